Context: an optimization exercise on an open-source flow, tuned for a short achievable clock period and few clock cycles. The choices shown serve that exercise and are no tape-out recipe.
RTL that was checked went through simulation tests only; none was proved equivalent to the original.
Order is by start time. A run may have started before the one above it ended, and the first run may already hold edits.
Some runs may be left out. An edit can pass the tests and still lose a function that they never use.
For runs 2 to 6, only the layout was checked, not whether the RTL still works.
No activity file was given, so power comes from the tool's default toggle rates.

File: config.mk
export PLATFORM = sky130hd
export DESIGN_NAME = l2_top
export DESIGN_NICKNAME = l2_top
export VERILOG_FILES = /design/flow/design.v
export SDC_FILE = /design/flow/constraint.sdc
export NUM_CORES = 4
export LEC_CHECK = 0
export CAP_MARGIN = 20
export CORE_MARGIN = 2
export CORE_UTILIZATION = 40
export SLEW_MARGIN = 20
File: constraint.sdc
create_clock -name core_clock -period 5.0 [get_ports {clk}]
set_input_delay 1.0000 -clock core_clock [delete_from_list [all_inputs] [get_ports {clk}]]
set_output_delay 1.0000 -clock core_clock [all_outputs]
set_load 0.01 [all_outputs]
File: design.v
package cache_pkg;
  localparam int DATA_W    = 32;
  localparam int ADDR_W    = 12;
  localparam int INDEX_W   = 4;
  localparam int SETS      = 16;
  localparam int TAG_W     = 8;
  localparam int NUM_PORTS = 2;
  localparam int PORT_W    = 1;
  typedef enum logic [2:0] {
    IDLE,
    CHECK,
    WRITEBACK,
    FETCH,
    FETCH_WAIT
  } ctrl_state_t;
  typedef enum logic {
    OP_READ,
    OP_WRITE
  } mem_op_t;
  typedef struct packed {
    mem_op_t             op;
    logic [ADDR_W-1:0]   addr;
    logic [DATA_W-1:0]   wdata;
  } cache_req_t;
  typedef struct packed {
    logic [DATA_W-1:0]   rdata;
    logic [PORT_W-1:0]   port;
  } cache_resp_t;
  typedef struct packed {
    logic                read;
    logic                write;
    logic [ADDR_W-1:0]   addr;
    logic [DATA_W-1:0]   wdata;
  } mem_req_t;
  typedef struct packed {
    logic                resp;
    logic [DATA_W-1:0]   rdata;
  } mem_resp_t;
endpackage
module l2_arbiter (
  input  logic                                clk,
  input  logic                                rst,
  input  logic [cache_pkg::NUM_PORTS-1:0]     req_valid,
  input  cache_pkg::cache_req_t               req0,
  input  cache_pkg::cache_req_t               req1,
  input  logic                                idle,
  input  logic                                respond,
  output logic                                grant,
  output cache_pkg::cache_req_t               grant_req,
  output logic [cache_pkg::PORT_W-1:0]        grant_port,
  output logic [cache_pkg::NUM_PORTS-1:0]     resp_valid
);
  logic [cache_pkg::NUM_PORTS-1:0] pending;
  cache_pkg::cache_req_t pend_req0;
  cache_pkg::cache_req_t pend_req1;
  logic [cache_pkg::PORT_W-1:0]    last_port;
  logic                 grant_q;
  logic [cache_pkg::PORT_W-1:0]    sel;
  always_comb begin
    if (pending[0] && pending[1]) begin
      sel = ~last_port;
    end
    else if (pending[1]) begin
      sel = cache_pkg::PORT_W'(1);
    end
    else begin
      sel = cache_pkg::PORT_W'(0);
    end
  end
  assign grant      = idle && !grant_q && (|pending);
  assign grant_req  = sel ? pend_req1 : pend_req0;
  assign grant_port = sel;
  always_ff @(posedge clk) begin
    if (rst) begin
      pending <= '0;
    end
    else begin
      for (int p = 0; p < cache_pkg::NUM_PORTS; p++) begin
        if (grant && (sel == cache_pkg::PORT_W'(p))) begin
          pending[p] <= 1'b0;
        end
        if (req_valid[p]) begin
          pending[p] <= 1'b1;
        end
      end
    end
  end
  always_ff @(posedge clk) begin
    if (req_valid[0]) begin
      pend_req0 <= req0;
    end
    if (req_valid[1]) begin
      pend_req1 <= req1;
    end
  end
  always_ff @(posedge clk) begin
    if (rst) begin
      grant_q    <= 1'b0;
      last_port  <= '1;
      resp_valid <= '0;
    end
    else begin
      grant_q <= grant;
      if (grant) begin
        last_port <= sel;
      end
      for (int p = 0; p < cache_pkg::NUM_PORTS; p++) begin
        resp_valid[p] <= respond && (last_port == cache_pkg::PORT_W'(p));
      end
    end
  end
endmodule
module l2_control (
  input  logic clk,
  input  logic rst,
  input  logic grant,
  output logic idle,
  output logic respond,
  input  logic hit,
  input  logic victim_dirty,
  input  logic is_write,
  output logic lookup,
  output logic write_from_cpu,
  output logic write_from_mem,
  input  logic mem_resp_flag,
  output logic mem_read,
  output logic mem_write
);
  cache_pkg::ctrl_state_t curr_state;
  cache_pkg::ctrl_state_t next_state;
  assign idle = (curr_state == cache_pkg::IDLE);
  always_comb begin
    next_state     = curr_state;
    lookup         = 1'b0;
    write_from_cpu = 1'b0;
    write_from_mem = 1'b0;
    respond        = 1'b0;
    mem_read       = 1'b0;
    mem_write      = 1'b0;
    unique case (curr_state)
      cache_pkg::IDLE: begin
        if (grant) begin
          lookup     = 1'b1;
          next_state = cache_pkg::CHECK;
        end
      end
      cache_pkg::CHECK: begin
        if (hit) begin
          respond        = 1'b1;
          write_from_cpu = is_write;
          next_state     = cache_pkg::IDLE;
        end
        else if (victim_dirty) begin
          next_state = cache_pkg::WRITEBACK;
        end
        else begin
          next_state = cache_pkg::FETCH;
        end
      end
      cache_pkg::WRITEBACK: begin
        mem_write = 1'b1;
        if (mem_resp_flag) begin
          next_state = cache_pkg::FETCH;
        end
      end
      cache_pkg::FETCH: begin
        mem_read = 1'b1;
        if (mem_resp_flag) begin
          write_from_mem = 1'b1;
          next_state     = cache_pkg::FETCH_WAIT;
        end
      end
      cache_pkg::FETCH_WAIT: begin
        lookup     = 1'b1;
        next_state = cache_pkg::CHECK;
      end
      default: begin
        next_state = cache_pkg::IDLE;
      end
    endcase
  end
  always_ff @(posedge clk) begin
    if (rst) begin
      curr_state <= cache_pkg::IDLE;
    end
    else begin
      curr_state <= next_state;
    end
  end
endmodule
module l2_datapath (
  input  logic                          clk,
  input  logic                          rst,
  input  logic                          grant,
  input  cache_pkg::cache_req_t         grant_req,
  input  logic [cache_pkg::PORT_W-1:0]  grant_port,
  input  logic                          lookup,
  input  logic                          write_from_cpu,
  input  logic                          write_from_mem,
  input  logic                          respond,
  input  cache_pkg::mem_resp_t          mem_resp,
  output logic                          hit,
  output logic                          victim_dirty,
  output logic                          is_write,
  output cache_pkg::mem_req_t           mem_addr_data,
  output cache_pkg::cache_resp_t        resp
);
  logic [cache_pkg::SETS-1:0]                      valid0, valid1;
  logic [cache_pkg::SETS-1:0]                      dirty0, dirty1;
  logic [cache_pkg::TAG_W-1:0]                     tag0 [0:cache_pkg::SETS-1];
  logic [cache_pkg::TAG_W-1:0]                     tag1 [0:cache_pkg::SETS-1];
  logic [cache_pkg::DATA_W-1:0]                    data0 [0:cache_pkg::SETS-1];
  logic [cache_pkg::DATA_W-1:0]                    data1 [0:cache_pkg::SETS-1];
  logic [cache_pkg::SETS-1:0]                      lru;
  logic [1:0]                   snap_valid;
  logic [1:0]                   snap_dirty;
  logic [cache_pkg::TAG_W-1:0]  snap_tag0, snap_tag1;
  logic [cache_pkg::DATA_W-1:0] snap_data0, snap_data1;
  logic                         snap_lru;
  cache_pkg::cache_req_t         req_q;
  logic [cache_pkg::PORT_W-1:0]  port_q;
  logic [cache_pkg::INDEX_W-1:0] index;
  logic [cache_pkg::INDEX_W-1:0] rd_index;
  logic [cache_pkg::TAG_W-1:0]   tag;
  logic [1:0]                    way_hit;
  logic                          hit_way;
  logic                          victim_way;
  logic [cache_pkg::TAG_W-1:0]   victim_tag;
  logic [cache_pkg::DATA_W-1:0]  victim_data;
  assign index    = req_q.addr[cache_pkg::INDEX_W-1:0];
  assign tag      = req_q.addr[cache_pkg::ADDR_W-1:cache_pkg::INDEX_W];
  assign rd_index = grant ? grant_req.addr[cache_pkg::INDEX_W-1:0] : index;
  always_ff @(posedge clk) begin
    if (grant) begin
      req_q  <= grant_req;
      port_q <= grant_port;
    end
  end
  always_ff @(posedge clk) begin
    if (rst) begin
      snap_valid <= 2'b00;
      snap_dirty <= 2'b00;
    end
    else if (lookup) begin
      snap_valid <= {valid1[rd_index], valid0[rd_index]};
      snap_dirty <= {dirty1[rd_index], dirty0[rd_index]};
    end
    else if (mem_resp.resp) begin
      snap_dirty[victim_way] <= 1'b0;
    end
  end
  always_ff @(posedge clk) begin
    if (!rst && lookup) begin
      snap_tag0  <= tag0[rd_index];
      snap_tag1  <= tag1[rd_index];
      snap_data0 <= data0[rd_index];
      snap_data1 <= data1[rd_index];
      snap_lru   <= lru[rd_index];
    end
  end
  assign way_hit[0] = snap_valid[0] && (snap_tag0 == tag);
  assign way_hit[1] = snap_valid[1] && (snap_tag1 == tag);
  assign hit      = |way_hit;
  assign hit_way  = way_hit[1];
  assign is_write = (req_q.op == cache_pkg::OP_WRITE);
  always_comb begin
    if (!snap_valid[0]) begin
      victim_way = 1'b0;
    end
    else if (!snap_valid[1]) begin
      victim_way = 1'b1;
    end
    else begin
      victim_way = snap_lru;
    end
  end
  assign victim_tag   = victim_way ? snap_tag1 : snap_tag0;
  assign victim_data  = victim_way ? snap_data1 : snap_data0;
  assign victim_dirty = snap_valid[victim_way] && snap_dirty[victim_way];
  always_comb begin
    mem_addr_data.read  = 1'b0;
    mem_addr_data.write = 1'b0;
    mem_addr_data.wdata = victim_data;
    if (victim_dirty) begin
      mem_addr_data.addr = {victim_tag, index};
    end
    else begin
      mem_addr_data.addr = req_q.addr;
    end
  end
  always_ff @(posedge clk) begin
    if (rst) begin
      valid0 <= '0;
      valid1 <= '0;
      dirty0 <= '0;
      dirty1 <= '0;
      lru    <= '0;
    end
    else begin
      if (write_from_cpu) begin
        if (hit_way) begin
          dirty1[index] <= 1'b1;
        end
        else begin
          dirty0[index] <= 1'b1;
        end
      end
      if (write_from_mem) begin
        if (victim_way) begin
          valid1[index] <= 1'b1;
          dirty1[index] <= 1'b0;
        end
        else begin
          valid0[index] <= 1'b1;
          dirty0[index] <= 1'b0;
        end
      end
      if (respond) begin
        lru[index] <= ~hit_way;
      end
    end
  end
  always_ff @(posedge clk) begin
    if (!rst && write_from_cpu) begin
      if (hit_way) begin
        data1[index] <= req_q.wdata;
      end
      else begin
        data0[index] <= req_q.wdata;
      end
    end
    if (!rst && write_from_mem) begin
      if (victim_way) begin
        tag1[index]  <= tag;
        data1[index] <= mem_resp.rdata;
      end
      else begin
        tag0[index]  <= tag;
        data0[index] <= mem_resp.rdata;
      end
    end
  end
  always_ff @(posedge clk) begin
    if (respond) begin
      resp.rdata <= is_write ? req_q.wdata : (hit_way ? snap_data1 : snap_data0);
      resp.port  <= port_q;
    end
  end
endmodule
module l2_core (
  input  logic                               clk,
  input  logic                               rst,
  input  logic [cache_pkg::NUM_PORTS-1:0]    req_valid,
  input  cache_pkg::cache_req_t              req0,
  input  cache_pkg::cache_req_t              req1,
  output logic [cache_pkg::NUM_PORTS-1:0]    resp_valid,
  output cache_pkg::cache_resp_t             resp,
  output cache_pkg::mem_req_t                mem_req,
  input  cache_pkg::mem_resp_t               mem_resp
);
  logic              grant;
  cache_pkg::cache_req_t        grant_req;
  logic [cache_pkg::PORT_W-1:0] grant_port;
  logic              idle;
  logic              respond;
  logic              hit;
  logic              victim_dirty;
  logic              is_write;
  logic              lookup;
  logic              write_from_cpu;
  logic              write_from_mem;
  logic              mem_read;
  logic              mem_write;
  cache_pkg::mem_req_t          mem_addr_data;
  assign mem_req.read  = mem_read;
  assign mem_req.write = mem_write;
  assign mem_req.addr  = mem_addr_data.addr;
  assign mem_req.wdata = mem_addr_data.wdata;
  l2_arbiter l2_arbiter_i (
    .clk        (clk),
    .rst        (rst),
    .req_valid  (req_valid),
    .req0       (req0),
    .req1       (req1),
    .idle       (idle),
    .respond    (respond),
    .grant      (grant),
    .grant_req  (grant_req),
    .grant_port (grant_port),
    .resp_valid (resp_valid)
  );
  l2_control l2_control_i (
    .clk            (clk),
    .rst            (rst),
    .grant          (grant),
    .idle           (idle),
    .respond        (respond),
    .hit            (hit),
    .victim_dirty   (victim_dirty),
    .is_write       (is_write),
    .lookup         (lookup),
    .write_from_cpu (write_from_cpu),
    .write_from_mem (write_from_mem),
    .mem_resp_flag  (mem_resp.resp),
    .mem_read       (mem_read),
    .mem_write      (mem_write)
  );
  l2_datapath l2_datapath_i (
    .clk            (clk),
    .rst            (rst),
    .grant          (grant),
    .grant_req      (grant_req),
    .grant_port     (grant_port),
    .lookup         (lookup),
    .write_from_cpu (write_from_cpu),
    .write_from_mem (write_from_mem),
    .respond        (respond),
    .mem_resp       (mem_resp),
    .hit            (hit),
    .victim_dirty   (victim_dirty),
    .is_write       (is_write),
    .mem_addr_data  (mem_addr_data),
    .resp           (resp)
  );
endmodule
module l2_top (
  input  logic        clk,
  input  logic        rst,
  input  logic [1:0]  req_valid,
  input  logic [1:0]  req_write,
  input  logic [23:0] req_addr,
  input  logic [63:0] req_wdata,
  output logic [1:0]  resp_valid,
  output logic [31:0] resp_rdata,
  output logic        resp_port,
  output logic        mem_read,
  output logic        mem_write,
  output logic [11:0] mem_addr,
  output logic [31:0] mem_wdata,
  input  logic        mem_resp,
  input  logic [31:0] mem_rdata
);
  cache_pkg::cache_req_t req0;
  cache_pkg::cache_req_t req1;
  cache_pkg::cache_resp_t resp;
  cache_pkg::mem_req_t    mreq;
  cache_pkg::mem_resp_t   mresp;
  assign req0.op    = req_write[0] ? cache_pkg::OP_WRITE : cache_pkg::OP_READ;
  assign req0.addr  = req_addr[11:0];
  assign req0.wdata = req_wdata[31:0];
  assign req1.op    = req_write[1] ? cache_pkg::OP_WRITE : cache_pkg::OP_READ;
  assign req1.addr  = req_addr[23:12];
  assign req1.wdata = req_wdata[63:32];
  assign mresp.resp  = mem_resp;
  assign mresp.rdata = mem_rdata;
  assign resp_rdata = resp.rdata;
  assign resp_port  = resp.port;
  assign mem_read   = mreq.read;
  assign mem_write  = mreq.write;
  assign mem_addr   = mreq.addr;
  assign mem_wdata  = mreq.wdata;
  l2_core l2_core_i (
    .clk        (clk),
    .rst        (rst),
    .req_valid  (req_valid),
    .req0       (req0),
    .req1       (req1),
    .resp_valid (resp_valid),
    .resp       (resp),
    .mem_req    (mreq),
    .mem_resp   (mresp)
  );
endmodule
File: run.sh
#!/bin/bash
# synth_recipe.tcl (not shown) runs the flow's synth.tcl, then flattens the netlist and writes it again
# the make line also repeats each setting of config.mk as NAME=value (left out here)
make -C /OpenROAD-flow-scripts/flow DESIGN_CONFIG=/design/flow/config.mk WORK_HOME=/design/flow/orfs CLKGATE_MAP_FILE= SYNTH_SCRIPT=/design/flow/synth_recipe.tcl finish
==> results of run 1 <==
[layout make-up]
type	count	share of cell area, %
antenna	5	0.0170
clock buffer	209	6.18
clock inverter	106	1.43
inverter	10	0.0527
multi-input combinational	1390	19.4
sequential	1623	64.9
tap	2058	3.50
timing repair buffer	320	4.51
[worst register-to-register path, stage by stage (launching register included)]
cell and delay, ns:
dfxtp_1 0.43, nor3_4 0.33, nand2_2 0.17, clkinv_2 0.23, mux2i_1 0.73, and2_4 0.71, buf_4 0.52, a22oi_1 0.12
nand2_1 0.19
[routing by layer]
layer	track usage (%)	routed length (um)	up-vias
li1	-	-	13700
met1	29.8	70000	17200
met2	33.5	79700	1515
met5	0	39	-
met4	6.13	4580	6
met3	4.26	15000	247
[sequential cells by signal, indices dropped and copies added (netlist names), 16 cells and up]
| register | cells |
|---|---|
| l2_core_i.l2_arbiter_i.pend_req0 | 45 |
| l2_core_i.l2_arbiter_i.pend_req1 | 45 |
| l2_core_i.l2_datapath_i.data0 | 512 |
| l2_core_i.l2_datapath_i.data1 | 512 |
| l2_core_i.l2_datapath_i.dirty0 | 16 |
| l2_core_i.l2_datapath_i.dirty1 | 16 |
| l2_core_i.l2_datapath_i.lru | 16 |
| l2_core_i.l2_datapath_i.req_q | 45 |
| l2_core_i.l2_datapath_i.resp | 33 |
| l2_core_i.l2_datapath_i.snap_data0 | 32 |
| l2_core_i.l2_datapath_i.snap_data1 | 32 |
| l2_core_i.l2_datapath_i.tag0 | 128 |
| l2_core_i.l2_datapath_i.tag1 | 128 |
| l2_core_i.l2_datapath_i.valid0 | 16 |
| l2_core_i.l2_datapath_i.valid1 | 16 |
[where the power goes]
group | switching [W] | internal, W | total, W
combinational | 0.00468 | 0.00326 | 0.00794
clock | 0.00530 | 0.00728 | 0.0126
sequential | 0.000541 | 0.0161 | 0.0166
total | 0.0105 | 0.0266 | 0.0371
[final timing paths]
check                                      endpoint                                  start  slack [ns]
max reg2reg  l2_core_i.l2_datapath_i.snap_data1[15]   l2_core_i.l2_control_i.curr_state[1]        1.40
min reg2reg         l2_core_i.l2_datapath_i.resp[0]         l2_core_i.l2_datapath_i.port_q        0.42
max                                    mem_wdata[7]  l2_core_i.l2_datapath_i.snap_valid[1]        0.63
min                 l2_core_i.l2_datapath_i.resp[0]         l2_core_i.l2_datapath_i.port_q        0.42
[logic make-up (layout without fill, tap and decap cells)]
family | count (synthesis) | after routing | share of synthesized area [%]
AO/OA/AOI/OAI | 391 | 391 | 4.14
XOR/XNOR | 20 | 20 | 0.280
adder cells (fa/ha/maj) | 4 | 4 | 0.0799
buffers and inverters | 192 | 645 | 1.44
flip-flops | 1623 | 1623 | 76.3
multiplexers | 494 | 494 | 14.6
other | 0 | 5 | 0
AND/OR/NAND/NOR | 481 | 481 | 3.18
[cells in the final DEF, fill, tap and decap left out, drive strengths merged, types with 3 or more instances in the layout]
master	count
clkinvlp	11
a211oi	37
clkdlybuf4s50	204
inv	19
or3	9
o21ai	68
mux4	324
nand3b	4
edfxtp	1530
nand2b	5
nand2	256
clkinv	71
nor2b	16
bufinv	15
a21oi	86
ha	4
dfxtp	93
a22oi	170
nor2	146
clkbuf	209
xnor2	18
nand3	17
nor3	13
diode	5
a32oi	3
o21bai	4
buf	116
a31oi	4
nand4	5
mux2i	57
and2	4
mux2	113
a222oi	3
[stage by stage]
step	area [um^2]	hold slack [ns]	worst slack [ns]	utilization, %	power [W]
6_report	73700	0.422	0.630	47.3	0.0371
5_1_grt	73600	0.439	0.574	47.3	0.0384
4_1_cts	73600	0.426	0.620	47.2	0.0374
3_5_place_dp	68000	0.411	1.10	43.7	0.0249
3_3_place_gp	68000	0.407	1.18	43.6	0.0248
2_1_floorplan	62700	0.400	0.854	-	0.0217
==> flow_summary.ini, run 1 <==
[synth]
syn_area_per_cell_um2 = 19.6
synth_edf_count = 1530
ys_seq_elements = 1623
yosysSeqAreaShare_pct = 76.3
yosys.cell_count.top_type = edfxtp_1
ys_types = 56
synth_top_area_share_pct = 73.3
synthFlopType = edfxtp_1
syn_nets = 3336
synth-async-reset-ratio_pct = 0
synth.area.top_cells = edfxtp_1 (73%), mux4_2 (12%), dfxtp_1 (3.0%), a22oi_1 (2.0%), mux2_2 (2.0%)
synth_area_leader_cell = edfxtp_1
ys.warnings.count = 3
syn-cell-area_um2 = 62700
synth_common_cells = edfxtp_1 (1530), mux4_2 (324), nand2_1 (255)
synthCells = 3205

[setup_path]
cpPeakStageDelay_ns = 0.55
crit_buf_inv = 3
crit_path_top_delay_cell = o21ai_4
r2r_cells = 8
worst_setup_path_end_kind = primary output
cp.required_ns = 4.00
cp-start-kind = flop
cp_max_fo = 40
cp.arrival_ns = 3.37
path_depth = 5
worstPathCellList = inv_1 -> o21ai_4 -> buf_12 -> mux2_2 -> clkdlybuf4s50_1
crit_family = buffers and inverters
crit_type = reg2out

[drt]
dr.pass1.iters = 7
drt_drc_violations_left = 0
drt_iter0_drc = 4155
vias_per_cell = 5.70
vias = 32600
drtAntennaViolNets = 0
drt-total-wl_mm = 169
routedWlPerCell_um = 29.6

[floorplanning]
die_w_um = 400
dieHeight_um = 400
io-pin-count = 208
start_util_pct = 40.2
die_area_um2 = 160000
rows = 145
core-area_um2 = 156000

[clocking]
cts_tree = built
cts_sinks = 1623
clk_pin_slew_ns = 0.06
clock_latency_ns = 0.80
cts_root_buf = clkbuf_16
cts_made_buffers = 169
cts_buffer_depth = 3
post_cts_resized = 0
ctsHoldBuffers = 0
cts_max_level = 4
cts_setup_buffers = 0

[timing]
layout_worst_path_cycle_share_pct = 87.4
slew_violations = 0
tns_ns = 0
maxSlewHeadroom_pct = 20.7
clock.fmax_mhz = 229
worstMarginPinSlew_ns = 1.18
finClkSkew_ns = 0.0308
rsz0062_at_grt = no
finalSetupViolCount = 0
finalHoldViolCount = 0
final.min_clock_period_ns = 4.37

[global_route]
antenna_found_initial = 11
globalRoute.totalOverflow = 0
grt.total_usage_pct = 21.2
grt_pass1_wl_mm = 239
grt_pass1_vias = 32400
grt_max_degree = 86

[run]
maxCapViolCount = 0

[finish]
final_cells = 5721
syn_to_final_growth_pct = 17.5
fillers = 12900
multi_input_area_um2 = 14300
fin_nets = 3645
seq_area_um2 = 47800
drive_above_1_share_pct = 23.5

[pwr]
power.ir.vdd_worst_mv = 0.402
power_leakage_nw = 23.6
p_per_area_nw_per_um2 = 504

[placement]
numPortBuffers = 207
hpwlAfterDp_mm = 103
globalplace.congestion = 0.858
dp_cells = 5400

[min_path]
hold_depth = 0
hold_class = reg2reg

[outcome]
status = no timing/DRC/antenna violations
Testbench counts, summed over its fixed seeds: cycles 81,905.
==> run 2, diff against run 1 <==
==> design.v (replaced) <==
package cache_pkg;
  localparam int DATA_W    = 32;
  localparam int ADDR_W    = 12;
  localparam int INDEX_W   = 4;
  localparam int SETS      = 16;
  localparam int TAG_W     = 8;
  localparam int NUM_PORTS = 2;
  localparam int PORT_W    = 1;
  typedef enum logic [2:0] {
    IDLE,
    CHECK,
    WRITEBACK,
    FETCH,
    FETCH_WAIT
  } ctrl_state_t;
  typedef enum logic {
    OP_READ,
    OP_WRITE
  } mem_op_t;
  typedef struct packed {
    mem_op_t             op;
    logic [ADDR_W-1:0]   addr;
    logic [DATA_W-1:0]   wdata;
  } cache_req_t;
  typedef struct packed {
    logic [DATA_W-1:0]   rdata;
    logic [PORT_W-1:0]   port;
  } cache_resp_t;
  typedef struct packed {
    logic                read;
    logic                write;
    logic [ADDR_W-1:0]   addr;
    logic [DATA_W-1:0]   wdata;
  } mem_req_t;
  typedef struct packed {
    logic                resp;
    logic [DATA_W-1:0]   rdata;
  } mem_resp_t;
endpackage
module l2_core (
  input  logic        clk,
  input  logic        rst,
  input  logic [1:0]  req_valid,
  input  logic [1:0]  req_write,
  input  logic [23:0] req_addr,
  input  logic [63:0] req_wdata,
  output logic [1:0]  resp_valid,
  output logic [31:0] resp_rdata,
  output logic        resp_port,
  output logic        mem_read,
  output logic        mem_write,
  output logic [11:0] mem_addr,
  output logic [31:0] mem_wdata,
  input  logic        mem_resp,
  input  logic [31:0] mem_rdata
);
  logic [15:0] vld0, vld1, dty0, dty1, lru;
  logic [7:0]  tg0 [16];
  logic [7:0]  tg1 [16];
  logic [31:0] dat0 [16];
  logic [31:0] dat1 [16];
  logic [1:0]  o;          
  logic [1:0]  c;          
  logic [11:0] a  [2];
  logic [1:0]  w;
  logic [31:0] d  [2];
  logic [1:0]  sv0, sv1, sd0, sd1, sl, sok;
  logic [7:0]  st0 [2];
  logic [7:0]  st1 [2];
  logic [1:0]  hw;         
  logic [1:0]  rdy;        
  logic [1:0]  wbp, rdp;   
  logic [7:0]  wbt [2];
  logic [31:0] wbd [2];
  logic        lastp;      
  logic        ord;        
  logic        cur;        
  logic [3:0]  idx  [2];
  logic [7:0]  tag  [2];
  logic [1:0]  h0, h1, hit, vw, vwb, way;
  logic [7:0]  vtag [2];
  logic [31:0] vdat [2];
  logic [1:0]  ready, fill, cand, com, rnew, rold, resp, first, second, pend, iss;
  logic        free, comN, issN;
  logic [3:0]  cidx;
  logic [3:0]  nidx [2];
  always_comb begin
    for (int p = 0; p < 2; p++) begin
      idx[p]  = a[p][3:0];
      tag[p]  = a[p][11:4];
      h0[p]   = sv0[p] && (st0[p] == tag[p]);
      h1[p]   = sv1[p] && (st1[p] == tag[p]);
      hit[p]  = h0[p] || h1[p];
      vw[p]   = !sv0[p] ? 1'b0 : (!sv1[p] ? 1'b1 : sl[p]);
      vwb[p]  = vw[p] ? (sv1[p] && sd1[p]) : (sv0[p] && sd0[p]);
      vtag[p] = vw[p] ? st1[p] : st0[p];
      vdat[p] = vw[p] ? dat1[idx[p]] : dat0[idx[p]];
      way[p]  = hit[p] ? h1[p] : vw[p];
      nidx[p] = req_valid[p] ? req_addr[12*p +: 4] : idx[p];
    end
  end
  assign free = !(mem_read || mem_write) || mem_resp;
  always_comb begin
    for (int p = 0; p < 2; p++) begin
      fill[p]   = mem_resp && mem_read && (cur == p[0]);
      ready[p]  = rdy[p] || fill[p];
      first[p]  = c[p] && (!c[1-p] || ord == p[0]);
      second[p] = c[p] && c[1-p] && ord != p[0];
      pend[p]   = wbp[p] || rdp[p];
      cand[p]   = o[p] && !c[p] && sok[p] && (c[1-p] || !(lastp == p[0] && o[1-p]));
    end
    com = cand;
    comN = |com;
    cidx = com[1] ? idx[1] : idx[0];
    for (int p = 0; p < 2; p++) begin
      rold[p] = first[p] && ready[p];
      rnew[p] = com[p] && hit[p] &&
                (!c[1-p] || (!ready[1-p] && idx[1-p] != idx[p] && lastp != p[0]));
      resp[p] = rold[p] || rnew[p];
      iss[p]  = free && pend[p] && (first[p] || (second[p] && !pend[1-p]));
    end
    issN = free && comN && !(|(c & pend));
  end
  always_ff @(posedge clk) begin
    if (rst) begin
      o          <= '0;
      c          <= '0;
      rdy        <= '0;
      wbp        <= '0;
      rdp        <= '0;
      sok        <= '0;
      lastp      <= 1'b1;
      ord        <= 1'b0;
      resp_valid <= '0;
      mem_read   <= 1'b0;
      mem_write  <= 1'b0;
      vld0       <= '0;
      vld1       <= '0;
      dty0       <= '0;
      dty1       <= '0;
      lru        <= '0;
    end
    else begin
      resp_valid <= resp;
      for (int p = 0; p < 2; p++) begin
        sok[p] <= !(comN && cidx == nidx[p]);
        if (req_valid[p]) begin
          o[p] <= 1'b1;
        end
        if (com[p]) begin
          c[p]   <= 1'b1;
          rdy[p] <= hit[p];
          wbp[p] <= !hit[p] && vwb[p];
          rdp[p] <= !hit[p];
          ord    <= ~p[0];
        end
        if (fill[p]) begin
          rdy[p] <= 1'b1;
        end
        if (resp[p]) begin
          o[p]  <= 1'b0;
          c[p]  <= 1'b0;
          rdy[p] <= 1'b0;
          lastp <= p[0];
        end
      end
      for (int p = 0; p < 2; p++) begin
        if (com[p]) begin
          lru[idx[p]] <= ~way[p];
          if (hit[p]) begin
            if (w[p]) begin
              if (h1[p]) dty1[idx[p]] <= 1'b1;
              else       dty0[idx[p]] <= 1'b1;
            end
          end
          else begin
            if (vw[p]) begin
              vld1[idx[p]] <= 1'b1;
              dty1[idx[p]] <= w[p];
            end
            else begin
              vld0[idx[p]] <= 1'b1;
              dty0[idx[p]] <= w[p];
            end
          end
        end
      end
      if (free) begin
        mem_read  <= 1'b0;
        mem_write <= 1'b0;
        if (|iss) begin
          for (int p = 0; p < 2; p++) begin
            if (iss[p]) begin
              cur <= p[0];
              if (wbp[p]) begin
                mem_write <= 1'b1;
                wbp[p]    <= 1'b0;
              end
              else begin
                mem_read <= 1'b1;
                rdp[p]   <= 1'b0;
              end
            end
          end
        end
        else if (issN) begin
          for (int p = 0; p < 2; p++) begin
            if (com[p] && !hit[p]) begin
              cur <= p[0];
              if (vwb[p]) begin
                mem_write <= 1'b1;
                wbp[p]    <= 1'b0;
              end
              else begin
                mem_read <= 1'b1;
                rdp[p]   <= 1'b0;
              end
            end
          end
        end
      end
    end
  end
  always_ff @(posedge clk) begin
    for (int p = 0; p < 2; p++) begin
      if (req_valid[p]) begin
        a[p] <= req_addr[12*p +: 12];
        w[p] <= req_write[p];
        d[p] <= req_wdata[32*p +: 32];
      end
      sv0[p]  <= vld0[nidx[p]];
      sv1[p]  <= vld1[nidx[p]];
      sd0[p]  <= dty0[nidx[p]];
      sd1[p]  <= dty1[nidx[p]];
      sl[p]   <= lru[nidx[p]];
      st0[p]  <= tg0[nidx[p]];
      st1[p]  <= tg1[nidx[p]];
      if (com[p]) begin
        hw[p]  <= way[p];
        wbt[p] <= vtag[p];
        wbd[p] <= vdat[p];
        if (!hit[p]) begin
          if (vw[p]) tg1[idx[p]] <= tag[p];
          else       tg0[idx[p]] <= tag[p];
        end
      end
    end
    if (free) begin
      if (|iss) begin
        for (int p = 0; p < 2; p++) begin
          if (iss[p]) begin
            mem_addr  <= wbp[p] ? {wbt[p], idx[p]} : a[p];
            mem_wdata <= wbd[p];
          end
        end
      end
      else begin
        for (int p = 0; p < 2; p++) begin
          if (com[p]) begin
            mem_addr  <= vwb[p] ? {vtag[p], idx[p]} : a[p];
            mem_wdata <= vdat[p];
          end
        end
      end
    end
    for (int p = 0; p < 2; p++) begin
      if (resp[p]) begin
        resp_port <= p[0];
        if (w[p])
          resp_rdata <= d[p];
        else if (fill[p])
          resp_rdata <= mem_rdata;
        else
          resp_rdata <= (c[p] ? hw[p] : h1[p]) ? dat1[idx[p]] : dat0[idx[p]];
      end
    end
    for (int p = 0; p < 2; p++) begin
      if (fill[p] || (resp[p] && w[p])) begin
        if (c[p] ? hw[p] : h1[p])
          dat1[idx[p]] <= w[p] ? d[p] : mem_rdata;
        else
          dat0[idx[p]] <= w[p] ? d[p] : mem_rdata;
      end
    end
  end
endmodule
module l2_top (
  input  logic        clk,
  input  logic        rst,
  input  logic [1:0]  req_valid,
  input  logic [1:0]  req_write,
  input  logic [23:0] req_addr,
  input  logic [63:0] req_wdata,
  output logic [1:0]  resp_valid,
  output logic [31:0] resp_rdata,
  output logic        resp_port,
  output logic        mem_read,
  output logic        mem_write,
  output logic [11:0] mem_addr,
  output logic [31:0] mem_wdata,
  input  logic        mem_resp,
  input  logic [31:0] mem_rdata
);
  l2_core l2_core_i (
    .clk        (clk),
    .rst        (rst),
    .req_valid  (req_valid),
    .req_write  (req_write),
    .req_addr   (req_addr),
    .req_wdata  (req_wdata),
    .resp_valid (resp_valid),
    .resp_rdata (resp_rdata),
    .resp_port  (resp_port),
    .mem_read   (mem_read),
    .mem_write  (mem_write),
    .mem_addr   (mem_addr),
    .mem_wdata  (mem_wdata),
    .mem_resp   (mem_resp),
    .mem_rdata  (mem_rdata)
  );
endmodule
==> run 2 against run 1 <==
  * Sequential share of layout area is 19 points lower
  * Count of clock-buffer cells in the layout is 16 higher
  * Die area up 48%
  * Sequential power down 2%
  * Worst hold slack better by 0.026 ns
  * First-iteration DRC count is 130% higher
  * Setup slack worse by 0.024 ns
  * Still clean on timing, DRC and antenna
==> flow_summary.ini, run 2 <==
[timing]
tns_ns = 0
slew_violations = 0
worstMarginPinSlew_ns = 1.25
finClkSkew_ns = 0.0900
clock.fmax_mhz = 228
finalHoldViolCount = 0
final.min_clock_period_ns = 4.39
layout_worst_path_cycle_share_pct = 87.9
rsz0062_at_grt = no
finalSetupViolCount = 0
maxSlewHeadroom_pct = 16.9

[setup_path]
cp.required_ns = 5.52
cp_max_fo = 21
cp-start-kind = flop
crit_type = reg2reg
worst_setup_path_end_kind = flop
cp.arrival_ns = 4.92

[clocking]
cts_buffer_depth = 3
post_cts_resized = 0
cts_root_buf = clkbuf_16
ctsHoldBuffers = 0
cts_setup_buffers = 0
clock_latency_ns = 0.90
cts_sinks = 1678
clk_pin_slew_ns = 0.06
cts_made_buffers = 186
cts_tree = built
cts_max_level = 4

[drt]
vias = 68100
vias_per_cell = 6.64
routedWlPerCell_um = 34.6
drt_iter0_drc = 9395
drtAntennaViolNets = 0
drt_drc_violations_left = 0
dr.pass1.iters = 6
drt-total-wl_mm = 354

[floorplanning]
die_area_um2 = 237000
core-area_um2 = 232000
rows = 177
io-pin-count = 208
die_w_um = 487
dieHeight_um = 487
start_util_pct = 40.2

[synth]
synth.area.top_cells = edfxtp_1 (49%), mux4_2 (14%), mux2i_1 (14%), nand2_1 (4.2%), dfxtp_1 (3.2%)
synth_area_leader_cell = edfxtp_1
synthFlopType = edfxtp_1
yosysSeqAreaShare_pct = 52.4
synth_top_area_share_pct = 49.2
synth-async-reset-ratio_pct = 0
synth_common_cells = edfxtp_1 (1529), mux2i_1 (1259), nand2_1 (1048)
ys_seq_elements = 1678
syn_area_per_cell_um2 = 13.2
ys_types = 78
ys.warnings.count = 12
yosys.cell_count.top_type = edfxtp_1
synthCells = 7055
syn_nets = 7190
syn-cell-area_um2 = 93300
synth_edf_count = 1529

[finish]
final_common_cell = edfxtp_1
fin_util_pct = 46.0
fin_nets = 7183
final_cell_mix = edfxtp_1 (1529), mux2i_1 (1194), nand2_1 (1046), mux4_2 (581), buf_4 (273)
final_cells = 10300
drive_above_1_share_pct = 19.9
syn_to_final_growth_pct = 14.5
fillers = 20500
fin_area_um2 = 107000

[global_route]
antenna_found_initial = 17
globalRoute.totalOverflow = 0
grt_pass1_vias = 66500
grt_pass1_wl_mm = 497
grt.total_usage_pct = 29.4
grt_max_degree = 88

[pwr]
p_total_w = 0.0370
power.ir.vdd_worst_mv = 0.298
power_leakage_nw = 33.7
p_per_area_nw_per_um2 = 346

[placement]
hpwlAfterDp_mm = 222
globalplace.congestion = 0.957
numPortBuffers = 207
place_area_um2 = 100000
dp_cells = 9902

[min_path]
hold_class = reg2reg

[outcome]
status = no timing/DRC/antenna violations

[run]
maxCapViolCount = 0
-- run 2: worst paths after layout --
kind / from / end / slack (ns) / cells past startpoint
max reg2reg: l2_core_i.a[0][11] / l2_core_i.dat0[0][19] / 0.61 / 9
min: l2_core_i.resp_port / l2_core_i.resp_port / 0.45 / 2
min reg2reg: l2_core_i.resp_port / l2_core_i.resp_port / 0.45 / 2
max: l2_core_i.a[0][11] / l2_core_i.dat0[0][19] / 0.61 / 9
-- run 2: metal layers --
metal,GRT usage [%],up-vias,routed length [um]
met2,45.5,4682,161000
met5,0,-,15
met4,14.5,2,19900
met3,6.41,907,40300
met1,39.0,34900,134000
li1,-,27600,-
-- run 2: area by class of cell --
cell class | count | area [um^2] | share of cell area [%]
sequential | 1678 | 48900 | 45.8
multi-input combinational | 4546 | 41700 | 39.0
timing repair buffer | 564 | 5830 | 5.46
clock buffer | 225 | 4840 | 4.53
tap | 3043 | 3810 | 3.56
clock inverter | 119 | 1440 | 1.35
inverter | 72 | 279 | 0.261
antenna | 7 | 17.5 | 0.0164
-- run 2: kinds of logic after synthesis --
group	Yosys count	share of synthesized area [%]
XOR/XNOR	50	0.469
adder cells (fa/ha/maj)	8	0.107
AND/OR/NAND/NOR	1680	8.15
AO/OA/AOI/OAI	938	7.13
buffers and inverters	831	3.82
multiplexers	1870	27.9
flip-flops	1678	52.4
-- run 2: metrics by stage --
step / hold slack [ns] / setup WS, ns
global placement: 0.434 / 0.0290
global route: 0.478 / 0.559
finish: 0.448 / 0.606
detailed placement: 0.437 / 0.0847
CTS: 0.447 / 0.761
floorplan: 0.433 / 0.0690
-- run 2: report_power, final --
part / internal [W] / switching [W] / total, W
Sequential: 0.0159 / 0.000344 / 0.0162
Clock: 0.00806 / 0.00620 / 0.0143
Combinational: 0.00238 / 0.00411 / 0.00649
Total: 0.0263 / 0.0107 / 0.0370
-- run 2: worst max-delay path: stages (launching register included) --
cell	delay, ns
edfxtp_1	0.50
xnor2_1	0.21
nand4_1	0.32
or3_1	0.50
a221o_1	0.38
a21oi_1	0.41
o21ai_4	0.39
buf_4	0.31
o21bai_4	0.47
buf_4	0.50
==> run 3, diff against run 2 <==
==> design.v (replaced) <==
package cache_pkg;
  localparam int DATA_W    = 32;
  localparam int ADDR_W    = 12;
  localparam int INDEX_W   = 4;
  localparam int SETS      = 16;
  localparam int TAG_W     = 8;
  localparam int NUM_PORTS = 2;
  localparam int PORT_W    = 1;
  typedef enum logic [2:0] {
    IDLE,
    CHECK,
    WRITEBACK,
    FETCH,
    FETCH_WAIT
  } ctrl_state_t;
  typedef enum logic {
    OP_READ,
    OP_WRITE
  } mem_op_t;
  typedef struct packed {
    mem_op_t             op;
    logic [ADDR_W-1:0]   addr;
    logic [DATA_W-1:0]   wdata;
  } cache_req_t;
  typedef struct packed {
    logic [DATA_W-1:0]   rdata;
    logic [PORT_W-1:0]   port;
  } cache_resp_t;
  typedef struct packed {
    logic                read;
    logic                write;
    logic [ADDR_W-1:0]   addr;
    logic [DATA_W-1:0]   wdata;
  } mem_req_t;
  typedef struct packed {
    logic                resp;
    logic [DATA_W-1:0]   rdata;
  } mem_resp_t;
endpackage
module l2_lookup (
  input  logic [15:0]  vld0,
  input  logic [15:0]  vld1,
  input  logic [15:0]  dty0,
  input  logic [15:0]  dty1,
  input  logic [15:0]  lru,
  input  logic [127:0] tg0,
  input  logic [127:0] tg1,
  input  logic [511:0] dat0,
  input  logic [511:0] dat1,
  input  logic [11:0]  addr,
  output logic         h0,
  output logic         h1,
  output logic         vw,
  output logic         vwb,
  output logic [7:0]   vtag,
  output logic [31:0]  d0,
  output logic [31:0]  d1
);
  logic [3:0]  idx;
  logic [7:0]  tag;
  logic [15:0] eq0, eq1;
  logic        v0, v1, dd0, dd1, l;
  logic [7:0]  t0, t1;
  assign idx = addr[3:0];
  assign tag = addr[11:4];
  always_comb begin
    for (int s = 0; s < 16; s++) begin
      eq0[s] = vld0[s] && (tg0[8*s +: 8] == tag);
      eq1[s] = vld1[s] && (tg1[8*s +: 8] == tag);
    end
  end
  assign h0   = eq0[idx];
  assign h1   = eq1[idx];
  assign v0   = vld0[idx];
  assign v1   = vld1[idx];
  assign dd0  = dty0[idx];
  assign dd1  = dty1[idx];
  assign l    = lru[idx];
  assign t0   = tg0[8*idx +: 8];
  assign t1   = tg1[8*idx +: 8];
  assign d0   = dat0[32*idx +: 32];
  assign d1   = dat1[32*idx +: 32];
  assign vw   = !v0 ? 1'b0 : (!v1 ? 1'b1 : l);
  assign vwb  = vw ? (v1 && dd1) : (v0 && dd0);
  assign vtag = vw ? t1 : t0;
endmodule
module l2_core (
  input  logic        clk,
  input  logic        rst,
  input  logic [1:0]  req_valid,
  input  logic [1:0]  req_write,
  input  logic [23:0] req_addr,
  input  logic [63:0] req_wdata,
  output logic [1:0]  resp_valid,
  output logic [31:0] resp_rdata,
  output logic        resp_port,
  output logic        mem_read,
  output logic        mem_write,
  output logic [11:0] mem_addr,
  output logic [31:0] mem_wdata,
  input  logic        mem_resp,
  input  logic [31:0] mem_rdata
);
  logic [15:0]  vld0, vld1, dty0, dty1, lru;
  logic [127:0] tg0, tg1;
  logic [511:0] dat0, dat1;
  logic         pu_v, pu_hit, pu_way, pu_w;
  logic [3:0]   pu_idx;
  logic [7:0]   pu_tag;
  logic         pw_v, pw_way;
  logic [3:0]   pw_idx;
  logic [31:0]  pw_dat;
  logic [1:0]  o;          
  logic [1:0]  c;          
  logic [11:0] a  [2];
  logic [1:0]  w;
  logic [31:0] d  [2];
  logic [1:0]  hw;         
  logic [1:0]  rdy;        
  logic [1:0]  wbp, rdp;   
  logic [7:0]  wbt [2];
  logic [31:0] wbd [2];
  logic        lastp;      
  logic        ord;        
  logic        cur;        
  logic [1:0]  rv_q;       
  logic [1:0]  frd_q;      
  logic        fsel_q;     
  logic        rp_q;
  logic [31:0] rd_q;
  assign resp_valid = rv_q | (frd_q & {2{mem_resp}});
  assign resp_rdata = fsel_q ? mem_rdata : rd_q;
  assign resp_port  = rp_q;
  logic [1:0]  ih0, ih1, ivw, ivwb, sh0, sh1, svw, svwb;
  logic [7:0]  ivtag [2];
  logic [7:0]  svtag [2];
  logic [31:0] id0 [2];
  logic [31:0] id1 [2];
  logic [31:0] sd0 [2];
  logic [31:0] sd1 [2];
  logic [31:0] fd0 [2];    
  logic [31:0] fd1 [2];
  for (genvar g = 0; g < 2; g++) begin : g_lk
    l2_lookup lk_in (
      .vld0 (vld0), .vld1 (vld1), .dty0 (dty0), .dty1 (dty1), .lru (lru),
      .tg0  (tg0),  .tg1  (tg1),  .dat0 (dat0), .dat1 (dat1),
      .addr (req_addr[12*g +: 12]),
      .h0 (ih0[g]), .h1 (ih1[g]), .vw (ivw[g]), .vwb (ivwb[g]), .vtag (ivtag[g]),
      .d0 (id0[g]), .d1 (id1[g])
    );
    l2_lookup lk_slot (
      .vld0 (vld0), .vld1 (vld1), .dty0 (dty0), .dty1 (dty1), .lru (lru),
      .tg0  (tg0),  .tg1  (tg1),  .dat0 (dat0), .dat1 (dat1),
      .addr (a[g]),
      .h0 (sh0[g]), .h1 (sh1[g]), .vw (svw[g]), .vwb (svwb[g]), .vtag (svtag[g]),
      .d0 (sd0[g]), .d1 (sd1[g])
    );
  end
  logic [1:0]  arr, lw, unc;
  logic [11:0] la   [2];
  logic [31:0] ld   [2];
  logic [3:0]  lidx [2];
  logic [1:0]  h0, h1, hit, vw, vwb, way;
  logic [7:0]  vtag [2];
  logic [31:0] vdat [2];
  logic [31:0] ld0  [2];
  logic [31:0] ld1  [2];
  logic [31:0] hdat [2];
  logic [31:0] cdat [2];
  logic [1:0]  fill, emit, ready, first, second, pend, com, iss;
  logic [1:0]  dF, dS, dN, dec;
  logic        free, comN, issN, fany;
  logic [31:0] fval;
  logic        fway;
  logic [3:0]  fidx;
  always_comb begin
    for (int p = 0; p < 2; p++) begin
      arr[p]  = req_valid[p];
      la[p]   = arr[p] ? req_addr[12*p +: 12]  : a[p];
      lw[p]   = arr[p] ? req_write[p]          : w[p];
      ld[p]   = arr[p] ? req_wdata[32*p +: 32] : d[p];
      unc[p]  = arr[p] || (o[p] && !c[p]);
      lidx[p] = la[p][3:0];
      h0[p]   = arr[p] ? ih0[p]   : sh0[p];
      h1[p]   = arr[p] ? ih1[p]   : sh1[p];
      vw[p]   = arr[p] ? ivw[p]   : svw[p];
      vwb[p]  = arr[p] ? ivwb[p]  : svwb[p];
      vtag[p] = arr[p] ? ivtag[p] : svtag[p];
      ld0[p]  = (pw_v && !pw_way && pw_idx == lidx[p]) ? pw_dat : (arr[p] ? id0[p] : sd0[p]);
      ld1[p]  = (pw_v &&  pw_way && pw_idx == lidx[p]) ? pw_dat : (arr[p] ? id1[p] : sd1[p]);
      fd0[p]  = (pw_v && !pw_way && pw_idx == a[p][3:0]) ? pw_dat : sd0[p];
      fd1[p]  = (pw_v &&  pw_way && pw_idx == a[p][3:0]) ? pw_dat : sd1[p];
      vdat[p] = vw[p] ? ld1[p] : ld0[p];
      hit[p]  = h0[p] || h1[p];
      way[p]  = hit[p] ? h1[p] : vw[p];
    end
  end
  assign free = !(mem_read || mem_write) || mem_resp;
  always_comb begin
    for (int p = 0; p < 2; p++) begin
      fill[p]   = mem_resp && mem_read && (cur == p[0]);
      emit[p]   = mem_resp && frd_q[p];
      ready[p]  = rdy[p] || fill[p];
      first[p]  = c[p] && (!c[1-p] || ord == p[0]);
      second[p] = c[p] && c[1-p] && ord != p[0];
      pend[p]   = wbp[p] || rdp[p];
    end
    for (int p = 0; p < 2; p++) begin
      com[p] = unc[p] && !(pu_v && pu_idx == lidx[p]) &&
               (c[1-p] || !(lastp == p[0] && unc[1-p]));
    end
    comN = |com;
    fany = |fill;
    fway = fill[1] ? hw[1] : hw[0];
    fidx = fill[1] ? a[1][3:0] : a[0][3:0];
    fval = (fill[1] ? w[1] : w[0]) ? (fill[1] ? d[1] : d[0]) : mem_rdata;
    for (int p = 0; p < 2; p++) begin
      hdat[p] = (fany && fidx == lidx[p] && fway == h1[p]) ? fval :
                (h1[p] ? ld1[p] : ld0[p]);
      cdat[p] = (fany && fidx == a[p][3:0] && fway == hw[p]) ? fval :
                (hw[p] ? fd1[p] : fd0[p]);
    end
    for (int p = 0; p < 2; p++) begin
      dF[p] = first[p] && ready[p] && !emit[p];
      dS[p] = second[p] && emit[1-p] && rdy[p];
      dN[p] = com[p] && hit[p] &&
              (!c[1-p] || emit[1-p] ||
               (!ready[1-p] && a[1-p][3:0] != lidx[p] && lastp != p[0]));
      dec[p] = dF[p] || dS[p] || dN[p];
      iss[p] = free && pend[p] && (first[p] || (second[p] && !pend[1-p]));
    end
    issN = free && comN && !(|(c & pend));
  end
  logic       mr_d, mw_d, cur_d;
  always_comb begin
    mr_d  = mem_read && !mem_resp;
    mw_d  = mem_write && !mem_resp;
    cur_d = cur;
    if (free) begin
      mr_d = 1'b0;
      mw_d = 1'b0;
      if (|iss) begin
        cur_d = iss[1];
        mw_d  = iss[1] ? wbp[1] : wbp[0];
        mr_d  = !mw_d;
      end
      else if (issN) begin
        cur_d = com[1];
        mw_d  = com[1] ? (!hit[1] && vwb[1]) : (!hit[0] && vwb[0]);
        mr_d  = com[1] ? (!hit[1] && !vwb[1]) : (!hit[0] && !vwb[0]);
      end
    end
  end
  always_ff @(posedge clk) begin
    if (rst) begin
      o         <= '0;
      c         <= '0;
      rdy       <= '0;
      wbp       <= '0;
      rdp       <= '0;
      lastp     <= 1'b1;
      ord       <= 1'b0;
      rv_q      <= '0;
      frd_q     <= '0;
      mem_read  <= 1'b0;
      mem_write <= 1'b0;
      pu_v      <= 1'b0;
      pw_v      <= 1'b0;
      vld0      <= '0;
      vld1      <= '0;
      dty0      <= '0;
      dty1      <= '0;
      lru       <= '0;
    end
    else begin
      rv_q      <= dec;
      frd_q[0]  <= !(|dec) && mr_d && !cur_d;
      frd_q[1]  <= !(|dec) && mr_d && cur_d;
      mem_read  <= mr_d;
      mem_write <= mw_d;
      pu_v      <= comN;
      pw_v      <= |(dec & lw & ~fill);
      if (pu_v) begin
        lru[pu_idx] <= ~pu_way;
        if (pu_hit) begin
          if (pu_w) begin
            if (pu_way) dty1[pu_idx] <= 1'b1;
            else        dty0[pu_idx] <= 1'b1;
          end
        end
        else begin
          if (pu_way) begin
            vld1[pu_idx] <= 1'b1;
            dty1[pu_idx] <= pu_w;
          end
          else begin
            vld0[pu_idx] <= 1'b1;
            dty0[pu_idx] <= pu_w;
          end
        end
      end
      for (int p = 0; p < 2; p++) begin
        if (arr[p]) begin
          o[p] <= 1'b1;
        end
        if (com[p]) begin
          c[p]   <= 1'b1;
          rdy[p] <= hit[p];
          wbp[p] <= !hit[p] && vwb[p];
          rdp[p] <= !hit[p];
          ord    <= ~p[0];
        end
        if (fill[p]) begin
          rdy[p] <= 1'b1;
        end
      end
      for (int p = 0; p < 2; p++) begin
        if (emit[p]) begin
          o[p]  <= 1'b0;
          c[p]  <= 1'b0;
          rdy[p] <= 1'b0;
          lastp <= p[0];
        end
      end
      for (int p = 0; p < 2; p++) begin
        if (dec[p]) begin
          o[p]  <= 1'b0;
          c[p]  <= 1'b0;
          rdy[p] <= 1'b0;
          lastp <= p[0];
        end
      end
      if (free) begin
        if (|iss) begin
          for (int p = 0; p < 2; p++) begin
            if (iss[p]) begin
              if (wbp[p]) wbp[p] <= 1'b0;
              else        rdp[p] <= 1'b0;
            end
          end
        end
        else if (issN) begin
          for (int p = 0; p < 2; p++) begin
            if (com[p]) begin
              if (vwb[p]) wbp[p] <= 1'b0;
              else        rdp[p] <= 1'b0;
            end
          end
        end
      end
    end
  end
  always_ff @(posedge clk) begin
    cur    <= cur_d;
    if (pu_v && !pu_hit) begin
      if (pu_way) tg1[8*pu_idx +: 8] <= pu_tag;
      else        tg0[8*pu_idx +: 8] <= pu_tag;
    end
    pu_idx <= com[1] ? lidx[1] : lidx[0];
    pu_hit <= com[1] ? hit[1] : hit[0];
    pu_way <= com[1] ? way[1] : way[0];
    pu_w   <= com[1] ? lw[1] : lw[0];
    pu_tag <= com[1] ? la[1][11:4] : la[0][11:4];
    for (int p = 0; p < 2; p++) begin
      if (arr[p]) begin
        a[p] <= req_addr[12*p +: 12];
        w[p] <= req_write[p];
        d[p] <= req_wdata[32*p +: 32];
      end
      if (com[p]) begin
        hw[p]  <= way[p];
        wbt[p] <= vtag[p];
        wbd[p] <= vdat[p];
      end
    end
    if (free) begin
      if (|iss) begin
        for (int p = 0; p < 2; p++) begin
          if (iss[p]) begin
            mem_addr  <= wbp[p] ? {wbt[p], a[p][3:0]} : a[p];
            mem_wdata <= wbd[p];
          end
        end
      end
      else begin
        for (int p = 0; p < 2; p++) begin
          if (com[p]) begin
            mem_addr  <= vwb[p] ? {vtag[p], lidx[p]} : la[p];
            mem_wdata <= vdat[p];
          end
        end
      end
    end
    rp_q   <= cur_d;
    rd_q   <= cur_d ? d[1] : d[0];
    fsel_q <= !(|dec) && !(cur_d ? w[1] : w[0]);
    for (int p = 0; p < 2; p++) begin
      if (dec[p]) begin
        rp_q <= p[0];
        if (dN[p])
          rd_q <= lw[p] ? ld[p] : hdat[p];
        else
          rd_q <= w[p] ? d[p] : (fill[p] ? mem_rdata : cdat[p]);
      end
    end
    pw_idx <= dec[1] ? lidx[1] : lidx[0];
    pw_dat <= dec[1] ? ld[1] : ld[0];
    pw_way <= dec[1] ? (dN[1] ? h1[1] : hw[1]) : (dN[0] ? h1[0] : hw[0]);
    if (pw_v) begin
      if (pw_way) dat1[32*pw_idx +: 32] <= pw_dat;
      else        dat0[32*pw_idx +: 32] <= pw_dat;
    end
    for (int p = 0; p < 2; p++) begin
      if (fill[p]) begin
        if (hw[p]) dat1[32*a[p][3:0] +: 32] <= w[p] ? d[p] : mem_rdata;
        else       dat0[32*a[p][3:0] +: 32] <= w[p] ? d[p] : mem_rdata;
      end
    end
  end
endmodule
module l2_top (
  input  logic        clk,
  input  logic        rst,
  input  logic [1:0]  req_valid,
  input  logic [1:0]  req_write,
  input  logic [23:0] req_addr,
  input  logic [63:0] req_wdata,
  output logic [1:0]  resp_valid,
  output logic [31:0] resp_rdata,
  output logic        resp_port,
  output logic        mem_read,
  output logic        mem_write,
  output logic [11:0] mem_addr,
  output logic [31:0] mem_wdata,
  input  logic        mem_resp,
  input  logic [31:0] mem_rdata
);
  l2_core l2_core_i (
    .clk        (clk),
    .rst        (rst),
    .req_valid  (req_valid),
    .req_write  (req_write),
    .req_addr   (req_addr),
    .req_wdata  (req_wdata),
    .resp_valid (resp_valid),
    .resp_rdata (resp_rdata),
    .resp_port  (resp_port),
    .mem_read   (mem_read),
    .mem_write  (mem_write),
    .mem_addr   (mem_addr),
    .mem_wdata  (mem_wdata),
    .mem_resp   (mem_resp),
    .mem_rdata  (mem_rdata)
  );
endmodule
--- a/config.mk
+++ b/config.mk
@@ -5,7 +5,9 @@
 export SDC_FILE = /design/flow/constraint.sdc
 export NUM_CORES = 4
 export LEC_CHECK = 0
+export ABC_CLOCK_PERIOD_IN_PS = 3000
 export CAP_MARGIN = 20
 export CORE_MARGIN = 2
 export CORE_UTILIZATION = 40
+export SETUP_SLACK_MARGIN = 1.5
 export SLEW_MARGIN = 20
==> run 3 against run 2 <==
  * The flow now stops in 5_1_grt
  * Area after synthesis rose by 56%
  * Synthesized cell count rose by 140%
==> flow_summary.ini, run 3 <==
[outcome]
status = aborted with a tool error
haltStage = 5_1_grt
error_line = [ERROR GRT-0232] Routing congestion too high. Check the congestion heatmap in the GUI.

[clocking]
cts_max_level = 4
cts_buffer_depth = 4
cts_root_buf = clkbuf_16
cts_sinks = 1683
cts_made_buffers = 209

[synth]
synthFlopType = dfxtp_1
synth_top_area_share_pct = 17.9
syn-cell-area_um2 = 145000
synth_area_leader_cell = dfxtp_1
synthXorXnorAreaFrac_pct = 6.45
syn_nets = 17300
yosysSeqAreaShare_pct = 25.8
yosys.cell_count.top_type = nand2_1
synth.area.top_cells = dfxtp_1 (18%), mux4_2 (15%), mux2i_1 (10%), edfxtp_1 (7.9%), nand2_1 (7.2%)
synth_comb_area_leader = multiplexers
yosys.area_share.simple_pct = 12.5
synth_compound_area_share_pct = 21.9
ys_types = 90
synthCells = 17100
syn_area_per_cell_um2 = 8.48
synthMuxAreaShare_pct = 27.0
synth_common_cells = nand2_1 (2775), a21oi_1 (2018), mux2i_1 (1454)
ys_seq_elements = 1683
ys.warnings.count = 38
synthAdderAreaFrac_pct = 0.155
synth-async-reset-ratio_pct = 0
synth_edf_count = 382

[placement]
numPortBuffers = 207
hpwlAfterDp_mm = 762
preCtsSetupSlack_ns = -0.457
globalplace.congestion = 1.15

[floorplanning]
io-pin-count = 208
die_w_um = 607
dieHeight_um = 607
start_util_pct = 40.1
rows = 221

[global_route]
globalRoute.totalOverflow = 3
grt_max_degree = 102
grt.total_usage_pct = 64.3
[run 3: cell types whose count changed after synthesis, sizes merged, moves of 781 or more]
| cell | delta |
|---|---|
| a21oi | +1859 |
| nand2 | +1728 |
| dfxtp | +1152 |
| edfxtp | -1147 |
| o22ai | +925 |
| clkbuf | +844 |
| o21ai | +781 |
[run 3: cells by family after synthesis]
kind of cell               after synthesis
AOI/OAI and AO/OA                     5212
and+or+nand+nor                       4337
muxes                                 2655
buffers and inverters                 2157
DFF                                   1683
xor gates and xnor gates              1070
adders and majority gates               18
[run 3: worst max path at each step]
| stage | start | slack [ns] | endpoint |
|---|---|---|---|
| global placement | req_addr[23] | -0.39 | l2_core_i.rd_q[0] |
| detailed placement | req_addr[23] | -0.46 | l2_core_i.rd_q[2] |
| CTS | l2_core_i.a[0][0] | 0.65 | l2_core_i.mem_addr[10] |
| floorplan | req_addr[0] | 0.92 | l2_core_i.mem_addr[7] |
[run 3: power groups by stage]
stage / combinational, W / clock, W / sequential [W]
2_1_floorplan: 0.0277 / 0 / 0.0229
3_3_place_gp: 0.0440 / 0 / 0.0272
3_5_place_dp: 0.0443 / 0 / 0.0273
4_1_cts: 0.0464 / 0.0164 / 0.0268
[run 3: layer usage]
metal,track usage [%],GRT overflow
met1,71.3,0
met2,73.2,0
met3,54.6,2
met4,48.5,1
met5,35.7,0
[run 3: per-stage QoR]
stage,std cells,utilization (%),total power [W],instance area (um^2)
3_3_place_gp,21900,45.4,0.0711,164000
3_5_place_dp,21900,45.4,0.0715,164000
2_1_floorplan,17100,-,0.0506,146000
4_1_cts,22600,48.9,0.0896,177000
[run 3: timing repair]
item	CTS
setup buffers	243
cloned	31
resized for setup	512
pin swaps	62
hold buffers	0
setup endpoints to repair	1429
==> run 4, diff against run 3 <==
==> design.v (replaced) <==
package cache_pkg;
  localparam int DATA_W    = 32;
  localparam int ADDR_W    = 12;
  localparam int INDEX_W   = 4;
  localparam int SETS      = 16;
  localparam int TAG_W     = 8;
  localparam int NUM_PORTS = 2;
  localparam int PORT_W    = 1;
  typedef enum logic [2:0] {
    IDLE,
    CHECK,
    WRITEBACK,
    FETCH,
    FETCH_WAIT
  } ctrl_state_t;
  typedef enum logic {
    OP_READ,
    OP_WRITE
  } mem_op_t;
  typedef struct packed {
    mem_op_t             op;
    logic [ADDR_W-1:0]   addr;
    logic [DATA_W-1:0]   wdata;
  } cache_req_t;
  typedef struct packed {
    logic [DATA_W-1:0]   rdata;
    logic [PORT_W-1:0]   port;
  } cache_resp_t;
  typedef struct packed {
    logic                read;
    logic                write;
    logic [ADDR_W-1:0]   addr;
    logic [DATA_W-1:0]   wdata;
  } mem_req_t;
  typedef struct packed {
    logic                resp;
    logic [DATA_W-1:0]   rdata;
  } mem_resp_t;
endpackage
module l2_lookup (
  input  logic [15:0]  vld0,
  input  logic [15:0]  vld1,
  input  logic [15:0]  dty0,
  input  logic [15:0]  dty1,
  input  logic [15:0]  lru,
  input  logic [127:0] tg0,
  input  logic [127:0] tg1,
  input  logic [15:0]  sel,
  input  logic [7:0]   tag,
  output logic         h0,
  output logic         h1,
  output logic         vw,
  output logic         vwb,
  output logic [7:0]   vtag
);
  logic [15:0] eq0, eq1;
  logic        v0, v1, dd0, dd1, l;
  logic [7:0]  t0, t1;
  always_comb begin
    for (int s = 0; s < 16; s++) begin
      eq0[s] = vld0[s] && (tg0[8*s +: 8] == tag);
      eq1[s] = vld1[s] && (tg1[8*s +: 8] == tag);
    end
  end
  always_comb begin
    h0  = |(eq0 & sel);
    h1  = |(eq1 & sel);
    v0  = |(vld0 & sel);
    v1  = |(vld1 & sel);
    dd0 = |(dty0 & sel);
    dd1 = |(dty1 & sel);
    l   = |(lru & sel);
    t0  = '0;
    t1  = '0;
    for (int s = 0; s < 16; s++) begin
      t0 = t0 | (tg0[8*s +: 8] & {8{sel[s]}});
      t1 = t1 | (tg1[8*s +: 8] & {8{sel[s]}});
    end
  end
  assign vw   = !v0 ? 1'b0 : (!v1 ? 1'b1 : l);
  assign vwb  = vw ? (v1 && dd1) : (v0 && dd0);
  assign vtag = vw ? t1 : t0;
endmodule
module l2_core (
  input  logic        clk,
  input  logic        rst,
  input  logic [1:0]  req_valid,
  input  logic [1:0]  req_write,
  input  logic [23:0] req_addr,
  input  logic [63:0] req_wdata,
  output logic [1:0]  resp_valid,
  output logic [31:0] resp_rdata,
  output logic        resp_port,
  output logic        mem_read,
  output logic        mem_write,
  output logic [11:0] mem_addr,
  output logic [31:0] mem_wdata,
  input  logic        mem_resp,
  input  logic [31:0] mem_rdata
);
  logic [15:0]  vld0, vld1, dty0, dty1, lru;
  logic [127:0] tg0, tg1;
  logic [511:0] dat0, dat1;
  logic [1:0]  o;          
  logic [1:0]  c;          
  logic [11:0] a  [2];
  logic [15:0] aoh [2];    
  logic [1:0]  w;
  logic [31:0] d  [2];
  logic [1:0]  sok;        
  logic [1:0]  k0, k1, kvw, kvwb;
  logic [7:0]  kvtag [2];
  logic [1:0]  hw;         
  logic [1:0]  rdy;        
  logic [1:0]  wbp, rdp;   
  logic [7:0]  wbt [2];
  logic [31:0] wbd [2];
  logic        lastp;      
  logic        ord;        
  logic        cur;        
  logic [1:0]  rv_q;       
  logic [1:0]  frd_q;      
  logic        fsel_q;     
  logic        rp_q;
  logic [31:0] rd_q;
  assign resp_valid = rv_q | (frd_q & {2{mem_resp}});
  assign resp_rdata = fsel_q ? mem_rdata : rd_q;
  assign resp_port  = rp_q;
  logic [1:0]  ih0, ih1, ivw, ivwb, sh0, sh1, svw, svwb;
  logic [7:0]  ivtag [2];
  logic [7:0]  svtag [2];
  for (genvar g = 0; g < 2; g++) begin : g_lk
    l2_lookup lk_in (
      .vld0 (vld0), .vld1 (vld1), .dty0 (dty0), .dty1 (dty1), .lru (lru),
      .tg0  (tg0),  .tg1  (tg1),
      .sel  (16'b1 << req_addr[12*g +: 4]), .tag (req_addr[12*g+4 +: 8]),
      .h0 (ih0[g]), .h1 (ih1[g]), .vw (ivw[g]), .vwb (ivwb[g]), .vtag (ivtag[g])
    );
    l2_lookup lk_slot (
      .vld0 (vld0), .vld1 (vld1), .dty0 (dty0), .dty1 (dty1), .lru (lru),
      .tg0  (tg0),  .tg1  (tg1),
      .sel  (aoh[g]), .tag (a[g][11:4]),
      .h0 (sh0[g]), .h1 (sh1[g]), .vw (svw[g]), .vwb (svwb[g]), .vtag (svtag[g])
    );
  end
  logic [1:0]  arr, unc, hit, way;
  logic [3:0]  idx  [2];
  logic [3:0]  nidx [2];
  logic [31:0] rd0  [2];    
  logic [31:0] rd1  [2];
  logic [31:0] vdat [2];
  logic [31:0] hdat [2];
  logic [31:0] cdat [2];
  logic [1:0]  fill, emit, ready, first, second, pend, com, iss;
  logic [1:0]  dF, dS, dN, dec, wr;
  logic        free, comN, issN, fany;
  logic [31:0] fval;
  logic        fway;
  logic [3:0]  fidx, cidx;
  always_comb begin
    for (int p = 0; p < 2; p++) begin
      arr[p]  = req_valid[p];
      idx[p]  = a[p][3:0];
      nidx[p] = arr[p] ? req_addr[12*p +: 4] : a[p][3:0];
      unc[p]  = o[p] && !c[p];
      hit[p]  = k0[p] || k1[p];
      way[p]  = hit[p] ? k1[p] : kvw[p];
    end
  end
  assign free = !(mem_read || mem_write) || mem_resp;
  always_comb begin
    for (int p = 0; p < 2; p++) begin
      fill[p]   = mem_resp && mem_read && (cur == p[0]);
      emit[p]   = mem_resp && frd_q[p];
      ready[p]  = rdy[p] || fill[p];
      first[p]  = c[p] && (!c[1-p] || ord == p[0]);
      second[p] = c[p] && c[1-p] && ord != p[0];
      pend[p]   = wbp[p] || rdp[p];
    end
    for (int p = 0; p < 2; p++) begin
      com[p] = unc[p] && sok[p] && (c[1-p] || !(lastp == p[0] && unc[1-p]));
    end
    comN = |com;
    cidx = com[1] ? idx[1] : idx[0];
    fany = |fill;
    fway = fill[1] ? hw[1] : hw[0];
    fidx = fill[1] ? idx[1] : idx[0];
    fval = (fill[1] ? w[1] : w[0]) ? (fill[1] ? d[1] : d[0]) : mem_rdata;
    for (int p = 0; p < 2; p++) begin
      rd0[p] = '0;
      rd1[p] = '0;
      for (int s = 0; s < 16; s++) begin
        rd0[p] = rd0[p] | (dat0[32*s +: 32] & {32{aoh[p][s]}});
        rd1[p] = rd1[p] | (dat1[32*s +: 32] & {32{aoh[p][s]}});
      end
      vdat[p] = kvw[p] ? rd1[p] : rd0[p];
      hdat[p] = (fany && fidx == idx[p] && fway == k1[p]) ? fval :
                (k1[p] ? rd1[p] : rd0[p]);
      cdat[p] = (fany && fidx == idx[p] && fway == hw[p]) ? fval :
                (hw[p] ? rd1[p] : rd0[p]);
    end
    for (int p = 0; p < 2; p++) begin
      dF[p] = first[p] && ready[p] && !emit[p];
      dS[p] = second[p] && emit[1-p] && rdy[p];
      dN[p] = com[p] && hit[p] &&
              (!c[1-p] || emit[1-p] ||
               (!ready[1-p] && idx[1-p] != idx[p] && lastp != p[0]));
      dec[p] = dF[p] || dS[p] || dN[p];
      wr[p]  = dec[p] && w[p] && !fill[p];
      iss[p] = free && pend[p] && (first[p] || (second[p] && !pend[1-p]));
    end
    issN = free && comN && !(|(c & pend));
  end
  logic       mr_d, mw_d, cur_d;
  always_comb begin
    mr_d  = mem_read && !mem_resp;
    mw_d  = mem_write && !mem_resp;
    cur_d = cur;
    if (free) begin
      mr_d = 1'b0;
      mw_d = 1'b0;
      if (|iss) begin
        cur_d = iss[1];
        mw_d  = iss[1] ? wbp[1] : wbp[0];
        mr_d  = !mw_d;
      end
      else if (issN) begin
        cur_d = com[1];
        mw_d  = com[1] ? (!hit[1] && kvwb[1]) : (!hit[0] && kvwb[0]);
        mr_d  = com[1] ? (!hit[1] && !kvwb[1]) : (!hit[0] && !kvwb[0]);
      end
    end
  end
  always_ff @(posedge clk) begin
    if (rst) begin
      o         <= '0;
      c         <= '0;
      sok       <= '0;
      rdy       <= '0;
      wbp       <= '0;
      rdp       <= '0;
      lastp     <= 1'b1;
      ord       <= 1'b0;
      rv_q      <= '0;
      frd_q     <= '0;
      mem_read  <= 1'b0;
      mem_write <= 1'b0;
      vld0      <= '0;
      vld1      <= '0;
      dty0      <= '0;
      dty1      <= '0;
      lru       <= '0;
    end
    else begin
      rv_q      <= dec;
      frd_q[0]  <= !(|dec) && mr_d && !cur_d;
      frd_q[1]  <= !(|dec) && mr_d && cur_d;
      mem_read  <= mr_d;
      mem_write <= mw_d;
      for (int p = 0; p < 2; p++) begin
        sok[p] <= !(comN && cidx == nidx[p]);
        if (arr[p]) begin
          o[p] <= 1'b1;
        end
        if (com[p]) begin
          c[p]   <= 1'b1;
          rdy[p] <= hit[p];
          wbp[p] <= !hit[p] && kvwb[p];
          rdp[p] <= !hit[p];
          ord    <= ~p[0];
        end
        if (fill[p]) begin
          rdy[p] <= 1'b1;
        end
      end
      for (int p = 0; p < 2; p++) begin
        if (emit[p]) begin
          o[p]  <= 1'b0;
          c[p]  <= 1'b0;
          rdy[p] <= 1'b0;
          lastp <= p[0];
        end
      end
      for (int p = 0; p < 2; p++) begin
        if (dec[p]) begin
          o[p]  <= 1'b0;
          c[p]  <= 1'b0;
          rdy[p] <= 1'b0;
          lastp <= p[0];
        end
      end
      for (int p = 0; p < 2; p++) begin
        if (com[p]) begin
          lru[idx[p]] <= ~way[p];
          if (hit[p]) begin
            if (w[p]) begin
              if (k1[p]) dty1[idx[p]] <= 1'b1;
              else       dty0[idx[p]] <= 1'b1;
            end
          end
          else begin
            if (kvw[p]) begin
              vld1[idx[p]] <= 1'b1;
              dty1[idx[p]] <= w[p];
            end
            else begin
              vld0[idx[p]] <= 1'b1;
              dty0[idx[p]] <= w[p];
            end
          end
        end
      end
      if (free) begin
        if (|iss) begin
          for (int p = 0; p < 2; p++) begin
            if (iss[p]) begin
              if (wbp[p]) wbp[p] <= 1'b0;
              else        rdp[p] <= 1'b0;
            end
          end
        end
        else if (issN) begin
          for (int p = 0; p < 2; p++) begin
            if (com[p]) begin
              if (kvwb[p]) wbp[p] <= 1'b0;
              else         rdp[p] <= 1'b0;
            end
          end
        end
      end
    end
  end
  always_ff @(posedge clk) begin
    cur <= cur_d;
    for (int p = 0; p < 2; p++) begin
      if (arr[p]) begin
        a[p] <= req_addr[12*p +: 12];
        aoh[p] <= 16'b1 << req_addr[12*p +: 4];
        w[p] <= req_write[p];
        d[p] <= req_wdata[32*p +: 32];
      end
      k0[p]    <= arr[p] ? ih0[p]   : sh0[p];
      k1[p]    <= arr[p] ? ih1[p]   : sh1[p];
      kvw[p]   <= arr[p] ? ivw[p]   : svw[p];
      kvwb[p]  <= arr[p] ? ivwb[p]  : svwb[p];
      kvtag[p] <= arr[p] ? ivtag[p] : svtag[p];
      if (com[p]) begin
        hw[p]  <= way[p];
        wbt[p] <= kvtag[p];
        wbd[p] <= vdat[p];
        if (!hit[p]) begin
          if (kvw[p]) tg1[8*idx[p] +: 8] <= a[p][11:4];
          else        tg0[8*idx[p] +: 8] <= a[p][11:4];
        end
      end
    end
    if (free) begin
      if (|iss) begin
        for (int p = 0; p < 2; p++) begin
          if (iss[p]) begin
            mem_addr  <= wbp[p] ? {wbt[p], idx[p]} : a[p];
            mem_wdata <= wbd[p];
          end
        end
      end
      else begin
        for (int p = 0; p < 2; p++) begin
          if (com[p]) begin
            mem_addr  <= kvwb[p] ? {kvtag[p], idx[p]} : a[p];
            mem_wdata <= vdat[p];
          end
        end
      end
    end
    rp_q   <= cur_d;
    rd_q   <= cur_d ? d[1] : d[0];
    fsel_q <= !(|dec) && !(cur_d ? w[1] : w[0]);
    for (int p = 0; p < 2; p++) begin
      if (dec[p]) begin
        rp_q <= p[0];
        if (w[p])
          rd_q <= d[p];
        else if (dN[p])
          rd_q <= hdat[p];
        else
          rd_q <= fill[p] ? mem_rdata : cdat[p];
      end
    end
    for (int p = 0; p < 2; p++) begin
      if (fill[p]) begin
        if (hw[p]) dat1[32*idx[p] +: 32] <= w[p] ? d[p] : mem_rdata;
        else       dat0[32*idx[p] +: 32] <= w[p] ? d[p] : mem_rdata;
      end
    end
    for (int p = 0; p < 2; p++) begin
      if (wr[p]) begin
        if (dN[p] ? k1[p] : hw[p]) dat1[32*idx[p] +: 32] <= d[p];
        else                       dat0[32*idx[p] +: 32] <= d[p];
      end
    end
  end
endmodule
module l2_top (
  input  logic        clk,
  input  logic        rst,
  input  logic [1:0]  req_valid,
  input  logic [1:0]  req_write,
  input  logic [23:0] req_addr,
  input  logic [63:0] req_wdata,
  output logic [1:0]  resp_valid,
  output logic [31:0] resp_rdata,
  output logic        resp_port,
  output logic        mem_read,
  output logic        mem_write,
  output logic [11:0] mem_addr,
  output logic [31:0] mem_wdata,
  input  logic        mem_resp,
  input  logic [31:0] mem_rdata
);
  l2_core l2_core_i (
    .clk        (clk),
    .rst        (rst),
    .req_valid  (req_valid),
    .req_write  (req_write),
    .req_addr   (req_addr),
    .req_wdata  (req_wdata),
    .resp_valid (resp_valid),
    .resp_rdata (resp_rdata),
    .resp_port  (resp_port),
    .mem_read   (mem_read),
    .mem_write  (mem_write),
    .mem_addr   (mem_addr),
    .mem_wdata  (mem_wdata),
    .mem_resp   (mem_resp),
    .mem_rdata  (mem_rdata)
  );
endmodule
--- a/config.mk
+++ b/config.mk
@@ -8,6 +8,7 @@
 export ABC_CLOCK_PERIOD_IN_PS = 3000
 export CAP_MARGIN = 20
 export CORE_MARGIN = 2
-export CORE_UTILIZATION = 40
-export SETUP_SLACK_MARGIN = 1.5
+export CORE_UTILIZATION = 35
+export SETUP_SLACK_MARGIN = 2.0
 export SLEW_MARGIN = 20
+export TNS_END_PERCENT = 10
==> run 4 against run 3 <==
  * The run again fails in 5_1_grt
  * Synthesized cell count shrank 7.4%
  * Area after synthesis shrank 15%
==> flow_summary.ini, run 4 <==
[synth]
syn-cell-area_um2 = 123000
syn_area_per_cell_um2 = 7.76
synth_comb_area_leader = compound AO/OA/AOI/OAI gates
synthXorXnorAreaFrac_pct = 7.47
ys.warnings.count = 30
synth_top_area_share_pct = 23.4
synth.area.top_cells = dfxtp_1 (23%), edfxtp_1 (6.0%), o22ai_1 (5.6%), nand2_1 (5.5%), clkbuf_1 (4.9%)
synthAdderAreaFrac_pct = 0.102
synthCells = 15900
synth_area_leader_cell = dfxtp_1
synth_common_cells = nand2_1 (1819), clkbuf_1 (1602), dfxtp_1 (1439)
yosys.cell_count.top_type = nand2_1
yosysSeqAreaShare_pct = 29.4
synthFlopType = dfxtp_1
syn_nets = 16000
synthMuxAreaShare_pct = 5.37
synth_edf_count = 248
synth-async-reset-ratio_pct = 0
ys_seq_elements = 1687
synth_compound_area_share_pct = 35.5
yosys.area_share.simple_pct = 15.6
ys_types = 88

[clocking]
cts_max_level = 4
cts_made_buffers = 215
ctsHoldBuffers = 0
cts_root_buf = clkbuf_16
cts_sinks = 1687
cts_buffer_depth = 4

[global_route]
grt.total_usage_pct = 64.5
globalRoute.totalOverflow = 3
grt_max_degree = 70

[floorplanning]
start_util_pct = 35.2
rows = 217
die_w_um = 597
dieHeight_um = 597
io-pin-count = 208

[outcome]
status = aborted with a tool error
haltStage = 5_1_grt
error_line = [ERROR GRT-0232] Routing congestion too high. Check the congestion heatmap in the GUI.

[placement]
globalplace.congestion = 1.17
hpwlAfterDp_mm = 744
numPortBuffers = 207
dp_cells = 19900
preCtsSetupSlack_ns = -0.0543
place_area_um2 = 138000
-- run 4: cell count changes after synthesis, sizes merged, moves of 169 or more --
| cell | previous run | this run |
|---|---|---|
| a22oi | 222 | 433 |
| nand3 | 201 | 370 |
| nor2 | 658 | 1229 |
| a221o | 9 | 283 |
| buf | 680 | 441 |
| mux4 | 984 | 2 |
| clkbuf | 1355 | 1608 |
| a221oi | 305 | 681 |
| o221ai | 38 | 542 |
| a22o | 144 | 654 |
| mux2i | 1455 | 568 |
| a21oi | 2018 | 630 |
| nand2 | 2776 | 1821 |
-- run 4: worst max-delay path by stage --
stage / cells past startpoint / from / slack (ns) / to
CTS: 4 / l2_core_i.fsel_q / 1.56 / resp_rdata[10]
floorplan: 11 / mem_resp / 1.64 / l2_core_i.dat1[246]
global placement: 11 / mem_resp / -0.07 / l2_core_i.rd_q[7]
detailed placement: 11 / mem_resp / -0.05 / l2_core_i.rd_q[7]
-- run 4: timing repair --
| item | in CTS |
|---|---|
| pin swaps | 92 |
| gates cloned | 89 |
| endpoints found under the hold margin | 0 |
| gates resized for setup | 608 |
| setup endpoints to repair | 1510 |
| setup buffers | 253 |
-- run 4: per-stage QoR --
stage | util [%] | total power, W
after global placement | 39.5 | 0.0436
after CTS | 43.7 | 0.0610
after floorplan | - | 0.0305
after detailed placement | 39.5 | 0.0436
-- run 4: cells by family after synthesis --
logic type / count (synthesis)
adder cells (fa/ha/maj): 10
XOR/XNOR: 1049
AO/OA/AOI/OAI: 6054
multiplexers: 648
flip-flops: 1687
AND/OR/NAND/NOR: 4326
buffers and inverters: 2096
-- run 4: power by group through the flow --
stage	Combinational, W	Sequential [W]	Clock [W]
CTS	0.0241	0.0201	0.0168
detailed placement	0.0232	0.0205	0
global placement	0.0231	0.0205	0
floorplan	0.0129	0.0176	0
-- run 4: metal layers --
layer  overflow  track usage, %
met5          0            41.8
met4          0            51.1
met3          0            56.7
met2          1            72.5
met1          2            69.6
==> run 5, diff against run 4 <==
--- a/design.v
+++ b/design.v
@@ -101,15 +101,18 @@
   logic [15:0]  vld0, vld1, dty0, dty1, lru;
   logic [127:0] tg0, tg1;
   logic [511:0] dat0, dat1;
+  logic         pu_v, pu_hit, pu_way, pu_w;
+  logic [3:0]   pu_idx;
+  logic [7:0]   pu_tag;
+  logic         pw_v, pw_way;
+  logic [3:0]   pw_idx;
+  logic [31:0]  pw_dat;
   logic [1:0]  o;          
   logic [1:0]  c;          
   logic [11:0] a  [2];
   logic [15:0] aoh [2];    
   logic [1:0]  w;
   logic [31:0] d  [2];
-  logic [1:0]  sok;        
-  logic [1:0]  k0, k1, kvw, kvwb;
-  logic [7:0]  kvtag [2];
   logic [1:0]  hw;         
   logic [1:0]  rdy;        
   logic [1:0]  wbp, rdp;   
@@ -129,6 +132,11 @@
   logic [1:0]  ih0, ih1, ivw, ivwb, sh0, sh1, svw, svwb;
   logic [7:0]  ivtag [2];
   logic [7:0]  svtag [2];
+  logic [31:0] rd0 [2];    
+  logic [31:0] rd1 [2];
+  logic [31:0] fd0 [2];    
+  logic [31:0] fd1 [2];
+  logic [15:0] roh [2];
   for (genvar g = 0; g < 2; g++) begin : g_lk
     l2_lookup lk_in (
       .vld0 (vld0), .vld1 (vld1), .dty0 (dty0), .dty1 (dty1), .lru (lru),
@@ -143,28 +151,50 @@
       .h0 (sh0[g]), .h1 (sh1[g]), .vw (svw[g]), .vwb (svwb[g]), .vtag (svtag[g])
     );
   end
-  logic [1:0]  arr, unc, hit, way;
-  logic [3:0]  idx  [2];
-  logic [3:0]  nidx [2];
-  logic [31:0] rd0  [2];    
-  logic [31:0] rd1  [2];
+  logic [1:0]  arr, lw, unc;
+  logic [11:0] la   [2];
+  logic [31:0] ld   [2];
+  logic [3:0]  lidx [2];
+  logic [1:0]  h0, h1, hit, vw, vwb, way;
+  logic [7:0]  vtag [2];
   logic [31:0] vdat [2];
+  logic [31:0] ld0  [2];
+  logic [31:0] ld1  [2];
   logic [31:0] hdat [2];
   logic [31:0] cdat [2];
   logic [1:0]  fill, emit, ready, first, second, pend, com, iss;
-  logic [1:0]  dF, dS, dN, dec, wr;
+  logic [1:0]  dF, dS, dN, dec;
   logic        free, comN, issN, fany;
   logic [31:0] fval;
   logic        fway;
-  logic [3:0]  fidx, cidx;
+  logic [3:0]  fidx;
   always_comb begin
     for (int p = 0; p < 2; p++) begin
       arr[p]  = req_valid[p];
-      idx[p]  = a[p][3:0];
-      nidx[p] = arr[p] ? req_addr[12*p +: 4] : a[p][3:0];
-      unc[p]  = o[p] && !c[p];
-      hit[p]  = k0[p] || k1[p];
-      way[p]  = hit[p] ? k1[p] : kvw[p];
+      la[p]   = arr[p] ? req_addr[12*p +: 12]  : a[p];
+      lw[p]   = arr[p] ? req_write[p]          : w[p];
+      ld[p]   = arr[p] ? req_wdata[32*p +: 32] : d[p];
+      unc[p]  = arr[p] || (o[p] && !c[p]);
+      lidx[p] = la[p][3:0];
+      h0[p]   = arr[p] ? ih0[p]   : sh0[p];
+      h1[p]   = arr[p] ? ih1[p]   : sh1[p];
+      vw[p]   = arr[p] ? ivw[p]   : svw[p];
+      vwb[p]  = arr[p] ? ivwb[p]  : svwb[p];
+      vtag[p] = arr[p] ? ivtag[p] : svtag[p];
+      roh[p]  = arr[p] ? (16'b1 << req_addr[12*p +: 4]) : aoh[p];
+      rd0[p]  = '0;
+      rd1[p]  = '0;
+      for (int s = 0; s < 16; s++) begin
+        rd0[p] = rd0[p] | (dat0[32*s +: 32] & {32{roh[p][s]}});
+        rd1[p] = rd1[p] | (dat1[32*s +: 32] & {32{roh[p][s]}});
+      end
+      ld0[p]  = (pw_v && !pw_way && pw_idx == lidx[p]) ? pw_dat : rd0[p];
+      ld1[p]  = (pw_v &&  pw_way && pw_idx == lidx[p]) ? pw_dat : rd1[p];
+      fd0[p]  = ld0[p];
+      fd1[p]  = ld1[p];
+      vdat[p] = vw[p] ? ld1[p] : ld0[p];
+      hit[p]  = h0[p] || h1[p];
+      way[p]  = hit[p] ? h1[p] : vw[p];
     end
   end
   assign free = !(mem_read || mem_write) || mem_resp;
@@ -178,35 +208,27 @@
       pend[p]   = wbp[p] || rdp[p];
     end
     for (int p = 0; p < 2; p++) begin
-      com[p] = unc[p] && sok[p] && (c[1-p] || !(lastp == p[0] && unc[1-p]));
+      com[p] = unc[p] && !(pu_v && pu_idx == lidx[p]) &&
+               (c[1-p] || !(lastp == p[0] && unc[1-p]));
     end
     comN = |com;
-    cidx = com[1] ? idx[1] : idx[0];
     fany = |fill;
     fway = fill[1] ? hw[1] : hw[0];
-    fidx = fill[1] ? idx[1] : idx[0];
+    fidx = fill[1] ? a[1][3:0] : a[0][3:0];
     fval = (fill[1] ? w[1] : w[0]) ? (fill[1] ? d[1] : d[0]) : mem_rdata;
     for (int p = 0; p < 2; p++) begin
-      rd0[p] = '0;
-      rd1[p] = '0;
-      for (int s = 0; s < 16; s++) begin
-        rd0[p] = rd0[p] | (dat0[32*s +: 32] & {32{aoh[p][s]}});
-        rd1[p] = rd1[p] | (dat1[32*s +: 32] & {32{aoh[p][s]}});
-      end
-      vdat[p] = kvw[p] ? rd1[p] : rd0[p];
-      hdat[p] = (fany && fidx == idx[p] && fway == k1[p]) ? fval :
-                (k1[p] ? rd1[p] : rd0[p]);
-      cdat[p] = (fany && fidx == idx[p] && fway == hw[p]) ? fval :
-                (hw[p] ? rd1[p] : rd0[p]);
+      hdat[p] = (fany && fidx == lidx[p] && fway == h1[p]) ? fval :
+                (h1[p] ? ld1[p] : ld0[p]);
+      cdat[p] = (fany && fidx == a[p][3:0] && fway == hw[p]) ? fval :
+                (hw[p] ? fd1[p] : fd0[p]);
     end
     for (int p = 0; p < 2; p++) begin
       dF[p] = first[p] && ready[p] && !emit[p];
       dS[p] = second[p] && emit[1-p] && rdy[p];
       dN[p] = com[p] && hit[p] &&
               (!c[1-p] || emit[1-p] ||
-               (!ready[1-p] && idx[1-p] != idx[p] && lastp != p[0]));
+               (!ready[1-p] && a[1-p][3:0] != lidx[p] && lastp != p[0]));
       dec[p] = dF[p] || dS[p] || dN[p];
-      wr[p]  = dec[p] && w[p] && !fill[p];
       iss[p] = free && pend[p] && (first[p] || (second[p] && !pend[1-p]));
     end
     issN = free && comN && !(|(c & pend));
@@ -226,8 +248,8 @@
       end
       else if (issN) begin
         cur_d = com[1];
-        mw_d  = com[1] ? (!hit[1] && kvwb[1]) : (!hit[0] && kvwb[0]);
-        mr_d  = com[1] ? (!hit[1] && !kvwb[1]) : (!hit[0] && !kvwb[0]);
+        mw_d  = com[1] ? (!hit[1] && vwb[1]) : (!hit[0] && vwb[0]);
+        mr_d  = com[1] ? (!hit[1] && !vwb[1]) : (!hit[0] && !vwb[0]);
       end
     end
   end
@@ -235,7 +257,6 @@
     if (rst) begin
       o         <= '0;
       c         <= '0;
-      sok       <= '0;
       rdy       <= '0;
       wbp       <= '0;
       rdp       <= '0;
@@ -245,6 +266,8 @@
       frd_q     <= '0;
       mem_read  <= 1'b0;
       mem_write <= 1'b0;
+      pu_v      <= 1'b0;
+      pw_v      <= 1'b0;
       vld0      <= '0;
       vld1      <= '0;
       dty0      <= '0;
@@ -257,15 +280,35 @@
       frd_q[1]  <= !(|dec) && mr_d && cur_d;
       mem_read  <= mr_d;
       mem_write <= mw_d;
+      pu_v      <= comN;
+      pw_v      <= |(dec & lw & ~fill);
+      if (pu_v) begin
+        lru[pu_idx] <= ~pu_way;
+        if (pu_hit) begin
+          if (pu_w) begin
+            if (pu_way) dty1[pu_idx] <= 1'b1;
+            else        dty0[pu_idx] <= 1'b1;
+          end
+        end
+        else begin
+          if (pu_way) begin
+            vld1[pu_idx] <= 1'b1;
+            dty1[pu_idx] <= pu_w;
+          end
+          else begin
+            vld0[pu_idx] <= 1'b1;
+            dty0[pu_idx] <= pu_w;
+          end
+        end
+      end
       for (int p = 0; p < 2; p++) begin
-        sok[p] <= !(comN && cidx == nidx[p]);
         if (arr[p]) begin
           o[p] <= 1'b1;
         end
         if (com[p]) begin
           c[p]   <= 1'b1;
           rdy[p] <= hit[p];
-          wbp[p] <= !hit[p] && kvwb[p];
+          wbp[p] <= !hit[p] && vwb[p];
           rdp[p] <= !hit[p];
           ord    <= ~p[0];
         end
@@ -289,27 +332,6 @@
           lastp <= p[0];
         end
       end
-      for (int p = 0; p < 2; p++) begin
-        if (com[p]) begin
-          lru[idx[p]] <= ~way[p];
-          if (hit[p]) begin
-            if (w[p]) begin
-              if (k1[p]) dty1[idx[p]] <= 1'b1;
-              else       dty0[idx[p]] <= 1'b1;
-            end
-          end
-          else begin
-            if (kvw[p]) begin
-              vld1[idx[p]] <= 1'b1;
-              dty1[idx[p]] <= w[p];
-            end
-            else begin
-              vld0[idx[p]] <= 1'b1;
-              dty0[idx[p]] <= w[p];
-            end
-          end
-        end
-      end
       if (free) begin
         if (|iss) begin
           for (int p = 0; p < 2; p++) begin
@@ -322,8 +344,8 @@
         else if (issN) begin
           for (int p = 0; p < 2; p++) begin
             if (com[p]) begin
-              if (kvwb[p]) wbp[p] <= 1'b0;
-              else         rdp[p] <= 1'b0;
+              if (vwb[p]) wbp[p] <= 1'b0;
+              else        rdp[p] <= 1'b0;
             end
           end
         end
@@ -331,7 +353,16 @@
     end
   end
   always_ff @(posedge clk) begin
-    cur <= cur_d;
+    cur    <= cur_d;
+    if (pu_v && !pu_hit) begin
+      if (pu_way) tg1[8*pu_idx +: 8] <= pu_tag;
+      else        tg0[8*pu_idx +: 8] <= pu_tag;
+    end
+    pu_idx <= com[1] ? lidx[1] : lidx[0];
+    pu_hit <= com[1] ? hit[1] : hit[0];
+    pu_way <= com[1] ? way[1] : way[0];
+    pu_w   <= com[1] ? lw[1] : lw[0];
+    pu_tag <= com[1] ? la[1][11:4] : la[0][11:4];
     for (int p = 0; p < 2; p++) begin
       if (arr[p]) begin
         a[p] <= req_addr[12*p +: 12];
@@ -339,26 +370,17 @@
         w[p] <= req_write[p];
         d[p] <= req_wdata[32*p +: 32];
       end
-      k0[p]    <= arr[p] ? ih0[p]   : sh0[p];
-      k1[p]    <= arr[p] ? ih1[p]   : sh1[p];
-      kvw[p]   <= arr[p] ? ivw[p]   : svw[p];
-      kvwb[p]  <= arr[p] ? ivwb[p]  : svwb[p];
-      kvtag[p] <= arr[p] ? ivtag[p] : svtag[p];
       if (com[p]) begin
         hw[p]  <= way[p];
-        wbt[p] <= kvtag[p];
+        wbt[p] <= vtag[p];
         wbd[p] <= vdat[p];
-        if (!hit[p]) begin
-          if (kvw[p]) tg1[8*idx[p] +: 8] <= a[p][11:4];
-          else        tg0[8*idx[p] +: 8] <= a[p][11:4];
-        end
       end
     end
     if (free) begin
       if (|iss) begin
         for (int p = 0; p < 2; p++) begin
           if (iss[p]) begin
-            mem_addr  <= wbp[p] ? {wbt[p], idx[p]} : a[p];
+            mem_addr  <= wbp[p] ? {wbt[p], a[p][3:0]} : a[p];
             mem_wdata <= wbd[p];
           end
         end
@@ -366,7 +388,7 @@
       else begin
         for (int p = 0; p < 2; p++) begin
           if (com[p]) begin
-            mem_addr  <= kvwb[p] ? {kvtag[p], idx[p]} : a[p];
+            mem_addr  <= vwb[p] ? {vtag[p], lidx[p]} : la[p];
             mem_wdata <= vdat[p];
           end
         end
@@ -378,24 +400,23 @@
     for (int p = 0; p < 2; p++) begin
       if (dec[p]) begin
         rp_q <= p[0];
-        if (w[p])
-          rd_q <= d[p];
-        else if (dN[p])
-          rd_q <= hdat[p];
+        if (dN[p])
+          rd_q <= lw[p] ? ld[p] : hdat[p];
         else
-          rd_q <= fill[p] ? mem_rdata : cdat[p];
+          rd_q <= w[p] ? d[p] : (fill[p] ? mem_rdata : cdat[p]);
       end
     end
-    for (int p = 0; p < 2; p++) begin
-      if (fill[p]) begin
-        if (hw[p]) dat1[32*idx[p] +: 32] <= w[p] ? d[p] : mem_rdata;
-        else       dat0[32*idx[p] +: 32] <= w[p] ? d[p] : mem_rdata;
-      end
+    pw_idx <= dec[1] ? lidx[1] : lidx[0];
+    pw_dat <= dec[1] ? ld[1] : ld[0];
+    pw_way <= dec[1] ? (dN[1] ? h1[1] : hw[1]) : (dN[0] ? h1[0] : hw[0]);
+    if (pw_v) begin
+      if (pw_way) dat1[32*pw_idx +: 32] <= pw_dat;
+      else        dat0[32*pw_idx +: 32] <= pw_dat;
     end
     for (int p = 0; p < 2; p++) begin
-      if (wr[p]) begin
-        if (dN[p] ? k1[p] : hw[p]) dat1[32*idx[p] +: 32] <= d[p];
-        else                       dat0[32*idx[p] +: 32] <= d[p];
+      if (fill[p]) begin
+        if (hw[p]) dat1[32*a[p][3:0] +: 32] <= w[p] ? d[p] : mem_rdata;
+        else       dat0[32*a[p][3:0] +: 32] <= w[p] ? d[p] : mem_rdata;
       end
     end
   end
==> run 5 against run 4 <==
  * Synthesized cell count fell by 3.7%
  * The flow again stops in 5_1_grt
  * Area after synthesis up 2.8%
==> flow_summary.ini, run 5 <==
[outcome]
status = aborted with a tool error
haltStage = 5_1_grt
error_line = [ERROR GRT-0116] Global routing finished with congestion. Check the congestion regions in the DRC Viewer.

[clocking]
cts_max_level = 4
cts_buffer_depth = 4
cts_made_buffers = 220
ctsHoldBuffers = 0
cts_sinks = 1715
cts_root_buf = clkbuf_16

[synth]
synthCells = 15300
synth_top_area_share_pct = 21.1
synthFlopType = dfxtp_1
yosysSeqAreaShare_pct = 30.1
syn_nets = 15400
ys_types = 101
yosys.cell_count.top_type = a22oi_1
synth_edf_count = 382
syn-cell-area_um2 = 127000
synth.area.top_cells = dfxtp_1 (21%), a22oi_1 (10%), edfxtp_1 (9.1%), a22o_1 (7.9%), xnor2_1 (6.1%)
synth-async-reset-ratio_pct = 0
synth_area_leader_cell = dfxtp_1
synth_common_cells = a22oi_1 (1710), dfxtp_1 (1333), clkbuf_1 (1324)
syn_area_per_cell_um2 = 8.28
ys.warnings.count = 42
ys_seq_elements = 1715

[global_route]
grt_max_degree = 111
globalRoute.totalOverflow = 920
grt_pass1_vias = 178000
grt_pass1_wl_mm = 1940
grt.total_usage_pct = 77.9

[placement]
globalplace.congestion = 1.16
preCtsSetupSlack_ns = -0.446
numPortBuffers = 207
hpwlAfterDp_mm = 880
dp_cells = 20200

[floorplanning]
rows = 220
io-pin-count = 208
start_util_pct = 35.2
dieHeight_um = 605
die_w_um = 605
==> run 5: routing by layer <==
| metal | global-route usage [%] | GRT overflow |
|---|---|---|
| met5 | 39.2 | 0 |
| met4 | 74.3 | 316 |
| met3 | 63.8 | 12 |
| met2 | 90.5 | 585 |
| met1 | 80.9 | 7 |
==> run 5: how the worst max path moves through the flow <==
stage,to,slack (ns),start,cells past startpoint
detailed placement,l2_core_i.rd_q[4],-0.45,req_addr[1],17
CTS,resp_rdata[6],1.37,mem_rdata[6],3
floorplan,l2_core_i.rd_q[29],1.14,req_addr[2],13
global placement,l2_core_i.rd_q[4],-0.38,req_addr[1],17
==> run 5: power groups by stage <==
stage               Combinational, W  Sequential [W]  Clock [W]
CTS                           0.0332          0.0250     0.0179
floorplan                     0.0168          0.0216          0
global placement              0.0303          0.0261          0
detailed placement            0.0304          0.0258          0
==> run 5: stage by stage <==
stage               instance area (um^2)  util [%]
floorplan                         127000         -
global placement                  147000      40.9
CTS                               165000      46.0
detailed placement                147000      40.9
==> run 5: what timing repair did <==
item,CTS
pin swaps,138
cloned,42
resized for setup,797
setup buffers,588
endpoints found under the setup margin,1692
endpoints found under the hold margin,0
==> run 5: kinds of logic after synthesis <==
logic type	Yosys count	share of synthesized area [%]
XOR/XNOR	1062	7.35
AND/OR/NAND/NOR	3488	13.3
flip-flops	1715	30.1
AO/OA/AOI/OAI	6268	36.8
multiplexers	659	5.60
adder cells (fa/ha/maj)	18	0.178
buffers and inverters	2074	6.69
==> run 6, diff against run 5 <==
==> design.v (replaced) <==
package cache_pkg;
  localparam int DATA_W    = 32;
  localparam int ADDR_W    = 12;
  localparam int INDEX_W   = 4;
  localparam int SETS      = 16;
  localparam int TAG_W     = 8;
  localparam int NUM_PORTS = 2;
  localparam int PORT_W    = 1;
  typedef enum logic [2:0] {
    IDLE,
    CHECK,
    WRITEBACK,
    FETCH,
    FETCH_WAIT
  } ctrl_state_t;
  typedef enum logic {
    OP_READ,
    OP_WRITE
  } mem_op_t;
  typedef struct packed {
    mem_op_t             op;
    logic [ADDR_W-1:0]   addr;
    logic [DATA_W-1:0]   wdata;
  } cache_req_t;
  typedef struct packed {
    logic [DATA_W-1:0]   rdata;
    logic [PORT_W-1:0]   port;
  } cache_resp_t;
  typedef struct packed {
    logic                read;
    logic                write;
    logic [ADDR_W-1:0]   addr;
    logic [DATA_W-1:0]   wdata;
  } mem_req_t;
  typedef struct packed {
    logic                resp;
    logic [DATA_W-1:0]   rdata;
  } mem_resp_t;
endpackage
module l2_lookup (
  input  logic [15:0]  vld0,
  input  logic [15:0]  vld1,
  input  logic [15:0]  lru,
  input  logic [15:0]  vd,
  input  logic [127:0] vt,
  input  logic [127:0] tg0,
  input  logic [127:0] tg1,
  input  logic [15:0]  sel,
  input  logic [7:0]   tag,
  output logic         h0,
  output logic         h1,
  output logic         vw,
  output logic         vwb,
  output logic [7:0]   vtag
);
  logic [15:0] eq0, eq1;
  always_comb begin
    for (int s = 0; s < 16; s++) begin
      eq0[s] = vld0[s] && (tg0[8*s +: 8] == tag);
      eq1[s] = vld1[s] && (tg1[8*s +: 8] == tag);
    end
  end
  always_comb begin
    h0   = |(eq0 & sel);
    h1   = |(eq1 & sel);
    vw   = |(lru & sel);
    vwb  = |(vd & sel);
    vtag = '0;
    for (int s = 0; s < 16; s++) begin
      vtag = vtag | (vt[8*s +: 8] & {8{sel[s]}});
    end
  end
endmodule
module l2_core (
  input  logic        clk,
  input  logic        rst,
  input  logic [1:0]  req_valid,
  input  logic [1:0]  req_write,
  input  logic [23:0] req_addr,
  input  logic [63:0] req_wdata,
  output logic [1:0]  resp_valid,
  output logic [31:0] resp_rdata,
  output logic        resp_port,
  output logic        mem_read,
  output logic        mem_write,
  output logic [11:0] mem_addr,
  output logic [31:0] mem_wdata,
  input  logic        mem_resp,
  input  logic [31:0] mem_rdata
);
  logic [15:0]  vld0, vld1, dty0, dty1, lru;
  logic [15:0]  vd;        
  logic [127:0] vt;        
  logic [127:0] tg0, tg1;
  logic [511:0] dat0, dat1;
  logic [1:0]  o;          
  logic [1:0]  c;          
  logic [11:0] a  [2];
  logic [15:0] aoh [2];    
  logic [1:0]  w;
  logic [31:0] d  [2];
  logic [1:0]  sok;        
  logic [1:0]  k0, k1, kvw, kvwb;
  logic [7:0]  kvtag [2];
  logic [1:0]  hw;         
  logic [1:0]  rdy;        
  logic [1:0]  wbp, rdp;   
  logic [7:0]  wbt [2];
  logic [31:0] wbd [2];
  logic        lastp;      
  logic        ord;        
  logic        cur;        
  logic [1:0]  rv_q;       
  logic [1:0]  frd_q;      
  logic        fsel_q;     
  logic        rp_q;
  logic [31:0] rd_q;
  assign resp_valid = rv_q | (frd_q & {2{mem_resp}});
  assign resp_rdata = fsel_q ? mem_rdata : rd_q;
  assign resp_port  = rp_q;
  logic [1:0]  ih0, ih1, ivw, ivwb, sh0, sh1, svw, svwb;
  logic [7:0]  ivtag [2];
  logic [7:0]  svtag [2];
  for (genvar g = 0; g < 2; g++) begin : g_lk
    l2_lookup lk_in (
      .vld0 (vld0), .vld1 (vld1), .lru (lru), .vd (vd), .vt (vt),
      .tg0  (tg0),  .tg1  (tg1),
      .sel  (16'b1 << req_addr[12*g +: 4]), .tag (req_addr[12*g+4 +: 8]),
      .h0 (ih0[g]), .h1 (ih1[g]), .vw (ivw[g]), .vwb (ivwb[g]), .vtag (ivtag[g])
    );
    l2_lookup lk_slot (
      .vld0 (vld0), .vld1 (vld1), .lru (lru), .vd (vd), .vt (vt),
      .tg0  (tg0),  .tg1  (tg1),
      .sel  (aoh[g]), .tag (a[g][11:4]),
      .h0 (sh0[g]), .h1 (sh1[g]), .vw (svw[g]), .vwb (svwb[g]), .vtag (svtag[g])
    );
  end
  logic [1:0]  arr, unc, hit, way;
  logic [3:0]  idx  [2];
  logic [3:0]  nidx [2];
  logic [31:0] rd0  [2];    
  logic [31:0] rd1  [2];
  logic [31:0] vdat [2];
  logic [7:0]  ot   [2];    
  logic [1:0]  od;          
  logic [31:0] hdat [2];
  logic [31:0] cdat [2];
  logic [1:0]  fill, emit, ready, first, second, pend, com, iss;
  logic [1:0]  dF, dS, dN, dec, wr;
  logic        free, comN, issN, fany;
  logic [31:0] fval;
  logic        fway;
  logic [3:0]  fidx, cidx;
  always_comb begin
    for (int p = 0; p < 2; p++) begin
      arr[p]  = req_valid[p];
      idx[p]  = a[p][3:0];
      nidx[p] = arr[p] ? req_addr[12*p +: 4] : a[p][3:0];
      unc[p]  = o[p] && !c[p];
      hit[p]  = k0[p] || k1[p];
      way[p]  = hit[p] ? k1[p] : kvw[p];
    end
  end
  assign free = !(mem_read || mem_write) || mem_resp;
  always_comb begin
    for (int p = 0; p < 2; p++) begin
      fill[p]   = mem_resp && mem_read && (cur == p[0]);
      emit[p]   = mem_resp && frd_q[p];
      ready[p]  = rdy[p] || fill[p];
      first[p]  = c[p] && (!c[1-p] || ord == p[0]);
      second[p] = c[p] && c[1-p] && ord != p[0];
      pend[p]   = wbp[p] || rdp[p];
    end
    for (int p = 0; p < 2; p++) begin
      com[p] = unc[p] && sok[p] && (c[1-p] || !(lastp == p[0] && unc[1-p]));
    end
    comN = |com;
    cidx = com[1] ? idx[1] : idx[0];
    fany = |fill;
    fway = fill[1] ? hw[1] : hw[0];
    fidx = fill[1] ? idx[1] : idx[0];
    fval = (fill[1] ? w[1] : w[0]) ? (fill[1] ? d[1] : d[0]) : mem_rdata;
    for (int p = 0; p < 2; p++) begin
      rd0[p] = '0;
      rd1[p] = '0;
      for (int s = 0; s < 16; s++) begin
        rd0[p] = rd0[p] | (dat0[32*s +: 32] & {32{aoh[p][s]}});
        rd1[p] = rd1[p] | (dat1[32*s +: 32] & {32{aoh[p][s]}});
      end
      vdat[p] = kvw[p] ? rd1[p] : rd0[p];
      ot[p] = '0;
      for (int s = 0; s < 16; s++) begin
        ot[p] = ot[p] | ((way[p] ? tg0[8*s +: 8] : tg1[8*s +: 8]) & {8{aoh[p][s]}});
      end
      od[p] = way[p] ? |(vld0 & dty0 & aoh[p]) : |(vld1 & dty1 & aoh[p]);
      hdat[p] = (fany && fidx == idx[p] && fway == k1[p]) ? fval :
                (k1[p] ? rd1[p] : rd0[p]);
      cdat[p] = (fany && fidx == idx[p] && fway == hw[p]) ? fval :
                (hw[p] ? rd1[p] : rd0[p]);
    end
    for (int p = 0; p < 2; p++) begin
      dF[p] = first[p] && ready[p] && !emit[p];
      dS[p] = second[p] && emit[1-p] && rdy[p];
      dN[p] = com[p] && hit[p] &&
              (!c[1-p] || emit[1-p] ||
               (!ready[1-p] && idx[1-p] != idx[p] && lastp != p[0]));
      dec[p] = dF[p] || dS[p] || dN[p];
      wr[p]  = dec[p] && w[p] && !fill[p];
      iss[p] = free && pend[p] && (first[p] || (second[p] && !pend[1-p]));
    end
    issN = free && comN && !(|(c & pend));
  end
  logic       mr_d, mw_d, cur_d;
  always_comb begin
    mr_d  = mem_read && !mem_resp;
    mw_d  = mem_write && !mem_resp;
    cur_d = cur;
    if (free) begin
      mr_d = 1'b0;
      mw_d = 1'b0;
      if (|iss) begin
        cur_d = iss[1];
        mw_d  = iss[1] ? wbp[1] : wbp[0];
        mr_d  = !mw_d;
      end
      else if (issN) begin
        cur_d = com[1];
        mw_d  = com[1] ? (!hit[1] && kvwb[1]) : (!hit[0] && kvwb[0]);
        mr_d  = com[1] ? (!hit[1] && !kvwb[1]) : (!hit[0] && !kvwb[0]);
      end
    end
  end
  always_ff @(posedge clk) begin
    if (rst) begin
      o         <= '0;
      c         <= '0;
      sok       <= '0;
      rdy       <= '0;
      wbp       <= '0;
      rdp       <= '0;
      lastp     <= 1'b1;
      ord       <= 1'b0;
      rv_q      <= '0;
      frd_q     <= '0;
      mem_read  <= 1'b0;
      mem_write <= 1'b0;
      vld0      <= '0;
      vld1      <= '0;
      dty0      <= '0;
      dty1      <= '0;
      lru       <= '0;
      vd        <= '0;
    end
    else begin
      rv_q      <= dec;
      frd_q[0]  <= !(|dec) && mr_d && !cur_d;
      frd_q[1]  <= !(|dec) && mr_d && cur_d;
      mem_read  <= mr_d;
      mem_write <= mw_d;
      for (int p = 0; p < 2; p++) begin
        sok[p] <= !(comN && cidx == nidx[p]);
        if (arr[p]) begin
          o[p] <= 1'b1;
        end
        if (com[p]) begin
          c[p]   <= 1'b1;
          rdy[p] <= hit[p];
          wbp[p] <= !hit[p] && kvwb[p];
          rdp[p] <= !hit[p];
          ord    <= ~p[0];
        end
        if (fill[p]) begin
          rdy[p] <= 1'b1;
        end
      end
      for (int p = 0; p < 2; p++) begin
        if (emit[p]) begin
          o[p]  <= 1'b0;
          c[p]  <= 1'b0;
          rdy[p] <= 1'b0;
          lastp <= p[0];
        end
      end
      for (int p = 0; p < 2; p++) begin
        if (dec[p]) begin
          o[p]  <= 1'b0;
          c[p]  <= 1'b0;
          rdy[p] <= 1'b0;
          lastp <= p[0];
        end
      end
      for (int p = 0; p < 2; p++) begin
        if (com[p]) begin
          lru[idx[p]] <= ~way[p];
          vd[idx[p]]  <= od[p];
          if (hit[p]) begin
            if (w[p]) begin
              if (k1[p]) dty1[idx[p]] <= 1'b1;
              else       dty0[idx[p]] <= 1'b1;
            end
          end
          else begin
            if (kvw[p]) begin
              vld1[idx[p]] <= 1'b1;
              dty1[idx[p]] <= w[p];
            end
            else begin
              vld0[idx[p]] <= 1'b1;
              dty0[idx[p]] <= w[p];
            end
          end
        end
      end
      if (free) begin
        if (|iss) begin
          for (int p = 0; p < 2; p++) begin
            if (iss[p]) begin
              if (wbp[p]) wbp[p] <= 1'b0;
              else        rdp[p] <= 1'b0;
            end
          end
        end
        else if (issN) begin
          for (int p = 0; p < 2; p++) begin
            if (com[p]) begin
              if (kvwb[p]) wbp[p] <= 1'b0;
              else         rdp[p] <= 1'b0;
            end
          end
        end
      end
    end
  end
  always_ff @(posedge clk) begin
    cur <= cur_d;
    for (int p = 0; p < 2; p++) begin
      if (arr[p]) begin
        a[p] <= req_addr[12*p +: 12];
        aoh[p] <= 16'b1 << req_addr[12*p +: 4];
        w[p] <= req_write[p];
        d[p] <= req_wdata[32*p +: 32];
      end
      k0[p]    <= arr[p] ? ih0[p]   : sh0[p];
      k1[p]    <= arr[p] ? ih1[p]   : sh1[p];
      kvw[p]   <= arr[p] ? ivw[p]   : svw[p];
      kvwb[p]  <= arr[p] ? ivwb[p]  : svwb[p];
      kvtag[p] <= arr[p] ? ivtag[p] : svtag[p];
      if (com[p]) begin
        hw[p]  <= way[p];
        wbt[p] <= kvtag[p];
        wbd[p] <= vdat[p];
        vt[8*idx[p] +: 8] <= ot[p];
        if (!hit[p]) begin
          if (kvw[p]) tg1[8*idx[p] +: 8] <= a[p][11:4];
          else        tg0[8*idx[p] +: 8] <= a[p][11:4];
        end
      end
    end
    if (free) begin
      if (|iss) begin
        for (int p = 0; p < 2; p++) begin
          if (iss[p]) begin
            mem_addr  <= wbp[p] ? {wbt[p], idx[p]} : a[p];
            mem_wdata <= wbd[p];
          end
        end
      end
      else begin
        for (int p = 0; p < 2; p++) begin
          if (com[p]) begin
            mem_addr  <= kvwb[p] ? {kvtag[p], idx[p]} : a[p];
            mem_wdata <= vdat[p];
          end
        end
      end
    end
    rp_q   <= cur_d;
    rd_q   <= cur_d ? d[1] : d[0];
    fsel_q <= !(|dec) && !(cur_d ? w[1] : w[0]);
    for (int p = 0; p < 2; p++) begin
      if (dec[p]) begin
        rp_q <= p[0];
        if (w[p])
          rd_q <= d[p];
        else if (dN[p])
          rd_q <= hdat[p];
        else
          rd_q <= fill[p] ? mem_rdata : cdat[p];
      end
    end
    for (int p = 0; p < 2; p++) begin
      if (fill[p]) begin
        if (hw[p]) dat1[32*idx[p] +: 32] <= w[p] ? d[p] : mem_rdata;
        else       dat0[32*idx[p] +: 32] <= w[p] ? d[p] : mem_rdata;
      end
    end
    for (int p = 0; p < 2; p++) begin
      if (wr[p]) begin
        if (dN[p] ? k1[p] : hw[p]) dat1[32*idx[p] +: 32] <= d[p];
        else                       dat0[32*idx[p] +: 32] <= d[p];
      end
    end
  end
endmodule
module l2_top (
  input  logic        clk,
  input  logic        rst,
  input  logic [1:0]  req_valid,
  input  logic [1:0]  req_write,
  input  logic [23:0] req_addr,
  input  logic [63:0] req_wdata,
  output logic [1:0]  resp_valid,
  output logic [31:0] resp_rdata,
  output logic        resp_port,
  output logic        mem_read,
  output logic        mem_write,
  output logic [11:0] mem_addr,
  output logic [31:0] mem_wdata,
  input  logic        mem_resp,
  input  logic [31:0] mem_rdata
);
  l2_core l2_core_i (
    .clk        (clk),
    .rst        (rst),
    .req_valid  (req_valid),
    .req_write  (req_write),
    .req_addr   (req_addr),
    .req_wdata  (req_wdata),
    .resp_valid (resp_valid),
    .resp_rdata (resp_rdata),
    .resp_port  (resp_port),
    .mem_read   (mem_read),
    .mem_write  (mem_write),
    .mem_addr   (mem_addr),
    .mem_wdata  (mem_wdata),
    .mem_resp   (mem_resp),
    .mem_rdata  (mem_rdata)
  );
endmodule
==> flow/run.sh (new file) <==
#!/bin/bash
# The standard layout, with stronger buffers on the ports.
set -euo pipefail
bash standard.sh "BUFFER_PORTS_ARGS=-buffer_cell sky130_fd_sc_hd__buf_8" finish > flow_make.log 2>&1
==> standard.sh (new file) <==
#!/bin/bash
# synth_recipe.tcl (not shown) runs the flow's synth.tcl, then flattens the netlist and writes it again
# the make line also repeats each setting of config.mk as NAME=value (left out here)
make -C /OpenROAD-flow-scripts/flow DESIGN_CONFIG=/design/flow/config.mk WORK_HOME=/design/flow/orfs CLKGATE_MAP_FILE= SYNTH_SCRIPT=/design/flow/synth_recipe.tcl "${@:-finish}"
--- a/config.mk
+++ b/config.mk
@@ -8,7 +8,7 @@
 export ABC_CLOCK_PERIOD_IN_PS = 3000
 export CAP_MARGIN = 20
 export CORE_MARGIN = 2
-export CORE_UTILIZATION = 35
+export CORE_UTILIZATION = 25
 export SETUP_SLACK_MARGIN = 2.0
 export SLEW_MARGIN = 20
 export TNS_END_PERCENT = 10
removed: run.sh
==> run 6 against run 5 <==
  * Area after synthesis grew 2.5%
  * Synthesized cell count grew 6.5%
  * The flow again stops in 5_1_grt
==> flow_summary.ini, run 6 <==
[clocking]
cts_sinks = 1831
cts_max_level = 4
cts_root_buf = clkbuf_16
ctsHoldBuffers = 0
cts_buffer_depth = 4
cts_made_buffers = 227

[floorplanning]
dieHeight_um = 725
start_util_pct = 25.1
io-pin-count = 208
rows = 264
die_w_um = 725

[synth]
synth_common_cells = a22oi_1 (2512), o22ai_1 (2033), dfxtp_1 (1583)
yosysSeqAreaShare_pct = 30.2
ys.warnings.count = 32
ys_types = 106
synthCells = 16300
yosys.cell_count.top_type = a22oi_1
synthFlopType = dfxtp_1
synth-async-reset-ratio_pct = 0
ys_seq_elements = 1831
synth.area.top_cells = dfxtp_1 (24%), a22oi_1 (15%), o22ai_1 (9.8%), edfxtp_1 (5.7%), nand2_1 (4.3%)
syn-cell-area_um2 = 130000
synth_area_leader_cell = dfxtp_1
synth_top_area_share_pct = 24.4
syn_area_per_cell_um2 = 7.98
syn_nets = 16400
synth_edf_count = 248

[outcome]
error_line = [ERROR GRT-0232] Routing congestion too high. Check the congestion heatmap in the GUI.
status = aborted with a tool error
haltStage = 5_1_grt

[placement]
hpwlAfterDp_mm = 775
numPortBuffers = 207
globalplace.congestion = 1.13

[global_route]
globalRoute.totalOverflow = 2
grt_max_degree = 82
grt.total_usage_pct = 48.1
==> run 6: cell count changes after synthesis, moves of 113 or more <==
cell      delta
a211oi_1   +166
nand4_1    -180
o21ai_0    -113
xor2_1     +399
mux2_2     -120
o22ai_1   +1235
nand3_1    -167
xnor2_1    -416
dfxtp_1    +250
a22oi_1    +802
nand2_1    +453
a221oi_1   -153
edfxtp_1   -134
a22o_1     -840
==> run 6: per-layer routing <==
layer  GRT usage [%]  GRT overflow
met5            23.0             0
met4            46.2             0
met3            39.9             0
met2            55.6             2
met1            49.8             0
==> run 6: worst max-delay path by stage <==
| stage | endpoint | slack, ns | cells past startpoint | from |
|---|---|---|---|---|
| CTS | resp_rdata[16] | 1.74 | 4 | l2_core_i.fsel_q |
| detailed placement | l2_core_i.rd_q[14] | 0.58 | 11 | mem_resp |
| global placement | l2_core_i.rd_q[14] | 0.58 | 11 | mem_resp |
| floorplan | l2_core_i.dat1[394] | 1.85 | 14 | l2_core_i.a[1][0] |
==> run 6: what timing repair did <==
action                                   CTS
pin swaps                                 68
gates resized for setup                  494
setup buffers                            224
endpoints found under the setup margin  1616
gates cloned                              56
==> run 6: power groups by stage <==
stage	Sequential [W]	Combinational (W)	Clock, W
after CTS	0.0217	0.0258	0.0180
after floorplan	0.0195	0.0145	0
after detailed placement	0.0221	0.0247	0
after global placement	0.0222	0.0245	0
==> run 6: cells by family after synthesis <==
kind of cell	share of synthesized area, %
AO/OA/AOI/OAI	38.7
XOR/XNOR	7.08
adder cells (fa/ha/maj)	0.0964
buffers and inverters	6.62
flip-flops	30.2
multiplexers	4.58
AND/OR/NAND/NOR	12.8
==> run 6: per-stage QoR <==
| step | setup WS, ns | instance area [um^2] | power (W) | cells |
|---|---|---|---|---|
| 2_1_floorplan | 1.85 | 130000 | 0.0340 | 16300 |
| 3_3_place_gp | 0.584 | 146000 | 0.0467 | 22400 |
| 3_5_place_dp | 0.577 | 146000 | 0.0468 | 22400 |
| 4_1_cts | 1.74 | 159000 | 0.0655 | 23100 |
==> run 7, diff against run 6 <==
--- a/design.v
+++ b/design.v
@@ -71,6 +71,45 @@
     end
   end
 endmodule
+module l2_lookup_m (
+  input  logic [15:0]  vld0,
+  input  logic [15:0]  vld1,
+  input  logic [15:0]  lru,
+  input  logic [15:0]  vd,
+  input  logic [15:0]  dty0,
+  input  logic [15:0]  dty1,
+  input  logic [127:0] vt,
+  input  logic [127:0] tg0,
+  input  logic [127:0] tg1,
+  input  logic [15:0]  sel,
+  input  logic [7:0]   tag,
+  output logic         h0,
+  output logic         h1,
+  output logic         vw,
+  output logic         vwb,
+  output logic [7:0]   vtag,
+  output logic [7:0]   t0,
+  output logic [7:0]   t1,
+  output logic         vd0,
+  output logic         vd1
+);
+  always_comb begin
+    t0   = '0;
+    t1   = '0;
+    vtag = '0;
+    for (int s = 0; s < 16; s++) begin
+      t0   = t0   | (tg0[8*s +: 8] & {8{sel[s]}});
+      t1   = t1   | (tg1[8*s +: 8] & {8{sel[s]}});
+      vtag = vtag | (vt[8*s +: 8]  & {8{sel[s]}});
+    end
+    h0  = |(vld0 & sel) && (t0 == tag);
+    h1  = |(vld1 & sel) && (t1 == tag);
+    vw  = |(lru & sel);
+    vwb = |(vd & sel);
+    vd0 = |(vld0 & dty0 & sel);
+    vd1 = |(vld1 & dty1 & sel);
+  end
+endmodule
 module l2_core (
   input  logic        clk,
   input  logic        rst,
@@ -121,6 +160,9 @@
   logic [1:0]  ih0, ih1, ivw, ivwb, sh0, sh1, svw, svwb;
   logic [7:0]  ivtag [2];
   logic [7:0]  svtag [2];
+  logic [7:0]  st0 [2];     
+  logic [7:0]  st1 [2];
+  logic [1:0]  svd0, svd1;
   for (genvar g = 0; g < 2; g++) begin : g_lk
     l2_lookup lk_in (
       .vld0 (vld0), .vld1 (vld1), .lru (lru), .vd (vd), .vt (vt),
@@ -128,11 +170,12 @@
       .sel  (16'b1 << req_addr[12*g +: 4]), .tag (req_addr[12*g+4 +: 8]),
       .h0 (ih0[g]), .h1 (ih1[g]), .vw (ivw[g]), .vwb (ivwb[g]), .vtag (ivtag[g])
     );
-    l2_lookup lk_slot (
-      .vld0 (vld0), .vld1 (vld1), .lru (lru), .vd (vd), .vt (vt),
+    l2_lookup_m lk_slot (
+      .vld0 (vld0), .vld1 (vld1), .lru (lru), .vd (vd), .vt (vt), .dty0 (dty0), .dty1 (dty1),
       .tg0  (tg0),  .tg1  (tg1),
       .sel  (aoh[g]), .tag (a[g][11:4]),
-      .h0 (sh0[g]), .h1 (sh1[g]), .vw (svw[g]), .vwb (svwb[g]), .vtag (svtag[g])
+      .h0 (sh0[g]), .h1 (sh1[g]), .vw (svw[g]), .vwb (svwb[g]), .vtag (svtag[g]),
+      .t0 (st0[g]), .t1 (st1[g]), .vd0 (svd0[g]), .vd1 (svd1[g])
     );
   end
   logic [1:0]  arr, unc, hit, way;
@@ -148,6 +191,8 @@
   logic [1:0]  fill, emit, ready, first, second, pend, com, iss;
   logic [1:0]  dF, dS, dN, dec, wr;
   logic        free, comN, issN, fany;
+  logic [1:0]  eiss;        
+  logic [1:0]  early;       
   logic [31:0] fval;
   logic        fway;
   logic [3:0]  fidx, cidx;
@@ -188,11 +233,8 @@
         rd1[p] = rd1[p] | (dat1[32*s +: 32] & {32{aoh[p][s]}});
       end
       vdat[p] = kvw[p] ? rd1[p] : rd0[p];
-      ot[p] = '0;
-      for (int s = 0; s < 16; s++) begin
-        ot[p] = ot[p] | ((way[p] ? tg0[8*s +: 8] : tg1[8*s +: 8]) & {8{aoh[p][s]}});
-      end
-      od[p] = way[p] ? |(vld0 & dty0 & aoh[p]) : |(vld1 & dty1 & aoh[p]);
+      ot[p] = way[p] ? st0[p] : st1[p];
+      od[p] = way[p] ? svd0[p] : svd1[p];
       hdat[p] = (fany && fidx == idx[p] && fway == k1[p]) ? fval :
                 (k1[p] ? rd1[p] : rd0[p]);
       cdat[p] = (fany && fidx == idx[p] && fway == hw[p]) ? fval :
@@ -209,6 +251,10 @@
       iss[p] = free && pend[p] && (first[p] || (second[p] && !pend[1-p]));
     end
     issN = free && comN && !(|(c & pend));
+    for (int p = 0; p < 2; p++) begin
+      eiss[p] = arr[p] && !ih0[p] && !ih1[p] && !ivwb[p] && !arr[1-p] && !unc[1-p] &&
+                free && !comN && !(|(c & pend));
+    end
   end
   logic       mr_d, mw_d, cur_d;
   always_comb begin
@@ -228,6 +274,10 @@
         mw_d  = com[1] ? (!hit[1] && kvwb[1]) : (!hit[0] && kvwb[0]);
         mr_d  = com[1] ? (!hit[1] && !kvwb[1]) : (!hit[0] && !kvwb[0]);
       end
+      else if (|eiss) begin
+        cur_d = eiss[1];
+        mr_d  = 1'b1;
+      end
     end
   end
   always_ff @(posedge clk) begin
@@ -235,6 +285,7 @@
       o         <= '0;
       c         <= '0;
       sok       <= '0;
+      early     <= '0;
       rdy       <= '0;
       wbp       <= '0;
       rdp       <= '0;
@@ -253,10 +304,11 @@
     end
     else begin
       rv_q      <= dec;
-      frd_q[0]  <= !(|dec) && mr_d && !cur_d;
-      frd_q[1]  <= !(|dec) && mr_d && cur_d;
+      frd_q[0]  <= !(|dec) && mem_read && !mem_resp && !cur;
+      frd_q[1]  <= !(|dec) && mem_read && !mem_resp && cur;
       mem_read  <= mr_d;
       mem_write <= mw_d;
+      early <= eiss;
       for (int p = 0; p < 2; p++) begin
         sok[p] <= !(comN && cidx == nidx[p]);
         if (arr[p]) begin
@@ -266,7 +318,7 @@
           c[p]   <= 1'b1;
           rdy[p] <= hit[p];
           wbp[p] <= !hit[p] && kvwb[p];
-          rdp[p] <= !hit[p];
+          rdp[p] <= !hit[p] && !early[p];
           ord    <= ~p[0];
         end
         if (fill[p]) begin
@@ -290,23 +342,25 @@
         end
       end
       for (int p = 0; p < 2; p++) begin
-        if (com[p]) begin
-          lru[idx[p]] <= ~way[p];
-          vd[idx[p]]  <= od[p];
-          if (hit[p]) begin
-            if (w[p]) begin
-              if (k1[p]) dty1[idx[p]] <= 1'b1;
-              else       dty0[idx[p]] <= 1'b1;
-            end
-          end
-          else begin
-            if (kvw[p]) begin
-              vld1[idx[p]] <= 1'b1;
-              dty1[idx[p]] <= w[p];
+        for (int s = 0; s < 16; s++) begin
+          if (com[p] && aoh[p][s]) begin
+            lru[s] <= ~way[p];
+            vd[s]  <= od[p];
+            if (hit[p]) begin
+              if (w[p]) begin
+                if (k1[p]) dty1[s] <= 1'b1;
+                else       dty0[s] <= 1'b1;
+              end
             end
             else begin
-              vld0[idx[p]] <= 1'b1;
-              dty0[idx[p]] <= w[p];
+              if (kvw[p]) begin
+                vld1[s] <= 1'b1;
+                dty1[s] <= w[p];
+              end
+              else begin
+                vld0[s] <= 1'b1;
+                dty0[s] <= w[p];
+              end
             end
           end
         end
@@ -349,10 +403,14 @@
         hw[p]  <= way[p];
         wbt[p] <= kvtag[p];
         wbd[p] <= vdat[p];
-        vt[8*idx[p] +: 8] <= ot[p];
-        if (!hit[p]) begin
-          if (kvw[p]) tg1[8*idx[p] +: 8] <= a[p][11:4];
-          else        tg0[8*idx[p] +: 8] <= a[p][11:4];
+        for (int s = 0; s < 16; s++) begin
+          if (aoh[p][s]) begin
+            vt[8*s +: 8] <= ot[p];
+            if (!hit[p]) begin
+              if (kvw[p]) tg1[8*s +: 8] <= a[p][11:4];
+              else        tg0[8*s +: 8] <= a[p][11:4];
+            end
+          end
         end
       end
     end
@@ -365,7 +423,7 @@
           end
         end
       end
-      else begin
+      else if (comN) begin
         for (int p = 0; p < 2; p++) begin
           if (com[p]) begin
             mem_addr  <= kvwb[p] ? {kvtag[p], idx[p]} : a[p];
@@ -373,10 +431,13 @@
           end
         end
       end
+      else begin
+        mem_addr <= arr[1] ? req_addr[23:12] : req_addr[11:0];
+      end
     end
-    rp_q   <= cur_d;
-    rd_q   <= cur_d ? d[1] : d[0];
-    fsel_q <= !(|dec) && !(cur_d ? w[1] : w[0]);
+    rp_q   <= cur;
+    rd_q   <= cur ? d[1] : d[0];
+    fsel_q <= !(|dec) && !(cur ? w[1] : w[0]);
     for (int p = 0; p < 2; p++) begin
       if (dec[p]) begin
         rp_q <= p[0];
@@ -390,14 +451,22 @@
     end
     for (int p = 0; p < 2; p++) begin
       if (fill[p]) begin
-        if (hw[p]) dat1[32*idx[p] +: 32] <= w[p] ? d[p] : mem_rdata;
-        else       dat0[32*idx[p] +: 32] <= w[p] ? d[p] : mem_rdata;
+        for (int s = 0; s < 16; s++) begin
+          if (aoh[p][s]) begin
+            if (hw[p]) dat1[32*s +: 32] <= w[p] ? d[p] : mem_rdata;
+            else       dat0[32*s +: 32] <= w[p] ? d[p] : mem_rdata;
+          end
+        end
       end
     end
     for (int p = 0; p < 2; p++) begin
       if (wr[p]) begin
-        if (dN[p] ? k1[p] : hw[p]) dat1[32*idx[p] +: 32] <= d[p];
-        else                       dat0[32*idx[p] +: 32] <= d[p];
+        for (int s = 0; s < 16; s++) begin
+          if (aoh[p][s]) begin
+            if (dN[p] ? k1[p] : hw[p]) dat1[32*s +: 32] <= d[p];
+            else                       dat0[32*s +: 32] <= d[p];
+          end
+        end
       end
     end
   end
--- a/config.mk
+++ b/config.mk
@@ -9,6 +9,7 @@
 export CAP_MARGIN = 20
 export CORE_MARGIN = 2
 export CORE_UTILIZATION = 25
+export PLACE_DENSITY = 0.35
 export SETUP_SLACK_MARGIN = 2.0
 export SLEW_MARGIN = 20
 export TNS_END_PERCENT = 10
==> run 7 against run 6 <==
  * Now clean on timing, DRC and antenna
  * Synthesized cell count is 7.4% higher
  * Area after synthesis is 3.0% lower
==> flow_summary.ini, run 7 <==
[clocking]
cts_max_level = 4
ctsHoldBuffers = 0
clk_pin_slew_ns = 0.06
cts_buffer_depth = 4
cts_sinks = 1833
cts_root_buf = clkbuf_16
cts_tree = built
cts_made_buffers = 245
clock_latency_ns = 1.08

[floorplanning]
die_area_um2 = 509000
rows = 260
start_util_pct = 25.1
dieHeight_um = 714
die_w_um = 714
core-area_um2 = 501000
io-pin-count = 208

[placement]
hpwlAfterDp_mm = 722
place_area_um2 = 141000
numPortBuffers = 207
globalplace.congestion = 1.01
preCtsSetupSlack_ns = 0.827

[global_route]
grt.total_usage_pct = 43.3
antenna_found_initial = 138
grt_pass1_wl_mm = 1480
grt_max_degree = 115
globalRoute.totalOverflow = 0
grt_pass1_vias = 142000

[synth]
yosys.cell_count.top_type = nand2_1
syn-cell-area_um2 = 126000
synth.area.top_cells = dfxtp_1 (25%), nand2_1 (7.2%), nor2_1 (7.2%), a22oi_1 (6.7%), edfxtp_1 (5.9%)
ys_seq_elements = 1833
synth_area_leader_cell = dfxtp_1
ys.warnings.count = 35
synth_common_cells = nand2_1 (2425), nor2_1 (2405), clkbuf_1 (1695)
yosysSeqAreaShare_pct = 31.1
ys_types = 75
synthFlopType = dfxtp_1
syn_nets = 17600
synth-async-reset-ratio_pct = 0
synth_edf_count = 249
syn_area_per_cell_um2 = 7.20
synthCells = 17500
synth_top_area_share_pct = 25.2

[drt]
top_layer = met5
dr.pass1.iters = 14
drtAntennaViolNets = 0
drt_iter0_drc = 28600
vias = 163000
drt-total-wl_mm = 1180
vias_per_cell = 6.72
routedWlPerCell_um = 48.7
drt_drc_violations_left = 0
wl_met3_mm = 153
m1WireLength_mm = 420
wl_met2_mm = 468

[setup_path]
crit_path_top_delay_cell = nand2_1
cp.required_ns = 5.84
crit_type = reg2reg
cp_max_fo = 28
worstPathCellList = nor2b_1 -> nand3_4 -> inv_6 -> and2_1 -> nand2_1 -> nor2_1 -> a21oi_1
cp.arrival_ns = 4.33
cp-start-kind = flop
worst_setup_path_end_kind = flop
cpPeakStageDelay_ns = 0.85

[pwr]
power.ir.vdd_worst_mv = 0.320
p_per_area_nw_per_um2 = 509
power_leakage_nw = 57.5

[timing]
clock.fmax_mhz = 287
finalHoldViolCount = 0
finClkSkew_ns = 0.0653
fin_ws_ns = 1.51
tns_ns = 0
finalSetupViolCount = 0
layout_worst_path_cycle_share_pct = 69.8
rsz0062_at_grt = yes
maxSlewHeadroom_pct = 14.8
slew_violations = 0
worstMarginPinSlew_ns = 1.25
final.min_clock_period_ns = 3.49

[min_path]
hold_class = in2reg

[finish]
final_cell_mix = nor2_1 (2374), nand2_1 (2345), dfxtp_1 (1568), a21oi_1 (1351), a22oi_1 (1115)
fin_nets = 17300
drive_above_1_share_pct = 14.8
fin_area_um2 = 158000
final_common_cell = nor2_1
syn_to_final_growth_pct = 25.4
fillers = 53200

[run]
maxCapViolCount = 0

[outcome]
status = no timing/DRC/antenna violations
## run 7: worst max-delay path: cells and delay by family (launching register included)
kind / cells / cell delay [ns]
flops: 1 / 0.40
buf+inv: 1 / 0.38
simple gates: 5 / 2.39
compound gates: 1 / 0.06
## run 7: layout make-up
cell class | count | area [um^2] | share of cell area [%]
multi-input cells | 13500 | 82200 | 52.1
flip-flops and latches | 1833 | 39200 | 24.8
repair buffers | 1492 | 19200 | 12.1
well taps | 6681 | 8360 | 5.29
clock buffers | 357 | 7070 | 4.48
clock inverters | 102 | 1230 | 0.781
diodes | 170 | 425 | 0.269
inverters | 53 | 218 | 0.138
repair inverters | 1 | 6.26 | 0.00396
## run 7: path summary, 6_finish.rpt
kind	startpoint	end	slack (ns)	cells past startpoint
setup / recovery	l2_core_i.c[1]	l2_core_i.tg1[79]	1.51	7
hold / removal	req_wdata[30]	l2_core_i.d[0][30]	0.11	1
setup reg to reg	l2_core_i.c[1]	l2_core_i.tg1[79]	1.51	7
hold reg to reg	l2_core_i.kvtag[1][5]	l2_core_i.wbt[1][5]	0.43	0
## run 7: per-stage QoR
stage,utilization [%],std cells,hold WS (ns),total power [W]
6_report,31.5,24200,0.107,0.0803
5_1_grt,31.4,24100,0.111,0.0828
4_1_cts,30.8,23900,0.0779,0.0778
3_5_place_dp,28.0,23100,0.415,0.0579
3_3_place_gp,28.0,23100,0.423,0.0580
2_1_floorplan,-,17500,0.408,0.0445
## run 7: power by group
part / internal (W) / switching, W
logic: 0.0130 / 0.0170
clock network: 0.0110 / 0.00858
registers: 0.0211 / 0.00956
total: 0.0451 / 0.0352
## run 7: timing repair
item / CTS / global route
endpoints found under the hold margin: 0 / 0
gates resized for setup: 254 / 355
pin swaps: 131 / 51
cloned: 85 / 24
setup endpoints to repair: 1600 / 1558
setup buffers: 233 / 107
## run 7: logic make-up after synthesis
group,after synthesis,share of synthesized area (%)
AOI/OAI and AO/OA,6325,33.0
and+or+nand+nor,5813,19.1
buffers and inverters,2198,6.81
DFF,1833,31.1
muxes,747,6.07
xor gates and xnor gates,565,3.93
## run 7: routing by layer
| metal | GRT usage, % | vias up |
|---|---|---|
| li1 | - | 63300 |
| met1 | 50.0 | 78800 |
| met2 | 61.2 | 15200 |
| met3 | 16.4 | 5279 |
| met4 | 40.4 | 40 |
| met5 | 0.509 | - |
Testbench counts for the RTL of run 7, summed over its fixed seeds: cycles 50,600.
==> run 8, diff against run 7 <==
--- a/design.v
+++ b/design.v
@@ -193,7 +193,8 @@
   logic        free, comN, issN, fany;
   logic [1:0]  eiss;        
   logic [1:0]  early;       
-  logic [31:0] fval;
+  logic [31:0] fval, hval;
+  logic [15:0] fwe0, fwe1, hwe0, hwe1;
   logic        fway;
   logic [3:0]  fidx, cidx;
   always_comb begin
@@ -251,6 +252,15 @@
       iss[p] = free && pend[p] && (first[p] || (second[p] && !pend[1-p]));
     end
     issN = free && comN && !(|(c & pend));
+    hval = wr[1] ? d[1] : d[0];
+    for (int s = 0; s < 16; s++) begin
+      fwe0[s] = (fill[0] && aoh[0][s] && !hw[0]) || (fill[1] && aoh[1][s] && !hw[1]);
+      fwe1[s] = (fill[0] && aoh[0][s] &&  hw[0]) || (fill[1] && aoh[1][s] &&  hw[1]);
+      hwe0[s] = (wr[0] && aoh[0][s] && !(dN[0] ? k1[0] : hw[0])) ||
+                (wr[1] && aoh[1][s] && !(dN[1] ? k1[1] : hw[1]));
+      hwe1[s] = (wr[0] && aoh[0][s] &&  (dN[0] ? k1[0] : hw[0])) ||
+                (wr[1] && aoh[1][s] &&  (dN[1] ? k1[1] : hw[1]));
+    end
     for (int p = 0; p < 2; p++) begin
       eiss[p] = arr[p] && !ih0[p] && !ih1[p] && !ivwb[p] && !arr[1-p] && !unc[1-p] &&
                 free && !comN && !(|(c & pend));
@@ -262,21 +272,18 @@
     mw_d  = mem_write && !mem_resp;
     cur_d = cur;
     if (free) begin
-      mr_d = 1'b0;
-      mw_d = 1'b0;
+      cur_d = (|iss) ? iss[1] : (comN ? com[1] : arr[1]);
       if (|iss) begin
-        cur_d = iss[1];
-        mw_d  = iss[1] ? wbp[1] : wbp[0];
-        mr_d  = !mw_d;
-      end
-      else if (issN) begin
-        cur_d = com[1];
-        mw_d  = com[1] ? (!hit[1] && kvwb[1]) : (!hit[0] && kvwb[0]);
-        mr_d  = com[1] ? (!hit[1] && !kvwb[1]) : (!hit[0] && !kvwb[0]);
-      end
-      else if (|eiss) begin
-        cur_d = eiss[1];
-        mr_d  = 1'b1;
+        mw_d = iss[1] ? wbp[1] : wbp[0];
+        mr_d = !mw_d;
+      end
+      else if (comN) begin
+        mw_d = com[1] ? (!hit[1] && kvwb[1]) : (!hit[0] && kvwb[0]);
+        mr_d = com[1] ? (!hit[1] && !kvwb[1]) : (!hit[0] && !kvwb[0]);
+      end
+      else begin
+        mw_d = 1'b0;
+        mr_d = |eiss;
       end
     end
   end
@@ -449,25 +456,11 @@
           rd_q <= fill[p] ? mem_rdata : cdat[p];
       end
     end
-    for (int p = 0; p < 2; p++) begin
-      if (fill[p]) begin
-        for (int s = 0; s < 16; s++) begin
-          if (aoh[p][s]) begin
-            if (hw[p]) dat1[32*s +: 32] <= w[p] ? d[p] : mem_rdata;
-            else       dat0[32*s +: 32] <= w[p] ? d[p] : mem_rdata;
-          end
-        end
-      end
-    end
-    for (int p = 0; p < 2; p++) begin
-      if (wr[p]) begin
-        for (int s = 0; s < 16; s++) begin
-          if (aoh[p][s]) begin
-            if (dN[p] ? k1[p] : hw[p]) dat1[32*s +: 32] <= d[p];
-            else                       dat0[32*s +: 32] <= d[p];
-          end
-        end
-      end
+    for (int s = 0; s < 16; s++) begin
+      if (fwe0[s]) dat0[32*s +: 32] <= fval;
+      if (fwe1[s]) dat1[32*s +: 32] <= fval;
+      if (hwe0[s]) dat0[32*s +: 32] <= hval;
+      if (hwe1[s]) dat1[32*s +: 32] <= hval;
     end
   end
 endmodule
==> run 8 against run 7 <==
  * Sequential power down 26%
  * First-iteration DRC count down 44%
  * Design area decreased by 16%
  * Count of clock-buffer cells in the layout is 61 lower
  * Power decreased by 32%
  * Critical path type unchanged
  * Combinational power decreased by 53%
  * Maximum frequency shrank 2.8%
  * Largest power group unchanged
  * Critical endpoint is now l2_core_i.rd_q[12]
  * Sequential share of layout area is 12 points higher
  * Clock skew grew 0.045 ns
==> flow_summary.ini, run 8 <==
[outcome]
status = no timing/DRC/antenna violations

[setup_path]
cp.arrival_ns = 4.45
crit_top_cell = o211ai_1
worstPathCellList = buf_12 -> a22o_1 -> a221oi_1 -> nand4_1 -> mux2i_1 -> o21ai_0 -> o211ai_1 -> o211ai_1
cpPeakStageDelay_ns = 0.93
cp.required_ns = 5.86
worst_setup_path_end_kind = flop
crit_path_top_delay_cell = nand4_1
cp-start-kind = flop
crit_buf_inv = 1
cp_max_fo = 68
crit_family = compound AO/OA/AOI/OAI gates
crit_type = reg2reg

[pwr]
power.ir.vdd_worst_mv = 0.313
power_leakage_nw = 48.9
p_per_area_nw_per_um2 = 410

[clocking]
cts_tree = built
cts_root_buf = clkbuf_16
cts_buffer_depth = 4
cts_sinks = 1833
cts_max_level = 4
cts_made_buffers = 229
ctsHoldBuffers = 0
clock_latency_ns = 1.06
clk_pin_slew_ns = 0.06

[synth]
synth-async-reset-ratio_pct = 0
yosysSeqAreaShare_pct = 46.1
synth_area_leader_cell = edfxtp_1
ys.warnings.count = 35
synth_common_cells = mux2i_1 (1465), edfxtp_1 (1273), clkbuf_1 (779)
synth_edf_count = 1273
synthFlopType = edfxtp_1
syn-cell-area_um2 = 107000
yosys.cell_count.top_type = mux2i_1
ys_seq_elements = 1833
syn_nets = 10100
synth_top_area_share_pct = 35.7
synth.area.top_cells = edfxtp_1 (36%), mux2i_1 (14%), dfxtp_1 (10%), a221oi_1 (5.5%), a22o_1 (5.1%)
syn_area_per_cell_um2 = 10.8
synthCells = 9951
ys_types = 85

[timing]
tns_ns = 0
finalHoldViolCount = 0
layout_worst_path_cycle_share_pct = 71.8
slew_violations = 0
finalSetupViolCount = 0
final.min_clock_period_ns = 3.59
hold_slack_ns = 0.138
worstMarginPinSlew_ns = 1.30
rsz0062_at_grt = yes
maxSlewHeadroom_pct = 12.6
finClkSkew_ns = 0.110
clock.fmax_mhz = 279

[floorplanning]
rows = 240
start_util_pct = 25.1
die_w_um = 659
die_area_um2 = 434000
core-area_um2 = 427000
io-pin-count = 208
dieHeight_um = 659

[global_route]
grt_pass1_vias = 97200
grt.total_usage_pct = 33.9
grt_pass1_wl_mm = 991
antenna_found_initial = 54
grt_max_degree = 69
globalRoute.totalOverflow = 0

[drt]
dr.pass1.iters = 9
vias = 104000
vias_per_cell = 6.46
drt_drc_violations_left = 0
drt-total-wl_mm = 780
drt_iter0_drc = 16000
routedWlPerCell_um = 48.7
drtAntennaViolNets = 0

[finish]
fin_area_um2 = 132000
syn_to_final_growth_pct = 23.6
final_common_cell = mux2i_1
drive_above_1_share_pct = 18.5
fin_util_pct = 31.0
final_cell_mix = mux2i_1 (1429), edfxtp_1 (1273), a221oi_1 (674), nor2_1 (659), a22o_1 (625)
fin_nets = 10200

[placement]
hpwlAfterDp_mm = 484
place_area_um2 = 121000
globalplace.congestion = 0.960
numPortBuffers = 207

[min_path]
hold_class = in2reg

[run]
maxCapViolCount = 0
[run 8: cell types whose count changed in the layout (fill, tap and decap cells not counted), sizes merged, moves of 934 or more]
cell,previous run,this run
nand2,2444,488
nor2,2405,671
o21ai,1370,116
dfxtp,1584,560
edfxtp,249,1273
a21oi,1355,421
[run 8: through the flow]
step / total power (W) / instances / worst slack, ns
after floorplan: 0.0286 / 9951 / 1.46
after global placement: 0.0360 / 15300 / 0.371
after detailed placement: 0.0360 / 15400 / 0.578
after CTS: 0.0537 / 15900 / 1.63
after global routing: 0.0556 / 16000 / 1.58
final: 0.0543 / 16000 / 1.41
[run 8: routing by layer]
metal | vias up | global-route usage (%) | share of wire [%] | wire [um]
li1 | 39700 | - | - | -
met1 | 53400 | 41.0 | 37 | 291000
met2 | 8188 | 52.2 | 43 | 339000
met3 | 2344 | 7.54 | 9.2 | 72100
met4 | 20 | 26.5 | 10 | 77900
met5 | - | 0.0887 | 0.023 | 182
[run 8: cell families after synthesis]
| group | after synthesis | synth area share [%] |
|---|---|---|
| AND/OR/NAND/NOR | 1941 | 8.72 |
| AO/OA/AOI/OAI | 2863 | 20.9 |
| multiplexers | 1561 | 14.7 |
| buffers and inverters | 1188 | 4.91 |
| XOR/XNOR | 565 | 4.62 |
| flip-flops | 1833 | 46.1 |
[run 8: repair_timing]
action	in CTS	in global routing
endpoints found under the hold margin	0	0
endpoints found under the setup margin	2701	2600
setup buffers	107	56
resized for setup	108	109
pin swaps	24	26
gates cloned	22	36
[run 8: worst paths after layout]
| check | from | endpoint | slack [ns] | cells after the start |
|---|---|---|---|---|
| max | l2_core_i.aoh[0][10] | l2_core_i.rd_q[12] | 1.41 | 8 |
| min | req_wdata[6] | l2_core_i.d[0][6] | 0.14 | 1 |
| max reg2reg | l2_core_i.aoh[0][10] | l2_core_i.rd_q[12] | 1.41 | 8 |
| min reg2reg | l2_core_i.kvtag[1][4] | l2_core_i.wbt[1][4] | 0.44 | 0 |
[run 8: worst reg2reg max path, cell delays in order, from the launching register on]
cell      delay, ns
edfxtp_1       0.44
buf_12         0.28
a22o_1         0.63
a221oi_1       0.38
nand4_1        0.93
mux2i_1        0.48
o21ai_0        0.12
o211ai_1       0.11
o211ai_1       0.13
[run 8: area by class of cell]
class	count	area, um^2
clock buffers	296	6340
flip-flops and latches	1833	49500
diodes	30	75.1
well taps	5687	7120
fillers	43300	295000
clock inverters	129	1190
multi-input cells	6948	54700
repair buffers	1060	13400
inverters	49	191
[run 8: where the power goes]
| part | total, W | switching [W] | leakage [nW] | internal [W] |
|---|---|---|---|---|
| combinational | 0.0140 | 0.00833 | 29.2 | 0.00571 |
| sequential | 0.0227 | 0.00417 | 16.0 | 0.0185 |
| clock | 0.0176 | 0.00766 | 3.68 | 0.00993 |
Testbench counts for the RTL of run 8, summed over its fixed seeds: cycles 50,600.
==> run 9, diff against run 8 <==
--- a/config.mk
+++ b/config.mk
@@ -8,8 +8,8 @@
 export ABC_CLOCK_PERIOD_IN_PS = 3000
 export CAP_MARGIN = 20
 export CORE_MARGIN = 2
-export CORE_UTILIZATION = 25
-export PLACE_DENSITY = 0.35
+export CORE_UTILIZATION = 30
+export PLACE_DENSITY = 0.42
 export SETUP_SLACK_MARGIN = 2.0
 export SLEW_MARGIN = 20
 export TNS_END_PERCENT = 10
==> run 9 against run 8 <==
  * Combinational power up 4%
  * Synthesized cell count stayed put
  * Still clean
  * Die area decreased by 17%
  * Critical path depth is the same
  * First-iteration DRC count is 7.7% higher
  * Clock power fell by 4%
==> flow_summary.ini, run 9 <==
[drt]
vias = 106000
vias_per_cell = 6.96
routedWlPerCell_um = 49.0
drt-total-wl_mm = 746
dr.pass1.iters = 27
drt_iter0_drc = 17200
drtAntennaViolNets = 0
drt_drc_violations_left = 0

[finish]
multi_input_area_um2 = 55000
fin_nets = 10400
fillers = 34700
fin_area_um2 = 134000
final_common_cell = mux2i_1
final_cell_mix = mux2i_1 (1430), edfxtp_1 (1273), a221oi_1 (674), nor2_1 (660), a22o_1 (625)
drive_above_1_share_pct = 19.6
syn_to_final_growth_pct = 25.0
seq_area_um2 = 49500

[setup_path]
worstPathCellList = buf_8 -> nor4bb_4 -> nand4_1 -> nor4_1 -> a41oi_1 -> nand4_1 -> or4_1 -> o211ai_1
timing.rr.start = l2_core_i.aoh[0][4]
cp.arrival_ns = 4.23
crit_type = in2reg
endpoint = l2_core_i.mem_read
r2r_cells = 10
path_depth = 8
worst_setup_path_end_kind = flop
cp-start-kind = input port
cpPeakStageDelay_ns = 0.96
crit_top_cell = nand4_1
reg2reg_to = l2_core_i.vd[6]
cp.required_ns = 5.73
rrSetupSlack_ns = 1.58
crit_family = simple AND/OR/NAND/NOR gates
cp_max_fo = 23
crit_buf_inv = 1
crit_path_top_delay_cell = nor4bb_4
critPathLaunch = req_addr[12]

[global_route]
grt_max_degree = 83
globalRoute.totalOverflow = 0
grt_pass1_vias = 99700
antenna_found_initial = 47
grt.total_usage_pct = 39.3
grt_pass1_wl_mm = 970

[floorplanning]
dieHeight_um = 602
core-area_um2 = 356000
die_w_um = 602
die_area_um2 = 362000
io-pin-count = 208
start_util_pct = 30.1
rows = 219

[synth]
syn_area_per_cell_um2 = 10.8
synthCells = 9951
yosysSeqAreaShare_pct = 46.1
yosys.cell_count.top_type = mux2i_1
ys_seq_elements = 1833
syn-cell-area_um2 = 107000
synthFlopType = edfxtp_1
synth_area_leader_cell = edfxtp_1
synth_top_area_share_pct = 35.7
synth-async-reset-ratio_pct = 0
ys.warnings.count = 35
synth_edf_count = 1273
synth.area.top_cells = edfxtp_1 (36%), mux2i_1 (14%), dfxtp_1 (10%), a221oi_1 (5.5%), a22o_1 (5.1%)
ys_types = 85
synth_common_cells = mux2i_1 (1465), edfxtp_1 (1273), clkbuf_1 (779)
syn_nets = 10100

[pwr]
power_leakage_nw = 49.9
power.ir.vdd_worst_mv = 0.288
p_per_area_nw_per_um2 = 403

[timing]
finalHoldViolCount = 0
rsz0062_at_grt = yes
layout_worst_path_cycle_share_pct = 70.0
tns_ns = 0
slew_violations = 0
finalSetupViolCount = 0
worstMarginPinSlew_ns = 1.26
clock.fmax_mhz = 286
final.min_clock_period_ns = 3.50
finClkSkew_ns = 0.126
maxSlewHeadroom_pct = 15.5

[run]
maxCapViolCount = 0

[clocking]
cts_made_buffers = 225
clk_pin_slew_ns = 0.07
ctsHoldBuffers = 0
cts_max_level = 4
cts_tree = built
cts_sinks = 1833
cts_buffer_depth = 4
clock_latency_ns = 1.02
cts_root_buf = clkbuf_16

[min_path]
hold_class = in2reg

[placement]
numPortBuffers = 207
place_area_um2 = 119000
globalplace.congestion = 1.00
hpwlAfterDp_mm = 463

[outcome]
status = no timing/DRC/antenna violations
-- run 9: area by class of cell --
| type | count | area share (%) |
|---|---|---|
| Antenna cell | 35 | 0.0654 |
| Timing Repair Buffer | 1186 | 11.9 |
| Clock inverter | 106 | 0.757 |
| Multi-Input combinational cell | 6962 | 41.1 |
| Inverter | 49 | 0.140 |
| Clock buffer | 311 | 4.68 |
| Sequential cell | 1833 | 36.9 |
| Tap cell | 4751 | 4.44 |
-- run 9: cell families after synthesis --
| kind of cell | synth area share [%] |
|---|---|
| compound gates | 20.9 |
| xor+xnor | 4.62 |
| buf+inv | 4.91 |
| flops | 46.1 |
| mux | 14.7 |
| simple gates | 8.72 |
-- run 9: metal layers --
layer	share of wire (%)	wire (um)	global-route usage [%]
met4	11	83400	35.6
met2	42	317000	59.0
met3	11	79800	10.1
met1	36	266000	46.2
met5	0.029	220	0
-- run 9: timing repair --
item / 4_1_cts / 5_1_grt
pin swaps: 38 / 25
gates cloned: 93 / 18
setup buffers: 198 / 72
resized for setup: 269 / 156
setup endpoints to repair: 2586 / 2597
-- run 9: how the worst min path moves through the flow --
stage	start	end	slack (ns)	cells past startpoint
detailed placement	l2_core_i.kvtag[0][7]	l2_core_i.wbt[0][7]	0.42	0
global placement	l2_core_i.kvtag[0][2]	l2_core_i.wbt[0][2]	0.42	0
global route	req_wdata[44]	l2_core_i.d[1][12]	0.13	1
floorplan	l2_core_i.kvtag[0][0]	l2_core_i.wbt[0][0]	0.41	0
CTS	req_wdata[44]	l2_core_i.d[1][12]	0.12	1
finish	req_wdata[13]	l2_core_i.d[0][13]	0.15	1
-- run 9: metrics by stage --
stage / setup slack [ns] / instances / power (W) / utilization (%) / hold WS (ns)
after floorplan: 1.46 / 9951 / 0.0286 / - / 0.408
after global placement: 0.323 / 14400 / 0.0356 / 33.4 / 0.416
after detailed placement: 0.535 / 14400 / 0.0357 / 33.4 / 0.419
after CTS: 1.67 / 15100 / 0.0532 / 37.2 / 0.117
after global routing: 1.63 / 15200 / 0.0550 / 37.6 / 0.132
final: 1.50 / 15200 / 0.0539 / 37.6 / 0.149
-- run 9: power by group --
| part | internal [W] | switching [W] |
|---|---|---|
| sequential | 0.0185 | 0.00405 |
| clock | 0.00946 | 0.00742 |
| combinational | 0.00604 | 0.00845 |
==> run 10, diff against run 9 <==
--- a/config.mk
+++ b/config.mk
@@ -8,8 +8,8 @@
 export ABC_CLOCK_PERIOD_IN_PS = 3000
 export CAP_MARGIN = 20
 export CORE_MARGIN = 2
-export CORE_UTILIZATION = 30
-export PLACE_DENSITY = 0.42
+export CORE_UTILIZATION = 25
+export PLACE_DENSITY = 0.35
 export SETUP_SLACK_MARGIN = 2.0
 export SLEW_MARGIN = 20
-export TNS_END_PERCENT = 10
+export TNS_END_PERCENT = 5
==> run 10 against run 9 <==
  * Final cell count rose by 5.6%
  * Setup slack got worse by 0.23 ns
  * Worst hold slack got worse by 0.038 ns
  * Flip-flop and latch count unchanged
  * Area after synthesis unchanged
  * Clock skew fell by 0.026 ns
  * Combinational power hardly changed
  * Global-route usage fell by 4.9 points
  * Via count shrank 2.7%
  * Utilization shrank 6.3 points
  * Critical endpoint is now l2_core_i.rd_q[25]
==> flow_summary.ini, run 10 <==
[outcome]
status = no timing/DRC/antenna violations

[placement]
preCtsSetupSlack_ns = 0.544
numPortBuffers = 207
hpwlAfterDp_mm = 493
globalplace.congestion = 0.963

[floorplanning]
die_w_um = 659
rows = 240
core-area_um2 = 427000
io-pin-count = 208
die_area_um2 = 434000
dieHeight_um = 659
start_util_pct = 25.1

[drt]
routedWlPerCell_um = 48.6
vias_per_cell = 6.42
dr.pass1.iters = 8
drt_iter0_drc = 15500
drt_drc_violations_left = 0
drt-total-wl_mm = 781
drtAntennaViolNets = 0
vias = 103000

[pwr]
p_per_area_nw_per_um2 = 411
p_total_w = 0.0550
power_leakage_nw = 49.4
power.ir.vdd_worst_mv = 0.290

[synth]
yosysSeqAreaShare_pct = 46.1
synthFlopType = edfxtp_1
synth_edf_count = 1273
synthCells = 9951
synth.area.top_cells = edfxtp_1 (36%), mux2i_1 (14%), dfxtp_1 (10%), a221oi_1 (5.5%), a22o_1 (5.1%)
synth_top_area_share_pct = 35.7
ys.warnings.count = 35
synth_common_cells = mux2i_1 (1465), edfxtp_1 (1273), clkbuf_1 (779)
syn-cell-area_um2 = 107000
ys_types = 85
ys_seq_elements = 1833
syn_nets = 10100
synth_area_leader_cell = edfxtp_1
synth-async-reset-ratio_pct = 0
yosys.cell_count.top_type = mux2i_1
syn_area_per_cell_um2 = 10.8

[timing]
clock.fmax_mhz = 268
slew_violations = 0
maxSlewHeadroom_pct = 15.5
finalSetupViolCount = 0
layout_worst_path_cycle_share_pct = 74.6
fin_ws_ns = 1.27
finClkSkew_ns = 0.0997
rsz0062_at_grt = yes
tns_ns = 0
worstMarginPinSlew_ns = 1.27
final.min_clock_period_ns = 3.73
finalHoldViolCount = 0

[clocking]
cts_buffer_depth = 4
ctsHoldBuffers = 0
cts_tree = built
clock_latency_ns = 1.06
cts_max_level = 4
cts_made_buffers = 226
cts_sinks = 1833
cts_root_buf = clkbuf_16
clk_pin_slew_ns = 0.06

[global_route]
antenna_found_initial = 57
grt_max_degree = 72
grt_pass1_vias = 98400
grt.total_usage_pct = 34.4
globalRoute.totalOverflow = 0
grt_pass1_wl_mm = 1000

[finish]
drive_above_1_share_pct = 18.8
final_cell_mix = mux2i_1 (1430), edfxtp_1 (1273), a221oi_1 (677), nor2_1 (661), a22o_1 (625)
fin_nets = 10300
final_common_cell = mux2i_1
syn_to_final_growth_pct = 24.8

[run]
maxCapViolCount = 0

[setup_path]
cp.required_ns = 5.80
cp-start-kind = flop
cp_max_fo = 12
worst_setup_path_end_kind = flop
crit_type = reg2reg
cp.arrival_ns = 4.53

[min_path]
hold_class = in2reg
run 10: changes by cell type in the layout (fill, tap and decap cells not counted), moves of 10 or more:
cell and delta:
bufinv_16 +19, nand2_2 -14, a221o_4 -19, buf_16 -10, and4_2 -23, clkbuf_1 -25, buf_12 -43, and4_1 +30
nand2_1 +15
run 10: metal layers:
metal	track usage (%)	vias up	wire length (um)	share of wire [%]
li1	-	39800	-	-
met1	40.5	52800	287000	37
met2	52.6	8046	338000	43
met3	7.65	2520	70200	9.0
met4	30.4	28	85200	11
met5	0.0887	-	195	0.025
run 10: kinds of logic after synthesis:
group                     synth area share [%]
DFF                                       46.1
xor gates and xnor gates                  4.62
buffers and inverters                     4.91
muxes                                     14.7
and+or+nand+nor                           8.72
AOI/OAI and AO/OA                         20.9
run 10: final cells by class:
class	instances	area, um^2
Clock buffer	288	6210
Fill cell	43300	293000
Antenna cell	26	65.1
Clock inverter	129	1600
Inverter	49	199
Multi-Input combinational cell	6935	54400
Sequential cell	1833	49500
Tap cell	5687	7120
Timing Repair Buffer	1132	14600
run 10: repair_timing:
item | CTS | global route
gates cloned | 52 | 21
endpoints found under the setup margin | 2642 | 2649
pin swaps | 23 | 21
setup buffers | 113 | 42
resized for setup | 179 | 89
endpoints found under the hold margin | 0 | 0
run 10: final timing paths:
path / from / end / slack (ns) / cells past startpoint
min: req_wdata[40] / l2_core_i.d[1][8] / 0.11 / 1
max reg2reg: l2_core_i.aoh[0][2] / l2_core_i.rd_q[25] / 1.27 / 8
min reg2reg: l2_core_i.kvtag[1][7] / l2_core_i.wbt[1][7] / 0.40 / 0
max: l2_core_i.aoh[0][2] / l2_core_i.rd_q[25] / 1.27 / 8
run 10: worst max-delay path, stage by stage, from the launching register on:
cell and delay [ns]:
edfxtp_1 0.82, buf_4 0.49, buf_4 0.26, a221oi_1 0.30
nand4_1 0.74, mux2i_1 0.46, o21ai_0 0.12, o211ai_1 0.13
o211ai_1 0.20
run 10: through the flow:
step	cells	area [um^2]	hold slack, ns	util, %
after floorplan	9951	108000	0.408	-
after global placement	15400	121000	0.416	28.3
after detailed placement	15400	121000	0.417	28.3
after CTS	16000	132000	0.0974	31.0
after global routing	16100	134000	0.116	31.3
final	16100	134000	0.111	31.3
run 10: power by group:
part           internal [W]  leakage, nW  switching [W]
registers            0.0185         16.0        0.00418
clock network        0.0105         3.79        0.00764
logic               0.00584         29.6        0.00834
total                0.0348         49.4         0.0202
==> run 11, diff against run 10 <==
--- a/config.mk
+++ b/config.mk
@@ -8,8 +8,8 @@
 export ABC_CLOCK_PERIOD_IN_PS = 3000
 export CAP_MARGIN = 20
 export CORE_MARGIN = 2
-export CORE_UTILIZATION = 25
-export PLACE_DENSITY = 0.35
+export CORE_UTILIZATION = 34
+export PLACE_DENSITY = 0.46
 export SETUP_SLACK_MARGIN = 2.0
 export SLEW_MARGIN = 20
-export TNS_END_PERCENT = 5
+export TNS_END_PERCENT = 10
==> run 11 against run 10 <==
  * Sequential power is essentially flat
  * Final cell count fell by 8.7%
  * Clock skew decreased by 0.011 ns
  * Power is 1.1% lower
  * Global-route usage increased by 9.4 points
  * Combinational power about the same
  * Largest power group unchanged
==> flow_summary.ini, run 11 <==
[outcome]
status = no timing/DRC/antenna violations

[setup_path]
crit_type = reg2reg
cp.required_ns = 5.76
cp-start-kind = flop
crit_buf_inv = 1
cp.arrival_ns = 4.23
critPathLaunch = l2_core_i.aoh[1][9]
cp_max_fo = 9
crit_top_cell = nand3_1
crit_path_top_delay_cell = edfxtp_1
cpPeakStageDelay_ns = 0.82
crit_family = compound AO/OA/AOI/OAI gates
worst_setup_path_end_kind = flop
worstPathCellList = buf_4 -> a22o_1 -> a221oi_1 -> nand3_1 -> nor2_1 -> xor2_1 -> nand3_1 -> o31ai_4
rrSetupSlack_ns = 1.53
timing.rr.start = l2_core_i.aoh[1][9]

[global_route]
antenna_found_initial = 41
grt_pass1_wl_mm = 947
grt_max_degree = 85
globalRoute.totalOverflow = 0
grt.total_usage_pct = 43.7
grt_pass1_vias = 99000

[synth]
synth_common_cells = mux2i_1 (1465), edfxtp_1 (1273), clkbuf_1 (779)
synth_area_leader_cell = edfxtp_1
ys_types = 85
synth_top_area_share_pct = 35.7
yosysSeqAreaShare_pct = 46.1
synth-async-reset-ratio_pct = 0
synth.area.top_cells = edfxtp_1 (36%), mux2i_1 (14%), dfxtp_1 (10%), a221oi_1 (5.5%), a22o_1 (5.1%)
ys.warnings.count = 35
synth_edf_count = 1273
syn_area_per_cell_um2 = 10.8
synthCells = 9951
syn-cell-area_um2 = 107000
ys_seq_elements = 1833
syn_nets = 10100
synthFlopType = edfxtp_1
yosys.cell_count.top_type = mux2i_1

[timing]
rsz0062_at_grt = yes
maxSlewHeadroom_pct = 14.8
fin_ws_ns = 1.53
finalHoldViolCount = 0
final.min_clock_period_ns = 3.47
layout_worst_path_cycle_share_pct = 69.4
worstMarginPinSlew_ns = 1.24
slew_violations = 0
finalSetupViolCount = 0
clock.fmax_mhz = 288
finClkSkew_ns = 0.0892
tns_ns = 0

[min_path]
hold_class = in2reg
worstHoldStart = req_wdata[5]

[clocking]
cts_tree = built
clock_latency_ns = 0.98
cts_root_buf = clkbuf_16
cts_sinks = 1833
cts_max_level = 4
clk_pin_slew_ns = 0.06
cts_made_buffers = 224
cts_buffer_depth = 4

[placement]
globalplace.congestion = 1.03
preCtsSetupSlack_ns = 0.476
hpwlAfterDp_mm = 452
numPortBuffers = 207
dp_cells = 13800

[pwr]
pwr-share-clk_pct = 31.8
power_frac_seq_pct = 41.8
p_per_area_nw_per_um2 = 405
power_leakage_nw = 50.5
switching_share_pct = 36.7
power.ir.vdd_worst_mv = 0.324
p_int_w = 0.0344
p_comb_share_pct = 26.4
p_sw_w = 0.0200
p_total_w = 0.0543

[finish]
fin_nets = 10400
final_cells = 14700
drive_above_1_share_pct = 20.0
final_cell_mix = mux2i_1 (1429), edfxtp_1 (1273), a221oi_1 (675), nor2_1 (659), a22o_1 (625)
syn_to_final_growth_pct = 25.3
final_common_cell = mux2i_1

[drt]
drt_iter0_drc = 17700
dr.pass1.iters = 9
drtAntennaViolNets = 0
drt-total-wl_mm = 745
vias_per_cell = 7.29
vias = 107000
drt_drc_violations_left = 0
routedWlPerCell_um = 50.7

[floorplanning]
rows = 206
dieHeight_um = 565
die_w_um = 565
start_util_pct = 34.1
io-pin-count = 208
die_area_um2 = 320000
core-area_um2 = 314000

[run]
maxCapViolCount = 0
## run 11: cell counts after synthesis
No cell type changed its count.
## run 11: per-stage QoR
stage	hold WS (ns)	area, um^2	util, %
2_1_floorplan	0.408	108000	-
3_3_place_gp	0.416	118000	37.4
3_5_place_dp	0.418	118000	37.5
4_1_cts	0.178	131000	41.6
5_1_grt	0.198	134000	42.7
6_report	0.209	134000	42.7
## run 11: worst paths after layout
check | end | cells after the start
setup reg to reg | l2_core_i.k1[1] | 8
hold / removal | l2_core_i.d[0][5] | 1
setup / recovery | l2_core_i.k1[1] | 8
hold reg to reg | l2_core_i.wbt[1][6] | 0
## run 11: cell type report
type / count / area [um^2]
Sequential cell: 1833 / 49500
Multi-Input combinational cell: 6958 / 54900
Inverter: 49 / 201
Clock inverter: 122 / 1290
Antenna cell: 28 / 70.1
Fill cell: 29300 / 180000
Timing Repair Buffer: 1236 / 16900
Tap cell: 4160 / 5200
Clock buffer: 290 / 6150
## run 11: power groups by stage
stage	combinational, W	clock, W	sequential [W]
2_1_floorplan	0.00796	0	0.0206
3_3_place_gp	0.0124	0	0.0229
3_5_place_dp	0.0125	0	0.0229
4_1_cts	0.0133	0.0173	0.0225
5_1_grt	0.0148	0.0179	0.0227
6_report	0.0143	0.0173	0.0227
## run 11: kinds of logic (layout without fill, tap and decap cells)
kind of cell / after synthesis / after routing / share of synthesized area [%]
buffers and inverters: 1188 / 1697 / 4.91
AO/OA/AOI/OAI: 2863 / 2875 / 20.9
multiplexers: 1561 / 1562 / 14.7
AND/OR/NAND/NOR: 1941 / 1956 / 8.72
XOR/XNOR: 565 / 565 / 4.62
flip-flops: 1833 / 1833 / 46.1
other: 0 / 28 / 0
## run 11: per-layer routing
metal	vias to the layer above	part of all wire, %	GRT usage [%]	wire length (um)
li1	40100	-	-	-
met1	53800	34	50.1	253000
met2	9840	42	64.9	310000
met3	3235	12	12.5	88100
met4	12	13	42.6	93100
met5	-	0.011	0	83
## run 11: repair_timing
action                      CTS  global route
pin swaps                    44            28
resized for setup           318           164
cloned                       75            62
setup buffers               192           116
hold buffers                  0             0
setup endpoints to repair  2733          2591

==> separate check: timing with driven ports <==
How much do the figures lean on ideal ports? The routed layouts below were timed once more, with nothing changed but the port constraints. Step 1 (the two cells are an assumption about what drives the block):
set clk [get_ports {clk}]
set_driving_cell -lib_cell sky130_fd_sc_hd__clkbuf_16 $clk
set_driving_cell -lib_cell sky130_fd_sc_hd__buf_2 [delete_from_list [all_inputs] $clk]
Step 2 also shifts input and output timing later by t, the mid clock arrival at the registers, as if the neighbouring blocks saw the same clock. a / b / c = ideal / step 1 / step 2; a / b = the first two.
run	t (ns)	setup slack, ns	clock arrival spread, ns	worst register clock-pin slew, ns	cell pins on the clock port's net
run 1	0.862	0.630 / 0.551 / 1.001	0.033 / 0.032	0.07 / 0.07	1
run 2	0.955	0.606 / 0.606 / -0.101	0.090 / 0.090	0.07 / 0.07	1
run 7	1.171	1.510 / 1.464 / 0.730	0.087 / 0.087	0.08 / 0.08	1
run 8	1.116	1.412 / 1.412 / 0.429	0.136 / 0.136	0.07 / 0.07	1
run 9	1.077	1.499 / 1.566 / 0.489	0.129 / 0.129	0.07 / 0.07	1
run 10	1.101	1.272 / 1.272 / 0.464	0.118 / 0.117	0.07 / 0.07	1
run 11	1.055	1.529 / 1.529 / 0.702	0.089 / 0.089	0.07 / 0.07	1
With both steps, setup timing fails in run 2, where it was met with ideal ports. The setup slack of run 9, which loses most, moves by +0.067 ns with the drivers and by -1.010 ns with both steps.
